Source: an optimization exercise on an open RTL-to-GDS flow (aim: small area, a short achievable clock period and few clock cycles). Production flows keep margins and buffers that such runs may drop.
At most, simulation tests tie the RTL to the original design; equivalence was not proved.
Runs are listed by start time; runs that overlapped did not see each other's results, and the first one shown may already differ from the original design.
Not every run is shown, and edits may drop behaviour that the tests do not exercise.
The RTL of run 4 was laid out without a check of its function.
No activity file was given, so power comes from the tool's default toggle rates.

==> flow/design.v <==
package dpu_pkg;
    typedef logic [8-1:0] addr_t;
    typedef logic [4-1:0]  dim_t;
    typedef enum logic [2:0] {
        CMD_WRITE     = 3'd0,
        CMD_RUN_LAYER = 3'd1,
        CMD_READ      = 3'd2,
        CMD_SET_LAYER = 3'd3,
        CMD_RUN_ALL   = 3'd4
    } cmd_op_e;
    typedef struct packed {
        cmd_op_e    op;
        addr_t      addr;
        logic [7:0] data;
    } cmd_t;
    typedef enum logic [1:0] {
        LK_NONE,
        LK_MAXPOOL,
        LK_SPLIT
    } layer_kind_e;
    typedef struct packed {
        layer_kind_e kind;
        dim_t        c_in;
        dim_t        c_out;
        dim_t        h_in;
        dim_t        w_in;
        dim_t        h_out;
        dim_t        w_out;
    } layer_desc_t;
    typedef struct packed {
        logic              valid;
        logic              bank;
        logic              we;
        addr_t             addr;
        logic signed [7:0] wdata;
    } fmap_req_t;
    typedef enum logic [1:0] {
        SQ_IDLE,
        SQ_POOL,
        SQ_SPLIT
    } seq_state_e;
    typedef enum logic [2:0] {
        CS_IDLE,
        CS_ACK,
        CS_READ_WAIT,
        CS_RUN,
        CS_FINISH
    } ctrl_state_e;
endpackage
`timescale 1ns/100ps
module dpu_top (
    input  logic          clk,
    input  logic          rst_n,
    input  logic          cmd_valid,
    input  logic [2:0]    cmd_op,
    input  logic [7:0]    cmd_addr,
    input  logic [7:0]    cmd_data,
    output logic          cmd_ready,
    output logic          rsp_valid,
    output logic [7:0]    rsp_data,
    output logic          busy,
    output logic          done,
    output logic [1:0]    current_layer
);
    function automatic [7:0] smax(input [7:0] a, input [7:0] b);
        smax = ((a[7] != b[7]) ? b[7] : (a[6:0] > b[6:0])) ? a : b;
    endfunction
    localparam logic [2:0] RS_IDLE = 3'd0;
    localparam logic [2:0] RS_WAIT = 3'd1;
    localparam logic [2:0] RS_FAST = 3'd2;
    localparam logic [2:0] RS_COPY = 3'd3;
    localparam logic [2:0] RS_ENG  = 3'd4;
    localparam logic [2:0] RS_NOP  = 3'd5;
    localparam logic [1:0] EM_L1AB = 2'd0;
    localparam logic [1:0] EM_L2AB = 2'd1;
    localparam logic [1:0] EM_L0BA = 2'd2;
    localparam logic [1:0] EM_L2BA = 2'd3;
    localparam logic [1:0] ES_RD   = 2'd0;
    localparam logic [1:0] ES_WAIT = 2'd1;
    localparam logic [1:0] ES_WR   = 2'd2;
    logic [3:0] h;
    wire  [3:0] hn = h + 4'd1;
    always_ff @(posedge clk or negedge rst_n) begin
        if (!rst_n) h <= 4'd0;
        else        h <= hn;
    end
    logic [2047:0] ra;    
    logic [511:0]  rb;    
    logic       c_valid;        
    logic       c_isrd;
    logic [7:0] c_addr;
    logic [7:0] c_data;
    logic       cur_bank;
    logic [2:0] rs;
    logic [2:0] rs_kind;        
    logic       rt_all;
    logic [1:0] e_mode;
    logic       cp_on;          
    logic [4:0] e_o;
    logic [1:0] e_m;
    logic [1:0] e_st;
    logic       e_rv;
    logic       e_first;
    logic [7:0] acc;
    wire acc_cmd   = cmd_valid & cmd_ready;
    wire in_wr     = (cmd_op == 3'd0);
    wire in_rd     = (cmd_op == 3'd2);
    wire in_set    = (cmd_op == 3'd3);
    wire in_all    = (cmd_op == 3'd4);
    wire in_run    = (cmd_op == 3'd1) | in_all;
    wire c_al      = (c_addr[2:0] == h[2:0]);
    wire c_wr_ok   = c_al & ~(cp_on & (c_addr[7:5] == 3'd0));
    wire c_rd_ok   = cur_bank | c_al;
    wire c_comp    = c_valid & (c_isrd ? c_rd_ok : c_wr_ok);
    wire host_wr   = c_valid & ~c_isrd & c_wr_ok;
    wire host_rd   = c_valid & c_isrd & c_rd_ok;
    wire eng_on    = (rs == RS_ENG);
    wire e_srca    = (e_mode == EM_L1AB) | (e_mode == EM_L2AB);
    wire e_last_m  = (e_mode == EM_L1AB) | (e_m == 2'd3);
    wire e_last_o  = (e_mode == EM_L1AB) ? (e_o == 5'd31) :
                     (e_mode == EM_L0BA) ? (e_o == 5'd15) : (e_o == 5'd7);
    logic [7:0] e_sa;
    always_comb begin
        case (e_mode)
            EM_L1AB: e_sa = {3'b001, e_o};
            EM_L0BA: e_sa = {2'b00, e_o[3:2], e_m[1], e_o[1:0], e_m[0]};
            default: e_sa = {3'b000, e_o[2], e_o[1], e_m[1], e_o[0], e_m[0]};
        endcase
    end
    wire [7:0] e_da    = {3'b000, e_o};
    wire e_rd_ok   = ~e_srca | (e_sa[2:0] == h[2:0]);
    wire e_wr_ok   = e_srca | (e_da[2:0] == h[2:0]);
    wire e_rd      = eng_on & (e_st == ES_RD) & e_rd_ok;
    wire e_wr      = eng_on & (e_st == ES_WR) & e_wr_ok;
    wire e_wr_a    = e_wr & ~e_srca;
    wire e_wr_b    = e_wr & e_srca;
    wire [7:0] raddr = eng_on ? e_sa : c_addr;
    wire       rbank = eng_on ? ~e_srca : cur_bank;
    wire [7:0] tap_i = {raddr[7:4], raddr[3] ^ h[3], 3'b000};    
    wire [7:0] rd_a  = ra[tap_i * 8 +: 8];
    wire [7:0] rd_b  = rb[raddr[5:0] * 8 +: 8];
    always_ff @(posedge clk) begin
        rsp_data <= rbank ? rd_b : rd_a;
    end
    logic [2:0] kind_in;
    logic [1:0] mode_in;
    always_comb begin
        kind_in = RS_FAST;
        mode_in = EM_L1AB;
        if (!in_all) begin
            case (current_layer)
                2'd0: begin kind_in = cur_bank ? RS_ENG : RS_FAST; mode_in = EM_L0BA; end
                2'd1: begin kind_in = cur_bank ? RS_COPY : RS_ENG; mode_in = EM_L1AB; end
                2'd2: begin kind_in = RS_ENG; mode_in = cur_bank ? EM_L2BA : EM_L2AB; end
                default: kind_in = RS_NOP;
            endcase
        end
    end
    wire run_acc   = acc_cmd & in_run;
    wire [2:0] kind_n = run_acc ? kind_in : rs_kind;
    wire cp_busy_n = (cp_on & (h[2:0] != 3'd7)) | ((rs == RS_FAST) & rt_all & (h[2:0] == 3'd7));
    wire go_n      = ~cp_busy_n & (((kind_n != RS_FAST) & (kind_n != RS_COPY)) | (hn[2:0] == 3'd0));
    logic done_d;
    always_comb begin
        done_d = 1'b0;
        if (((rs == RS_FAST) | (rs == RS_COPY)) & (h[2:0] == 3'd6)) done_d = 1'b1;
        if (e_wr & e_last_o) done_d = 1'b1;
        if (rs == RS_NOP) done_d = 1'b1;
    end
    logic [2:0] rs_n;
    always_comb begin
        rs_n = rs;
        if (run_acc) begin
            rs_n = go_n ? kind_in : RS_WAIT;
        end else begin
            case (rs)
                RS_WAIT: rs_n = go_n ? rs_kind : RS_WAIT;
                RS_FAST, RS_COPY: if (h[2:0] == 3'd7) rs_n = RS_IDLE;
                RS_ENG:  if (e_wr & e_last_o) rs_n = RS_IDLE;
                RS_NOP:  rs_n = RS_IDLE;
                default: rs_n = RS_IDLE;
            endcase
        end
    end
    wire cp_on_n = cp_busy_n | (rs_n == RS_COPY);
    wire run_n   = (rs_n != RS_IDLE);
    wire       n_from_in  = acc_cmd & (in_wr | in_rd);
    wire       n_from_old = ~cmd_ready & c_valid & ~c_comp;
    wire [7:0] n_addr     = n_from_in ? cmd_addr : c_addr;
    wire       n_isrd     = n_from_in ? in_rd : c_isrd;
    wire       n_valid    = n_from_in | n_from_old;
    wire       n_al       = (n_addr[2:0] == hn[2:0]);
    wire       n_comp     = n_isrd ? (cur_bank | n_al) : (n_al & ~(cp_on_n & (n_addr[7:5] == 3'd0)));
    wire       ready_d    = ~run_acc & ~(run_n & ~done_d) & (~n_valid | n_comp);
    always_ff @(posedge clk or negedge rst_n) begin
        if (!rst_n) begin
            cmd_ready     <= 1'b0;
            rsp_valid     <= 1'b0;
            busy          <= 1'b0;
            done          <= 1'b0;
            current_layer <= 2'd0;
            cur_bank      <= 1'b0;
            c_valid       <= 1'b0;
            rs            <= RS_IDLE;
            rs_kind       <= RS_IDLE;
            rt_all        <= 1'b0;
            e_mode        <= EM_L1AB;
            cp_on         <= 1'b0;
            e_o           <= 5'd0;
            e_m           <= 2'd0;
            e_st          <= ES_RD;
            e_rv          <= 1'b0;
            e_first       <= 1'b0;
        end else begin
            cmd_ready <= ready_d;
            rsp_valid <= host_rd;
            busy      <= run_n & ~done_d;
            done      <= done_d;
            rs        <= rs_n;
            cp_on     <= cp_on_n;
            if (cmd_ready) c_valid <= cmd_valid & (in_wr | in_rd);
            else           c_valid <= c_valid & ~c_comp;
            if (acc_cmd & in_set) current_layer <= cmd_data[1:0];
            if (acc_cmd & in_all) current_layer <= 2'd2;
            if (acc_cmd & in_all) cur_bank <= 1'b1;
            else if (run_acc)     cur_bank <= ~cur_bank;
            if (run_acc) begin
                rs_kind <= kind_in;
                rt_all  <= in_all;
                e_mode  <= mode_in;
            end
            if (!eng_on) begin
                e_o     <= 5'd0;
                e_m     <= 2'd0;
                e_st    <= ES_RD;
                e_rv    <= 1'b0;
            end else begin
                e_rv <= 1'b0;
                case (e_st)
                    ES_RD: if (e_rd_ok) begin
                        e_rv    <= 1'b1;
                        e_first <= (e_m == 2'd0);
                        if (e_last_m) begin
                            e_m  <= 2'd0;
                            e_st <= ES_WAIT;
                        end else begin
                            e_m <= e_m + 2'd1;
                        end
                    end
                    ES_WAIT: e_st <= ES_WR;
                    default: if (e_wr_ok) begin
                        e_o  <= e_o + 5'd1;
                        e_st <= ES_RD;
                    end
                endcase
            end
        end
    end
    always_ff @(posedge clk) begin
        if (cmd_ready) begin
            c_isrd <= in_rd;
            c_addr <= cmd_addr;
            c_data <= cmd_data;
        end
        if (e_rv) acc <= e_first ? rsp_data : smax(acc, rsp_data);
    end
    wire       wa_v    = host_wr | e_wr_a;
    wire [7:0] wa_addr = eng_on ? e_da : c_addr;
    wire [7:0] wa_data = eng_on ? acc : c_data;
    genvar r, k;
    generate
        for (r = 0; r < 16; r++) begin : g_ring
            wire sel    = wa_v & (wa_addr[7:4] == r);
            wire ins0   = sel & (wa_addr[3] == h[3]);
            wire ins8   = sel & (wa_addr[3] != h[3]);
            logic [7:0] d0, d8;
            if (r < 2) begin : g_cp
                wire [7:0] lo = rb[(32 + 16*r + h[2:0]) * 8 +: 8];
                wire [7:0] hi = rb[(40 + 16*r + h[2:0]) * 8 +: 8];
                assign d0 = cp_on ? (h[3] ? hi : lo) : (ins0 ? wa_data : ra[(16*r + 0) * 8 +: 8]);
                assign d8 = cp_on ? (h[3] ? lo : hi) : (ins8 ? wa_data : ra[(16*r + 8) * 8 +: 8]);
            end else begin : g_nocp
                assign d0 = ins0 ? wa_data : ra[(16*r + 0) * 8 +: 8];
                assign d8 = ins8 ? wa_data : ra[(16*r + 8) * 8 +: 8];
            end
            for (k = 0; k < 16; k++) begin : g_pos
                if (k == 15) begin : g_in0
                    always_ff @(posedge clk) ra[(16*r + k) * 8 +: 8] <= d0;
                end else if (k == 7) begin : g_in8
                    always_ff @(posedge clk) ra[(16*r + k) * 8 +: 8] <= d8;
                end else begin : g_sh
                    always_ff @(posedge clk) ra[(16*r + k) * 8 +: 8] <= ra[(16*r + k + 1) * 8 +: 8];
                end
            end
        end
    endgenerate
    wire fast_on = (rs == RS_FAST);
    logic [127:0] uo;
    generate
        for (r = 0; r < 16; r++) begin : g_unit
            wire [7:0] m0 = smax(ra[(16*r + 0) * 8 +: 8], ra[(16*r + 1) * 8 +: 8]);
            wire [7:0] m1 = smax(ra[(16*r + 8) * 8 +: 8], ra[(16*r + 9) * 8 +: 8]);
            assign uo[r*8 +: 8] = eng_on ? acc : smax(m0, m1);
        end
    endgenerate
    logic [31:0] p2;
    generate
        for (r = 0; r < 4; r++) begin : g_p2
            localparam int BASE = 32 + 16 * (r / 2) + 8 * (r % 2);
            wire [7:0] b00 = h[2] ? rb[(BASE + 2) * 8 +: 8] : rb[(BASE + 0) * 8 +: 8];
            wire [7:0] b01 = h[2] ? rb[(BASE + 3) * 8 +: 8] : rb[(BASE + 1) * 8 +: 8];
            wire [7:0] b10 = h[2] ? rb[(BASE + 6) * 8 +: 8] : rb[(BASE + 4) * 8 +: 8];
            wire [7:0] b11 = h[2] ? rb[(BASE + 7) * 8 +: 8] : rb[(BASE + 5) * 8 +: 8];
            assign p2[r*8 +: 8] = smax(smax(b00, b01), smax(b10, b11));
        end
    endgenerate
    genvar b;
    generate
        for (b = 0; b < 64; b++) begin : g_b
            wire en_fast = fast_on & ~h[0] & (h[2:1] == b % 4) & ~(rt_all & (b < 8));
            wire en_p2   = fast_on & rt_all & (b < 8) & (h[1:0] == 2'b11) & (h[2] == b % 2);
            wire en_eng  = e_wr_b & (e_da == b);
            wire [7:0] d = ((b < 8) & rt_all) ? p2[((b / 2) % 4) * 8 +: 8] : uo[(b / 4) * 8 +: 8];
            always_ff @(posedge clk) begin
                if (en_fast | en_p2 | en_eng) rb[b * 8 +: 8] <= d;
            end
        end
    endgenerate
endmodule
==> flow/run.sh <==
#!/bin/bash
# synth_recipe.tcl (not shown) runs the flow's synth.tcl, then flattens the netlist and writes it again
# the make line also repeats each setting of config.mk as NAME=value (left out here)
make -C /OpenROAD-flow-scripts/flow DESIGN_CONFIG=/design/flow/config.mk WORK_HOME=/design/flow/orfs CLKGATE_MAP_FILE= SYNTH_SCRIPT=/design/flow/synth_recipe.tcl finish
==> flow/config.mk <==
export PLATFORM = sky130hd
export DESIGN_NAME = dpu_top
export DESIGN_NICKNAME = dpu_top
export VERILOG_FILES = /design/flow/design.v
export SDC_FILE = /design/flow/constraint.sdc
export NUM_CORES = 4
export LEC_CHECK = 0
export CAP_MARGIN = 20
export CORE_MARGIN = 2
export CORE_UTILIZATION = 25
export SLEW_MARGIN = 20
==> flow/constraint.sdc <==
create_clock -name core_clock -period 10.0 [get_ports {clk}]
set_input_delay 2.0000 -clock core_clock [delete_from_list [all_inputs] [get_ports {clk}]]
set_output_delay 2.0000 -clock core_clock [all_outputs]
set_load 0.01 [all_outputs]
==> summary.txt, run 1 <==
Floorplanning
  • Die footprint: between 0.3 and 0.4 mm²
  • Die W: about 600 µm
  • Die height: roughly 600 µm
  • Core Area: about 0.36 mm²
  • I/O pins: 36
  • Initial Utilization: 0.251
  • Std-Cell Rows: between 200 and 250

Synthesis
  • Register bit total from synthesis: 2626
  • Synth area leaders: dfxtp_1, edfxtp_1, ha_1
  • Compound-cell area share of the yosys netlist: 0.0845
  • Mapped Area: 0.0910 mm²
  • Simple-gate portion of the synthesized area: 0.0734
  • Top-area cell type share of the netlist area: 0.452
  • Post-synth EDFFs: around 540
  • Top_reg_cell synth: dfxtp_1
  • Most common cell in the netlist: dfxtp_1
  • Post-synth net total: between 7000 and 8000
  • Multiplexer area fraction after synthesis: 0.103
  • Distinct cells, synth: slightly above 80
  • Most frequent cells after synthesis: dfxtp_1, nand2_1, edfxtp_1, ha_1, mux2i_1
  • Adder-Cell Fraction of Synth Area: 0.0673
  • Post-synthesis sequential area ratio: 0.639
  • Avg Inst Size Synth: approximately 12 µm²
  • FFs w/ async S/R, synth: 0.0126
  • Post-synthesis xor/xnor area fraction: 0.00223
  • Largest family of logic cells by synthesized area: multiplexers
  • Area leader, netlist: dfxtp_1
  • Synth Instances: around 7300
  • Yosys warnings: 1

Clock tree
  • Postcts setup bufs: 0
  • Hold Buf Count CTS: 0
  • Clk sink count: around 2600
  • Clk root buf: clkbuf_16
  • Post-CTS Resized: 0
  • Clock Tree Buf Depth: 3
  • TritonCTS Buffers: 241
  • Worst-Skew Late Latency: ~900 ps
  • Reg clk slew, reported paths: approximately 70 ps
  • Max H-tree Level: 4
  • CTS tree: done

Power
  • Power Density: about 270 mW/mm²
  • Tot Pwr: between 0.02 and 0.03 W
  • Leakage: 41.7 nW
  • Worst VDD drop: between 200 and 250 µV

Drt
  • First DRT Iteration DRCs: approximately 5900
  • Via-to-Cell Ratio: approximately 4.6
  • Post-route antenna net violation count: 0
  • First-pass DRT Iterations: 5
  • DRT Wirelength: 263000 µm
  • Total number of vias: between 50000 and 60000
  • Residual DRC: 0
  • WL per Instance: between 20 and 25 µm

Layout
  • Layout cell share with drive strength beyond 1: 0.113
  • Area growth syn-to-layout: 16.4%
  • Core Util, Final: 0.292
  • Final #Nets: approximately 8000

GRT
  • Pin count of the biggest net entering global routing: approximately 110
  • GRT Total Usage: 0.139
  • First-pass GRT wire length: between 300000 and 400000 µm
  • Number of global-route vias before repair: between 50000 and 60000
  • Grt total ovfl: 0
  • Initial antenna violation count: 13

Timing
  • Post-route setup slack: about 3300 ps
  • TNS Setup: 0 ps
  • RSZ-0062 raised after global routing: false
  • Rel. slew slack: 0.147
  • Slew @ Worst Pin: 1270 ps
  • Max-slew violations: 0
  • Max Clock Skew: between 90 and 100 ps
  • Crit path time final: roughly 6700 ps
  • Final hold violations: 0
  • Fmax: approximately 0.15 GHz
  • Final setup fails: 0
  • Period Utilization, post-route: 0.672

Setup path
  • Worst Reg-to-Reg Cells: 22
  • Crit-path max FO: between 60 and 70
  • Most used cell, CP: a21oi_1
  • Worst-path cell chain: buf_4 > mux2i_1 > inv_1 > ha_1 > nor2b_1 > o21ai_0 > nand2b_1 > a21oi_1 > o21ai_0 > a21oi_1 > mux2i_1 > inv_1 > ha_1 > nor2b_1 > o21a_1 > o21a_1 > o21ai_0 > nand2b_1 > a21oi_1 > o21ai_1 > mux2i_1 > a21oi_1
  • Worst path slowest cell: dfrtp_4
  • Setup crit end kind: register
  • CP Class: reg2reg
  • Worst Setup Start Kind: register
  • CP Depth: 22
  • Delay of the slowest critical-path stage: 1030 ps
  • Kind of cell adding the most delay to the critical path: compound AO/OA/AOI/OAI gates
  • Critical path arrival: 7310 ps
  • Bufs and invs on worst path: 3
  • Required @ worst endpoint: roughly 11000 ps

Min path
  • Hold WC Path Type: reg2reg
  • Hold-critical path depth: 0

Place
  • GPL Wtd Cong: 0.970
  • PortBufs: 35
  • HPWL Detailed: roughly 190000 µm
  • Pre-CTS setup slack: 3500 ps

Status
  • Outcome: timing/DRC/antenna clean

Flow run
  • Max cap viols: 0
cell families (layout without fill, tap and decap cells):
kind of cell,Yosys count,in the layout
other,0,4
multiplexers,722,722
AO/OA/AOI/OAI,1273,1273
adder cells (fa/ha/maj),494,494
flip-flops,2626,2626
AND/OR/NAND/NOR,1473,1473
XOR/XNOR,21,21
buffers and inverters,709,1031
registers in the layout (all words and copies together) (netlist names), 2 cells and up:
register and count:
ra 2048, rb 512, acc 8, c_addr 8, c_data 8, rsp_data 8, e_o 5, h 4
rs 3, rs_kind 3, current_layer 2, e_m 2, e_mode 2, e_st 2
per-layer routing:
metal	vias up	track usage	share of wire
li1	26200	-	-
met1	28200	0.180	0.43
met2	2204	0.218	0.44
met3	547	0.0275	0.072
met4	8	0.0722	0.054
met5	-	0.000261	0.00019
placed cells by master, fill, tap and decap left out, drive strengths merged, types with 66 or more instances in the layout:
cell / instances
mux2i: 448
nand2: 552
o21ai: 363
nand4: 71
nor2: 360
clkbuf: 322
mux2: 117
nand3: 188
dfxtp: 2056
ha: 471
inv: 481
nor2b: 66
a21oi: 437
edfxtp: 537
buf: 99
nor3: 69
a21o: 69
mux4: 157
power breakdown:
| part | internal (W) | switching, W |
|---|---|---|
| Clock | 0.00554 | 0.00415 |
| Sequential | 0.0116 | 0.000445 |
| Combinational | 0.00200 | 0.00467 |
per-stage QoR:
stage,hold slack [ps],instance area [µm²],cells
after floorplan,310,91000,7318
after global placement,310,97200,12000
after detailed placement,312,97200,12000
after CTS,271,106000,12400
after global routing,278,106000,12400
final,286,106000,12400
layout make-up:
cell class | count | area (µm²)
repair buffers | 133 | 1110
flip-flops and latches | 2626 | 58100
diodes | 4 | 10.0
clock buffers | 322 | 6930
clock inverters | 136 | 1690
fillers | 36500 | 256000
inverters | 440 | 1650
multi-input cells | 3983 | 30400
well taps | 4794 | 6000
path summary, 6_finish.rpt:
kind	start	endpoint	slack [ps]
setup reg to reg	h[2]	rb[42]	3280
setup / recovery	h[2]	rb[42]	3280
max in group asynchronous	rst_n	h[3]	8190
min in group asynchronous	rst_n	e_rv	1210
hold reg to reg	ra[488]	ra[480]	290
hold / removal	ra[488]	ra[480]	290
worst reg2reg max path, stage by stage, from the launching register on:
cell and delay (ps):
dfrtp_4 1030, buf_4 870, mux2i_1 370, inv_1 80
ha_1 290, nor2b_1 130, o21ai_0 210, nand2b_1 100
a21oi_1 180, o21ai_0 100, a21oi_1 710, mux2i_1 310
inv_1 80, ha_1 300, nor2b_1 170, o21a_1 140
o21a_1 100, o21ai_0 70, nand2b_1 80, a21oi_1 70
o21ai_1 620, mux2i_1 310, a21oi_1 110
Testbench counts, summed over its fixed seeds: cycles 8,776.
==> run 2: changes to the inputs <==
--- a/flow/config.mk
+++ b/flow/config.mk
@@ -7,5 +7,7 @@
 export LEC_CHECK = 0
+export ABC_CLOCK_PERIOD_IN_PS = 3000
 export CAP_MARGIN = 20
 export CORE_MARGIN = 2
-export CORE_UTILIZATION = 25
+export CORE_UTILIZATION = 50
+export SETUP_SLACK_MARGIN = 5
 export SLEW_MARGIN = 20
==> summary.txt, run 2 <==
Layout
  • Most frequent cells in the layout: dfxtp_1, nand2_1, edfxtp_1
  • Largest regs: ra (2048), rb (512)
  • Layout cell share with drive strength beyond 1: 0.142 (+0.0293)
  • Final #Nets: 8079 (+2.0%)
  • Area growth syn-to-layout: 15.6%
  • Commonest non-fill, non-tap cell in the layout: dfxtp_1
  • Max reg flops: 2048 (unchanged)
  • Fill cells: 14900 (-59%)
  • Cell area after layout: 0.105 mm² (-0.65%)
  • Post-route insts no fill: 10200 (-18%)
  • Largest Register: ra

Place
  • HPWL Detailed: 185000 µm (-1.6%)
  • PortBufs: 35 (unchanged)
  • Pre-CTS setup slack: 3960 ps (+465 ps)
  • Placed Area: 0.0942 mm² (-3.0%)
  • GPL Wtd Cong: 0.958 (-1.2%)
  • Number of instances in the placed design: 9552 (-20%)

Drt
  • Post-route antenna net violation count: 0 (unchanged)
  • WL per Instance: 26.4 µm (+25%)
  • First-pass DRT Iterations: 6 (+1)
  • Residual DRC: 0 (unchanged)
  • Total number of vias: 57800 (+1.1%)
  • First DRT Iteration DRCs: 5624 (-4.0%)
  • Via-to-Cell Ratio: 5.69 (+24%)
  • DRT Wirelength: 268000 µm (+1.8%)

Floorplanning
  • Die footprint: 0.185 mm² (-50%)
  • Core Area: 0.181 mm² (-50%)
  • Std-Cell Rows: 156 (-29%)
  • Die height: 431 µm (-29%)
  • Initial Utilization: 0.503 (+0.252)
  • I/O pins: 36 (unchanged)
  • Die W: 431 µm (-29%)

Min path
  • Hold WC Path Type: reg2reg

Clock tree
  • Worst-Skew Late Latency: 930 ps (+20 ps)
  • Clk sink count: 2626 (unchanged)
  • Clk root buf: clkbuf_16
  • Max H-tree Level: 5 (+1)
  • Hold Buf Count CTS: 0 (unchanged)
  • Reg clk slew, reported paths: 60 ps (about the same)
  • TritonCTS Buffers: 278 (+15%)
  • CTS tree: done
  • Clock Tree Buf Depth: 4 (+1)

Power
  • Combinational share of power: 0.243 (+0.008)
  • Power Density: 278 mW/mm² (+3.7%)
  • Tot Pwr: 0.0292 W (+3.0%)
  • Sw Pwr: 0.00940 W (+1.5%)
  • Switching share of power: 0.321 (-0.00488)
  • Reg power frac: 0.411 (-0.013)
  • Leakage: 42.7 nW (+2.4%)
  • Internal power: 0.0198 W (+3.8%)
  • Worst VDD drop: 200 µV (-10%)
  • Clk network pwr share: 0.346 (+0.005)

Setup path
  • Critical path arrival: 5830 ps (-1480 ps)
  • Required @ worst endpoint: 10760 ps (+170 ps)
  • Worst Setup Start Kind: register
  • Delay of the slowest critical-path stage: 830 ps (-200 ps)
  • Most used cell, CP: buf_4
  • Crit-path max FO: 61 (-6.2%)
  • Worst-path cell chain: nor3b_4 > buf_4 > buf_4 > a21o_4 > buf_12 > mux4_2 > nand2_1 > a21oi_1 > nor4_1 > a211oi_2
  • Setup crit end kind: register
  • CP Class: reg2reg
  • Worst path slowest cell: a21oi_1

Timing
  • Final hold violations: 0 (unchanged)
  • Final setup fails: 0 (unchanged)
  • Post-route setup slack: 4920 ps (+1640 ps)
  • Max-slew violations: 0 (unchanged)
  • Slew @ Worst Pin: 1170 ps (-102 ps)
  • RSZ-0062 raised after global routing: true
  • Max Clock Skew: 62.5 ps (-31.3 ps)
  • Period Utilization, post-route: 0.508 (-0.164)
  • Fmax: 0.197 GHz (+32%)
  • Rel. slew slack: 0.216 (+0.0689)
  • TNS Setup: 0 ps (unchanged)
  • Crit path time final: 5080 ps (-1640 ps)

Synthesis
  • Most common cell in the netlist: dfxtp_1
  • Top_reg_cell synth: dfxtp_1
  • Top-area cell type share of the netlist area: 0.452 (unchanged)
  • Post-synthesis sequential area ratio: 0.639 (unchanged)
  • Register bit total from synthesis: 2626 (unchanged)
  • Synth area leaders: dfxtp_1, edfxtp_1, ha_1
  • Synth Instances: 7318 (unchanged)
  • Post-synth EDFFs: 537 (unchanged)
  • Mapped Area: 0.0910 mm² (unchanged)
  • Area leader, netlist: dfxtp_1
  • Post-synth net total: 7811 (unchanged)
  • FFs w/ async S/R, synth: 0.0126 (unchanged)
  • Avg Inst Size Synth: 12.4 µm² (unchanged)
  • Most frequent cells after synthesis: dfxtp_1, nand2_1, edfxtp_1, ha_1, mux2i_1
  • Yosys warnings: 1 (unchanged)
  • Distinct cells, synth: 82 (unchanged)

Flow run
  • Max cap viols: 0 (unchanged)

GRT
  • Initial antenna violation count: 17 (+4)
  • GRT Total Usage: 0.283 (+0.144)
  • Number of global-route vias before repair: 55400 (-1.3%)
  • Grt total ovfl: 0 (unchanged)
  • First-pass GRT wire length: 382000 µm (-0.16%)
  • Pin count of the biggest net entering global routing: 98 (-10%)

Status
  • Outcome: timing/DRC/antenna clean
## run 2: cell counts after synthesis
Identical to the previous run, type by type.
## run 2: worst max-delay path: cells and delay by family, from the launching register on
family | cells | cell delay, ps
AO/OA/AOI/OAI | 3 | 1740
multiplexers | 1 | 370
buffers and inverters | 3 | 1560
flip-flops | 1 | 580
AND/OR/NAND/NOR | 3 | 590
## run 2: power by group through the flow
stage | Sequential, W | Clock (W) | Combinational [W]
final | 0.0120 | 0.0101 | 0.00710
after global routing | 0.0121 | 0.0107 | 0.00744
after CTS | 0.0120 | 0.0103 | 0.00669
after detailed placement | 0.0122 | 0 | 0.00656
after global placement | 0.0122 | 0 | 0.00651
after floorplan | 0.0120 | 0 | 0.00393
## run 2: timing repair
action / 4_1_cts / 5_1_grt
pin swaps: 6 / 39
setup buffers: 12 / 103
cloned: 4 / 4
resized for setup: 70 / 132
endpoints found under the setup margin: 307 / 373
## run 2: cell families (layout without fill, tap and decap cells)
family                   count (synthesis)  count (layout)  share of synthesized area
flip-flops                            2626            2626                      0.639
AND/OR/NAND/NOR                       1473            1474                     0.0734
AO/OA/AOI/OAI                         1273            1273                     0.0845
multiplexers                           722             722                      0.103
buffers and inverters                  709            1169                     0.0309
adder cells (fa/ha/maj)                494             495                     0.0673
XOR/XNOR                                21              21                    0.00223
other                                    0               4                          0
## run 2: cell type report
class,count,area (µm²),share of cell area
diodes,4,10.0,0.0000952
multi-input cells,3985,31100,0.296
flip-flops and latches,2626,58100,0.553
clock buffers,372,7890,0.0750
well taps,2370,2970,0.0282
repair buffers,255,2300,0.0219
inverters,440,1650,0.0157
clock inverters,102,1110,0.0106
## run 2: final timing paths
check | startpoint | to | slack, ps | cells after the start
worst max-delay path | rs[0] | rsp_data[5] | 4920 | 10
worst min-delay path | ra[1908] | ra[1900] | 280 | 0
worst max register to register | rs[0] | rsp_data[5] | 4920 | 10
worst min register to register | ra[1908] | ra[1900] | 280 | 0
max in group asynchronous | rst_n | h[0] | 7970 | 1
min in group asynchronous | rst_n | rs_kind[1] | 1250 | 1
## run 2: through the flow
stage | utilization | hold slack (ps)
after floorplan | - | 310
after global placement | 0.521 | 310
after detailed placement | 0.521 | 312
after CTS | 0.574 | 281
after global routing | 0.582 | 292
final | 0.582 | 282
## run 2: per-layer routing
layer / share of wire / vias to the layer above / GRT usage
met5: 0.00040 / - / 0
met4: 0.054 / 16 / 0.141
met3: 0.079 / 642 / 0.0668
met2: 0.44 / 2207 / 0.428
met1: 0.43 / 28400 / 0.382
li1: - / 26500 / -
==> run 3: changes to the inputs <==
--- a/flow/config.mk
+++ b/flow/config.mk
@@ -11,3 +11,2 @@
 export CORE_UTILIZATION = 50
-export SETUP_SLACK_MARGIN = 5
 export SLEW_MARGIN = 20
==> summary.txt, run 3 <==
Min path
  • Hold WC Path Type: reg2reg

Setup path
  • CP Class: reg2reg
  • Setup crit end kind: register
  • Delay of the slowest critical-path stage: 940 ps (+110 ps)
  • Worst path slowest cell: dfrtp_4
  • Required @ worst endpoint: 10570 ps (-190 ps)
  • Crit-path max FO: 49 (-20%)
  • Worst Setup Start Kind: register
  • Worst-path cell chain: buf_4 > mux2i_1 > inv_1 > ha_1 > nor2b_1 > o21ai_0 > nand2b_1 > a21oi_1 > o21ai_0 > a21oi_1 > mux2i_1 > ha_1 > nor2b_1 > o21a_1 > o21a_1 > o211ai_1 > a21boi_0 > o22ai_1 > maj3_1 > and2_1 > a211oi_1
  • Critical path arrival: 7100 ps (+1270 ps)

Power
  • Tot Pwr: 0.0290 W (-0.76%)
  • Sw Pwr: 0.00920 W (-2.1%)
  • Clk network pwr share: 0.352 (+0.006)
  • Reg power frac: 0.414 (+0.003)
  • Combinational share of power: 0.234 (-0.009)
  • Switching share of power: 0.317 (-0.00437)
  • Leakage: 42.0 nW (-1.6%)
  • Internal power: 0.0198 W (-0.12%)
  • Worst VDD drop: 217 µV (+8.2%)
  • Power Density: 281 mW/mm² (+0.93%)

GRT
  • GRT Total Usage: 0.283 (about the same)
  • Number of global-route vias before repair: 55300 (-0.28%)
  • Grt total ovfl: 0 (unchanged)
  • Pin count of the biggest net entering global routing: 96 (-2.0%)
  • Initial antenna violation count: 16 (-1)
  • First-pass GRT wire length: 382000 µm (about the same)

Clock tree
  • Clock Tree Buf Depth: 4 (unchanged)
  • TritonCTS Buffers: 277 (-0.36%)
  • Postcts setup bufs: 0 (-12)
  • Post-CTS Resized: 0 (-100%)
  • Reg clk slew, reported paths: 60 ps (about the same)
  • Hold Buf Count CTS: 0 (unchanged)
  • Max H-tree Level: 5 (unchanged)
  • CTS tree: done
  • Clk sink count: 2626 (unchanged)
  • Worst-Skew Late Latency: 930 ps (about the same)
  • Clk root buf: clkbuf_16

Floorplanning
  • Initial Utilization: 0.503 (unchanged)
  • Core Area: 0.181 mm² (unchanged)
  • I/O pins: 36 (unchanged)
  • Die W: 431 µm (unchanged)
  • Die footprint: 0.185 mm² (unchanged)
  • Die height: 431 µm (unchanged)
  • Std-Cell Rows: 156 (unchanged)

Drt
  • First DRT Iteration DRCs: 5012 (-11%)
  • Residual DRC: 0 (unchanged)
  • DRT Wirelength: 265000 µm (-0.99%)
  • Via-to-Cell Ratio: 5.67 (-0.36%)
  • Total number of vias: 56900 (-1.6%)
  • First-pass DRT Iterations: 7 (+1)
  • Post-route antenna net violation count: 0 (unchanged)
  • WL per Instance: 26.5 µm (+0.21%)

Synthesis
  • Simple-gate portion of the synthesized area: 0.0734 (unchanged)
  • Largest family of logic cells by synthesized area: multiplexers
  • Post-synthesis sequential area ratio: 0.639 (unchanged)
  • Yosys warnings: 1 (unchanged)
  • Avg Inst Size Synth: 12.4 µm² (unchanged)
  • Post-synth net total: 7811 (unchanged)
  • Area leader, netlist: dfxtp_1
  • Synth Instances: 7318 (unchanged)
  • Multiplexer area fraction after synthesis: 0.103 (unchanged)
  • Most common cell in the netlist: dfxtp_1
  • Top-area cell type share of the netlist area: 0.452 (unchanged)
  • Top_reg_cell synth: dfxtp_1
  • Most frequent cells after synthesis: dfxtp_1, nand2_1, edfxtp_1, ha_1, mux2i_1
  • Register bit total from synthesis: 2626 (unchanged)
  • Distinct cells, synth: 82 (unchanged)
  • Post-synth EDFFs: 537 (unchanged)
  • Adder-Cell Fraction of Synth Area: 0.0673 (unchanged)
  • Mapped Area: 0.0910 mm² (unchanged)
  • Synth area leaders: dfxtp_1, edfxtp_1, ha_1
  • Post-synthesis xor/xnor area fraction: 0.00223 (unchanged)
  • Compound-cell area share of the yosys netlist: 0.0845 (unchanged)
  • FFs w/ async S/R, synth: 0.0126 (unchanged)

Timing
  • Rel. slew slack: 0.164 (-0.0522)
  • Final hold violations: 0 (unchanged)
  • Final setup fails: 0 (unchanged)
  • Max Clock Skew: 56.4 ps (-6.11 ps)
  • Fmax: 0.153 GHz (-22%)
  • TNS Setup: 0 ps (unchanged)
  • Max-slew violations: 0 (unchanged)
  • Crit path time final: 6520 ps (+1450 ps)
  • Period Utilization, post-route: 0.652 (+0.145)
  • Slew @ Worst Pin: 1250 ps (+89.0 ps)
  • RSZ-0062 raised after global routing: false

Place
  • GPL Wtd Cong: 0.968 (+0.99%)
  • Placed Area: 0.0943 mm² (about the same)
  • Number of instances in the placed design: 9563 (+0.12%)
  • PortBufs: 35 (unchanged)
  • HPWL Detailed: 187000 µm (+1.1%)

Layout
  • Largest Register: ra
  • Max reg flops: 2048 (unchanged)
  • Largest regs: ra (2048), rb (512)
  • Cell area after layout: 0.103 mm² (-1.7%)
  • Area growth syn-to-layout: 13.7%
  • Most frequent cells in the layout: dfxtp_1, nand2_1, edfxtp_1
  • Layout cell share with drive strength beyond 1: 0.111 (-0.0317)
  • Final #Nets: 7965 (-1.4%)
  • Core Util, Final: 0.572 (-0.00978)
  • Commonest non-fill, non-tap cell in the layout: dfxtp_1
  • ANT cells: 0 (-4)
  • Post-route insts no fill: 10000 (-1.2%)

Flow run
  • Max cap viols: 0 (unchanged)

Status
  • Outcome: timing/DRC/antenna clean
[run 3: cell counts after synthesis]
No cell type changed its count.
[run 3: per-stage QoR]
stage / setup slack (ps) / hold WS (ps)
2_1_floorplan: 3910 / 310
3_3_place_gp: 3450 / 309
3_5_place_dp: 3530 / 312
4_1_cts: 3500 / 271
5_1_grt: 3000 / 274
6_report: 3480 / 274
[run 3: layer usage]
layer / vias up / global-route usage / wire [µm]
met5: - / 0 / 170
met4: 24 / 0.123 / 12500
met3: 615 / 0.0621 / 20500
met2: 2211 / 0.434 / 116000
met1: 27800 / 0.389 / 116000
li1: 26300 / - / -
[run 3: kinds of logic after synthesis]
group                      after synthesis
buffers and inverters                  709
and+or+nand+nor                       1473
muxes                                  722
adders and majority gates              494
xor gates and xnor gates                21
AOI/OAI and AO/OA                     1273
DFF                                   2626
[run 3: cell type report]
type / count / area, µm²
flip-flops and latches: 2626 / 58100
repair buffers: 144 / 1230
well taps: 2370 / 2970
inverters: 440 / 1650
clock inverters: 87 / 1180
fillers: 14900 / 77300
multi-input cells: 3983 / 30400
clock buffers: 382 / 7910
[run 3: final timing paths]
kind | cells past startpoint | endpoint | startpoint | slack, ps
max | 21 | rb[29] | h[2] | 3480
min | 0 | ra[1487] | ra[1495] | 270
max reg2reg | 21 | rb[29] | h[2] | 3480
min reg2reg | 0 | ra[1487] | ra[1495] | 270
max in group asynchronous | 1 | h[2] | rst_n | 8000
min in group asynchronous | 1 | rs_kind[1] | rst_n | 1270
[run 3: power groups by stage]
stage                     Clock, W  Sequential, W  Combinational [W]
final                       0.0102         0.0120            0.00678
after global routing        0.0108         0.0121            0.00708
after CTS                   0.0104         0.0120            0.00661
after detailed placement         0         0.0122            0.00658
after global placement           0         0.0122            0.00653
after floorplan                  0         0.0120            0.00392
[run 3: worst max-delay path: cells and delay by family (launching register included)]
family                   cells  cell delay [ps]
flip-flops                   1              940
multiplexers                 2              760
buffers and inverters        2              790
AO/OA/AOI/OAI               10             2010
AND/OR/NAND/NOR              4              630
adder cells (fa/ha/maj)      3              980
==> run 4: changes to the inputs <==
--- a/flow/design.v
+++ b/flow/design.v
@@ -65,3 +65,9 @@
     function automatic [7:0] smax(input [7:0] a, input [7:0] b);
-        smax = ((a[7] != b[7]) ? b[7] : (a[6:0] > b[6:0])) ? a : b;
+        logic gt;
+        gt = 1'b0;
+        for (int i = 0; i < 7; i++) begin
+            gt = (a[i] & ~b[i]) | ((a[i] | ~b[i]) & gt);
+        end
+        gt = (~a[7] & b[7]) | ((~a[7] | b[7]) & gt);
+        smax = gt ? a : b;
     endfunction
@@ -305,11 +311,8 @@
     endgenerate
-    logic [31:0] p2;
+    logic [63:0] p2;
     generate
-        for (r = 0; r < 4; r++) begin : g_p2
-            localparam int BASE = 32 + 16 * (r / 2) + 8 * (r % 2);
-            wire [7:0] b00 = h[2] ? rb[(BASE + 2) * 8 +: 8] : rb[(BASE + 0) * 8 +: 8];
-            wire [7:0] b01 = h[2] ? rb[(BASE + 3) * 8 +: 8] : rb[(BASE + 1) * 8 +: 8];
-            wire [7:0] b10 = h[2] ? rb[(BASE + 6) * 8 +: 8] : rb[(BASE + 4) * 8 +: 8];
-            wire [7:0] b11 = h[2] ? rb[(BASE + 7) * 8 +: 8] : rb[(BASE + 5) * 8 +: 8];
-            assign p2[r*8 +: 8] = smax(smax(b00, b01), smax(b10, b11));
+        for (r = 0; r < 8; r++) begin : g_p2
+            localparam int BASE = 32 + 16 * (r / 4) + 8 * ((r / 2) % 2) + 2 * (r % 2);
+            assign p2[r*8 +: 8] = smax(smax(rb[(BASE + 0) * 8 +: 8], rb[(BASE + 1) * 8 +: 8]),
+                                       smax(rb[(BASE + 4) * 8 +: 8], rb[(BASE + 5) * 8 +: 8]));
         end
@@ -322,3 +325,3 @@
             wire en_eng  = e_wr_b & (e_da == b);
-            wire [7:0] d = ((b < 8) & rt_all) ? p2[((b / 2) % 4) * 8 +: 8] : uo[(b / 4) * 8 +: 8];
+            wire [7:0] d = ((b < 8) & rt_all) ? p2[(b % 8) * 8 +: 8] : uo[(b / 4) * 8 +: 8];
             always_ff @(posedge clk) begin
--- a/flow/config.mk
+++ b/flow/config.mk
@@ -11,2 +11,3 @@
 export CORE_UTILIZATION = 50
+export SETUP_SLACK_MARGIN = 5
 export SLEW_MARGIN = 20
==> summary.txt, run 4 <==
Status
  • Outcome: timing/DRC/antenna clean

Timing
  • Final hold violations: 0 (unchanged)
  • Rel. slew slack: 0.185 (+0.0217)
  • Final setup fails: 0 (unchanged)
  • Crit path time final: 5000 ps (-1520 ps)
  • Slew @ Worst Pin: 1210 ps (-42.9 ps)
  • RSZ-0062 raised after global routing: true
  • Period Utilization, post-route: 0.500 (-0.152)
  • TNS Setup: 0 ps (unchanged)
  • Fmax: 0.200 GHz (+30%)
  • Max-slew violations: 0 (unchanged)
  • Max Clock Skew: 61.0 ps (+4.54 ps)

Drt
  • Total number of vias: 57000 (+0.24%)
  • Via-to-Cell Ratio: 5.80 (+2.2%)
  • First-pass DRT Iterations: 6 (-1)
  • Residual DRC: 0 (unchanged)
  • Post-route antenna net violation count: 0 (unchanged)
  • First DRT Iteration DRCs: 6006 (+20%)
  • WL per Instance: 26.1 µm (-1.4%)
  • DRT Wirelength: 257000 µm (-3.3%)

Setup path
  • Worst-path cell chain: inv_1 > maj3_1 > o21ai_0 > a21boi_1 > o21ai_0 > a21o_1 > mux2_2 > a222oi_1 > a21oi_1 > maj3_1 > maj3_1 > maj3_1 > mux2i_2 > o21ai_0
  • Most used cell, CP: maj3_1
  • Delay of the slowest critical-path stage: 570 ps (-370 ps)
  • Worst Reg-to-Reg Cells: 14 (-33%)
  • FF-to-FF End: rb[500]
  • CP Class: reg2reg
  • Worst Setup Start Kind: register
  • Worst path slowest cell: maj3_1
  • Worst r2r src: ra[1921]
  • Crit-path max FO: 8 (-84%)
  • Required @ worst endpoint: 10540 ps (-30 ps)
  • Critical path arrival: 5550 ps (-1550 ps)
  • R2r setup slk: 5000 ps (+1520 ps)
  • Setup crit end kind: register

Synthesis
  • Area leader, netlist: dfxtp_1
  • Post-synth EDFFs: 537 (unchanged)
  • Adder-Cell Fraction of Synth Area: 0.0269 (-0.0404)
  • Top_reg_cell synth: dfxtp_1
  • Simple-gate portion of the synthesized area: 0.0792 (+0.00579)
  • Post-synth net total: 7148 (-8.5%)
  • Top-area cell type share of the netlist area: 0.460 (+0.00768)
  • Distinct cells, synth: 94 (+15%)
  • Compound-cell area share of the yosys netlist: 0.106 (+0.0217)
  • Synth Instances: 7114 (-2.8%)
  • Synth area leaders: dfxtp_1, edfxtp_1, mux4_2
  • Multiplexer area fraction after synthesis: 0.110 (+0.00674)
  • Post-synthesis xor/xnor area fraction: 0.00186 (-0.000368)
  • Most frequent cells after synthesis: dfxtp_1, nand2_1, edfxtp_1, o21ai_0, inv_1
  • Register bit total from synthesis: 2626 (unchanged)
  • Avg Inst Size Synth: 12.6 µm² (+1.2%)
  • Largest family of logic cells by synthesized area: multiplexers
  • Yosys warnings: 1 (unchanged)
  • FFs w/ async S/R, synth: 0.0126 (unchanged)
  • Most common cell in the netlist: dfxtp_1
  • Post-synthesis sequential area ratio: 0.650 (+0.0108)
  • Mapped Area: 0.0894 mm² (-1.7%)

Clock tree
  • Max H-tree Level: 5 (unchanged)
  • TritonCTS Buffers: 277 (unchanged)
  • Reg clk slew, reported paths: 60 ps (about the same)
  • CTS tree: done
  • Clock Tree Buf Depth: 4 (unchanged)
  • Clk sink count: 2626 (unchanged)
  • Hold Buf Count CTS: 0 (unchanged)
  • Clk root buf: clkbuf_16
  • Worst-Skew Late Latency: 930 ps (about the same)

GRT
  • Number of global-route vias before repair: 53300 (-3.6%)
  • M3 GR Usage: 0.0571 (-0.00497)
  • GR Util met1: 0.394 (+0.00592)
  • GRT Total Usage: 0.278 (-0.00572)
  • Initial antenna violation count: 18 (+2)
  • Met2 Use GR: 0.414 (-0.0192)
  • Grt total ovfl: 0 (unchanged)
  • First-pass GRT wire length: 367000 µm (-3.9%)
  • Global route hottest layer: met2
  • Pin count of the biggest net entering global routing: 89 (-7.3%)

Place
  • GPL Wtd Cong: 0.944 (-2.4%)
  • HPWL Detailed: 182000 µm (-2.7%)
  • PortBufs: 35 (unchanged)

Layout
  • Largest Register: ra
  • Final #Nets: 7317 (-8.1%)
  • Most frequent cells in the layout: dfxtp_1, nand2_1, edfxtp_1
  • Max reg flops: 2048 (unchanged)
  • Layout cell share with drive strength beyond 1: 0.144 (+0.0335)
  • Largest regs: ra (2048), rb (512)
  • Core Util, Final: 0.576 (+0.00370)
  • Commonest non-fill, non-tap cell in the layout: dfxtp_1
  • Area growth syn-to-layout: 14.6%
  • Fill cells: 14400 (-2.9%)

Power
  • Worst VDD drop: 223 µV (+3.1%)
  • Leakage: 38.0 nW (-9.4%)
  • Power Density: 262 mW/mm² (-6.5%)

Floorplanning
  • Core Area: 0.178 mm² (-1.5%)
  • Die footprint: 0.182 mm² (-1.7%)
  • I/O pins: 36 (unchanged)
  • Die height: 427 µm (-0.83%)
  • Std-Cell Rows: 155 (-0.64%)
  • Initial Utilization: 0.502 (-0.000863)
  • Die W: 427 µm (-0.83%)

Min path
  • Hold-critical path depth: 0 (unchanged)
  • Hold Path Sink: ra[1967]
  • Hold path startpoint: ra[1975]
  • Hold WC Path Type: reg2reg

Flow run
  • Max cap viols: 0 (unchanged)
run 4: worst max-delay path: cells and delay by family (launching register included):
kind | cells | cell delay [ps]
buf+inv | 1 | 120
flops | 1 | 470
compound gates | 7 | 1650
mux | 2 | 830
fa+ha+maj | 4 | 1570
run 4: cell families after synthesis:
family	Yosys count
fa+ha+maj	236
simple gates	1530
mux	607
flops	2626
xor+xnor	19
compound gates	1464
buf+inv	632
run 4: final cells by class:
| class | instances | area (µm²) | share of cell area |
|---|---|---|---|
| diodes | 4 | 10.0 | 0.0000976 |
| clock buffers | 372 | 7920 | 0.0773 |
| clock inverters | 103 | 1380 | 0.0135 |
| inverters | 383 | 1440 | 0.0140 |
| multi-input cells | 3857 | 29600 | 0.288 |
| flip-flops and latches | 2626 | 58100 | 0.567 |
| well taps | 2355 | 2950 | 0.0287 |
| repair buffers | 138 | 1150 | 0.0113 |
run 4: per-layer routing:
metal | vias up | share of wire
li1 | 26000 | -
met1 | 28200 | 0.44
met2 | 2364 | 0.44
met3 | 496 | 0.083
met4 | 8 | 0.043
met5 | - | 0.00017
run 4: report_power, final:
part           internal [W]  total [W]  switching [W]
sequential           0.0114     0.0117       0.000288
clock               0.00634     0.0104        0.00407
combinational       0.00152    0.00478        0.00325
run 4: how the worst max path moves through the flow:
stage             endpoint  startpoint  slack [ps]
2_1_floorplan      rb[224]     ra[968]        5400
3_3_place_gp   rsp_data[4]       rs[2]        4640
3_5_place_dp   rsp_data[0]       rs[2]        4530
4_1_cts            rb[484]    ra[1920]        4980
5_1_grt            rb[170]     ra[640]        4880
6_report           rb[500]    ra[1921]        5000
run 4: through the flow:
| stage | cell area [µm²] | hold slack (ps) | instances | setup slack, ps | power (W) |
|---|---|---|---|---|---|
| global placement | 92700 | 309 | 9338 | 4640 | 0.0165 |
| CTS | 102000 | 288 | 9814 | 4980 | 0.0270 |
| detailed placement | 92800 | 312 | 9338 | 4530 | 0.0166 |
| finish | 103000 | 283 | 9838 | 5000 | 0.0269 |
| floorplan | 89400 | 310 | 7114 | 5400 | 0.0145 |
| global route | 103000 | 299 | 9834 | 4880 | 0.0277 |
run 4: repair_timing:
action | in CTS | in global routing
hold endpoints to repair | 0 | 0
pin swaps | 0 | 5
gates resized for setup | 12 | 50
setup buffers | 0 | 19
setup endpoints to repair | 101 | 204
gates cloned | 1 | 0
==> run 5: changes to the inputs <==
--- a/flow/design.v
+++ b/flow/design.v
@@ -73,8 +73,2 @@
     endfunction
-    localparam logic [2:0] RS_IDLE = 3'd0;
-    localparam logic [2:0] RS_WAIT = 3'd1;
-    localparam logic [2:0] RS_FAST = 3'd2;
-    localparam logic [2:0] RS_COPY = 3'd3;
-    localparam logic [2:0] RS_ENG  = 3'd4;
-    localparam logic [2:0] RS_NOP  = 3'd5;
     localparam logic [1:0] EM_L1AB = 2'd0;
@@ -83,9 +77,19 @@
     localparam logic [1:0] EM_L2BA = 2'd3;
-    localparam logic [1:0] ES_RD   = 2'd0;
-    localparam logic [1:0] ES_WAIT = 2'd1;
-    localparam logic [1:0] ES_WR   = 2'd2;
+    localparam logic [1:0] ES_INIT = 2'd0;
+    localparam logic [1:0] ES_RD   = 2'd1;
+    localparam logic [1:0] ES_WAIT = 2'd2;
+    localparam logic [1:0] ES_WR   = 2'd3;
+    function automatic [7:0] eng_sa(input [1:0] mode, input [4:0] o, input [1:0] m);
+        case (mode)
+            EM_L1AB: eng_sa = {3'b001, o};
+            EM_L0BA: eng_sa = {2'b00, o[3:2], m[1], o[1:0], m[0]};
+            default: eng_sa = {3'b000, o[2], o[1], m[1], o[0], m[0]};
+        endcase
+    endfunction
     logic [3:0] h;
     wire  [3:0] hn = h + 4'd1;
+    wire        h6 = (h[2:0] == 3'd6);
+    wire        h7 = (h[2:0] == 3'd7);
     always_ff @(posedge clk or negedge rst_n) begin
-        if (!rst_n) h <= 4'd0;
+        if (!rst_n) h <= 4'd8;
         else        h <= hn;
@@ -96,7 +100,10 @@
     logic       c_isrd;
-    logic [7:0] c_addr;
+    logic [7:0] c_addr;         
     logic [7:0] c_data;
+    logic       r_b;            
+    logic       rdy_run;        
+    logic       rdy_c;          
     logic       cur_bank;
-    logic [2:0] rs;
-    logic [2:0] rs_kind;        
+    logic       st_wait, st_fast, st_copy, st_eng, st_nop;
+    logic       k_fast, k_copy, k_eng, k_nop;    
     logic       rt_all;
@@ -110,3 +117,4 @@
     logic [7:0] acc;
-    wire acc_cmd   = cmd_valid & cmd_ready;
+    wire rdy_i     = rdy_run & rdy_c;
+    wire acc_cmd   = cmd_valid & rdy_i;
     wire in_wr     = (cmd_op == 3'd0);
@@ -117,4 +125,4 @@
     wire c_al      = (c_addr[2:0] == h[2:0]);
-    wire c_wr_ok   = c_al & ~(cp_on & (c_addr[7:5] == 3'd0));
-    wire c_rd_ok   = cur_bank | c_al;
+    wire c_wr_ok   = c_al & ((c_addr[7:5] == 3'd0) ? ~cp_on : (c_addr[3] == h[3]));
+    wire c_rd_ok   = r_b | c_al;
     wire c_comp    = c_valid & (c_isrd ? c_rd_ok : c_wr_ok);
@@ -122,3 +130,2 @@
     wire host_rd   = c_valid & c_isrd & c_rd_ok;
-    wire eng_on    = (rs == RS_ENG);
     wire e_srca    = (e_mode == EM_L1AB) | (e_mode == EM_L2AB);
@@ -127,36 +134,29 @@
                      (e_mode == EM_L0BA) ? (e_o == 5'd15) : (e_o == 5'd7);
-    logic [7:0] e_sa;
-    always_comb begin
-        case (e_mode)
-            EM_L1AB: e_sa = {3'b001, e_o};
-            EM_L0BA: e_sa = {2'b00, e_o[3:2], e_m[1], e_o[1:0], e_m[0]};
-            default: e_sa = {3'b000, e_o[2], e_o[1], e_m[1], e_o[0], e_m[0]};
-        endcase
-    end
-    wire [7:0] e_da    = {3'b000, e_o};
-    wire e_rd_ok   = ~e_srca | (e_sa[2:0] == h[2:0]);
-    wire e_wr_ok   = e_srca | (e_da[2:0] == h[2:0]);
-    wire e_rd      = eng_on & (e_st == ES_RD) & e_rd_ok;
-    wire e_wr      = eng_on & (e_st == ES_WR) & e_wr_ok;
+    wire e_rd_ok   = r_b | c_al;
+    wire e_wr_ok   = e_srca | c_al;
+    wire e_rd      = st_eng & (e_st == ES_RD) & e_rd_ok;
+    wire e_wr      = st_eng & (e_st == ES_WR) & e_wr_ok;
     wire e_wr_a    = e_wr & ~e_srca;
     wire e_wr_b    = e_wr & e_srca;
-    wire [7:0] raddr = eng_on ? e_sa : c_addr;
-    wire       rbank = eng_on ? ~e_srca : cur_bank;
-    wire [7:0] tap_i = {raddr[7:4], raddr[3] ^ h[3], 3'b000};    
+    wire eng_fin   = e_wr & e_last_o;
+    wire [7:0] tap_i = {c_addr[7:4], c_addr[3] ^ h[3], 3'b000};    
     wire [7:0] rd_a  = ra[tap_i * 8 +: 8];
-    wire [7:0] rd_b  = rb[raddr[5:0] * 8 +: 8];
+    wire [7:0] rd_b  = rb[c_addr[5:0] * 8 +: 8];
     always_ff @(posedge clk) begin
-        rsp_data <= rbank ? rd_b : rd_a;
+        rsp_data <= r_b ? rd_b : rd_a;
     end
-    logic [2:0] kind_in;
+    logic kin_fast, kin_copy, kin_eng, kin_nop;
     logic [1:0] mode_in;
     always_comb begin
-        kind_in = RS_FAST;
-        mode_in = EM_L1AB;
+        kin_fast = in_all;
+        kin_copy = 1'b0;
+        kin_eng  = 1'b0;
+        kin_nop  = 1'b0;
+        mode_in  = EM_L1AB;
         if (!in_all) begin
             case (current_layer)
-                2'd0: begin kind_in = cur_bank ? RS_ENG : RS_FAST; mode_in = EM_L0BA; end
-                2'd1: begin kind_in = cur_bank ? RS_COPY : RS_ENG; mode_in = EM_L1AB; end
-                2'd2: begin kind_in = RS_ENG; mode_in = cur_bank ? EM_L2BA : EM_L2AB; end
-                default: kind_in = RS_NOP;
+                2'd0: begin kin_eng = cur_bank; kin_fast = ~cur_bank; mode_in = EM_L0BA; end
+                2'd1: begin kin_copy = cur_bank; kin_eng = ~cur_bank; mode_in = EM_L1AB; end
+                2'd2: begin kin_eng = 1'b1; mode_in = cur_bank ? EM_L2BA : EM_L2AB; end
+                default: kin_nop = 1'b1;
             endcase
@@ -165,31 +165,19 @@
     wire run_acc   = acc_cmd & in_run;
-    wire [2:0] kind_n = run_acc ? kind_in : rs_kind;
-    wire cp_busy_n = (cp_on & (h[2:0] != 3'd7)) | ((rs == RS_FAST) & rt_all & (h[2:0] == 3'd7));
-    wire go_n      = ~cp_busy_n & (((kind_n != RS_FAST) & (kind_n != RS_COPY)) | (hn[2:0] == 3'd0));
-    logic done_d;
-    always_comb begin
-        done_d = 1'b0;
-        if (((rs == RS_FAST) | (rs == RS_COPY)) & (h[2:0] == 3'd6)) done_d = 1'b1;
-        if (e_wr & e_last_o) done_d = 1'b1;
-        if (rs == RS_NOP) done_d = 1'b1;
-    end
-    logic [2:0] rs_n;
-    always_comb begin
-        rs_n = rs;
-        if (run_acc) begin
-            rs_n = go_n ? kind_in : RS_WAIT;
-        end else begin
-            case (rs)
-                RS_WAIT: rs_n = go_n ? rs_kind : RS_WAIT;
-                RS_FAST, RS_COPY: if (h[2:0] == 3'd7) rs_n = RS_IDLE;
-                RS_ENG:  if (e_wr & e_last_o) rs_n = RS_IDLE;
-                RS_NOP:  rs_n = RS_IDLE;
-                default: rs_n = RS_IDLE;
-            endcase
-        end
-    end
-    wire cp_on_n = cp_busy_n | (rs_n == RS_COPY);
-    wire run_n   = (rs_n != RS_IDLE);
+    wire kn_align  = run_acc ? (kin_fast | kin_copy) : (k_fast | k_copy);
+    wire cp_busy_n = (cp_on & ~h7) | (st_fast & rt_all & h7);
+    wire go_n      = ~cp_busy_n & (~kn_align | (hn[2:0] == 3'd0));
+    wire start_w   = st_wait & go_n;
+    wire st_wait_n = run_acc ? ~go_n : (st_wait & ~go_n);
+    wire st_fast_n = run_acc ? (go_n & kin_fast) : ((start_w & k_fast) | (st_fast & ~h7));
+    wire st_copy_n = run_acc ? (go_n & kin_copy) : ((start_w & k_copy) | (st_copy & ~h7));
+    wire st_eng_n  = run_acc ? (go_n & kin_eng)  : ((start_w & k_eng)  | (st_eng & ~eng_fin));
+    wire st_nop_n  = run_acc ? (go_n & kin_nop)  : (start_w & k_nop);
+    wire done_d    = ((st_fast | st_copy) & h6) | eng_fin | st_nop;
+    wire run_n     = st_wait_n | st_fast_n | st_copy_n | st_eng_n | st_nop_n;
+    wire cp_on_n   = cp_busy_n | st_copy_n;
+    wire       cur_bank_n = (acc_cmd & in_all) ? 1'b1 : (run_acc ? ~cur_bank : cur_bank);
+    wire [1:0] mode_n     = run_acc ? mode_in : e_mode;
+    wire       r_b_n      = st_eng_n ? ((mode_n == EM_L0BA) | (mode_n == EM_L2BA)) : cur_bank_n;
     wire       n_from_in  = acc_cmd & (in_wr | in_rd);
-    wire       n_from_old = ~cmd_ready & c_valid & ~c_comp;
+    wire       n_from_old = ~rdy_i & c_valid & ~c_comp;
     wire [7:0] n_addr     = n_from_in ? cmd_addr : c_addr;
@@ -198,4 +186,6 @@
     wire       n_al       = (n_addr[2:0] == hn[2:0]);
-    wire       n_comp     = n_isrd ? (cur_bank | n_al) : (n_al & ~(cp_on_n & (n_addr[7:5] == 3'd0)));
-    wire       ready_d    = ~run_acc & ~(run_n & ~done_d) & (~n_valid | n_comp);
+    wire       n_wal      = n_al & ((n_addr[7:5] == 3'd0) ? ~cp_on_n : (n_addr[3] == hn[3]));
+    wire       n_comp     = n_isrd ? (cur_bank | n_al) : n_wal;
+    wire       run_blk_d  = run_acc | (run_n & ~done_d);
+    wire       cfree_d    = ~n_valid | n_comp;
     always_ff @(posedge clk or negedge rst_n) begin
@@ -203,2 +193,4 @@
             cmd_ready     <= 1'b0;
+            rdy_run       <= 1'b0;
+            rdy_c         <= 1'b0;
             rsp_valid     <= 1'b0;
@@ -208,5 +200,13 @@
             cur_bank      <= 1'b0;
+            r_b           <= 1'b0;
             c_valid       <= 1'b0;
-            rs            <= RS_IDLE;
-            rs_kind       <= RS_IDLE;
+            st_wait       <= 1'b0;
+            st_fast       <= 1'b0;
+            st_copy       <= 1'b0;
+            st_eng        <= 1'b0;
+            st_nop        <= 1'b0;
+            k_fast        <= 1'b0;
+            k_copy        <= 1'b0;
+            k_eng         <= 1'b0;
+            k_nop         <= 1'b0;
             rt_all        <= 1'b0;
@@ -216,3 +216,3 @@
             e_m           <= 2'd0;
-            e_st          <= ES_RD;
+            e_st          <= ES_INIT;
             e_rv          <= 1'b0;
@@ -220,3 +220,5 @@
         end else begin
-            cmd_ready <= ready_d;
+            cmd_ready <= ~run_blk_d & cfree_d;
+            rdy_run   <= ~run_blk_d;
+            rdy_c     <= cfree_d;
             rsp_valid <= host_rd;
@@ -224,19 +226,26 @@
             done      <= done_d;
-            rs        <= rs_n;
+            st_wait   <= st_wait_n;
+            st_fast   <= st_fast_n;
+            st_copy   <= st_copy_n;
+            st_eng    <= st_eng_n;
+            st_nop    <= st_nop_n;
             cp_on     <= cp_on_n;
-            if (cmd_ready) c_valid <= cmd_valid & (in_wr | in_rd);
-            else           c_valid <= c_valid & ~c_comp;
+            cur_bank  <= cur_bank_n;
+            r_b       <= r_b_n;
+            if (rdy_i) c_valid <= cmd_valid & (in_wr | in_rd);
+            else       c_valid <= c_valid & ~c_comp;
             if (acc_cmd & in_set) current_layer <= cmd_data[1:0];
             if (acc_cmd & in_all) current_layer <= 2'd2;
-            if (acc_cmd & in_all) cur_bank <= 1'b1;
-            else if (run_acc)     cur_bank <= ~cur_bank;
             if (run_acc) begin
-                rs_kind <= kind_in;
-                rt_all  <= in_all;
-                e_mode  <= mode_in;
+                k_fast <= kin_fast;
+                k_copy <= kin_copy;
+                k_eng  <= kin_eng;
+                k_nop  <= kin_nop;
+                rt_all <= in_all;
+                e_mode <= mode_in;
             end
-            if (!eng_on) begin
+            if (!st_eng) begin
                 e_o     <= 5'd0;
                 e_m     <= 2'd0;
-                e_st    <= ES_RD;
+                e_st    <= ES_INIT;
                 e_rv    <= 1'b0;
@@ -245,2 +254,3 @@
                 case (e_st)
+                    ES_INIT: e_st <= ES_RD;
                     ES_RD: if (e_rd_ok) begin
@@ -265,3 +275,3 @@
     always_ff @(posedge clk) begin
-        if (cmd_ready) begin
+        if (rdy_i) begin
             c_isrd <= in_rd;
@@ -269,2 +279,9 @@
             c_data <= cmd_data;
+        end else if (st_eng) begin
+            case (e_st)
+                ES_INIT: c_addr <= eng_sa(e_mode, e_o, e_m);
+                ES_RD:   if (e_rd_ok) c_addr <= e_last_m ? {3'b000, e_o} : eng_sa(e_mode, e_o, e_m + 2'd1);
+                ES_WR:   if (e_wr_ok) c_addr <= eng_sa(e_mode, e_o + 5'd1, 2'd0);
+                default: ;
+            endcase
         end
@@ -273,4 +290,4 @@
     wire       wa_v    = host_wr | e_wr_a;
-    wire [7:0] wa_addr = eng_on ? e_da : c_addr;
-    wire [7:0] wa_data = eng_on ? acc : c_data;
+    wire [7:0] wa_addr = c_addr;
+    wire [7:0] wa_data = st_eng ? acc : c_data;
     genvar r, k;
@@ -289,3 +306,3 @@
                 assign d0 = ins0 ? wa_data : ra[(16*r + 0) * 8 +: 8];
-                assign d8 = ins8 ? wa_data : ra[(16*r + 8) * 8 +: 8];
+                assign d8 = ra[(16*r + 8) * 8 +: 8];
             end
@@ -302,3 +319,3 @@
     endgenerate
-    wire fast_on = (rs == RS_FAST);
+    wire fast_on = st_fast;
     logic [127:0] uo;
@@ -308,3 +325,7 @@
             wire [7:0] m1 = smax(ra[(16*r + 8) * 8 +: 8], ra[(16*r + 9) * 8 +: 8]);
-            assign uo[r*8 +: 8] = eng_on ? acc : smax(m0, m1);
+            if (r < 8) begin : g_byp
+                assign uo[r*8 +: 8] = st_eng ? acc : smax(m0, m1);
+            end else begin : g_nobyp
+                assign uo[r*8 +: 8] = smax(m0, m1);
+            end
         end
@@ -324,3 +345,3 @@
             wire en_p2   = fast_on & rt_all & (b < 8) & (h[1:0] == 2'b11) & (h[2] == b % 2);
-            wire en_eng  = e_wr_b & (e_da == b);
+            wire en_eng  = e_wr_b & (c_addr[5:0] == b);
             wire [7:0] d = ((b < 8) & rt_all) ? p2[(b % 8) * 8 +: 8] : uo[(b / 4) * 8 +: 8];
--- a/flow/config.mk
+++ b/flow/config.mk
@@ -7,3 +7,2 @@
 export LEC_CHECK = 0
-export ABC_CLOCK_PERIOD_IN_PS = 3000
 export CAP_MARGIN = 20
@@ -11,2 +10,4 @@
 export CORE_UTILIZATION = 50
+export CTS_CLUSTER_DIAMETER = 80
+export CTS_CLUSTER_SIZE = 28
 export SETUP_SLACK_MARGIN = 5
==> summary.txt, run 5 <==
Drt
  • Post-route antenna net violation count: 0 (unchanged)
  • First DRT Iteration DRCs: 5487 (-8.6%)
  • WL per Instance: 25.8 µm (-0.95%)
  • Residual DRC: 0 (unchanged)
  • DRT Wirelength: 236000 µm (-7.9%)
  • Via-to-Cell Ratio: 5.81 (+0.20%)
  • Total number of vias: 53100 (-6.8%)
  • First-pass DRT Iterations: 8 (+2)

Power
  • Power Density: 245 mW/mm² (-6.7%)
  • Sw Pwr: 0.00734 W (-3.6%)
  • Switching share of power: 0.312 (+0.0294)
  • Clk network pwr share: 0.249 (-0.138)
  • Worst VDD drop: 215 µV (-3.6%)
  • Combinational share of power: 0.236 (+0.058)
  • Reg power frac: 0.515 (+0.080)
  • Leakage: 35.2 nW (-7.5%)
  • Internal power: 0.0161 W (-16%)

Clock tree
  • Clock Tree Buf Depth: 3 (-1)
  • CTS tree: done
  • TritonCTS Buffers: 121 (-56%)
  • Hold Buf Count CTS: 0 (unchanged)
  • Max H-tree Level: 3 (-2)
  • Reg clk slew, reported paths: 100 ps (+40 ps)
  • Worst-Skew Late Latency: 820 ps (-110 ps)
  • Clk root buf: clkbuf_16
  • Clk sink count: 2632 (+0.23%)

Synthesis
  • FFs w/ async S/R, synth: 0.0148 (+0.00225)
  • Synth Instances: 6720 (-5.5%)
  • Post-synth net total: 6754 (-5.5%)
  • Post-synth EDFFs: 537 (unchanged)
  • Avg Inst Size Synth: 13.2 µm² (+4.7%)
  • Top-area cell type share of the netlist area: 0.465 (+0.00514)
  • Area leader, netlist: dfxtp_1
  • Most common cell in the netlist: dfxtp_1
  • Distinct cells, synth: 98 (+4.3%)
  • Synth area leaders: dfxtp_1, edfxtp_1, mux4_2
  • Register bit total from synthesis: 2632 (+0.23%)
  • Top_reg_cell synth: dfxtp_1
  • Mapped Area: 0.0885 mm² (-1.1%)
  • Post-synthesis sequential area ratio: 0.659 (+0.00897)
  • Most frequent cells after synthesis: dfxtp_1, edfxtp_1, nand2_1, nor2_1, inv_1
  • Yosys warnings: 1 (unchanged)

Place
  • HPWL Detailed: 172000 µm (-5.8%)
  • PortBufs: 35 (unchanged)
  • Placed Area: 0.0918 mm² (-1.1%)
  • GPL Wtd Cong: 0.973 (+3.0%)

Floorplanning
  • Die height: 425 µm (-0.55%)
  • Std-Cell Rows: 154 (-0.65%)
  • I/O pins: 36 (unchanged)
  • Die W: 425 µm (-0.55%)
  • Core Area: 0.176 mm² (-1.2%)
  • Initial Utilization: 0.503 (about the same)
  • Die footprint: 0.180 mm² (-1.1%)

Layout
  • Fill cells: 14500 (+0.53%)
  • Largest Register: ra
  • Cell area after layout: 0.0959 mm² (-6.5%)
  • Max reg flops: 2048 (unchanged)
  • Commonest non-fill, non-tap cell in the layout: dfxtp_1
  • Core Util, Final: 0.545 (-0.0307)
  • Largest regs: ra (2048), rb (512)
  • Most frequent cells in the layout: dfxtp_1, edfxtp_1, nand2_1
  • Area growth syn-to-layout: 8.41%
  • Layout cell share with drive strength beyond 1: 0.117 (-0.0274)
  • Final #Nets: 6780 (-7.3%)

GRT
  • GRT Total Usage: 0.259 (-0.0186)
  • Grt total ovfl: 0 (unchanged)
  • First-pass GRT wire length: 344000 µm (-6.3%)
  • Number of global-route vias before repair: 49800 (-6.5%)
  • Pin count of the biggest net entering global routing: 98 (+10%)
  • Initial antenna violation count: 10 (-8)

Timing
  • Crit path time final: 4810 ps (-195 ps)
  • Period Utilization, post-route: 0.481 (-0.0195)
  • Final hold violations: 0 (unchanged)
  • RSZ-0062 raised after global routing: true
  • Final setup fails: 0 (unchanged)
  • Fmax: 0.208 GHz (+4.1%)
  • TNS Setup: 0 ps (unchanged)
  • Max Clock Skew: 54.9 ps (-6.09 ps)
  • Slew @ Worst Pin: 1120 ps (-93.0 ps)
  • Max-slew violations: 0 (unchanged)
  • Rel. slew slack: 0.253 (+0.0681)

Setup path
  • CP Class: reg2reg
  • Crit-path max FO: 12 (+4)
  • Kind of cell adding the most delay to the critical path: adder cells
  • Worst-path cell chain: nor2b_1 > maj3_2 > maj3_2 > maj3_2 > maj3_2 > a21o_1 > maj3_2 > mux2_4 > o32ai_1 > o31ai_1 > maj3_2 > maj3_2 > a221oi_4 > buf_12 > mux2i_2
  • Bufs and invs on worst path: 1 (unchanged)
  • Most used cell, CP: maj3_2
  • Worst path slowest cell: maj3_2
  • Worst r2r src: ra[1600]
  • Setup crit end kind: register
  • Worst Setup Start Kind: register
  • Required @ worst endpoint: 10600 ps (+60 ps)
  • Delay of the slowest critical-path stage: 430 ps (-140 ps)
  • Critical path arrival: 5410 ps (-140 ps)
  • Launch point of the worst path: ra[1600]

Min path
  • Hold path startpoint: ra[1631]
  • Hold WC Path Type: reg2reg

Status
  • Outcome: timing/DRC/antenna clean

Flow run
  • Max cap viols: 0 (unchanged)
run 5: cell types whose count changed after synthesis, moves of 25 or more:
cell     previous run  this run
maj3_1            210       163
nand2_1           608       400
mux4_2            284       339
nor3_1             80        55
mux2i_1           214       255
and2_1             62        35
inv_1             382       355
o21ai_0           443       302
mux2_2            105        79
run 5: cell families after synthesis:
family | share of synthesized area
and+or+nand+nor | 0.0724
AOI/OAI and AO/OA | 0.0939
adders and majority gates | 0.0213
buffers and inverters | 0.0249
xor gates and xnor gates | 0.00188
muxes | 0.127
DFF | 0.659
run 5: metrics by stage:
| stage | setup WS (ps) | hold slack, ps | total power (W) | cells |
|---|---|---|---|---|
| CTS | 5020 | 315 | 0.0235 | 9145 |
| global route | 4950 | 304 | 0.0243 | 9152 |
| detailed placement | 4610 | 312 | 0.0177 | 8957 |
| global placement | 4670 | 310 | 0.0177 | 8957 |
| floorplan | 5390 | 310 | 0.0154 | 6720 |
| finish | 5190 | 298 | 0.0235 | 9152 |
run 5: area by class of cell:
type / instances / area [µm²] / area share
diodes: 1 / 2.50 / 0.0000261
clock buffers: 142 / 3210 / 0.0335
clock inverters: 46 / 683 / 0.00712
inverters: 357 / 1340 / 0.0140
multi-input cells: 3505 / 28400 / 0.296
flip-flops and latches: 2632 / 58300 / 0.608
well taps: 2340 / 2930 / 0.0305
repair buffers: 129 / 1090 / 0.0114
run 5: worst paths after layout:
path,end,slack [ps],depth (start not counted)
min,ra[1623],300,0
min in group asynchronous,e_o[4],1080,1
max in group asynchronous,h[3],8370,2
min reg2reg,ra[1623],300,0
max reg2reg,rb[387],5190,15
max,rb[387],5190,15
run 5: timing repair:
action | CTS | global route
resized for setup | 5 | 27
endpoints found under the setup margin | 11 | 104
pin swaps | 0 | 2
setup buffers | 0 | 4
run 5: worst register-to-register path: stages, from the launching register on:
cell,delay (ps)
dfxtp_1,360
nor2b_1,150
maj3_2,310
maj3_2,310
maj3_2,310
maj3_2,330
a21o_1,170
maj3_2,430
mux2_4,340
o32ai_1,300
o31ai_1,130
maj3_2,320
maj3_2,360
a221oi_4,340
buf_12,170
mux2i_2,310
run 5: per-layer routing:
metal | routed length, µm | share of wire | vias up | global-route usage
met5 | 13 | 0.000055 | - | 0
li1 | - | - | 24300 | -
met2 | 105000 | 0.44 | 1993 | 0.396
met4 | 8870 | 0.038 | 2 | 0.0868
met3 | 17300 | 0.073 | 357 | 0.0465
met1 | 105000 | 0.45 | 26500 | 0.373
run 5: power by group through the flow:
stage                     clock network, W  registers, W  logic, W
after floorplan                          0        0.0120   0.00340
after global placement                   0        0.0123   0.00535
after detailed placement                 0        0.0123   0.00538
after CTS                          0.00599        0.0121   0.00543
after global routing               0.00639        0.0122   0.00576
final                              0.00584        0.0121   0.00554
Testbench counts for the RTL of run 5, summed over its fixed seeds: cycles 8,776.
==> run 6: changes to the inputs <==
==> flow/flow/run.sh (new file) <==
#!/bin/bash
set -euo pipefail
export SETUP_SLACK_MARGIN=6.5
bash standard.sh synth > synth.log 2>&1
bash standard.sh > layout.log 2>&1
==> flow/standard.sh (new file) <==
#!/bin/bash
# synth_recipe.tcl (not shown) runs the flow's synth.tcl, then flattens the netlist and writes it again
# the make line also repeats each setting of config.mk as NAME=value (left out here)
make -C /OpenROAD-flow-scripts/flow DESIGN_CONFIG=/design/flow/config.mk WORK_HOME=/design/flow/orfs CLKGATE_MAP_FILE= SYNTH_SCRIPT=/design/flow/synth_recipe.tcl "${@:-finish}"
--- a/flow/config.mk
+++ b/flow/config.mk
@@ -12,3 +12,2 @@
 export CTS_CLUSTER_SIZE = 28
-export SETUP_SLACK_MARGIN = 5
 export SLEW_MARGIN = 20
removed: flow/run.sh
==> summary.txt, run 6 <==
Setup path
  • Critical path arrival: 5150 ps (-260 ps)
  • Setup crit end kind: register
  • Worst Setup Start Kind: register
  • CP Class: reg2reg
  • Crit-path max FO: 5 (-7)
  • Required @ worst endpoint: 10670 ps (+70 ps)

Clock tree
  • Clk root buf: clkbuf_16
  • CTS tree: done
  • Worst-Skew Late Latency: 850 ps (+30 ps)
  • Reg clk slew, reported paths: 100 ps (about the same)
  • TritonCTS Buffers: 131 (+8.3%)
  • Clk sink count: 2632 (unchanged)
  • Max H-tree Level: 4 (+1)
  • Clock Tree Buf Depth: 3 (unchanged)
  • Hold Buf Count CTS: 0 (unchanged)

Place
  • PortBufs: 35 (unchanged)
  • HPWL Detailed: 170000 µm (-0.76%)
  • GPL Wtd Cong: 0.948 (-2.5%)

Layout
  • Max reg flops: 2048 (unchanged)
  • Largest regs: ra (2048), rb (512)
  • Final #Nets: 7230 (+6.6%)
  • Largest Register: ra
  • Fill cells: 13600 (-6.0%)
  • Layout cell share with drive strength beyond 1: 0.288 (+0.171)
  • Area growth syn-to-layout: 19.5%
  • Most frequent cells in the layout: dfxtp_1, edfxtp_1, buf_4
  • Commonest non-fill, non-tap cell in the layout: dfxtp_1

Synthesis
  • Post-synthesis sequential area ratio: 0.659 (unchanged)
  • Avg Inst Size Synth: 13.2 µm² (unchanged)
  • Synth Instances: 6720 (unchanged)
  • Area leader, netlist: dfxtp_1
  • Top_reg_cell synth: dfxtp_1
  • Post-synth net total: 6754 (unchanged)
  • Most common cell in the netlist: dfxtp_1
  • Yosys warnings: 1 (unchanged)
  • Post-synth EDFFs: 537 (unchanged)
  • Synth area leaders: dfxtp_1, edfxtp_1, mux4_2
  • Most frequent cells after synthesis: dfxtp_1, edfxtp_1, nand2_1, nor2_1, inv_1
  • Mapped Area: 0.0885 mm² (unchanged)
  • FFs w/ async S/R, synth: 0.0148 (unchanged)
  • Top-area cell type share of the netlist area: 0.465 (unchanged)
  • Register bit total from synthesis: 2632 (unchanged)
  • Distinct cells, synth: 98 (unchanged)

Power
  • Power Density: 240 mW/mm² (-1.9%)
  • Leakage: 38.8 nW (+10%)
  • Worst VDD drop: 226 µV (+5.1%)
  • Tot Pwr: 0.0254 W (+8.1%)

GRT
  • Pin count of the biggest net entering global routing: 137 (+40%)
  • Initial antenna violation count: 18 (+8)
  • Grt total ovfl: 0 (unchanged)
  • GRT Total Usage: 0.272 (+0.0129)
  • First-pass GRT wire length: 360000 µm (+4.8%)
  • Number of global-route vias before repair: 53300 (+7.1%)

Timing
  • RSZ-0062 raised after global routing: true
  • Slew @ Worst Pin: 1230 ps (+116 ps)
  • Period Utilization, post-route: 0.448 (-0.0324)
  • Final setup fails: 0 (unchanged)
  • Crit path time final: 4480 ps (-324 ps)
  • Rel. slew slack: 0.177 (-0.0763)
  • TNS Setup: 0 ps (unchanged)
  • Max Clock Skew: 34.5 ps (-20.4 ps)
  • Fmax: 0.223 GHz (+7.2%)
  • Final hold violations: 0 (unchanged)
  • Max-slew violations: 0 (unchanged)

Min path
  • Hold WC Path Type: reg2reg

Drt
  • Via-to-Cell Ratio: 5.86 (+0.89%)
  • Total number of vias: 56300 (+6.0%)
  • DRT Wirelength: 250000 µm (+5.7%)
  • WL per Instance: 26.0 µm (+0.68%)
  • Residual DRC: 0 (unchanged)
  • First-pass DRT Iterations: 6 (-2)
  • Post-route antenna net violation count: 0 (unchanged)
  • First DRT Iteration DRCs: 5475 (-0.22%)

Floorplanning
  • Std-Cell Rows: 154 (unchanged)
  • I/O pins: 36 (unchanged)
  • Die height: 425 µm (unchanged)
  • Die W: 425 µm (unchanged)
  • Initial Utilization: 0.503 (unchanged)
  • Core Area: 0.176 mm² (unchanged)
  • Die footprint: 0.180 mm² (unchanged)

Flow run
  • Max cap viols: 0 (unchanged)

Status
  • Outcome: timing/DRC/antenna clean
run 6: cell counts after synthesis:
Identical to the previous run, type by type.
run 6: logic make-up (layout without fill, tap and decap cells):
group,Yosys count,after routing,synth area share
other cells,0,3,0
flops,2632,2632,0.659
fa+ha+maj,184,185,0.0213
buf+inv,583,1124,0.0249
xor+xnor,19,19,0.00188
mux,687,687,0.127
simple gates,1339,1341,0.0724
compound gates,1276,1281,0.0939
run 6: final timing paths:
check                           slack (ps)  cells after the start                to  startpoint
min in group asynchronous             1240                      2  current_layer[0]       rst_n
worst min-delay path                   310                      0           ra[852]     ra[860]
max in group asynchronous             8280                      2              h[0]       rst_n
worst min register to register         310                      0           ra[852]     ra[860]
worst max-delay path                  5520                     15           rb[400]    ra[1600]
worst max register to register        5520                     15           rb[400]    ra[1600]
run 6: routing by layer:
metal  share of wire  global-route usage  wire (µm)  vias up
met5         0.00064             0.00344        161        -
met4           0.053               0.129      13300       16
met3           0.072              0.0481      18100      549
met2            0.45               0.421     112000     2271
met1            0.42               0.373     106000    28200
li1                -                   -          -    25300
run 6: cell type report:
type,instances,area [µm²],share of cell area
inverter,357,1350,0.0128
timing repair buffer,561,5120,0.0484
multi-input combinational,3513,33400,0.316
antenna,3,7.51,0.0000710
sequential,2632,58600,0.554
tap,2340,2930,0.0277
clock inverter,61,903,0.00855
clock buffer,145,3380,0.0320
run 6: worst max-delay path, cell delays in order (launching register included):
cell      delay [ps]
dfxtp_2          330
nor2b_4          110
maj3_2           300
maj3_2           300
maj3_2           310
maj3_2           320
a21o_1           160
maj3_2           350
mux2_4           340
o32ai_4          280
o31ai_2           80
maj3_2           310
maj3_2           340
a221oi_4         330
buf_12           180
mux2i_4          260
run 6: metrics by stage:
| stage | cells | instance area, µm² | hold slack [ps] | worst slack (ps) | util |
|---|---|---|---|---|---|
| after floorplan | 6720 | 89600 | 310 | 5690 | - |
| after global placement | 8960 | 92700 | 309 | 5160 | 0.527 |
| final | 9612 | 106000 | 315 | 5520 | 0.601 |
| after global routing | 9609 | 106000 | 314 | 5360 | 0.601 |
| after CTS | 9509 | 103000 | 310 | 5500 | 0.587 |
| after detailed placement | 8960 | 92700 | 312 | 5090 | 0.527 |
run 6: timing repair:
item	CTS	global route
resized for setup	885	329
pin swaps	271	194
setup endpoints to repair	941	634
endpoints found under the hold margin	0	0
setup buffers	330	97
cloned	13	3
run 6: power by group:
group / switching [W] / internal [W]
clock: 0.00358 / 0.00265
combinational: 0.00401 / 0.00303
sequential: 0.000493 / 0.0116
==> run 7: changes to the inputs <==
--- a/flow/design.v
+++ b/flow/design.v
@@ -65,8 +65,19 @@
     function automatic [7:0] smax(input [7:0] a, input [7:0] b);
-        logic gt;
-        gt = 1'b0;
-        for (int i = 0; i < 7; i++) begin
-            gt = (a[i] & ~b[i]) | ((a[i] | ~b[i]) & gt);
+        logic [7:0] g, l;
+        logic [3:0] g1, l1;
+        logic [1:0] g2, l2;
+        logic       gt;
+        g = a & ~b;
+        l = ~a & b;
+        g[7] = ~a[7] & b[7];
+        l[7] = a[7] & ~b[7];
+        for (int i = 0; i < 4; i++) begin
+            g1[i] = g[2*i+1] | (~l[2*i+1] & g[2*i]);
+            l1[i] = l[2*i+1] | (~g[2*i+1] & l[2*i]);
         end
-        gt = (~a[7] & b[7]) | ((~a[7] | b[7]) & gt);
+        for (int i = 0; i < 2; i++) begin
+            g2[i] = g1[2*i+1] | (~l1[2*i+1] & g1[2*i]);
+            l2[i] = l1[2*i+1] | (~g1[2*i+1] & l1[2*i]);
+        end
+        gt = g2[1] | (~l2[1] & g2[0]);
         smax = gt ? a : b;
@@ -127,5 +138,8 @@
     wire c_rd_ok   = r_b | c_al;
-    wire c_comp    = c_valid & (c_isrd ? c_rd_ok : c_wr_ok);
-    wire host_wr   = c_valid & ~c_isrd & c_wr_ok;
-    wire host_rd   = c_valid & c_isrd & c_rd_ok;
+    logic       c_wr_go, c_rd_go;
+    logic [15:0] hw0;           
+    logic [1:0]  hw8;           
+    wire c_comp    = c_wr_go | c_rd_go;
+    wire host_wr   = c_wr_go;
+    wire host_rd   = c_rd_go;
     wire e_srca    = (e_mode == EM_L1AB) | (e_mode == EM_L2AB);
@@ -190,2 +204,4 @@
     wire       cfree_d    = ~n_valid | n_comp;
+    wire       n_wr_go    = n_valid & ~n_isrd & n_wal;
+    wire       n_rd_go    = n_valid & n_isrd & (cur_bank | n_al);
     always_ff @(posedge clk or negedge rst_n) begin
@@ -196,2 +212,6 @@
             rsp_valid     <= 1'b0;
+            c_wr_go       <= 1'b0;
+            c_rd_go       <= 1'b0;
+            hw0           <= 16'd0;
+            hw8           <= 2'd0;
             busy          <= 1'b0;
@@ -224,2 +244,6 @@
             rsp_valid <= host_rd;
+            c_wr_go   <= n_wr_go;
+            c_rd_go   <= n_rd_go;
+            for (int i = 0; i < 16; i++) hw0[i] <= n_wr_go & (n_addr[7:4] == i) & (n_addr[3] == hn[3]);
+            for (int i = 0; i < 2; i++)  hw8[i] <= n_wr_go & (n_addr[7:4] == i) & (n_addr[3] != hn[3]);
             busy      <= run_n & ~done_d;
@@ -289,3 +313,2 @@
     end
-    wire       wa_v    = host_wr | e_wr_a;
     wire [7:0] wa_addr = c_addr;
@@ -295,5 +318,4 @@
         for (r = 0; r < 16; r++) begin : g_ring
-            wire sel    = wa_v & (wa_addr[7:4] == r);
-            wire ins0   = sel & (wa_addr[3] == h[3]);
-            wire ins8   = sel & (wa_addr[3] != h[3]);
+            wire ins0   = hw0[r] | ((r == 0) & e_wr_a & (wa_addr[3] == h[3]));
+            wire ins8   = (r < 2) & (hw8[r % 2] | ((r == 0) & e_wr_a & (wa_addr[3] != h[3])));
             logic [7:0] d0, d8;
==> flow/flow/run.sh (replaced) <==
#!/bin/bash
set -euo pipefail
export SETUP_SLACK_MARGIN=6.0
bash standard.sh synth > synth.log 2>&1
bash standard.sh > layout.log 2>&1
==> summary.txt, run 7 <==
Drt
  • Residual DRC: 0 (unchanged)
  • DRT Wirelength: 240000 µm (-4.1%)
  • Post-route antenna net violation count: 0 (unchanged)
  • First-pass DRT Iterations: 6 (unchanged)
  • First DRT Iteration DRCs: 5418 (-1.0%)
  • Via-to-Cell Ratio: 5.70 (-2.7%)
  • WL per Instance: 25.7 µm (-1.4%)
  • Total number of vias: 53300 (-5.4%)

Synthesis
  • Top_reg_cell synth: dfxtp_1
  • Most frequent cells after synthesis: dfxtp_1, edfxtp_1, inv_1, nor2_1, mux4_2
  • Post-synth net total: 6683 (-1.1%)
  • Distinct cells, synth: 97 (-1.0%)
  • Area leader, netlist: dfxtp_1
  • Avg Inst Size Synth: 13.4 µm² (+1.7%)
  • Mapped Area: 0.0890 mm² (+0.60%)
  • Most common cell in the netlist: dfxtp_1
  • Synth area leaders: dfxtp_1, edfxtp_1, mux4_2
  • Top-area cell type share of the netlist area: 0.463 (-0.00277)
  • Post-synth EDFFs: 537 (unchanged)
  • Post-synthesis sequential area ratio: 0.660 (+0.00170)
  • Synth Instances: 6649 (-1.1%)
  • Yosys warnings: 1 (unchanged)
  • Register bit total from synthesis: 2652 (+0.76%)
  • FFs w/ async S/R, synth: 0.0222 (+0.00743)

Setup path
  • Worst Setup Start Kind: register
  • Critical path arrival: 4540 ps (-610 ps)
  • CP Class: reg2reg
  • Worst-path cell chain: nand2b_4 > maj3_2 > maj3_2 > maj3_2 > maj3_2 > maj3_2 > o21ai_4 > mux2_4 > buf_4 > nand2_1 > nand4_1 > buf_4 > a31oi_4 > buf_6 > o211ai_1
  • Most used cell, CP: maj3_2
  • Required @ worst endpoint: 10460 ps (-210 ps)
  • Worst path slowest cell: dfxtp_2
  • Kind of cell adding the most delay to the critical path: adder cells
  • Delay of the slowest critical-path stage: 330 ps (-20 ps)
  • Setup crit end kind: register
  • Crit-path max FO: 6 (+1)
  • Bufs and invs on worst path: 3 (+2)

Clock tree
  • Hold Buf Count CTS: 0 (unchanged)
  • Clock Tree Buf Depth: 3 (unchanged)
  • Clk root buf: clkbuf_16
  • CTS tree: done
  • Worst-Skew Late Latency: 850 ps (about the same)
  • Reg clk slew, reported paths: 100 ps (about the same)
  • Max H-tree Level: 4 (unchanged)
  • TritonCTS Buffers: 132 (+0.76%)
  • Clk sink count: 2652 (+0.76%)

Floorplanning
  • Std-Cell Rows: 154 (unchanged)
  • Initial Utilization: 0.504 (+0.00136)
  • Die footprint: 0.181 mm² (+0.59%)
  • Die W: 426 µm (+0.30%)
  • Die height: 426 µm (+0.30%)
  • Core Area: 0.176 mm² (+0.33%)
  • I/O pins: 36 (unchanged)

Power
  • Leakage: 37.6 nW (-3.1%)
  • Power Density: 226 mW/mm² (-5.8%)
  • Worst VDD drop: 236 µV (+4.3%)

Layout
  • Core Util, Final: 0.581 (-0.0196)
  • Layout cell share with drive strength beyond 1: 0.230 (-0.0583)
  • Largest Register: ra
  • Commonest non-fill, non-tap cell in the layout: dfxtp_1
  • Largest regs: ra (2048), rb (512), hw0 (16)
  • Most frequent cells in the layout: dfxtp_1, edfxtp_1, inv_1
  • Area growth syn-to-layout: 15.3%
  • Max reg flops: 2048 (unchanged)
  • Final #Nets: 6966 (-3.7%)
  • Fill cells: 14000 (+2.7%)
  • Post-route insts no fill: 9349 (-2.7%)

GRT
  • First-pass GRT wire length: 342000 µm (-5.0%)
  • Number of global-route vias before repair: 50300 (-5.8%)
  • Grt total ovfl: 0 (unchanged)
  • Initial antenna violation count: 12 (-6)
  • Pin count of the biggest net entering global routing: 138 (+0.73%)
  • GRT Total Usage: 0.259 (-0.0128)

Timing
  • Final setup fails: 0 (unchanged)
  • Max Clock Skew: 43.3 ps (+8.81 ps)
  • Slew @ Worst Pin: 1240 ps (+5.63 ps)
  • Period Utilization, post-route: 0.407 (-0.0412)
  • Max-slew violations: 0 (unchanged)
  • Crit path time final: 4070 ps (-412 ps)
  • Fmax: 0.246 GHz (+10%)
  • RSZ-0062 raised after global routing: true
  • Final hold violations: 0 (unchanged)
  • Rel. slew slack: 0.173 (-0.00375)
  • Hold_ws: 308 ps (-6.75 ps)
  • TNS Setup: 0 ps (unchanged)

Place
  • Number of instances in the placed design: 8885 (-0.84%)
  • HPWL Detailed: 172000 µm (+1.1%)
  • PortBufs: 35 (unchanged)
  • GPL Wtd Cong: 0.955 (+0.75%)

Flow run
  • Max cap viols: 0 (unchanged)

Status
  • Outcome: timing/DRC/antenna clean

Min path
  • Hold WC Path Type: reg2reg
## run 7: cell count changes after synthesis, sizes merged, moves of 17 or more
| cell | change |
|---|---|
| inv | +17 |
| clkbuf | -31 |
| a211oi | -24 |
| nand2 | -73 |
| mux2i | +66 |
| maj3 | +62 |
| dfrtp | +20 |
| buf | +32 |
| a21oi | -25 |
| nor2 | -29 |
| nand2b | +17 |
## run 7: final timing paths
path / start / end / slack [ps] / cells after the start
min reg2reg: ra[1309] / ra[1301] / 310 / 0
min: ra[1309] / ra[1301] / 310 / 0
max: ra[264] / rb[72] / 5930 / 15
max reg2reg: ra[264] / rb[72] / 5930 / 15
max in group asynchronous: rst_n / h[0] / 8180 / 1
min in group asynchronous: rst_n / st_wait / 1260 / 1
## run 7: power by group
part / leakage (nW) / total (W) / switching (W) / internal [W]
registers: 22.1 / 0.0117 / 0.000266 / 0.0114
clock network: 2.12 / 0.00623 / 0.00352 / 0.00271
logic: 13.4 / 0.00530 / 0.00312 / 0.00218
total: 37.6 / 0.0232 / 0.00690 / 0.0163
## run 7: layer usage
layer,track usage,up-vias,wire length [µm]
li1,-,24400,-
met1,0.353,26600,102000
met2,0.409,1822,110000
met3,0.0414,443,15600
met4,0.119,4,12600
met5,0,-,30
## run 7: logic make-up (layout without fill, tap and decap cells)
group	count (synthesis)	count (layout)	share of synthesized area
compound gates	1183	1187	0.0873
xor+xnor	19	19	0.00187
fa+ha+maj	246	248	0.0282
buf+inv	600	951	0.0256
flops	2652	2652	0.660
mux	750	750	0.132
other cells	0	1	0
simple gates	1199	1201	0.0648
## run 7: stage by stage
stage                     power [W]  setup WS (ps)  instance area (µm²)
after floorplan              0.0146           5930                89200
after global placement       0.0164           4950                92400
after detailed placement     0.0164           4900                92400
after CTS                    0.0229           5900                99900
after global routing         0.0239           5800               103000
final                        0.0232           5930               103000
## run 7: what timing repair did
action                                  4_1_cts  5_1_grt
gates cloned                                  8        2
setup buffers                               122      121
pin swaps                                   118      183
gates resized for setup                     467      380
endpoints found under the setup margin      506      477
## run 7: final cells by class
class                   instances  area (µm²)  share of cell area
clock buffers                 146        3490              0.0340
diodes                          1        2.50           0.0000244
clock inverters                64         841             0.00820
repair buffers                368        3270              0.0319
multi-input cells            3405       31700               0.309
well taps                    2340        2930              0.0285
flip-flops and latches       2652       58900               0.574
inverters                     373        1400              0.0137
Testbench counts for the RTL of run 7, summed over its fixed seeds: cycles 8,776.
==> run 8: changes to the inputs <==
--- a/flow/design.v
+++ b/flow/design.v
@@ -155,4 +155,5 @@
     wire eng_fin   = e_wr & e_last_o;
-    wire [7:0] tap_i = {c_addr[7:4], c_addr[3] ^ h[3], 3'b000};    
-    wire [7:0] rd_a  = ra[tap_i * 8 +: 8];
+    wire [7:0] rd_a0 = ra[{c_addr[7:4], 4'd0} * 8 +: 8];
+    wire [7:0] rd_a8 = ra[{c_addr[7:4], 4'd8} * 8 +: 8];
+    wire [7:0] rd_a  = (c_addr[3] ^ h[3]) ? rd_a8 : rd_a0;
     wire [7:0] rd_b  = rb[c_addr[5:0] * 8 +: 8];
@@ -202,4 +203,12 @@
     wire       n_comp     = n_isrd ? (cur_bank | n_al) : n_wal;
-    wire       run_blk_d  = run_acc | (run_n & ~done_d);
-    wire       cfree_d    = ~n_valid | n_comp;
+    wire       run_hold   = (st_wait | ((st_fast | st_copy) & ~h7) | (st_eng & ~eng_fin)) & ~done_d;
+    wire       in_al      = (cmd_addr[2:0] == hn[2:0]);
+    wire       new_ok     = in_wr ? (in_al & ((cmd_addr[7:5] == 3'd0) ? ~cp_on_n : (cmd_addr[3] == hn[3]))) :
+                            in_rd ? (cur_bank | in_al) : 1'b1;
+    wire       old_al     = (c_addr[2:0] == hn[2:0]);
+    wire       old_ok     = c_isrd ? (cur_bank | old_al)
+                                   : (old_al & ((c_addr[7:5] == 3'd0) ? ~cp_on_n : (c_addr[3] == hn[3])));
+    wire       hold_free  = rdy_i | ~c_valid | c_comp | old_ok;
+    wire       run_blk_d  = run_hold | (acc_cmd & in_run);
+    wire       cfree_d    = acc_cmd ? new_ok : hold_free;
     wire       n_wr_go    = n_valid & ~n_isrd & n_wal;
==> flow/flow/run.sh (replaced) <==
#!/bin/bash
set -euo pipefail
export SETUP_SLACK_MARGIN=6.4
bash standard.sh synth > synth.log 2>&1
bash standard.sh > layout.log 2>&1
==> summary.txt, run 8 <==
Status
  • Outcome: timing/DRC/antenna clean

Drt
  • Met1 wire length: 107000 µm (+4.9%)
  • Residual DRC: 0 (unchanged)
  • First-pass DRT Iterations: 6 (unchanged)
  • Post-route antenna net violation count: 0 (unchanged)
  • DRT Wirelength: 247000 µm (+3.0%)
  • First DRT Iteration DRCs: 5598 (+3.3%)
  • Via-to-Cell Ratio: 5.83 (+2.4%)
  • Total number of vias: 55200 (+3.7%)
  • WL per Instance: 26.1 µm (+1.8%)
  • Max Used Layer: met5
  • Met3 WL post-DR: 16600 µm (+6.1%)
  • Met2 routed wirelength: 112000 µm (+2.1%)

Clock tree
  • Clk sink count: 2652 (unchanged)
  • TritonCTS Buffers: 118 (-11%)
  • Hold Buf Count CTS: 0 (unchanged)
  • Max H-tree Level: 3 (-1)
  • Clock Tree Buf Depth: 3 (unchanged)
  • CTS tree: done
  • Clk root buf: clkbuf_16
  • Worst-Skew Late Latency: 860 ps (about the same)
  • Reg clk slew, reported paths: 100 ps (about the same)

Floorplanning
  • Die height: 426 µm (about the same)
  • Core Area: 0.177 mm² (+0.11%)
  • Std-Cell Rows: 154 (unchanged)
  • Die footprint: 0.182 mm² (+0.13%)
  • I/O pins: 36 (unchanged)
  • Die W: 426 µm (about the same)
  • Initial Utilization: 0.504 (about the same)

Layout
  • Post-route insts no fill: 9466 (+1.3%)
  • Max reg flops: 2048 (unchanged)
  • Most frequent cells in the layout: dfxtp_1, edfxtp_1, inv_1
  • Fill cells: 13800 (-1.4%)
  • Area growth syn-to-layout: 16.7%
  • Largest Register: ra
  • Commonest non-fill, non-tap cell in the layout: dfxtp_1
  • Largest regs: ra (2048), rb (512), hw0 (16)
  • Final #Nets: 7092 (+1.8%)
  • Layout cell share with drive strength beyond 1: 0.257 (+0.0274)

Timing
  • Fmax: 0.261 GHz (+6.1%)
  • Crit path time final: 3840 ps (-236 ps)
  • TNS Setup: 0 ps (unchanged)
  • Period Utilization, post-route: 0.384 (-0.0236)
  • Max-slew violations: 0 (unchanged)
  • RSZ-0062 raised after global routing: true
  • Final setup fails: 0 (unchanged)
  • Slew @ Worst Pin: 1230 ps (-5.10 ps)
  • Final hold violations: 0 (unchanged)
  • Max Clock Skew: 60.8 ps (+17.5 ps)
  • Rel. slew slack: 0.177 (+0.00340)

Setup path
  • Worst-path cell chain: nand2b_4 > maj3_2 > maj3_2 > maj3_2 > o2111ai_4 > o2bb2ai_4 > mux2i_4 > a211oi_4 > a2111oi_2 > or3_4 > a211o_4 > buf_12 > mux2i_4
  • Worst path slowest cell: or3_4
  • Required @ worst endpoint: 10590 ps (+130 ps)
  • Delay of the slowest critical-path stage: 400 ps (+70 ps)
  • Worst Setup Start Kind: register
  • Setup crit end kind: register
  • Crit-path max FO: 5 (-1)
  • Critical path arrival: 4420 ps (-120 ps)
  • CP Class: reg2reg
  • Most used cell, CP: maj3_2

GRT
  • GRT Total Usage: 0.264 (+0.00486)
  • Initial antenna violation count: 4 (-8)
  • Pin count of the biggest net entering global routing: 75 (-46%)
  • Number of global-route vias before repair: 51200 (+1.8%)
  • First-pass GRT wire length: 350000 µm (+2.4%)
  • Grt total ovfl: 0 (unchanged)

Flow run
  • Max cap viols: 0 (unchanged)

Synthesis
  • Post-synth net total: 6764 (+1.2%)
  • Top_reg_cell synth: dfxtp_1
  • Synth area leaders: dfxtp_1, edfxtp_1, mux4_2
  • Avg Inst Size Synth: 13.2 µm² (-1.1%)
  • Most frequent cells after synthesis: dfxtp_1, edfxtp_1, inv_1, nand2_1, nor2_1
  • FFs w/ async S/R, synth: 0.0222 (unchanged)
  • Post-synth EDFFs: 537 (unchanged)
  • Most common cell in the netlist: dfxtp_1
  • Top-area cell type share of the netlist area: 0.462 (-0.000591)
  • Area leader, netlist: dfxtp_1
  • Yosys warnings: 1 (unchanged)
  • Distinct cells, synth: 101 (+4.1%)
  • Mapped Area: 0.0891 mm² (+0.13%)
  • Post-synthesis sequential area ratio: 0.659 (-0.000844)
  • Synth Instances: 6730 (+1.2%)
  • Register bit total from synthesis: 2652 (unchanged)

Place
  • PortBufs: 35 (unchanged)
  • HPWL Detailed: 173000 µm (+0.44%)
  • GPL Wtd Cong: 0.948 (-0.77%)
  • Number of instances in the placed design: 8960 (+0.84%)

Min path
  • Hold WC Path Type: reg2reg

Power
  • Worst VDD drop: 196 µV (-17%)
  • Leakage: 37.7 nW (+0.30%)
  • Power Density: 235 mW/mm² (+4.0%)
-- run 8: changes by cell type after synthesis, moves of 12 or more --
cell | previous run | this run
a21boi_0 | 12 | 24
o31ai_1 | 26 | 42
a21oi_1 | 308 | 325
maj3_1 | 222 | 174
mux2i_1 | 321 | 265
and2_1 | 34 | 20
a211oi_1 | 25 | 50
inv_1 | 373 | 352
a21o_1 | 67 | 34
nand2b_1 | 152 | 169
nand3_1 | 73 | 101
nand2_1 | 326 | 349
-- run 8: final timing paths --
| check | from | to | slack (ps) | cells after the start |
|---|---|---|---|---|
| hold reg to reg | ra[345] | ra[337] | 290 | 0 |
| setup / recovery | ra[1736] | rb[426] | 6160 | 13 |
| min in group asynchronous | rst_n | rsp_valid | 1200 | 1 |
| setup reg to reg | ra[1736] | rb[426] | 6160 | 13 |
| max in group asynchronous | rst_n | done | 8180 | 1 |
| hold / removal | ra[345] | ra[337] | 290 | 0 |
-- run 8: final cells by class --
class | instances | area [µm²] | share of cell area
inverter | 354 | 1330 | 0.0128
clock buffer | 142 | 3120 | 0.0300
antenna | 1 | 2.50 | 0.0000241
sequential | 2652 | 59000 | 0.567
tap | 2340 | 2930 | 0.0282
clock inverter | 45 | 671 | 0.00645
multi-input combinational | 3504 | 33200 | 0.319
timing repair buffer | 428 | 3770 | 0.0363
-- run 8: per-stage QoR --
stage          setup WS, ps  area [µm²]  total power, W  hold WS, ps   util
2_1_floorplan          5910       89400          0.0154          310      -
3_3_place_gp           4760       92500          0.0174          310  0.523
3_5_place_dp           4630       92500          0.0175          312  0.523
4_1_cts                6130      100000          0.0239          294  0.569
5_1_grt                6010      104000          0.0253          300  0.589
6_report               6160      104000          0.0245          292  0.589
-- run 8: what timing repair did --
action                     4_1_cts  5_1_grt
setup buffers                  188      122
cloned                           3        3
setup endpoints to repair      753      618
pin swaps                      161      207
gates resized for setup        653      567
-- run 8: power by group --
part           switching (W)  internal, W  total (W)
Sequential          0.000472       0.0117     0.0122
Clock                0.00341      0.00239    0.00580
Combinational        0.00382      0.00267    0.00650
Total                0.00771       0.0168     0.0245
-- run 8: layer usage --
metal / vias up / global-route usage
met5: - / 0
met4: 2 / 0.107
met3: 482 / 0.0382
met2: 2115 / 0.412
met1: 27700 / 0.371
li1: 25000 / -
-- run 8: cells by family (layout without fill, tap and decap cells) --
family | Yosys count | count (layout) | share of synthesized area
flops | 2652 | 2652 | 0.659
simple gates | 1299 | 1300 | 0.0705
compound gates | 1281 | 1283 | 0.0952
mux | 694 | 694 | 0.125
buf+inv | 578 | 969 | 0.0246
fa+ha+maj | 203 | 204 | 0.0234
xor+xnor | 23 | 23 | 0.00226
other cells | 0 | 1 | 0
-- run 8: worst max-delay path, delay by kind of cell, from the launching register on --
| family | cells | cell delay (ps) |
|---|---|---|
| muxes | 2 | 370 |
| and+or+nand+nor | 2 | 520 |
| AOI/OAI and AO/OA | 5 | 1270 |
| adders and majority gates | 3 | 930 |
| buffers and inverters | 1 | 160 |
| DFF | 1 | 330 |
Testbench counts for the RTL of run 8, summed over its fixed seeds: cycles 8,776.
==> run 9: changes to the inputs <==
--- a/flow/design.v
+++ b/flow/design.v
@@ -64,3 +64,3 @@
 );
-    function automatic [7:0] smax(input [7:0] a, input [7:0] b);
+    function automatic sgt(input [7:0] a, input [7:0] b);
         logic [7:0] g, l;
@@ -68,3 +68,2 @@
         logic [1:0] g2, l2;
-        logic       gt;
         g = a & ~b;
@@ -81,4 +80,19 @@
         end
-        gt = g2[1] | (~l2[1] & g2[0]);
-        smax = gt ? a : b;
+        sgt = g2[1] | (~l2[1] & g2[0]);
+    endfunction
+    function automatic [7:0] smax(input [7:0] a, input [7:0] b);
+        smax = sgt(a, b) ? a : b;
+    endfunction
+    function automatic [2:0] pick4(input [7:0] a, input [7:0] b, input [7:0] c, input [7:0] d);
+        logic ab, cd, ac, ad, bc, bd;
+        ab = sgt(a, b);
+        cd = sgt(c, d);
+        ac = sgt(a, c);
+        ad = sgt(a, d);
+        bc = sgt(b, c);
+        bd = sgt(b, d);
+        pick4 = {ab ? (cd ? ac : ad) : (cd ? bc : bd), ab, cd};
+    endfunction
+    function automatic [7:0] sel4(input [2:0] p, input [7:0] a, input [7:0] b, input [7:0] c, input [7:0] d);
+        sel4 = p[2] ? (p[1] ? a : b) : (p[0] ? c : d);
     endfunction
@@ -352,10 +366,17 @@
     logic [127:0] uo;
+    logic [127:0] mx;
+    logic [47:0]  pk_u;    
+    logic [23:0]  pk_p;    
     generate
         for (r = 0; r < 16; r++) begin : g_unit
-            wire [7:0] m0 = smax(ra[(16*r + 0) * 8 +: 8], ra[(16*r + 1) * 8 +: 8]);
-            wire [7:0] m1 = smax(ra[(16*r + 8) * 8 +: 8], ra[(16*r + 9) * 8 +: 8]);
+            always_ff @(posedge clk) begin
+                pk_u[r*3 +: 3] <= pick4(ra[(16*r + 1) * 8 +: 8], ra[(16*r + 2) * 8 +: 8],
+                                        ra[(16*r + 9) * 8 +: 8], ra[(16*r + 10) * 8 +: 8]);
+            end
+            assign mx[r*8 +: 8] = sel4(pk_u[r*3 +: 3], ra[(16*r + 0) * 8 +: 8], ra[(16*r + 1) * 8 +: 8],
+                                           ra[(16*r + 8) * 8 +: 8], ra[(16*r + 9) * 8 +: 8]);
             if (r < 8) begin : g_byp
-                assign uo[r*8 +: 8] = st_eng ? acc : smax(m0, m1);
+                assign uo[r*8 +: 8] = st_eng ? acc : mx[r*8 +: 8];
             end else begin : g_nobyp
-                assign uo[r*8 +: 8] = smax(m0, m1);
+                assign uo[r*8 +: 8] = mx[r*8 +: 8];
             end
@@ -367,4 +388,9 @@
             localparam int BASE = 32 + 16 * (r / 4) + 8 * ((r / 2) % 2) + 2 * (r % 2);
-            assign p2[r*8 +: 8] = smax(smax(rb[(BASE + 0) * 8 +: 8], rb[(BASE + 1) * 8 +: 8]),
-                                       smax(rb[(BASE + 4) * 8 +: 8], rb[(BASE + 5) * 8 +: 8]));
+            localparam int RING = 8 + 4 * (r / 4) + 2 * ((r / 2) % 2);
+            always_ff @(posedge clk) begin
+                pk_p[r*3 +: 3] <= pick4(rb[(BASE + 0) * 8 +: 8], mx[RING * 8 +: 8],
+                                        rb[(BASE + 4) * 8 +: 8], mx[(RING + 1) * 8 +: 8]);
+            end
+            assign p2[r*8 +: 8] = sel4(pk_p[r*3 +: 3], rb[(BASE + 0) * 8 +: 8], rb[(BASE + 1) * 8 +: 8],
+                                           rb[(BASE + 4) * 8 +: 8], rb[(BASE + 5) * 8 +: 8]);
         end
==> summary.txt, run 9 <==
Layout
  • Largest Register: ra
  • Cell area after layout: 0.102 mm² (-2.0%)
  • Layout cell share with drive strength beyond 1: 0.122 (-0.135)
  • Register Area: 0.0603 mm² (+2.2%)
  • Most frequent cells in the layout: dfxtp_1, edfxtp_1, inv_1
  • Fill cells: 15700 (+13%)
  • Area growth syn-to-layout: 8.17%
  • Max reg flops: 2048 (unchanged)
  • Largest regs: ra (2048), rb (512), pk_u (48)
  • Multi-input gate area: 0.0311 mm² (-6.4%)
  • Final #Nets: 7255 (+2.3%)
  • Commonest non-fill, non-tap cell in the layout: dfxtp_1

Power
  • Switching share of power: 0.296 (-0.0185)
  • Combinational share of power: 0.188 (-0.078)
  • Power Density: 229 mW/mm² (-2.5%)
  • Worst VDD drop: 193 µV (-1.6%)
  • Reg power frac: 0.538 (+0.041)
  • Internal power: 0.0165 W (-1.9%)
  • Leakage: 36.7 nW (-2.8%)
  • Clk network pwr share: 0.273 (+0.036)
  • Sw Pwr: 0.00693 W (-10%)

Synthesis
  • FFs w/ async S/R, synth: 0.0217 (-0.000588)
  • Synth area leaders: dfxtp_1, edfxtp_1, mux4_2
  • Post-synth EDFFs: 537 (unchanged)
  • Synth Instances: 7245 (+7.7%)
  • Yosys warnings: 1 (unchanged)
  • Top-area cell type share of the netlist area: 0.452 (-0.00985)
  • Avg Inst Size Synth: 13.0 µm² (-1.8%)
  • Area leader, netlist: dfxtp_1
  • Post-synth net total: 7279 (+7.6%)
  • Most frequent cells after synthesis: dfxtp_1, edfxtp_1, inv_1, maj3_1, a21oi_1
  • Most common cell in the netlist: dfxtp_1
  • Distinct cells, synth: 90 (-11%)
  • Post-synthesis sequential area ratio: 0.639 (-0.0206)
  • Top_reg_cell synth: dfxtp_1
  • Mapped Area: 0.0942 mm² (+5.8%)
  • Register bit total from synthesis: 2724 (+2.7%)

Floorplanning
  • Die W: 438 µm (+2.8%)
  • Die height: 438 µm (+2.8%)
  • Die footprint: 0.192 mm² (+5.7%)
  • Core Area: 0.188 mm² (+6.2%)
  • Std-Cell Rows: 159 (+3.2%)
  • Initial Utilization: 0.502 (-0.00198)
  • I/O pins: 36 (unchanged)

Timing
  • Final setup fails: 0 (unchanged)
  • Max-slew violations: 0 (unchanged)
  • Crit path time final: 3600 ps (-241 ps)
  • TNS Setup: 0 ps (unchanged)
  • Slew @ Worst Pin: 1140 ps (-91.5 ps)
  • Final hold violations: 0 (unchanged)
  • RSZ-0062 raised after global routing: true
  • Rel. slew slack: 0.233 (+0.0559)
  • Period Utilization, post-route: 0.360 (-0.0241)
  • Fmax: 0.278 GHz (+6.7%)
  • Max Clock Skew: 31.9 ps (-28.9 ps)

Drt
  • DRT Wirelength: 251000 µm (+1.4%)
  • WL per Instance: 25.6 µm (-2.0%)
  • Post-route antenna net violation count: 0 (unchanged)
  • Total number of vias: 56200 (+1.8%)
  • Via-to-Cell Ratio: 5.74 (-1.6%)
  • Residual DRC: 0 (unchanged)
  • First-pass DRT Iterations: 5 (-1)
  • First DRT Iteration DRCs: 6062 (+8.3%)

Setup path
  • Worst-path cell chain: clkbuf_2
  • Worst path slowest cell: dfxtp_1
  • R2r setup slk: 6450 ps (+290 ps)
  • Worst Setup Start Kind: register
  • Crit-path max FO: 3 (-2)
  • FF-to-FF End: pk_p[5]
  • Bufs and invs on worst path: 1 (unchanged)
  • Kind of cell adding the most delay to the critical path: flip-flops
  • Delay of the slowest critical-path stage: 470 ps (+70 ps)
  • Worst r2r src: pk_u[26]
  • Required @ worst endpoint: 8000 ps (-2590 ps)
  • CP Depth: 1 (-12)
  • Critical path arrival: 1600 ps (-2820 ps)
  • CP Class: reg2out
  • Worst Reg-to-Reg Cells: 10 (-3)
  • Setup crit end kind: output port
  • End of the critical path: rsp_data[7]
  • Launch point of the worst path: rsp_data[7]

Place
  • HPWL Detailed: 183000 µm (+5.7%)
  • Placed Area: 0.0972 mm² (+5.1%)
  • PortBufs: 35 (unchanged)
  • GPL Wtd Cong: 0.931 (-1.8%)

GRT
  • Grt total ovfl: 0 (unchanged)
  • Initial antenna violation count: 11 (+7)
  • GRT Total Usage: 0.258 (-0.00642)
  • First-pass GRT wire length: 365000 µm (+4.4%)
  • Pin count of the biggest net entering global routing: 137 (+83%)
  • Number of global-route vias before repair: 53900 (+5.4%)

Clock tree
  • Max H-tree Level: 4 (+1)
  • Hold Buf Count CTS: 0 (unchanged)
  • Worst-Skew Late Latency: 840 ps (-20 ps)
  • CTS tree: done
  • TritonCTS Buffers: 134 (+14%)
  • Reg clk slew, reported paths: 110 ps (about the same)
  • Clk root buf: clkbuf_16
  • Clock Tree Buf Depth: 3 (unchanged)
  • Clk sink count: 2724 (+2.7%)

Flow run
  • Max cap viols: 0 (unchanged)

Status
  • Outcome: timing/DRC/antenna clean

Min path
  • Hold WC Path Type: reg2reg
run 9: cell count changes after synthesis, sizes merged, moves of 66 or more:
| cell | delta |
|---|---|
| maj3 | +369 |
| inv | +155 |
| nand2b | -98 |
| a21oi | +94 |
| nand2 | -79 |
| dfxtp | +72 |
| o22ai | +71 |
| mux2i | +66 |
run 9: how the worst min path moves through the flow:
stage | startpoint | endpoint | cells after the start
2_1_floorplan | ra[1008] | ra[1000] | 0
3_3_place_gp | ra[1594] | ra[1586] | 0
3_5_place_dp | ra[1978] | ra[1970] | 0
4_1_cts | ra[1433] | ra[1425] | 0
5_1_grt | ra[938] | ra[930] | 0
6_report | ra[938] | ra[930] | 0
run 9: final cells by class:
| cell class | instances | share of cell area |
|---|---|---|
| Antenna cell | 5 | 0.000123 |
| Clock buffer | 160 | 0.0359 |
| Clock inverter | 50 | 0.00678 |
| Inverter | 511 | 0.0189 |
| Multi-Input combinational cell | 3709 | 0.305 |
| Sequential cell | 2724 | 0.591 |
| Tap cell | 2495 | 0.0306 |
| Timing Repair Buffer | 141 | 0.0115 |
run 9: kinds of logic after synthesis:
logic type / count (synthesis) / share of synthesized area
adder cells (fa/ha/maj): 572 / 0.0621
multiplexers: 743 / 0.122
AND/OR/NAND/NOR: 957 / 0.0471
flip-flops: 2724 / 0.639
buffers and inverters: 812 / 0.0332
XOR/XNOR: 25 / 0.00232
AO/OA/AOI/OAI: 1412 / 0.0946
run 9: repair_timing:
| item | in CTS | in global routing |
|---|---|---|
| pin swaps | 6 | 3 |
| resized for setup | 82 | 33 |
| setup buffers | 7 | 15 |
| gates cloned | 1 | 0 |
| setup endpoints to repair | 124 | 72 |
run 9: routing by layer:
layer | routed length, µm | up-vias | global-route usage
met4 | 10800 | 2 | 0.102
met5 | 12 | - | 0
met3 | 15100 | 375 | 0.0365
met2 | 114000 | 1854 | 0.403
li1 | - | 26000 | -
met1 | 111000 | 28000 | 0.363
run 9: power groups by stage:
stage          sequential (W)  clock [W]  combinational [W]
3_3_place_gp           0.0128          0            0.00426
5_1_grt                0.0127    0.00693            0.00461
3_5_place_dp           0.0128          0            0.00430
2_1_floorplan          0.0124          0            0.00291
6_report               0.0126    0.00639            0.00440
4_1_cts                0.0126    0.00656            0.00436
run 9: stage by stage:
stage	std cells	setup WS (ps)	total power [W]	utilization	hold WS, ps
global placement	9557	5090	0.0171	0.518	310
global route	9790	6180	0.0242	0.543	314
finish	9795	6400	0.0234	0.543	315
floorplan	7245	6030	0.0153	-	310
detailed placement	9557	5080	0.0171	0.518	312
CTS	9775	6150	0.0235	0.542	318
Testbench counts for the RTL of run 9, summed over its fixed seeds: cycles 8,776.
==> run 10: changes to the inputs <==
==> flow/flow/run.sh (replaced) <==
#!/bin/bash
set -euo pipefail
export SETUP_SLACK_MARGIN=6.7
bash standard.sh synth > synth.log 2>&1
bash standard.sh > layout.log 2>&1
==> summary.txt, run 10 <==
Clock tree
  • Reg clk slew, reported paths: 100 ps (about the same)
  • Clk root buf: clkbuf_16
  • Clock Tree Buf Depth: 3 (unchanged)
  • Max H-tree Level: 4 (unchanged)
  • Hold Buf Count CTS: 0 (unchanged)
  • TritonCTS Buffers: 138 (+3.0%)
  • Clk sink count: 2724 (unchanged)
  • Worst-Skew Late Latency: 840 ps (about the same)
  • CTS tree: done

Layout
  • Commonest non-fill, non-tap cell in the layout: dfxtp_1
  • Largest regs: ra (2048), rb (512), pk_u (48)
  • Final #Nets: 7336 (+1.1%)
  • Largest Register: ra
  • Area growth syn-to-layout: 9.79%
  • Max reg flops: 2048 (unchanged)
  • Most frequent cells in the layout: dfxtp_1, edfxtp_1, inv_1
  • Layout cell share with drive strength beyond 1: 0.158 (+0.0361)
  • Cell area after layout: 0.103 mm² (+1.5%)

Synthesis
  • Post-synthesis xor/xnor area fraction: 0.00232 (unchanged)
  • Largest family of logic cells by synthesized area: multiplexers
  • Compound-cell area share of the yosys netlist: 0.0946 (unchanged)
  • Area leader, netlist: dfxtp_1
  • Post-synth net total: 7279 (unchanged)
  • Synth Instances: 7245 (unchanged)
  • Avg Inst Size Synth: 13.0 µm² (unchanged)
  • Multiplexer area fraction after synthesis: 0.122 (unchanged)
  • Most common cell in the netlist: dfxtp_1
  • Mapped Area: 0.0942 mm² (unchanged)
  • Distinct cells, synth: 90 (unchanged)
  • Register bit total from synthesis: 2724 (unchanged)
  • Adder-Cell Fraction of Synth Area: 0.0621 (unchanged)
  • Yosys warnings: 1 (unchanged)
  • Synth area leaders: dfxtp_1, edfxtp_1, mux4_2
  • Simple-gate portion of the synthesized area: 0.0471 (unchanged)
  • FFs w/ async S/R, synth: 0.0217 (unchanged)
  • Top-area cell type share of the netlist area: 0.452 (unchanged)
  • Top_reg_cell synth: dfxtp_1
  • Post-synth EDFFs: 537 (unchanged)
  • Most frequent cells after synthesis: dfxtp_1, edfxtp_1, inv_1, maj3_1, a21oi_1
  • Post-synthesis sequential area ratio: 0.639 (unchanged)

Floorplanning
  • Std-Cell Rows: 159 (unchanged)
  • Die footprint: 0.192 mm² (unchanged)
  • Initial Utilization: 0.502 (unchanged)
  • Die W: 438 µm (unchanged)
  • I/O pins: 36 (unchanged)
  • Core Area: 0.188 mm² (unchanged)
  • Die height: 438 µm (unchanged)

Min path
  • Hold-critical path depth: 0 (unchanged)
  • Hold WC Path Type: reg2reg
  • Hold path startpoint: ra[949]
  • Hold Path Sink: ra[941]

Drt
  • DRT Wirelength: 255000 µm (+1.9%)
  • WL per Instance: 25.8 µm (+0.89%)
  • Total number of vias: 57100 (+1.5%)
  • First DRT Iteration DRCs: 6103 (+0.68%)
  • Post-route antenna net violation count: 0 (unchanged)
  • First-pass DRT Iterations: 5 (unchanged)
  • Via-to-Cell Ratio: 5.77 (+0.48%)
  • Residual DRC: 0 (unchanged)

Place
  • PortBufs: 35 (unchanged)
  • Placed Area: 0.0972 mm² (about the same)
  • GPL Wtd Cong: 0.910 (-2.3%)
  • HPWL Detailed: 185000 µm (+1.3%)

Setup path
  • Worst r2r src: pk_u[36]
  • Setup crit end kind: output port
  • Delay of the slowest critical-path stage: 450 ps (-20 ps)
  • Critical path arrival: 1440 ps (-160 ps)
  • Crit-path max FO: 1 (-2)
  • Worst Setup Start Kind: register
  • CP Class: reg2out
  • Worst Reg-to-Reg Cells: 11 (+1)
  • Worst path slowest cell: dfrtp_1
  • Worst-path cell chain: buf_2
  • Bufs and invs on worst path: 1 (unchanged)
  • Required @ worst endpoint: 8000 ps (about the same)
  • R2r setup slk: 6650 ps (+200 ps)
  • FF-to-FF End: pk_p[17]
  • Kind of cell adding the most delay to the critical path: flip-flops

Status
  • Outcome: timing/DRC/antenna clean

Timing
  • RSZ-0062 raised after global routing: true
  • Fmax: 0.291 GHz (+4.5%)
  • TNS Setup: 0 ps (unchanged)
  • Final setup fails: 0 (unchanged)
  • Rel. slew slack: 0.223 (-0.00960)
  • Crit path time final: 3440 ps (-154 ps)
  • Max Clock Skew: 45.1 ps (+13.2 ps)
  • Period Utilization, post-route: 0.344 (-0.0154)
  • Final hold violations: 0 (unchanged)
  • Slew @ Worst Pin: 1170 ps (+22.1 ps)
  • Max-slew violations: 0 (unchanged)
  • Hold_ws: 306 ps (-9.76 ps)

GRT
  • Number of global-route vias before repair: 54500 (+1.0%)
  • First-pass GRT wire length: 368000 µm (+0.58%)
  • GRT Total Usage: 0.260 (+0.00214)
  • Initial antenna violation count: 22 (+11)
  • Pin count of the biggest net entering global routing: 136 (-0.73%)
  • Grt total ovfl: 0 (unchanged)

Power
  • Power Density: 229 mW/mm² (about the same)
  • Worst VDD drop: 331 µV (+71%)
  • Leakage: 37.4 nW (+2.0%)

Flow run
  • Max cap viols: 0 (unchanged)
-- run 10: cell counts after synthesis --
No cell type changed its count.
-- run 10: cell type report --
cell class / instances / area (µm²)
diodes: 9 / 22.5
fillers: 15600 / 84100
multi-input cells: 3709 / 31400
inverters: 511 / 1940
flip-flops and latches: 2724 / 60400
well taps: 2495 / 3120
clock inverters: 68 / 826
clock buffers: 158 / 3750
repair buffers: 218 / 1940
-- run 10: where the power goes --
part / leakage, nW / switching (W) / internal [W]
Combinational: 12.3 / 0.00273 / 0.00186
Sequential: 22.8 / 0.000609 / 0.0119
Clock: 2.23 / 0.00372 / 0.00287
-- run 10: metrics by stage --
step | util | cells | setup slack [ps] | total power [W]
2_1_floorplan | - | 7245 | 6030 | 0.0153
3_5_place_dp | 0.518 | 9554 | 5020 | 0.0171
6_report | 0.551 | 9892 | 6560 | 0.0237
3_3_place_gp | 0.518 | 9554 | 5100 | 0.0171
4_1_cts | 0.547 | 9838 | 6520 | 0.0238
5_1_grt | 0.551 | 9885 | 6510 | 0.0245
-- run 10: logic make-up after synthesis --
logic type,count (synthesis)
buf+inv,812
flops,2724
mux,743
fa+ha+maj,572
xor+xnor,25
simple gates,957
compound gates,1412
-- run 10: how the worst max path moves through the flow --
stage	slack, ps	start	to	depth (start not counted)
after detailed placement	5020	cmd_op[0]	hw0[4]	11
final	6560	busy	busy	1
after global placement	5100	cmd_op[0]	hw0[5]	11
after CTS	6520	busy	busy	1
after floorplan	6030	cmd_op[0]	hw0[3]	10
after global routing	6510	c_addr[5]	rb[138]	5
-- run 10: routing by layer --
layer	routed length, µm	vias to the layer above	share of wire	GRT usage
met2	115000	1865	0.45	0.406
met5	40	-	0.00016	0
li1	-	26200	-	-
met3	15200	378	0.060	0.0374
met1	114000	28700	0.44	0.366
met4	11200	6	0.044	0.103
-- run 10: what timing repair did --
action	CTS	global route
endpoints found under the hold margin	0	0
cloned	0	2
endpoints found under the setup margin	615	336
setup buffers	58	43
gates resized for setup	284	142
pin swaps	21	27
==> run 11: changes to the inputs <==
--- a/flow/design.v
+++ b/flow/design.v
@@ -142,2 +142,4 @@
     logic [7:0] acc;
+    logic [7:0] erd;            
+    logic [3:0] lay_oh;         
     wire rdy_i     = rdy_run & rdy_c;
@@ -175,2 +177,3 @@
         rsp_data <= r_b ? rd_b : rd_a;
+        if (e_rd) erd <= r_b ? rd_b : rd_a;
     end
@@ -185,8 +188,6 @@
         if (!in_all) begin
-            case (current_layer)
-                2'd0: begin kin_eng = cur_bank; kin_fast = ~cur_bank; mode_in = EM_L0BA; end
-                2'd1: begin kin_copy = cur_bank; kin_eng = ~cur_bank; mode_in = EM_L1AB; end
-                2'd2: begin kin_eng = 1'b1; mode_in = cur_bank ? EM_L2BA : EM_L2AB; end
-                default: kin_nop = 1'b1;
-            endcase
+            if (lay_oh[0]) begin kin_eng = cur_bank; kin_fast = ~cur_bank; mode_in = EM_L0BA; end
+            if (lay_oh[1]) begin kin_copy = cur_bank; kin_eng = ~cur_bank; mode_in = EM_L1AB; end
+            if (lay_oh[2]) begin kin_eng = 1'b1; mode_in = cur_bank ? EM_L2BA : EM_L2AB; end
+            if (lay_oh[3]) kin_nop = 1'b1;
         end
@@ -242,2 +243,3 @@
             current_layer <= 2'd0;
+            lay_oh        <= 4'b0001;
             cur_bank      <= 1'b0;
@@ -285,2 +287,4 @@
             if (acc_cmd & in_all) current_layer <= 2'd2;
+            if (acc_cmd & in_set) lay_oh <= 4'b0001 << cmd_data[1:0];
+            if (acc_cmd & in_all) lay_oh <= 4'b0100;
             if (run_acc) begin
@@ -334,3 +338,3 @@
         end
-        if (e_rv) acc <= e_first ? rsp_data : smax(acc, rsp_data);
+        if (e_rv) acc <= e_first ? erd : smax(acc, erd);
     end
==> summary.txt, run 11 <==
Synthesis
  • Post-synthesis sequential area ratio: 0.641 (+0.00204)
  • Avg Inst Size Synth: 12.9 µm² (-0.78%)
  • Most common cell in the netlist: dfxtp_1
  • FFs w/ async S/R, synth: 0.0230 (+0.00137)
  • Area leader, netlist: dfxtp_1
  • Top_reg_cell synth: dfxtp_1
  • Post-synth net total: 7354 (+1.0%)
  • Yosys warnings: 1 (unchanged)
  • Post-synth EDFFs: 545 (+1.5%)
  • Distinct cells, synth: 87 (-3.3%)
  • Synth Instances: 7320 (+1.0%)
  • Most frequent cells after synthesis: dfxtp_1, edfxtp_1, inv_1, maj3_1, a21oi_1
  • Top-area cell type share of the netlist area: 0.451 (-0.00111)
  • Synth area leaders: dfxtp_1, edfxtp_1, mux4_2
  • Register bit total from synthesis: 2736 (+0.44%)
  • Mapped Area: 0.0945 mm² (+0.25%)

Drt
  • DRT Wirelength: 254000 µm (-0.37%)
  • First-pass DRT Iterations: 6 (+1)
  • Total number of vias: 57500 (+0.73%)
  • Via-to-Cell Ratio: 5.77 (about the same)
  • Post-route antenna net violation count: 0 (unchanged)
  • WL per Instance: 25.5 µm (-1.0%)
  • First DRT Iteration DRCs: 6246 (+2.3%)
  • Residual DRC: 0 (unchanged)

Setup path
  • CP Class: reg2out
  • Crit-path max FO: 1 (unchanged)
  • Worst path slowest cell: dfrtp_1
  • Bufs and invs on worst path: 1 (unchanged)
  • Critical path arrival: 1390 ps (-50 ps)
  • Worst-path cell chain: buf_2
  • Setup crit end kind: output port
  • Delay of the slowest critical-path stage: 420 ps (-30 ps)
  • Kind of cell adding the most delay to the critical path: flip-flops
  • Worst Reg-to-Reg Cells: 6 (-5)
  • CP Depth: 1 (unchanged)
  • Worst Setup Start Kind: register
  • Required @ worst endpoint: 8000 ps (about the same)

Status
  • Outcome: timing/DRC/antenna clean

GRT
  • Number of global-route vias before repair: 53900 (-1.2%)
  • Grt total ovfl: 0 (unchanged)
  • Pin count of the biggest net entering global routing: 138 (+1.5%)
  • Initial antenna violation count: 20 (-9.1%)
  • First-pass GRT wire length: 367000 µm (-0.27%)
  • GRT Total Usage: 0.259 (-0.00125)

Floorplanning
  • Die W: 439 µm (+0.12%)
  • I/O pins: 36 (unchanged)
  • Die height: 439 µm (+0.12%)
  • Core Area: 0.188 mm² (+0.11%)
  • Std-Cell Rows: 159 (unchanged)
  • Initial Utilization: 0.503 (+0.000707)
  • Die footprint: 0.192 mm² (+0.24%)

Layout
  • Commonest non-fill, non-tap cell in the layout: dfxtp_1
  • Largest Register: ra
  • Layout cell share with drive strength beyond 1: 0.150 (-0.00821)
  • Largest regs: ra (2048), rb (512), pk_u (48)
  • Final #Nets: 7404 (+0.93%)
  • Core Util, Final: 0.553 (+0.00120)
  • Max reg flops: 2048 (unchanged)
  • Area growth syn-to-layout: 9.87% (about the same)
  • Cell area after layout: 0.104 mm² (+0.32%)
  • Most frequent cells in the layout: dfxtp_1, edfxtp_1, inv_1

Timing
  • RSZ-0062 raised after global routing: true
  • Final setup fails: 0 (unchanged)
  • Rel. slew slack: 0.243 (+0.0197)
  • Hold_ws: 315 ps (+9.67 ps)
  • Final hold violations: 0 (unchanged)
  • TNS Setup: 0 ps (unchanged)
  • Period Utilization, post-route: 0.339 (-0.00517)
  • Fmax: 0.295 GHz (+1.5%)
  • Crit path time final: 3390 ps (-51.7 ps)
  • Max-slew violations: 0 (unchanged)
  • Slew @ Worst Pin: 1140 ps (-29.5 ps)
  • Max Clock Skew: 44.6 ps (-0.495 ps)

Place
  • PortBufs: 35 (unchanged)
  • HPWL Detailed: 186000 µm (+0.13%)
  • Placed Area: 0.0976 mm² (+0.41%)
  • GPL Wtd Cong: 0.979 (+7.6%)

Clock tree
  • Clk root buf: clkbuf_16
  • Clk sink count: 2736 (+0.44%)
  • Max H-tree Level: 4 (unchanged)
  • Reg clk slew, reported paths: 100 ps (about the same)
  • CTS tree: done
  • Hold Buf Count CTS: 0 (unchanged)
  • Clock Tree Buf Depth: 3 (unchanged)
  • TritonCTS Buffers: 135 (-2.2%)
  • Worst-Skew Late Latency: 840 ps (about the same)

Min path
  • Hold-critical path depth: 0 (unchanged)
  • Hold WC Path Type: reg2reg

Power
  • Worst VDD drop: 209 µV (-37%)
  • Power Density: 230 mW/mm² (+0.11%)
  • Leakage: 37.8 nW (+1.0%)

Flow run
  • Max cap viols: 0 (unchanged)
## run 11: cell count changes after synthesis, moves of 15 or more
cell,before,now
a211o_1,23,5
a211oi_1,109,88
a22oi_1,20,35
maj3_2,78,48
mux2i_1,332,315
nand2_1,270,311
nor2_1,337,362
o211ai_1,34,62
o21ai_0,311,341
## run 11: area by class of cell
| type | instances | area, µm² |
|---|---|---|
| multi-input cells | 3766 | 31500 |
| inverters | 512 | 1950 |
| diodes | 17 | 42.5 |
| clock inverters | 48 | 713 |
| flip-flops and latches | 2736 | 60800 |
| clock buffers | 165 | 3740 |
| fillers | 15600 | 84000 |
| well taps | 2495 | 3120 |
| repair buffers | 219 | 1940 |
## run 11: power by group
part	internal (W)	total (W)	switching (W)
combinational	0.00191	0.00476	0.00285
sequential	0.0120	0.0126	0.000590
clock	0.00288	0.00651	0.00363
## run 11: kinds of logic after synthesis
| kind of cell | synth area share |
|---|---|
| and+or+nand+nor | 0.0495 |
| muxes | 0.119 |
| xor gates and xnor gates | 0.00204 |
| adders and majority gates | 0.0586 |
| AOI/OAI and AO/OA | 0.0971 |
| DFF | 0.641 |
| buffers and inverters | 0.0329 |
## run 11: layer usage
layer / vias to the layer above / routed length, µm / share of wire / GRT usage
met2: 2118 / 113000 / 0.44 / 0.394
li1: 26400 / - / - / -
met1: 28600 / 115000 / 0.45 / 0.377
met4: 4 / 10200 / 0.040 / 0.0968
met3: 369 / 16500 / 0.065 / 0.0352
met5: - / 26 / 0.00010 / 0
## run 11: repair_timing
action / in CTS / in global routing
resized for setup: 249 / 164
endpoints found under the setup margin: 430 / 326
gates cloned: 1 / 2
pin swaps: 13 / 38
setup buffers: 42 / 55
## run 11: stage by stage
| stage | total power (W) | worst slack, ps | cells |
|---|---|---|---|
| floorplan | 0.0154 | 6060 | 7320 |
| global placement | 0.0172 | 5200 | 9627 |
| detailed placement | 0.0173 | 5200 | 9628 |
| CTS | 0.0238 | 6510 | 9884 |
| global route | 0.0246 | 6560 | 9943 |
| finish | 0.0238 | 6610 | 9958 |
## run 11: path summary, 6_finish.rpt
check	endpoint	slack (ps)	start
worst min register to register	ra[431]	320	ra[439]
worst max-delay path	done	6610	done
min in group asynchronous	hw8[1]	1290	rst_n
max in group asynchronous	h[0]	8030	rst_n
worst min-delay path	ra[431]	320	ra[439]
worst max register to register	rb[164]	6650	e_st[0]
Testbench counts for the RTL of run 11, summed over its fixed seeds: cycles 8,776.
==> run 12: changes to the inputs <==
--- a/flow/design.v
+++ b/flow/design.v
@@ -142,4 +142,2 @@
     logic [7:0] acc;
-    logic [7:0] erd;            
-    logic [3:0] lay_oh;         
     wire rdy_i     = rdy_run & rdy_c;
@@ -177,3 +175,2 @@
         rsp_data <= r_b ? rd_b : rd_a;
-        if (e_rd) erd <= r_b ? rd_b : rd_a;
     end
@@ -188,6 +185,8 @@
         if (!in_all) begin
-            if (lay_oh[0]) begin kin_eng = cur_bank; kin_fast = ~cur_bank; mode_in = EM_L0BA; end
-            if (lay_oh[1]) begin kin_copy = cur_bank; kin_eng = ~cur_bank; mode_in = EM_L1AB; end
-            if (lay_oh[2]) begin kin_eng = 1'b1; mode_in = cur_bank ? EM_L2BA : EM_L2AB; end
-            if (lay_oh[3]) kin_nop = 1'b1;
+            case (current_layer)
+                2'd0: begin kin_eng = cur_bank; kin_fast = ~cur_bank; mode_in = EM_L0BA; end
+                2'd1: begin kin_copy = cur_bank; kin_eng = ~cur_bank; mode_in = EM_L1AB; end
+                2'd2: begin kin_eng = 1'b1; mode_in = cur_bank ? EM_L2BA : EM_L2AB; end
+                default: kin_nop = 1'b1;
+            endcase
         end
@@ -243,3 +242,2 @@
             current_layer <= 2'd0;
-            lay_oh        <= 4'b0001;
             cur_bank      <= 1'b0;
@@ -287,4 +285,2 @@
             if (acc_cmd & in_all) current_layer <= 2'd2;
-            if (acc_cmd & in_set) lay_oh <= 4'b0001 << cmd_data[1:0];
-            if (acc_cmd & in_all) lay_oh <= 4'b0100;
             if (run_acc) begin
@@ -338,3 +334,3 @@
         end
-        if (e_rv) acc <= e_first ? erd : smax(acc, erd);
+        if (e_rv) acc <= e_first ? rsp_data : smax(acc, rsp_data);
     end
--- a/flow/config.mk
+++ b/flow/config.mk
@@ -9,3 +9,3 @@
 export CORE_MARGIN = 2
-export CORE_UTILIZATION = 50
+export CORE_UTILIZATION = 60
 export CTS_CLUSTER_DIAMETER = 80
==> summary.txt, run 12 <==
GRT
  • Pin count of the biggest net entering global routing: 138 (unchanged)
  • First-pass GRT wire length: 357000 µm (-2.5%)
  • Number of global-route vias before repair: 54400 (+0.94%)
  • GRT Total Usage: 0.299 (+0.0406)
  • Initial antenna violation count: 2 (-90%)
  • Grt total ovfl: 0 (unchanged)

Floorplanning
  • Die height: 400 µm (-8.7%)
  • Std-Cell Rows: 145 (-8.8%)
  • Die footprint: 0.160 mm² (-17%)
  • Die W: 400 µm (-8.7%)
  • Initial Utilization: 0.604 (+0.101)
  • I/O pins: 36 (unchanged)
  • Core Area: 0.156 mm² (-17%)

Clock tree
  • Clk root buf: clkbuf_16
  • Clock Tree Buf Depth: 3 (unchanged)
  • Max H-tree Level: 4 (unchanged)
  • Reg clk slew, reported paths: 100 ps (about the same)
  • TritonCTS Buffers: 130 (-3.7%)
  • Clk sink count: 2724 (-0.44%)
  • CTS tree: done
  • Hold Buf Count CTS: 0 (unchanged)
  • Worst-Skew Late Latency: 810 ps (-30 ps)

Layout
  • Post-route insts no fill: 9422 (-5.4%)
  • Layout cell share with drive strength beyond 1: 0.157 (+0.00689)
  • Multi-input gate area: 0.0315 mm² (about the same)
  • Most frequent cells in the layout: dfxtp_1, edfxtp_1, inv_1
  • Final #Nets: 7323 (-1.1%)
  • Largest Register: ra
  • Fill cells: 11600 (-26%)
  • Area growth syn-to-layout: 8.81%
  • Max reg flops: 2048 (unchanged)
  • Commonest non-fill, non-tap cell in the layout: dfxtp_1
  • Largest regs: ra (2048), rb (512), pk_u (48)
  • Register Area: 0.0604 mm² (-0.54%)

Setup path
  • Setup crit end kind: register
  • CP Class: reg2reg
  • Crit-path max FO: 16 (+15)
  • Required @ worst endpoint: 10430 ps (+2430 ps)
  • Critical path arrival: 3830 ps (+2440 ps)
  • Worst Setup Start Kind: register

Timing
  • Post-route setup slack: 6600 ps (-10.4 ps)
  • RSZ-0062 raised after global routing: true
  • Slew @ Worst Pin: 1110 ps (-27.6 ps)
  • Final setup fails: 0 (unchanged)
  • Max-slew violations: 0 (unchanged)
  • TNS Setup: 0 ps (unchanged)
  • Final hold violations: 0 (unchanged)
  • Max Clock Skew: 26.2 ps (-18.4 ps)
  • Rel. slew slack: 0.261 (+0.0184)
  • Period Utilization, post-route: 0.340 (+0.00104)
  • Hold_ws: 318 ps (+2.39 ps)
  • Fmax: 0.294 GHz (-0.31%)
  • Crit path time final: 3400 ps (+10.4 ps)

Synthesis
  • Top_reg_cell synth: dfxtp_1
  • Post-synthesis sequential area ratio: 0.639 (-0.00204)
  • Mapped Area: 0.0942 mm² (-0.25%)
  • Post-synth EDFFs: 537 (-1.5%)
  • Distinct cells, synth: 90 (+3.4%)
  • Register bit total from synthesis: 2724 (-0.44%)
  • Post-synth net total: 7279 (-1.0%)
  • Most frequent cells after synthesis: dfxtp_1, edfxtp_1, inv_1, maj3_1, a21oi_1
  • FFs w/ async S/R, synth: 0.0217 (-0.00137)
  • Yosys warnings: 1 (unchanged)
  • Synth Instances: 7245 (-1.0%)
  • Top-area cell type share of the netlist area: 0.452 (+0.00111)
  • Synth area leaders: dfxtp_1, edfxtp_1, mux4_2
  • Most common cell in the netlist: dfxtp_1
  • Avg Inst Size Synth: 13.0 µm² (+0.79%)
  • Area leader, netlist: dfxtp_1

Min path
  • Hold WC Path Type: reg2reg

Drt
  • Via-to-Cell Ratio: 6.04 (+4.6%)
  • DRT Wirelength: 243000 µm (-4.5%)
  • Total number of vias: 56900 (-1.0%)
  • Residual DRC: 0 (unchanged)
  • First DRT Iteration DRCs: 5879 (-5.9%)
  • Post-route antenna net violation count: 0 (unchanged)
  • WL per Instance: 25.8 µm (+0.93%)
  • First-pass DRT Iterations: 9 (+3)

Status
  • Outcome: timing/DRC/antenna clean

Power
  • Leakage: 37.2 nW (-1.5%)
  • Combinational share of power: 0.192 (-0.008)
  • Sw Pwr: 0.00680 W (-3.8%)
  • Reg power frac: 0.538 (+0.011)
  • Worst VDD drop: 214 µV (+2.6%)
  • Internal power: 0.0165 W (-1.4%)
  • Switching share of power: 0.292 (-0.00517)
  • Power Density: 228 mW/mm² (-0.92%)
  • Tot Pwr: 0.0233 W (-2.1%)
  • Clk network pwr share: 0.270 (-0.003)

Place
  • Number of instances in the placed design: 9119 (-5.3%)
  • PortBufs: 35 (unchanged)
  • HPWL Detailed: 174000 µm (-6.4%)
  • GPL Wtd Cong: 0.925 (-5.5%)
  • Pre-CTS setup slack: 5150 ps (-49.3 ps)

Flow run
  • Max cap viols: 0 (unchanged)
## run 12: changes by cell type after synthesis, moves of 9 or more
| cell | before | now |
|---|---|---|
| o211ai_1 | 62 | 34 |
| o21ai_0 | 341 | 311 |
| a211o_1 | 5 | 23 |
| maj3_2 | 48 | 78 |
| a22oi_1 | 35 | 20 |
| nand2_1 | 311 | 270 |
| o2bb2ai_1 | 17 | 6 |
| nor2_1 | 362 | 337 |
| a211oi_1 | 88 | 109 |
| o22ai_1 | 103 | 112 |
| mux2i_1 | 315 | 332 |
## run 12: layer usage
layer  vias up  track usage  part of all wire
li1      26100            -                 -
met1     28300        0.421              0.43
met2      2068        0.469              0.46
met3       406       0.0519             0.073
met4         2        0.110             0.039
met5         -            0          0.000045
## run 12: cell type report
cell class | count | share of cell area
multi-input cells | 3709 | 0.307
repair buffers | 213 | 0.0176
flip-flops and latches | 2724 | 0.589
clock buffers | 151 | 0.0341
inverters | 511 | 0.0189
well taps | 2058 | 0.0251
diodes | 3 | 0.0000732
clock inverters | 53 | 0.00746
## run 12: final timing paths
check	to	start	slack [ps]	cells after the start
worst min-delay path	ra[344]	ra[352]	320	0
max in group asynchronous	st_eng	rst_n	8120	1
worst max register to register	rb[250]	e_st[0]	6600	4
min in group asynchronous	hw0[11]	rst_n	1270	1
worst min register to register	ra[344]	ra[352]	320	0
worst max-delay path	rb[250]	e_st[0]	6600	4
## run 12: power by group through the flow
stage	clock [W]	sequential, W	combinational [W]
after detailed placement	0	0.0128	0.00427
after CTS	0.00643	0.0125	0.00441
final	0.00630	0.0125	0.00448
after global placement	0	0.0128	0.00423
after floorplan	0	0.0124	0.00291
after global routing	0.00680	0.0126	0.00468
## run 12: kinds of logic after synthesis
| logic type | Yosys count | share of synthesized area |
|---|---|---|
| fa+ha+maj | 572 | 0.0621 |
| flops | 2724 | 0.639 |
| compound gates | 1412 | 0.0946 |
| buf+inv | 812 | 0.0332 |
| mux | 743 | 0.122 |
| simple gates | 957 | 0.0471 |
| xor+xnor | 25 | 0.00232 |
## run 12: stage by stage
step / utilization / instance area, µm²
after detailed placement: 0.620 / 96700
after global routing: 0.657 / 103000
after global placement: 0.619 / 96700
final: 0.657 / 103000
after floorplan: - / 94300
after CTS: 0.652 / 102000
## run 12: worst max-delay path: stages (launching register included)
cell     delay [ps]
dfrtp_1         440
ha_1            430
and3_1          630
nand2_1         540
o21ai_1         970
## run 12: timing repair
action	4_1_cts	5_1_grt
pin swaps	24	39
hold endpoints to repair	0	0
setup buffers	45	50
gates resized for setup	269	157
cloned	1	0
endpoints found under the setup margin	388	151
Testbench counts for the RTL of run 12, summed over its fixed seeds: cycles 8,776.
==> run 13: changes to the inputs <==
--- a/flow/design.v
+++ b/flow/design.v
@@ -142,2 +142,4 @@
     logic [7:0] acc;
+    logic [7:0] erd;            
+    logic [3:0] lay_oh;         
     wire rdy_i     = rdy_run & rdy_c;
@@ -175,2 +177,3 @@
         rsp_data <= r_b ? rd_b : rd_a;
+        if (e_rd) erd <= r_b ? rd_b : rd_a;
     end
@@ -185,8 +188,6 @@
         if (!in_all) begin
-            case (current_layer)
-                2'd0: begin kin_eng = cur_bank; kin_fast = ~cur_bank; mode_in = EM_L0BA; end
-                2'd1: begin kin_copy = cur_bank; kin_eng = ~cur_bank; mode_in = EM_L1AB; end
-                2'd2: begin kin_eng = 1'b1; mode_in = cur_bank ? EM_L2BA : EM_L2AB; end
-                default: kin_nop = 1'b1;
-            endcase
+            if (lay_oh[0]) begin kin_eng = cur_bank; kin_fast = ~cur_bank; mode_in = EM_L0BA; end
+            if (lay_oh[1]) begin kin_copy = cur_bank; kin_eng = ~cur_bank; mode_in = EM_L1AB; end
+            if (lay_oh[2]) begin kin_eng = 1'b1; mode_in = cur_bank ? EM_L2BA : EM_L2AB; end
+            if (lay_oh[3]) kin_nop = 1'b1;
         end
@@ -242,2 +243,3 @@
             current_layer <= 2'd0;
+            lay_oh        <= 4'b0001;
             cur_bank      <= 1'b0;
@@ -285,2 +287,4 @@
             if (acc_cmd & in_all) current_layer <= 2'd2;
+            if (acc_cmd & in_set) lay_oh <= 4'b0001 << cmd_data[1:0];
+            if (acc_cmd & in_all) lay_oh <= 4'b0100;
             if (run_acc) begin
@@ -334,3 +338,3 @@
         end
-        if (e_rv) acc <= e_first ? rsp_data : smax(acc, rsp_data);
+        if (e_rv) acc <= e_first ? erd : smax(acc, erd);
     end
==> summary.txt, run 13 <==
Status
  • Outcome: timing/DRC/antenna clean

Layout
  • Largest regs: ra (2048), rb (512), pk_u (48)
  • Largest Register: ra
  • Multi-input gate area: 0.0315 mm² (about the same)
  • Layout cell share with drive strength beyond 1: 0.145 (-0.0119)
  • Fill cells: 11600 (-0.10%)
  • Area growth syn-to-layout: 8.70% (about the same)
  • Commonest non-fill, non-tap cell in the layout: dfxtp_1
  • Register Area: 0.0608 mm² (+0.53%)
  • Max reg flops: 2048 (unchanged)
  • Most frequent cells in the layout: dfxtp_1, edfxtp_1, inv_1
  • Final #Nets: 7375 (+0.71%)

GRT
  • Pin count of the biggest net entering global routing: 138 (unchanged)
  • Grt total ovfl: 0 (unchanged)
  • Number of global-route vias before repair: 54600 (+0.48%)
  • GRT Total Usage: 0.307 (+0.00766)
  • Initial antenna violation count: 20 (+18)
  • First-pass GRT wire length: 365000 µm (+2.1%)

Drt
  • First-pass DRT Iterations: 6 (-3)
  • Total number of vias: 58000 (+1.9%)
  • DRT Wirelength: 252000 µm (+3.5%)
  • Residual DRC: 0 (unchanged)
  • Via-to-Cell Ratio: 6.12 (+1.3%)
  • First DRT Iteration DRCs: 6561 (+12%)
  • Post-route antenna net violation count: 0 (unchanged)
  • WL per Instance: 26.5 µm (+3.0%)

Synthesis
  • Post-synthesis sequential area ratio: 0.641 (+0.00204)
  • Most common cell in the netlist: dfxtp_1
  • Mapped Area: 0.0945 mm² (+0.25%)
  • Post-synth EDFFs: 545 (+1.5%)
  • Top-area cell type share of the netlist area: 0.451 (-0.00111)
  • Yosys warnings: 1 (unchanged)
  • Top_reg_cell synth: dfxtp_1
  • FFs w/ async S/R, synth: 0.0230 (+0.00137)
  • Synth area leaders: dfxtp_1, edfxtp_1, mux4_2
  • Distinct cells, synth: 87 (-3.3%)
  • Area leader, netlist: dfxtp_1
  • Most frequent cells after synthesis: dfxtp_1, edfxtp_1, inv_1, maj3_1, a21oi_1
  • Synth Instances: 7320 (+1.0%)
  • Post-synth net total: 7354 (+1.0%)
  • Avg Inst Size Synth: 12.9 µm² (-0.78%)
  • Register bit total from synthesis: 2736 (+0.44%)

Flow run
  • Max cap viols: 0 (unchanged)

Floorplanning
  • Initial Utilization: 0.605 (+0.000788)
  • I/O pins: 36 (unchanged)
  • Core Area: 0.156 mm² (+0.12%)
  • Die height: 401 µm (+0.12%)
  • Die footprint: 0.161 mm² (+0.25%)
  • Std-Cell Rows: 145 (unchanged)
  • Die W: 401 µm (+0.12%)

Clock tree
  • CTS tree: done
  • Clk sink count: 2736 (+0.44%)
  • TritonCTS Buffers: 132 (+1.5%)
  • Max H-tree Level: 4 (unchanged)
  • Reg clk slew, reported paths: 100 ps (about the same)
  • Worst-Skew Late Latency: 830 ps (+20 ps)
  • Hold Buf Count CTS: 0 (unchanged)
  • Clock Tree Buf Depth: 3 (unchanged)
  • Clk root buf: clkbuf_16

Min path
  • Hold WC Path Type: reg2reg
  • Hold-critical path depth: 0 (unchanged)

Timing
  • Period Utilization, post-route: 0.343 (+0.00264)
  • Fmax: 0.292 GHz (-0.77%)
  • Slew @ Worst Pin: 1190 ps (+84.3 ps)
  • TNS Setup: 0 ps (unchanged)
  • Final hold violations: 0 (unchanged)
  • Final setup fails: 0 (unchanged)
  • Hold_ws: 312 ps (-5.11 ps)
  • Crit path time final: 3430 ps (+26.4 ps)
  • Rel. slew slack: 0.205 (-0.0562)
  • RSZ-0062 raised after global routing: true
  • Max Clock Skew: 46.4 ps (+20.2 ps)
  • Max-slew violations: 0 (unchanged)
  • Post-route setup slack: 6570 ps (-26.4 ps)

Setup path
  • Worst Setup Start Kind: register
  • Worst Reg-to-Reg Cells: 6 (+2)
  • Critical path arrival: 1430 ps (-2400 ps)
  • Setup crit end kind: output port
  • Required @ worst endpoint: 8000 ps (-2430 ps)
  • Crit-path max FO: 1 (-15)
  • Kind of cell adding the most delay to the critical path: flip-flops
  • Worst path slowest cell: dfrtp_2
  • CP Depth: 1 (-3)
  • CP Class: reg2out
  • Worst-path cell chain: buf_6
  • Bufs and invs on worst path: 1 (+1)
  • Delay of the slowest critical-path stage: 470 ps (-500 ps)

Place
  • HPWL Detailed: 182000 µm (+5.0%)
  • PortBufs: 35 (unchanged)
  • GPL Wtd Cong: 0.959 (+3.6%)
  • Pre-CTS setup slack: 5040 ps (-113 ps)

Power
  • Leakage: 37.5 nW (+0.77%)
  • Power Density: 230 mW/mm² (+1.1%)
  • Worst VDD drop: 208 µV (-2.9%)
-- run 13: kinds of logic after synthesis --
logic type	synth area share
muxes	0.119
and+or+nand+nor	0.0495
buffers and inverters	0.0329
DFF	0.641
adders and majority gates	0.0586
AOI/OAI and AO/OA	0.0971
xor gates and xnor gates	0.00204
-- run 13: metrics by stage --
step	cell area [µm²]	power, W	instances	utilization
2_1_floorplan	94600	0.0154	7320	-
3_3_place_gp	97000	0.0172	9183	0.621
3_5_place_dp	97000	0.0173	9184	0.621
4_1_cts	102000	0.0235	9420	0.651
5_1_grt	103000	0.0243	9473	0.657
6_report	103000	0.0236	9475	0.657
-- run 13: path summary, 6_finish.rpt --
check	startpoint	to	slack, ps
worst max-delay path	cmd_ready	cmd_ready	6570
worst min-delay path	ra[2022]	ra[2014]	310
worst max register to register	e_st[0]	rb[471]	6760
worst min register to register	ra[2022]	ra[2014]	310
max in group asynchronous	rst_n	h[0]	7950
min in group asynchronous	rst_n	rsp_valid	1300
-- run 13: report_power, final --
group / internal (W) / switching, W
clock network: 0.00261 / 0.00361
logic: 0.00192 / 0.00293
registers: 0.0120 / 0.000568
-- run 13: cell type report --
type / instances / area share
Sequential cell: 2736 / 0.592
Multi-Input combinational cell: 3767 / 0.307
Clock buffer: 151 / 0.0333
Tap cell: 2058 / 0.0251
Inverter: 512 / 0.0189
Timing Repair Buffer: 192 / 0.0171
Clock inverter: 56 / 0.00701
Antenna cell: 3 / 0.0000731
-- run 13: repair_timing --
| action | in CTS | in global routing |
|---|---|---|
| endpoints found under the setup margin | 354 | 473 |
| resized for setup | 238 | 176 |
| setup buffers | 27 | 48 |
| gates cloned | 2 | 4 |
| pin swaps | 10 | 22 |
-- run 13: per-layer routing --
layer	GRT usage	wire [µm]
met1	0.457	112000
met2	0.454	109000
met5	0	90
met3	0.0582	22100
met4	0.0984	8730
Testbench counts for the RTL of run 13, summed over its fixed seeds: cycles 8,776.

-- port drivers added, routing unchanged --
No port has a modelled driver above. Below, the same layouts with a new extraction and two added sets of constraints.
Step 1 sets driving cells, clkbuf_16 on the clock port and buf_2 on the other inputs (assumed; they add their load-dependent delay and slew).
Step 2 times the ports against the registers' clock, not the clock port: input delays grow and output delays shrink by t, the midpoint of the rising clock arrivals with the driver on.
Three values: ideal ports, drivers, drivers and shift; two values: the first two.
run | shift t [ns] | setup slack, ns | clock arrival spread, ns | pins driven straight from the clock port
run 1 | 0.957 | 3.278 / 3.278 / 3.278 | 0.095 / 0.095 | 1
run 2 | 0.993 | 4.922 / 4.922 / 4.533 | 0.073 / 0.072 | 1
run 3 | 1.002 | 3.475 / 3.475 / 3.475 | 0.065 / 0.065 | 1
run 4 | 0.994 | 4.996 / 4.996 / 4.904 | 0.073 / 0.073 | 1
run 5 | 0.882 | 5.191 / 5.191 / 4.851 | 0.061 / 0.062 | 1
run 6 | 0.927 | 5.515 / 5.515 / 5.515 | 0.037 / 0.037 | 1
run 7 | 0.911 | 5.927 / 5.927 / 5.206 | 0.052 / 0.053 | 1
run 8 | 0.919 | 6.163 / 6.163 / 5.596 | 0.069 / 0.069 | 1
run 9 | 0.909 | 6.404 / 6.311 / 5.650 | 0.042 / 0.042 | 1
run 10 | 0.904 | 6.558 / 6.474 / 5.781 | 0.052 / 0.052 | 1
run 11 | 0.907 | 6.610 / 6.522 / 5.839 | 0.048 / 0.048 | 1
run 12 | 0.890 | 6.600 / 6.527 / 5.756 | 0.028 / 0.028 | 1
run 13 | 0.898 | 6.573 / 6.482 / 5.813 | 0.048 / 0.048 | 1
After both steps every run listed still meets setup and hold. The setup slack of run 12, which loses most, moves by -0.073 ns with the drivers and by -0.844 ns with both steps.
